Context: an optimization exercise on an open-source flow, tuned for small area, a short achievable clock period and few clock cycles per item. The choices shown serve that exercise and are no tape-out recipe. At most, simulation tests tie the RTL to the original design; equivalence was not proved. The runs stand in the order in which they began. Some may have run side by side, so a run need not build on the results above it, and the first need not be the original design. Not every run is shown, and edits may drop behaviour that the tests do not exercise. No functional check of the RTL was part of run 12.

File: flow/config.mk
export PLATFORM = sky130hd
export DESIGN_NAME = sfp_norm_seq
export DESIGN_NICKNAME = sfp_norm_seq
export VERILOG_FILES = /design/flow/design.v
export SDC_FILE = /design/flow/constraint.sdc
export NUM_CORES = 4
export LEC_CHECK = 0
export CAP_MARGIN = 20
export CORE_MARGIN = 2
export CORE_UTILIZATION = 40
export SLEW_MARGIN = 20
File: flow/constraint.sdc
create_clock -name core_clock -period 6.0 [get_ports {clk}]
set_input_delay 1.2000 -clock core_clock [delete_from_list [all_inputs] [get_ports {clk}]]
set_output_delay 1.2000 -clock core_clock [all_outputs]
set_load 0.01 [all_outputs]
File: flow/design.v
module sfp_norm_seq #(
  parameter int COL = 8,
  parameter int BW_PSUM = 20,
  parameter int OUT_SHIFT = 8,
  parameter int SW = BW_PSUM + $clog2(COL),
  parameter int BW_OUT = OUT_SHIFT + 2
) (
  input  logic                      clk,
  input  logic                      reset,
  input  logic                      mode_signed,
  input  logic                      mode_dual,
  input  logic                      in_valid,
  output logic                      in_ready,
  input  logic [COL*BW_PSUM-1:0]    in_row,
  output logic [SW-1:0]             sum_out,
  output logic                      sum_out_valid,
  input  logic [SW:0]               sum_in,
  input  logic                      sum_in_valid,
  output logic                      out_valid,
  input  logic                      out_ready,
  output logic [COL*BW_OUT-1:0]     out_row,
  output logic                      busy
);
  localparam int QW = OUT_SHIFT + 1;
  localparam int CW = $clog2(QW + 1);
  localparam int RW = SW + 2;
  typedef enum logic [2:0] {IDLE, SUM, XCHG, DIV, DONE} state_t;
  state_t state, nxt;
  logic [BW_PSUM-1:0] abs_r [COL];
  logic [BW_PSUM-1:0] lane_in [COL];
  logic [BW_PSUM-1:0] abs_in [COL];
  logic [RW-1:0] rem [COL];
  logic [RW-1:0] rem_nx [COL];
  logic [QW-2:0] quo [COL];
  logic [QW-1:0] q_fin [COL];
  logic [COL-1:0] sgn, ge;
  logic [SW:0] div, partner, dsum;
  logic [SW-1:0] sum_abs, sum_c;
  logic [CW-1:0] cnt;
  logic [COL*BW_OUT-1:0] row_fin;
  logic smode, dmode, accept;
  assign in_ready = state == IDLE || (state == DONE && out_ready);
  assign accept = in_valid && in_ready;
  assign out_valid = state == DONE;
  assign sum_out_valid = state == XCHG;
  assign busy = state != IDLE;
  assign sum_out = sum_abs;
  assign dsum = {1'b0, sum_abs} + partner;
  always_comb begin
    sum_c = '0;
    row_fin = '0;
    ge = '0;
    for (int c = 0; c < COL; c++) begin
      lane_in[c] = in_row[c*BW_PSUM +: BW_PSUM];
      abs_in[c] = lane_in[c][BW_PSUM-1] ? -lane_in[c] : lane_in[c];
      sum_c = sum_c + {{(SW-BW_PSUM){1'b0}}, abs_r[c]};
      ge[c] = rem[c] >= {1'b0, div};
      rem_nx[c] = (ge[c] ? rem[c] - {1'b0, div} : rem[c]) << 1;
      q_fin[c] = {quo[c], ge[c]};
      row_fin[c*BW_OUT +: BW_OUT] = smode && sgn[c] ? -{1'b0, q_fin[c]} : {1'b0, q_fin[c]};
    end
  end
  always_comb begin
    nxt = state;
    case (state)
      IDLE:    nxt = accept ? SUM : IDLE;
      SUM:     nxt = dmode ? XCHG : DIV;
      XCHG:    nxt = sum_in_valid ? DIV : XCHG;
      DIV:     nxt = cnt == '0 ? DONE : DIV;
      DONE:    nxt = out_ready ? (in_valid ? SUM : IDLE) : DONE;
      default: nxt = IDLE;
    endcase
  end
  always_ff @(posedge clk) begin
    if (reset) begin
      state <= IDLE;
      sum_abs <= '0;
      div <= '0;
      partner <= '0;
      cnt <= '0;
      smode <= 1'b0;
      dmode <= 1'b0;
      sgn <= '0;
      out_row <= '0;
      for (int c = 0; c < COL; c++) begin
        abs_r[c] <= '0;
        rem[c] <= '0;
        quo[c] <= '0;
      end
    end else begin
      state <= nxt;
      if (accept) begin
        for (int c = 0; c < COL; c++) begin
          abs_r[c] <= abs_in[c];
          sgn[c] <= lane_in[c][BW_PSUM-1];
        end
        smode <= mode_signed;
        dmode <= mode_dual;
        partner <= '0;
        cnt <= CW'(QW);
      end
      if (state == SUM) sum_abs <= sum_c;
      if (state == XCHG && sum_in_valid) partner <= sum_in;
      if (state == DIV) begin
        cnt <= cnt - CW'(1);
        if (cnt == CW'(QW)) begin
          div <= dsum == '0 ? (SW+1)'(1) : dsum;
          for (int c = 0; c < COL; c++) rem[c] <= {{(RW-BW_PSUM){1'b0}}, abs_r[c]};
        end else begin
          for (int c = 0; c < COL; c++) begin
            rem[c] <= rem_nx[c];
            quo[c] <= q_fin[c][QW-2:0];
          end
          if (cnt == '0) out_row <= row_fin;
        end
      end
    end
  end
endmodule
File: flow/run.sh
#!/bin/bash
# synth_recipe.tcl (not shown) runs the flow's synth.tcl, then flattens the netlist and writes it again
# the make line also repeats each setting of config.mk as NAME=value (left out here)
make -C /OpenROAD-flow-scripts/flow DESIGN_CONFIG=/design/flow/config.mk WORK_HOME=/design/flow/orfs CLKGATE_MAP_FILE= SYNTH_SCRIPT=/design/flow/synth_recipe.tcl finish
==> results_dict.tcl, run 1 <==
set metrics [dict create \
    syn_avg_cell_area_um2 7.93 \
    groute.usage.overall_pct 28.5 \
    synthCells 5172 \
    synth-edff-count 0 \
    holdPathStages 2 \
    path_clk_slew_ns 0.06 \
    port_buffers 297 \
    setup_tns_ns 0 \
    fin_crit_sh_pct 90.6 \
    worstPathMaxFanout 3 \
    path_delay_family "adder cells" \
    required_ns 6.59 \
    fp.dieW_um 324 \
    placed_cell_area_mm2 0.0454 \
    row_count 117 \
    finalNetCount 5920 \
    rsz0062_at_grt "no" \
    cts_hold_buf 0 \
    drt_wl_total_mm 152 \
    power_density_mw_per_mm2 355 \
    cts_setup_buffers 0 \
    drive_gt1_share_pct 4.47 \
    start_util_pct 40.3 \
    drc_errors 0 \
    synth_warnings 8 \
    cts_buffers 72 \
    max_freq_ghz 0.184 \
    syn-cell-area_mm2 0.0410 \
    syn_to_final_growth_pct 16.9 \
    status "timing/DRC/antenna clean" \
    cp-start-kind "flip-flop" \
    maxCapViolCount 0 \
    grt_pass1_wl_mm 227 \
    timing.rr.start "abs_r[0][2]" \
    power.total_mw 17.0 \
    io_pins 298 \
    vias 38900 \
    async_reset_ff_share_pct 0 \
    first_pass_iters 6 \
    wire_per_inst_um 22.5 \
    hold_start "rem[2][24]" \
    period_needed_ns 5.44 \
    grt_pass1_vias 35600 \
    h-tree-depth 3 \
    dp_hpwl_mm 116 \
    clockBufferDepth 3 \
    critical_path_arrival_ns 6.03 \
    crit_buf_inv 5 \
    power_leakage_nw 19.5 \
    vias_per_cell 5.75 \
    min_path_type "flip-flop to flip-flop" \
    ys_seq_area_share_pct 28.9 \
    fin_area_mm2 0.0480 \
    final_antenna_net_count 0 \
    overflow 0 \
    critical_path.slowest_cell "fa_1" \
    fill_cells 10100 \
    cts_resized 0 \
    p_sw_share_pct 40.5 \
    switchingPower_mw 6.90 \
    synth_seq_cells 592 \
    share_seq_of_total_power_pct 26.7 \
    p_int_mw 10.1 \
    maxSlewHeadroom_pct 22.2 \
    clock_power_share_pct 28.0 \
    core_area_mm2 0.102 \
    hold_end "rem[2][24]" \
    gp_congestion 0.992 \
    synth_nets 5748 \
    reg2reg_depth 21 \
    r2r-end "sum_abs[20]" \
    synth-main-ff-cell "dfxtp_1" \
    root_buffer "clkbuf_16" \
    drtIter0Drc 3622 \
    setup_viol 0 \
    synth.distinct_cells 76 \
    grt_start_max_net_pins 144 \
    slowest_delay_ns 0.57 \
    worstMarginPinSlew_ns 1.15 \
    irDropWorstVdd_mv 0.301 \
    antenna_found_initial 3 \
    hold_viol 0 \
    chipHeight_um 324 \
    cts_tree "done" \
    clkSinkCount 592 \
    r2r_setup_slack_ns 0.56 \
    clk_latency_ns 0.67 \
    skew_ns 0.0298 \
    combPwrFrac_pct 45.3 \
    multi_input_area_mm2 0.0268 \
    crit_chain "inv_1 > fa_1 > inv_1 > fa_1 > fa_1 > inv_1 > fa_1 > inv_1 > ha_1 > inv_1 > fa_1 > nor2b_1 > o21ai_0 > a21boi_0 > o21ai_0 > a211oi_1 > o21ai_0 > a31oi_1 > xor2_1 > nand2_1 > a21oi_1" \
    hold_ws_ns 0.452 \
    die_area_mm2 0.105 \
    crit_type "flip-flop to flip-flop" \
    slew_viol_final 0 \
    seq_area_mm2 0.0119 \
    end_kind "flip-flop" \
    antennaDiodeCount 0 \
]
[cell families after synthesis]
family	Yosys count	share of synthesized area, %
flops	592	28.9
fa+ha+maj	385	14.1
xor+xnor	362	7.73
mux	74	1.81
buf+inv	651	5.97
compound gates	1603	25.2
simple gates	1505	16.3
[synth_stat cells (8+ instances only)]
| master | number | share of area [%] |
|---|---|---|
| buf_1 | 9 | 0.082 |
| mux2i_1 | 73 | 1.8 |
| nor4_1 | 26 | 0.40 |
| a311oi_1 | 18 | 0.38 |
| a21o_1 | 125 | 2.3 |
| or4_1 | 18 | 0.33 |
| a22oi_1 | 80 | 1.5 |
| o31ai_1 | 69 | 1.3 |
| a22o_1 | 22 | 0.47 |
| a31o_2 | 12 | 0.26 |
| xnor2_1 | 213 | 4.5 |
| nand2b_1 | 43 | 0.66 |
| o21a_1 | 28 | 0.51 |
| o221ai_1 | 8 | 0.17 |
| dfxtp_1 | 592 | 29 |
| or3_1 | 32 | 0.49 |
| a221o_1 | 8 | 0.20 |
| nor2_1 | 506 | 4.6 |
| o311ai_0 | 8 | 0.17 |
| inv_1 | 377 | 3.4 |
| nor2b_1 | 39 | 0.59 |
| nand3_1 | 82 | 1.0 |
| ha_1 | 257 | 7.8 |
| or2_2 | 16 | 0.24 |
| o41ai_1 | 25 | 0.53 |
| nand2_1 | 538 | 4.9 |
| o22ai_1 | 17 | 0.26 |
| nor3_1 | 89 | 1.1 |
| a211o_1 | 19 | 0.41 |
| a31oi_1 | 46 | 0.70 |
| o21ai_0 | 335 | 4.1 |
| clkbuf_1 | 260 | 2.4 |
| and3_1 | 31 | 0.47 |
| a221oi_1 | 9 | 0.19 |
| fa_1 | 128 | 6.2 |
| xor2_1 | 149 | 3.2 |
| a21oi_1 | 419 | 5.1 |
| nand4_1 | 38 | 0.58 |
| o211ai_1 | 23 | 0.42 |
| and2_1 | 17 | 0.26 |
| a211oi_1 | 236 | 4.3 |
| o21bai_1 | 23 | 0.42 |
| a32oi_1 | 23 | 0.49 |
[power groups by stage]
| stage | clock network, mW | registers [mW] | logic, mW |
|---|---|---|---|
| after floorplan | 0 | 4.49 | 5.26 |
| after global placement | 0 | 4.62 | 7.59 |
| after detailed placement | 0 | 4.63 | 7.57 |
| after CTS | 4.84 | 4.55 | 7.64 |
| after global routing | 4.99 | 4.58 | 8.50 |
| final | 4.76 | 4.55 | 7.71 |
[worst min-delay path, stage by stage, from the launching register on]
cell and delay, ns:
dfxtp_1 0.32, nand2_1 0.04, o21ai_0 0.05
[state kept, by name (all words and copies together), names as in the netlist]
signal   count
div         24
dmode        1
state        3
sgn          8
smode        1
cnt          4
out_row     80
sum_abs     23
abs_r      160
partner     24
rem        200
quo         64
[cells in the final DEF (no fill, tap or decap), types with 72 or more instances in the layout]
cell type and n:
ha_1 257, inv_1 377, fa_1 128, xor2_1 149, nor3_1 89, mux2i_1 73, a21oi_1 418, clkdlybuf4s50_1 296
dfxtp_1 592, clkbuf_16 72, nor2_1 500, nand2_1 535, xnor2_1 213, a22oi_1 80, a21o_1 125, a211oi_1 235
nand3_1 82, o21ai_0 335
[layer usage]
metal  routed length [um]  share of wire (%)  track usage (%)
met1                68500                 45             40.0
met2                65100                 43             43.1
met3                12100                8.0             4.78
met4                 6260                4.1             11.7
met5                   13             0.0086                0
[cell type report]
class	instances	area share (%)
Inverter	380	2.97
Clock inverter	31	1.13
Tap cell	1368	3.57
Clock buffer	95	4.17
Sequential cell	592	24.7
Timing Repair Buffer	369	7.49
Multi-Input combinational cell	3929	56.0
[metrics by stage]
stage	util [%]	std cells	setup slack (ns)
after global placement	44.6	6638	0.585
after CTS	47.1	6764	0.606
after floorplan	-	5172	1.12
after global routing	47.1	6764	0.158
final	47.1	6764	0.563
after detailed placement	44.6	6638	0.636
[worst max-delay path by stage]
| stage | to | from | cells past startpoint | slack [ns] |
|---|---|---|---|---|
| 2_1_floorplan | sum_abs[21] | abs_r[0][3] | 19 | 1.12 |
| 5_1_grt | sum_abs[22] | abs_r[0][2] | 20 | 0.16 |
| 3_5_place_dp | sum_abs[22] | abs_r[0][2] | 20 | 0.64 |
| 4_1_cts | sum_abs[21] | abs_r[0][3] | 19 | 0.61 |
| 6_report | sum_abs[20] | abs_r[0][2] | 21 | 0.56 |
| 3_3_place_gp | sum_abs[21] | abs_r[0][3] | 19 | 0.58 |
Testbench counts, summed over its fixed seeds: cycles 16,007, rows 1,280.
==> run 2: changes to the inputs <==
==> flow/design.v (replaced) <==
module sfp_norm_seq #(
  parameter int COL = 8,
  parameter int BW_PSUM = 20,
  parameter int OUT_SHIFT = 8,
  parameter int SW = BW_PSUM + $clog2(COL),
  parameter int BW_OUT = OUT_SHIFT + 2
) (
  input  logic                      clk,
  input  logic                      reset,
  input  logic                      mode_signed,
  input  logic                      mode_dual,
  input  logic                      in_valid,
  output logic                      in_ready,
  input  logic [COL*BW_PSUM-1:0]    in_row,
  output logic [SW-1:0]             sum_out,
  output logic                      sum_out_valid,
  input  logic [SW:0]               sum_in,
  input  logic                      sum_in_valid,
  output logic                      out_valid,
  input  logic                      out_ready,
  output logic [COL*BW_OUT-1:0]     out_row,
  output logic                      busy
);
  localparam int NS = 7;             
  localparam int RW = 25;            
  logic v0, v1, v2, v3, v4, vo;
  logic [NS:1] vd;
  logic xd2;                         
  logic hold, adv, go2, en2, en1, en0;
  assign hold = vo & ~out_ready;
  assign adv  = ~hold;
  logic dm2;
  assign go2 = ~dm2 | xd2 | sum_in_valid;
  assign en2 = ~v2 | (adv & go2);
  assign en1 = ~v1 | en2;
  assign en0 = ~v0 | en1;
  assign in_ready = en0;
  assign out_valid = vo;
  assign busy = v0 | v1 | v2 | v3 | v4 | (|vd) | vo;
  logic [COL*BW_PSUM-1:0] x0;
  logic sm0, dm0;
  always_ff @(posedge clk) begin
    if (reset) v0 <= 1'b0;
    else if (en0) v0 <= in_valid;
    if (en0) begin
      x0 <= in_row;
      sm0 <= mode_signed;
      dm0 <= mode_dual;
    end
  end
  function automatic logic [22:0] fa_s(input logic [22:0] a, input logic [22:0] b, input logic [22:0] c);
    fa_s = a ^ b ^ c;
  endfunction
  function automatic logic [22:0] fa_c(input logic [22:0] a, input logic [22:0] b, input logic [22:0] c, input logic cin);
    logic [22:0] m;
    m = (a & b) | (a & c) | (b & c);
    fa_c = {m[21:0], cin};
  endfunction
  logic [22:0] y [COL];
  logic [COL-1:0] g;
  logic [BW_PSUM-1:0] a_in [COL];
  logic [COL-1:0] ng_in;
  logic [22:0] l1s0, l1c0, l1s1, l1c1, l1s2, l1c2, l2s0, l2c0, l2s1, l2c1, l3s, l3c, l4s, l4c;
  always_comb begin
    for (int c = 0; c < COL; c++) begin
      g[c] = x0[c*BW_PSUM + BW_PSUM-1];
      y[c] = {4'b0, x0[c*BW_PSUM +: BW_PSUM-1] ^ {(BW_PSUM-1){g[c]}}};
      a_in[c] = g[c] ? -x0[c*BW_PSUM +: BW_PSUM] : x0[c*BW_PSUM +: BW_PSUM];
      ng_in[c] = g[c] & sm0;
    end
    l1s0 = fa_s(y[0], y[1], y[2]);          l1c0 = fa_c(y[0], y[1], y[2], g[1]);
    l1s1 = fa_s(y[3], y[4], y[5]);          l1c1 = fa_c(y[3], y[4], y[5], g[2]);
    l1s2 = fa_s(y[6], y[7], {22'b0, g[0]}); l1c2 = fa_c(y[6], y[7], {22'b0, g[0]}, g[3]);
    l2s0 = fa_s(l1s0, l1c0, l1s1);          l2c0 = fa_c(l1s0, l1c0, l1s1, g[4]);
    l2s1 = fa_s(l1c1, l1s2, l1c2);          l2c1 = fa_c(l1c1, l1s2, l1c2, g[5]);
    l3s  = fa_s(l2s0, l2c0, l2s1);          l3c  = fa_c(l2s0, l2c0, l2s1, g[6]);
    l4s  = fa_s(l3s, l3c, l2c1);            l4c  = fa_c(l3s, l3c, l2c1, g[7]);
  end
  logic [BW_PSUM-1:0] a1 [COL];
  logic [COL-1:0] ng1;
  logic dm1;
  logic [22:0] cs1, cc1;
  always_ff @(posedge clk) begin
    if (reset) v1 <= 1'b0;
    else if (en1) v1 <= v0;
    if (en1) begin
      for (int c = 0; c < COL; c++) a1[c] <= a_in[c];
      ng1 <= ng_in;
      dm1 <= dm0;
      cs1 <= l4s;
      cc1 <= l4c;
    end
  end
  logic [BW_PSUM-1:0] a2 [COL];
  logic [COL-1:0] ng2;
  logic [SW-1:0] s2;
  logic [SW:0] p2;
  always_ff @(posedge clk) begin
    if (reset) begin
      v2 <= 1'b0;
      xd2 <= 1'b0;
    end else if (en2) begin
      v2 <= v1;
      xd2 <= 1'b0;
    end else if (v2 && dm2 && !xd2 && sum_in_valid) begin
      xd2 <= 1'b1;
    end
    if (en2) begin
      for (int c = 0; c < COL; c++) a2[c] <= a1[c];
      ng2 <= ng1;
      dm2 <= dm1;
      s2 <= cs1 + cc1;
    end
    if (!xd2) p2 <= sum_in;
  end
  assign sum_out = s2;
  assign sum_out_valid = v2 & dm2 & ~xd2;
  logic [BW_PSUM-1:0] a3 [COL];
  logic [COL-1:0] ng3;
  logic [SW-1:0] s3;
  logic [SW:0] p3;
  always_ff @(posedge clk) begin
    if (reset) v3 <= 1'b0;
    else if (adv) v3 <= v2 & go2;
    if (adv) begin
      for (int c = 0; c < COL; c++) a3[c] <= a2[c];
      ng3 <= ng2;
      s3 <= s2;
      p3 <= dm2 ? (xd2 ? p2 : sum_in) : '0;
    end
  end
  logic [BW_PSUM-1:0] a4 [COL];
  logic [COL-1:0] ng4;
  logic [SW:0] d4, dsum;
  assign dsum = {1'b0, s3} + p3;
  always_ff @(posedge clk) begin
    if (reset) v4 <= 1'b0;
    else if (adv) v4 <= v3;
    if (adv) begin
      for (int c = 0; c < COL; c++) a4[c] <= a3[c];
      ng4 <= ng3;
      d4 <= {dsum[SW:1], dsum[0] | (dsum == '0)};
    end
  end
  logic [RW-1:0] r [NS+1][COL];
  logic [SW:0] dd [NS+1];
  logic [COL-1:0] ngd [NS+1];
  logic [COL-1:0] q8 [NS+1];
  logic [NS-1:0] qb [NS+1][COL];    
  logic [RW-1:0] rn [NS+1][COL];
  always_comb begin
    for (int c = 0; c < COL; c++) begin
      rn[0][c] = {4'b0, a4[c], 1'b0} - {1'b0, d4};
      for (int j = 1; j < NS; j++)
        rn[j][c] = {r[j][c][RW-2:0], 1'b0} + (r[j][c][RW-1] ? {1'b0, dd[j]} : -{1'b0, dd[j]});
      rn[NS][c] = {r[NS][c][RW-2:0], 1'b0} + (r[NS][c][RW-1] ? {1'b0, dd[NS]} : -{1'b0, dd[NS]});
    end
  end
  always_ff @(posedge clk) begin
    if (reset) vd <= '0;
    else if (adv) vd <= {vd[NS-1:1], v4};
    if (adv) begin
      dd[1] <= d4;
      ngd[1] <= ng4;
      for (int c = 0; c < COL; c++) begin
        r[1][c] <= rn[0][c];
        q8[1][c] <= {3'b0, a4[c]} == d4;
        qb[1][c] <= '0;
      end
      for (int j = 2; j <= NS; j++) begin
        dd[j] <= dd[j-1];
        ngd[j] <= ngd[j-1];
        q8[j] <= q8[j-1];
        for (int c = 0; c < COL; c++) begin
          r[j][c] <= rn[j-1][c];
          qb[j][c] <= qb[j-1][c];
          qb[j][c][j-2] <= ~r[j-1][c][RW-1];
        end
      end
    end
  end
  logic [COL*BW_OUT-1:0] row_fin;
  logic [8:0] qq;
  logic [7:0] qlo;
  always_comb begin
    qq = '0;
    qlo = '0;
    for (int c = 0; c < COL; c++) begin
      for (int k = 0; k < NS-1; k++) qlo[7-k] = qb[NS][c][k];
      qlo[1] = ~r[NS][c][RW-1];
      qlo[0] = ~rn[NS][c][RW-1];
      qq = q8[NS][c] ? 9'd256 : {1'b0, qlo};
      row_fin[c*BW_OUT +: BW_OUT] = ngd[NS][c] ? -{1'b0, qq} : {1'b0, qq};
    end
  end
  always_ff @(posedge clk) begin
    if (reset) vo <= 1'b0;
    else if (adv) vo <= vd[NS];
    if (adv) out_row <= row_fin;
  end
endmodule
==> results_dict.tcl, run 2 <==
set metrics [dict create \
    drc_errors 0 \
    cts_hold_buf 0 \
    synth_nets 17700 \
    gp_congestion 1.01 \
    synth.distinct_cells 91 \
    hold_viol 0 \
    yosys-top-cells-area "edfxtp_1 48%, ha_1 11%, xor2_1 8.7%" \
    clkSinkCount 2883 \
    start_util_pct 40.1 \
    cts_tree "done" \
    drive_gt1_share_pct 9.13 \
    cts_buffers 318 \
    largest_reg_flops 1344 \
    final_cell_mix "2,845 x edfxtp_1, 2,099 x nor2_1, 1,771 x xor2_1, 1,527 x ha_1, 1,102 x xnor2_1" \
    setup_viol 0 \
    synth_warnings 13 \
    die_area_mm2 0.451 \
    port_buffers 297 \
    layout_commonest_cell "edfxtp_1" \
    place_ws_ns -0.0127 \
    top_regs "r: 1344 flops, dd: 168 flops, qb: 168 flops" \
    period_needed_ns 5.69 \
    yosysTopAreaCell "edfxtp_1" \
    synthTopCellsByCount "2,845 x edfxtp_1, 2,100 x nor2_1, 1,771 x xor2_1" \
    synth-edff-count 2845 \
    holdPathStages 0 \
    vias_per_cell 5.30 \
    end_kind "flip-flop" \
    wire_per_inst_um 25.8 \
    hold_end "a4[1][5]" \
    synth_seq_cells 2883 \
    placed_cell_area_mm2 0.193 \
    vias 122000 \
    r2r-end "out_row[18]" \
    h-tree-depth 5 \
    synth_top_cell_area_share_pct 47.9 \
    syn-cell-area_mm2 0.178 \
    drt_wl_total_mm 593 \
    crit_type "flip-flop to flip-flop" \
    async_reset_ff_share_pct 0 \
    clockBufferDepth 4 \
    synth-main-ff-cell "edfxtp_1" \
    core_area_mm2 0.444 \
    drtIter0Drc 8898 \
    antenna_found_initial 21 \
    critical_path_arrival_ns 6.39 \
    overflow 0 \
    fin_ws_ns 0.310 \
    worstPathMaxFanout 5 \
    hold_start "a3[1][5]" \
    status "timing/DRC/antenna clean" \
    fin_crit_sh_pct 94.8 \
    syn_to_final_growth_pct 14.4 \
    syn_avg_cell_area_um2 11.3 \
    required_ns 6.70 \
    reg2reg_depth 26 \
    maxCapViolCount 0 \
    r2r_setup_slack_ns 0.31 \
    max_freq_ghz 0.176 \
    finalNetCount 18700 \
    rsz0062_at_grt "no" \
    root_buffer "clkbuf_16" \
    cp-start-kind "flip-flop" \
    slew_viol_final 0 \
    worstMarginPinSlew_ns 1.14 \
    row_count 245 \
    path_clk_slew_ns 0.06 \
    yosysMostFrequentCell "edfxtp_1" \
    chipHeight_um 672 \
    groute.usage.overall_pct 25.8 \
    timing.rr.start "dd[7][6]" \
    grt_pass1_vias 121000 \
    dp_hpwl_mm 483 \
    synthCells 15800 \
    skew_ns 0.0562 \
    maxSlewHeadroom_pct 24.0 \
    clk_latency_ns 0.96 \
    grt_pass1_wl_mm 841 \
    io_pins 298 \
    ys_seq_area_share_pct 48.3 \
    first_pass_iters 5 \
    final_antenna_net_count 0 \
    fin_area_mm2 0.204 \
    grt_start_max_net_pins 172 \
    fp.dieW_um 672 \
    regMostFlops "r" \
    min_path_type "flip-flop to flip-flop" \
]
run 2: worst max-delay path by stage:
stage	endpoint	start	slack (ns)
4_1_cts	out_row[78]	dd[7][1]	0.08
6_report	out_row[18]	dd[7][6]	0.31
3_5_place_dp	out_row[65]	dd[7][6]	-0.01
5_1_grt	out_row[18]	dd[7][6]	0.005
3_3_place_gp	r[34][24]	dd[3][1]	-0.10
2_1_floorplan	a1[0][0]	out_ready	-0.87
run 2: critical path, cell delays in order, from the launching register on:
cell       delay [ns]
edfxtp_1         0.41
nor4_2           0.41
nand2_1          0.17
nor4_2           0.17
buf_4            0.16
nor3b_2          0.30
buf_4            0.20
and3b_1          0.24
nand2b_1         0.11
nor2_1           0.21
buf_4            0.20
nor2_1           0.05
xor2_1           0.17
ha_1             0.32
a21o_1           0.18
a21o_1           0.17
a21o_1           0.18
a211oi_1         0.28
o2111ai_1        0.16
nand2_1          0.18
xnor2_1          0.23
and2_1           0.24
inv_1            0.09
ha_1             0.27
nand2b_1         0.20
nand2_1          0.08
o21ai_0          0.07
run 2: final cells by class:
class	instances	area, um^2
Fill cell	41100	240000
Multi-Input combinational cell	12000	88600
Sequential cell	2883	86200
Timing Repair Buffer	1064	9100
Clock buffer	364	8180
Tap cell	5928	7420
Clock inverter	202	2410
Inverter	538	2050
Antenna cell	44	110
run 2: cells by family (layout without fill, tap and decap cells):
kind of cell               after synthesis  after routing  synth area share, %
DFF                                   2883           2883                 48.3
xor gates and xnor gates              2884           2884                 14.2
adders and majority gates             1702           1702                 12.7
muxes                                   84             84                0.527
AOI/OAI and AO/OA                     2991           2991                 10.7
and+or+nand+nor                       4332           4332                 11.5
other                                    0             44                    0
buffers and inverters                  972           2168                 2.09
run 2: what timing repair did:
| item | 4_1_cts | 5_1_grt |
|---|---|---|
| endpoints found under the setup margin | 3 | 42 |
| gates resized for setup | 1 | 9 |
| pin swaps | 0 | 0 |
| cloned | 0 | 0 |
| setup buffers | 0 | 0 |
run 2: layer usage:
| layer | vias to the layer above | GRT usage, % | part of all wire (%) |
|---|---|---|---|
| met1 | 58500 | 29.4 | 39 |
| met2 | 3184 | 45.2 | 49 |
| met3 | 1230 | 2.22 | 3.3 |
| met4 | 2 | 18.9 | 8.9 |
| met5 | - | 0 | 0.0022 |
| li1 | 59000 | - | - |
run 2: metrics by stage:
stage               std cells  util (%)  TNS [ns]  hold slack [ns]
detailed placement      22400      43.5   -0.0127            0.405
global placement        22400      43.5    -0.543            0.400
finish                  23000      45.9         0            0.396
CTS                     23000      45.9         0            0.397
global route            23000      45.9         0            0.409
floorplan               15800         -  -1261.52            0.400
Testbench counts for the RTL of run 2, summed over its fixed seeds: cycles 1,384, rows 1,280.
Power of run 2 is left out: the tool's default activity adds up to more than one toggle a clock period on the data nets, which glitch-free logic cannot reach.
==> run 3: changes to the inputs <==
==> flow/design.v (replaced) <==
module sfp_norm_seq #(
  parameter int COL = 8,
  parameter int BW_PSUM = 20,
  parameter int OUT_SHIFT = 8,
  parameter int SW = BW_PSUM + $clog2(COL),
  parameter int BW_OUT = OUT_SHIFT + 2
) (
  input  logic                      clk,
  input  logic                      reset,
  input  logic                      mode_signed,
  input  logic                      mode_dual,
  input  logic                      in_valid,
  output logic                      in_ready,
  input  logic [COL*BW_PSUM-1:0]    in_row,
  output logic [SW-1:0]             sum_out,
  output logic                      sum_out_valid,
  input  logic [SW:0]               sum_in,
  input  logic                      sum_in_valid,
  output logic                      out_valid,
  input  logic                      out_ready,
  output logic [COL*BW_OUT-1:0]     out_row,
  output logic                      busy
);
  localparam int NS = 7;             
  localparam int RW = 25;            
  logic v0, v1, v2, v3, vo;
  logic [NS:1] vd;
  logic xd1;                         
  logic hold, adv, go1, en1, en0;
  logic dm1;
  assign hold = vo & ~out_ready;
  assign adv  = ~hold;
  assign go1 = ~dm1 | xd1 | sum_in_valid;
  assign en1 = ~v1 | (adv & go1);
  assign en0 = ~v0 | en1;
  assign in_ready = en0;
  assign out_valid = vo;
  assign busy = v0 | v1 | v2 | v3 | (|vd) | vo;
  function automatic logic [22:0] fa_s(input logic [22:0] a, input logic [22:0] b, input logic [22:0] c);
    fa_s = a ^ b ^ c;
  endfunction
  function automatic logic [22:0] fa_c(input logic [22:0] a, input logic [22:0] b, input logic [22:0] c, input logic cin);
    logic [22:0] m;
    m = (a & b) | (a & c) | (b & c);
    fa_c = {m[21:0], cin};
  endfunction
  logic [22:0] y [COL];
  logic [COL-1:0] gi;
  logic [22:0] l1s0, l1c0, l1s1, l1c1, l1s2, l1c2, l2s0, l2c0, l2s1, l2c1;
  always_comb begin
    for (int c = 0; c < COL; c++) begin
      gi[c] = in_row[c*BW_PSUM + BW_PSUM-1];
      y[c] = {4'b0, in_row[c*BW_PSUM +: BW_PSUM-1] ^ {(BW_PSUM-1){gi[c]}}};
    end
    l1s0 = fa_s(y[0], y[1], y[2]);           l1c0 = fa_c(y[0], y[1], y[2], gi[1]);
    l1s1 = fa_s(y[3], y[4], y[5]);           l1c1 = fa_c(y[3], y[4], y[5], gi[2]);
    l1s2 = fa_s(y[6], y[7], {22'b0, gi[0]}); l1c2 = fa_c(y[6], y[7], {22'b0, gi[0]}, gi[3]);
    l2s0 = fa_s(l1s0, l1c0, l1s1);           l2c0 = fa_c(l1s0, l1c0, l1s1, gi[4]);
    l2s1 = fa_s(l1c1, l1s2, l1c2);           l2c1 = fa_c(l1c1, l1s2, l1c2, gi[5]);
  end
  logic [COL*BW_PSUM-1:0] x0;
  logic sm0, dm0;
  logic [22:0] ps0 [4];
  always_ff @(posedge clk) begin
    if (reset) v0 <= 1'b0;
    else if (en0) v0 <= in_valid;
    if (en0) begin
      x0 <= in_row;
      sm0 <= mode_signed;
      dm0 <= mode_dual;
      ps0[0] <= l2s0;
      ps0[1] <= l2c0;
      ps0[2] <= l2s1;
      ps0[3] <= l2c1;
    end
  end
  logic [COL-1:0] g;
  logic [BW_PSUM-1:0] a_in [COL];
  logic [COL-1:0] ng_in;
  logic [22:0] l3s, l3c, l4s, l4c;
  always_comb begin
    for (int c = 0; c < COL; c++) begin
      g[c] = x0[c*BW_PSUM + BW_PSUM-1];
      a_in[c] = g[c] ? -x0[c*BW_PSUM +: BW_PSUM] : x0[c*BW_PSUM +: BW_PSUM];
      ng_in[c] = g[c] & sm0;
    end
    l3s = fa_s(ps0[0], ps0[1], ps0[2]);     l3c = fa_c(ps0[0], ps0[1], ps0[2], g[6]);
    l4s = fa_s(l3s, l3c, ps0[3]);           l4c = fa_c(l3s, l3c, ps0[3], g[7]);
  end
  logic [BW_PSUM-1:0] a1 [COL];
  logic [COL-1:0] ng1;
  logic [SW-1:0] s1;
  logic [SW:0] p1;
  always_ff @(posedge clk) begin
    if (reset) begin
      v1 <= 1'b0;
      xd1 <= 1'b0;
    end else if (en1) begin
      v1 <= v0;
      xd1 <= 1'b0;
    end else if (v1 && dm1 && !xd1 && sum_in_valid) begin
      xd1 <= 1'b1;
    end
    if (en1) begin
      for (int c = 0; c < COL; c++) a1[c] <= a_in[c];
      ng1 <= ng_in;
      dm1 <= dm0;
      s1 <= l4s + l4c;
    end
    if (!xd1) p1 <= sum_in;
  end
  assign sum_out = s1;
  assign sum_out_valid = v1 & dm1 & ~xd1;
  logic [BW_PSUM-1:0] a2 [COL];
  logic [COL-1:0] ng2;
  logic [SW-1:0] s2;
  logic [SW:0] p2;
  always_ff @(posedge clk) begin
    if (reset) v2 <= 1'b0;
    else if (adv) v2 <= v1 & go1;
    if (adv) begin
      for (int c = 0; c < COL; c++) a2[c] <= a1[c];
      ng2 <= ng1;
      s2 <= s1;
      p2 <= dm1 ? (xd1 ? p1 : sum_in) : '0;
    end
  end
  logic [BW_PSUM-1:0] a4 [COL];
  logic [COL-1:0] ng4;
  logic [SW:0] d4, dsum;
  assign dsum = {1'b0, s2} + p2;
  always_ff @(posedge clk) begin
    if (reset) v3 <= 1'b0;
    else if (adv) v3 <= v2;
    if (adv) begin
      for (int c = 0; c < COL; c++) a4[c] <= a2[c];
      ng4 <= ng2;
      d4 <= {dsum[SW:1], dsum[0] | (dsum == '0)};
    end
  end
  logic [RW-1:0] r [NS+1][COL];
  logic [SW:0] dd [NS+1];
  logic [COL-1:0] ngd [NS+1];
  logic [COL-1:0] q8 [NS+1];
  logic [NS-1:0] qb [NS+1][COL];    
  logic [RW-1:0] rn [NS+1][COL];
  function automatic logic [RW-1:0] nr_step(input logic [RW-1:0] rr, input logic [SW:0] dv);
    logic sub;
    logic [RW:0] t;
    sub = ~rr[RW-1];
    t = {rr[RW-2:0], 1'b0, 1'b1} + {sub, dv ^ {(SW+1){sub}}, sub};
    nr_step = t[RW:1];
  endfunction
  always_comb begin
    for (int c = 0; c < COL; c++) begin
      rn[0][c] = {4'b0, a4[c], 1'b0} - {1'b0, d4};
      for (int j = 1; j <= NS; j++) rn[j][c] = nr_step(r[j][c], dd[j]);
    end
  end
  always_ff @(posedge clk) begin
    if (reset) vd <= '0;
    else if (adv) vd <= {vd[NS-1:1], v3};
    if (adv) begin
      dd[1] <= d4;
      ngd[1] <= ng4;
      for (int c = 0; c < COL; c++) begin
        r[1][c] <= rn[0][c];
        q8[1][c] <= {3'b0, a4[c]} == d4;
        qb[1][c] <= '0;
      end
      for (int j = 2; j <= NS; j++) begin
        dd[j] <= dd[j-1];
        ngd[j] <= ngd[j-1];
        q8[j] <= q8[j-1];
        for (int c = 0; c < COL; c++) begin
          r[j][c] <= rn[j-1][c];
          qb[j][c] <= qb[j-1][c];
          qb[j][c][j-2] <= ~r[j-1][c][RW-1];
        end
      end
    end
  end
  logic [COL*BW_OUT-1:0] row_fin;
  logic [8:0] qq;
  logic [7:0] qlo;
  always_comb begin
    qq = '0;
    qlo = '0;
    for (int c = 0; c < COL; c++) begin
      for (int k = 0; k < NS-1; k++) qlo[7-k] = qb[NS][c][k];
      qlo[1] = ~r[NS][c][RW-1];
      qlo[0] = ~rn[NS][c][RW-1];
      qq = q8[NS][c] ? 9'd256 : {1'b0, qlo};
      row_fin[c*BW_OUT +: BW_OUT] = ngd[NS][c] ? -{1'b0, qq} : {1'b0, qq};
    end
  end
  always_ff @(posedge clk) begin
    if (reset) vo <= 1'b0;
    else if (adv) vo <= vd[NS];
    if (adv) out_row <= row_fin;
  end
endmodule
--- a/flow/config.mk
+++ b/flow/config.mk
@@ -7,5 +7,6 @@
 export LEC_CHECK = 0
 export CAP_MARGIN = 20
 export CORE_MARGIN = 2
-export CORE_UTILIZATION = 40
+export CORE_UTILIZATION = 50
+export SETUP_SLACK_MARGIN = 2.8
 export SLEW_MARGIN = 20
==> results_dict.tcl, run 3 <==
set metrics [dict create \
    timing.rr.start "x0[99]" \
    maxCapViolCount 0 \
    core_area_mm2 0.346 \
    yosysTopAreaCell "edfxtp_1" \
    syn_to_final_growth_pct 26.7 \
    worstMarginPinSlew_ns 1.13 \
    cts_buffers 315 \
    syn-cell-area_mm2 0.173 \
    synth_seq_cells 2797 \
    synth-edff-count 2760 \
    chipHeight_um 593 \
    cp.depth 16 \
    path_delay_family "adder cells" \
    drtIter0Drc 8490 \
    port_buffers 297 \
    finalNetCount 18700 \
    grt_pass1_wl_mm 796 \
    slowest_delay_ns 0.56 \
    grt_pass1_vias 121000 \
    hold_ws_ns 0.391 \
    io_pins 298 \
    startpoint "x0[99]" \
    start_util_pct 50.1 \
    regMostFlops "r" \
    syn_avg_cell_area_um2 11.7 \
    row_count 216 \
    crit_type "flip-flop to flip-flop" \
    placed_cell_area_mm2 0.183 \
    ys_seq_area_share_pct 48.3 \
    critical_path_arrival_ns 4.66 \
    synthCells 14800 \
    skew_ns 0.0689 \
    period_needed_ns 3.98 \
    crit_top_cell "a21oi_2" \
    gp_congestion 0.974 \
    synth-main-ff-cell "edfxtp_1" \
    yosys-top-cells-area "edfxtp_1 48%, xnor2_1 12%, ha_1 11%" \
    synth_warnings 13 \
    antenna_found_initial 11 \
    min_path_type "flip-flop to flip-flop" \
    worstPathMaxFanout 3 \
    grt_start_max_net_pins 198 \
    status "timing/DRC/antenna clean" \
    path_clk_slew_ns 0.06 \
    max_freq_ghz 0.252 \
    wire_per_inst_um 26.0 \
    fp.dieW_um 593 \
    end_kind "flip-flop" \
    critical_path.slowest_cell "fa_1" \
    drt_wl_total_mm 562 \
    root_buffer "clkbuf_16" \
    drc_errors 0 \
    overflow 0 \
    cts_tree "done" \
    endpoint "s1[22]" \
    holdPathStages 0 \
    groute.usage.overall_pct 30.8 \
    h-tree-depth 5 \
    r2r-end "s1[22]" \
    slew_viol_final 0 \
    synth_top_cell_area_share_pct 47.8 \
    setup_viol 0 \
    fin_area_mm2 0.220 \
    yosysMostFrequentCell "edfxtp_1" \
    async_reset_ff_share_pct 0 \
    synth.distinct_cells 98 \
    fill_cells 26100 \
    maxSlewHeadroom_pct 24.8 \
    drive_gt1_share_pct 23.6 \
    required_ns 6.69 \
    largest_reg_flops 1392 \
    dp_hpwl_mm 411 \
    cts_hold_buf 0 \
    vias 124000 \
    crit_buf_inv 2 \
    clockBufferDepth 4 \
    fin_crit_sh_pct 66.3 \
    final_cell_mix "2,760 x edfxtp_1, 2,228 x xnor2_1, 1,457 x ha_1, 1,287 x buf_4, 716 x nor2_1" \
    vias_per_cell 5.72 \
    synthTopCellsByCount "2,760 x edfxtp_1, 2,459 x xnor2_1, 1,576 x ha_1" \
    reg2reg_depth 16 \
    cp-start-kind "flip-flop" \
    layout_commonest_cell "edfxtp_1" \
    final_antenna_net_count 0 \
    die_area_mm2 0.351 \
    hold_viol 0 \
    r2r_setup_slack_ns 2.02 \
    synth_nets 16700 \
    crit_chain "fa_1 > inv_2 > fa_1 > inv_2 > ha_4 > fa_2 > a21o_1 > a21oi_2 > o21bai_1 > a21oi_2 > a2111oi_4 > nor2_2 > a21oi_2 > a21o_1 > a2111oi_4 > nor2_1" \
    top_regs "r: 1392 flops, dd: 168 flops, qb: 168 flops" \
    clkSinkCount 2797 \
    first_pass_iters 8 \
    clk_latency_ns 0.97 \
    rsz0062_at_grt "yes" \
]
## run 3: cell types whose count changed in the layout (fill, tap and decap cells not counted), sizes merged, moves of 60 or more
| cell | delta |
|---|---|
| xnor2 | +1346 |
| nor2 | -1329 |
| xor2 | -1125 |
| buf | +1017 |
| a21o | +194 |
| edfxtp | -85 |
| nand2 | -67 |
| inv | -60 |
## run 3: cell families after synthesis
logic type | synth area share [%]
multiplexers | 0.225
XOR/XNOR | 15.7
AO/OA/AOI/OAI | 12.5
adder cells (fa/ha/maj) | 12.8
flip-flops | 48.3
buffers and inverters | 2.06
AND/OR/NAND/NOR | 8.46
## run 3: what timing repair did
item / CTS / global route
resized for setup: 1491 / 1285
pin swaps: 897 / 1163
setup buffers: 995 / 439
gates cloned: 14 / 3
setup endpoints to repair: 1040 / 776
## run 3: how the worst min path moves through the flow
stage / endpoint / startpoint / slack (ns)
floorplan: a2[0][0] / a1[0][0] / 0.40
global placement: ngd[5][5] / ngd[4][5] / 0.40
detailed placement: a2[2][7] / a1[2][7] / 0.40
CTS: qb[55][3] / qb[47][3] / 0.39
global route: qb[55][3] / qb[47][3] / 0.39
finish: a4[5][12] / a2[5][12] / 0.39
## run 3: per-stage QoR
stage	setup TNS [ns]	std cells	util [%]	setup slack, ns
finish	0	21600	63.5	2.02
global route	0	21600	63.5	1.88
CTS	0	21200	60.6	1.98
detailed placement	0	19600	53.0	0.915
global placement	0	19600	53.0	0.651
floorplan	-1325.93	14800	-	-0.570
## run 3: layout make-up
| class | instances | area (um^2) | area share [%] |
|---|---|---|---|
| Antenna cell | 12 | 30.0 | 0.0137 |
| Clock buffer | 366 | 8190 | 3.73 |
| Clock inverter | 198 | 2160 | 0.982 |
| Inverter | 520 | 2080 | 0.946 |
| Multi-Input combinational cell | 11100 | 97800 | 44.5 |
| Sequential cell | 2797 | 83600 | 38.1 |
| Tap cell | 4578 | 5730 | 2.61 |
| Timing Repair Buffer | 2088 | 20000 | 9.11 |
## run 3: routing by layer
metal	up-vias	track usage [%]	routed length, um
li1	58400	-	-
met1	60200	36.4	217000
met2	3869	52.4	272000
met3	1356	3.46	23600
met4	0	21.9	49200
met5	-	0	0
Testbench counts for the RTL of run 3, summed over its fixed seeds: cycles 1,376, rows 1,280.
Power of run 3 is left out for the same reason.
==> run 4: changes to the inputs <==
==> flow/design.v (replaced) <==
module sfp_norm_seq #(
  parameter int COL = 8,
  parameter int BW_PSUM = 20,
  parameter int OUT_SHIFT = 8,
  parameter int SW = BW_PSUM + $clog2(COL),
  parameter int BW_OUT = OUT_SHIFT + 2
) (
  input  logic                      clk,
  input  logic                      reset,
  input  logic                      mode_signed,
  input  logic                      mode_dual,
  input  logic                      in_valid,
  output logic                      in_ready,
  input  logic [COL*BW_PSUM-1:0]    in_row,
  output logic [SW-1:0]             sum_out,
  output logic                      sum_out_valid,
  input  logic [SW:0]               sum_in,
  input  logic                      sum_in_valid,
  output logic                      out_valid,
  input  logic                      out_ready,
  output logic [COL*BW_OUT-1:0]     out_row,
  output logic                      busy
);
  localparam int NS = 7;             
  localparam int RW = 25;            
  logic v0, v1, v2, vo;
  logic [NS:1] vd;
  logic xd1;                         
  logic hold, adv, go1, en1, en0;
  logic dm1;
  logic nv0, nv1, nv2, nvo;
  logic [NS:1] nvd;
  assign hold = vo & ~out_ready;
  assign adv  = ~hold;
  assign go1 = ~dm1 | xd1 | sum_in_valid;
  assign en1 = ~v1 | (adv & go1);
  assign en0 = ~v0 | en1;
  assign in_ready = en0;
  assign out_valid = vo;
  assign nv0 = en0 ? in_valid : v0;
  assign nv1 = en1 ? v0 : v1;
  assign nv2 = adv ? v1 & go1 : v2;
  assign nvd = adv ? {vd[NS-1:1], v2} : vd;
  assign nvo = adv ? vd[NS] : vo;
  always_ff @(posedge clk) begin
    if (reset) begin
      v0 <= 1'b0;
      v1 <= 1'b0;
      v2 <= 1'b0;
      vd <= '0;
      vo <= 1'b0;
      busy <= 1'b0;
    end else begin
      v0 <= nv0;
      v1 <= nv1;
      v2 <= nv2;
      vd <= nvd;
      vo <= nvo;
      busy <= nv0 | nv1 | nv2 | (|nvd) | nvo;
    end
  end
  function automatic logic [22:0] fa_s(input logic [22:0] a, input logic [22:0] b, input logic [22:0] c);
    fa_s = a ^ b ^ c;
  endfunction
  function automatic logic [22:0] fa_c(input logic [22:0] a, input logic [22:0] b, input logic [22:0] c, input logic cin);
    logic [22:0] m;
    m = (a & b) | (a & c) | (b & c);
    fa_c = {m[21:0], cin};
  endfunction
  logic [22:0] y [COL];
  logic [COL-1:0] g;
  logic [BW_PSUM-1:0] a_in [COL];
  logic [COL-1:0] ng_in;
  logic [22:0] l1s0, l1c0, l1s1, l1c1, l1s2, l1c2, l2s0, l2c0, l2s1, l2c1, l3s, l3c, l4s, l4c;
  always_comb begin
    for (int c = 0; c < COL; c++) begin
      g[c] = in_row[c*BW_PSUM + BW_PSUM-1];
      y[c] = {4'b0, in_row[c*BW_PSUM +: BW_PSUM-1] ^ {(BW_PSUM-1){g[c]}}};
      a_in[c] = g[c] ? -in_row[c*BW_PSUM +: BW_PSUM] : in_row[c*BW_PSUM +: BW_PSUM];
      ng_in[c] = g[c] & mode_signed;
    end
    l1s0 = fa_s(y[0], y[1], y[2]);          l1c0 = fa_c(y[0], y[1], y[2], g[1]);
    l1s1 = fa_s(y[3], y[4], y[5]);          l1c1 = fa_c(y[3], y[4], y[5], g[2]);
    l1s2 = fa_s(y[6], y[7], {22'b0, g[0]}); l1c2 = fa_c(y[6], y[7], {22'b0, g[0]}, g[3]);
    l2s0 = fa_s(l1s0, l1c0, l1s1);          l2c0 = fa_c(l1s0, l1c0, l1s1, g[4]);
    l2s1 = fa_s(l1c1, l1s2, l1c2);          l2c1 = fa_c(l1c1, l1s2, l1c2, g[5]);
    l3s  = fa_s(l2s0, l2c0, l2s1);          l3c  = fa_c(l2s0, l2c0, l2s1, g[6]);
    l4s  = fa_s(l3s, l3c, l2c1);            l4c  = fa_c(l3s, l3c, l2c1, g[7]);
  end
  logic [BW_PSUM-1:0] a0 [COL];
  logic [COL-1:0] ng0;
  logic dm0, z0;
  logic [22:0] cs0, cc0;
  always_ff @(posedge clk) begin
    if (en0) begin
      for (int c = 0; c < COL; c++) a0[c] <= a_in[c];
      ng0 <= ng_in;
      dm0 <= mode_dual;
      z0 <= in_row == '0;
      cs0 <= l4s;
      cc0 <= l4c;
    end
  end
  logic [BW_PSUM-1:0] a1 [COL];
  logic [COL-1:0] ng1;
  logic z1;
  logic [SW-1:0] s1;
  logic [SW:0] p1;
  always_ff @(posedge clk) begin
    if (reset) xd1 <= 1'b0;
    else if (en1) xd1 <= 1'b0;
    else if (v1 && dm1 && !xd1 && sum_in_valid) xd1 <= 1'b1;
    if (en1) begin
      for (int c = 0; c < COL; c++) a1[c] <= a0[c];
      ng1 <= ng0;
      dm1 <= dm0;
      z1 <= z0;
      s1 <= cs0 + cc0;
    end
    if (!xd1) p1 <= sum_in;
  end
  assign sum_out = s1;
  assign sum_out_valid = v1 & dm1 & ~xd1;
  logic [BW_PSUM-1:0] a4 [COL];
  logic [COL-1:0] ng4;
  logic [SW:0] d4, psel, dsum;
  assign psel = dm1 ? (xd1 ? p1 : sum_in) : '0;
  assign dsum = {1'b0, s1} + psel;
  always_ff @(posedge clk) begin
    if (adv) begin
      for (int c = 0; c < COL; c++) a4[c] <= a1[c];
      ng4 <= ng1;
      d4 <= {dsum[SW:1], dsum[0] | (z1 & (psel == '0))};
    end
  end
  logic [RW-1:0] r [NS+1][COL];
  logic [SW:0] dd [NS+1];
  logic [COL-1:0] ngd [NS+1];
  logic [COL-1:0] q8 [NS+1];
  logic [NS-1:0] qb [NS+1][COL];    
  logic [RW-1:0] rn [NS+1][COL];
  function automatic logic [RW-1:0] bk_add(input logic [RW-1:0] x, input logic [RW-1:0] y, input logic ci);
    logic [RW-1:0] p, gg, pp;
    logic [RW:0] carry;
    p = x ^ y;
    gg = x & y;
    pp = p;
    for (int l = 1; l < RW; l = l * 2)
      for (int i = 2*l-1; i < RW; i += 2*l) begin
        gg[i] = gg[i] | (pp[i] & gg[i-l]);
        pp[i] = pp[i] & pp[i-l];
      end
    for (int l = 8; l >= 1; l = l / 2)
      for (int i = 3*l-1; i < RW; i += 2*l) begin
        gg[i] = gg[i] | (pp[i] & gg[i-l]);
        pp[i] = pp[i] & pp[i-l];
      end
    carry[0] = ci;
    for (int i = 0; i < RW; i++) carry[i+1] = gg[i] | (pp[i] & ci);
    bk_add = p ^ carry[RW-1:0];
  endfunction
  function automatic logic [RW-1:0] nr_step(input logic [RW-1:0] rr, input logic [SW:0] dv);
    logic sub;
    sub = ~rr[RW-1];
    nr_step = bk_add({rr[RW-2:0], 1'b0}, {sub, dv ^ {(SW+1){sub}}}, sub);
  endfunction
  always_comb begin
    for (int c = 0; c < COL; c++) begin
      rn[0][c] = bk_add({4'b0, a4[c], 1'b0}, ~{1'b0, d4}, 1'b1);
      for (int j = 1; j <= NS; j++) rn[j][c] = nr_step(r[j][c], dd[j]);
    end
  end
  always_ff @(posedge clk) begin
    if (adv) begin
      dd[1] <= d4;
      ngd[1] <= ng4;
      for (int c = 0; c < COL; c++) begin
        r[1][c] <= rn[0][c];
        q8[1][c] <= {3'b0, a4[c]} == d4;
        qb[1][c] <= '0;
      end
      for (int j = 2; j <= NS; j++) begin
        dd[j] <= dd[j-1];
        ngd[j] <= ngd[j-1];
        q8[j] <= q8[j-1];
        for (int c = 0; c < COL; c++) begin
          r[j][c] <= rn[j-1][c];
          qb[j][c] <= qb[j-1][c];
          qb[j][c][j-2] <= ~r[j-1][c][RW-1];
        end
      end
    end
  end
  logic [COL*BW_OUT-1:0] row_fin;
  logic [8:0] qq;
  logic [7:0] qlo;
  always_comb begin
    qq = '0;
    qlo = '0;
    for (int c = 0; c < COL; c++) begin
      for (int k = 0; k < NS-1; k++) qlo[7-k] = qb[NS][c][k];
      qlo[1] = ~r[NS][c][RW-1];
      qlo[0] = ~rn[NS][c][RW-1];
      qq = q8[NS][c] ? 9'd256 : {1'b0, qlo};
      row_fin[c*BW_OUT +: BW_OUT] = ngd[NS][c] ? -{1'b0, qq} : {1'b0, qq};
    end
  end
  always_ff @(posedge clk) begin
    if (adv) out_row <= row_fin;
  end
endmodule
--- a/flow/config.mk
+++ b/flow/config.mk
@@ -8,5 +8,5 @@
 export CAP_MARGIN = 20
 export CORE_MARGIN = 2
 export CORE_UTILIZATION = 50
-export SETUP_SLACK_MARGIN = 2.8
+export SETUP_SLACK_MARGIN = 2.6
 export SLEW_MARGIN = 20
==> results_dict.tcl, run 4 <==
set metrics [dict create \
    status "timing/DRC/antenna clean" \
    first_pass_iters 6 \
    setup_tns_ns 0 \
    cp-start-kind "flip-flop" \
    finalNetCount 16600 \
    reg2reg_depth 19 \
    synth_simple_gate_area_share_pct 7.93 \
    worstPathMaxFanout 4 \
    port_buffers 297 \
    drive_gt1_share_pct 19.9 \
    period_needed_ns 3.94 \
    overflow 0 \
    io_pins 298 \
    yosys-top-cells-area "edfxtp_1 48%, ha_1 13%, xnor2_1 13%" \
    synthCells 13100 \
    dp_hpwl_mm 433 \
    groute.usage.overall_pct 34.9 \
    multi_input_area_mm2 0.0854 \
    final_cell_mix "2,518 x edfxtp_1, 2,102 x xnor2_1, 1,504 x ha_1, 1,001 x buf_4, 736 x xor2_1" \
    clk_latency_ns 0.93 \
    layout_commonest_cell "edfxtp_1" \
    top_regs "r: 1393 flops, qb: 168 flops, dd: 167 flops" \
    synth-adder-area-share_pct 14.3 \
    syn_to_final_growth_pct 24.0 \
    largest_reg_flops 1393 \
    yosysTopAreaCell "edfxtp_1" \
    max_freq_ghz 0.254 \
    hold_viol 0 \
    worstMarginPinSlew_ns 1.18 \
    start_util_pct 50.2 \
    critical_path_arrival_ns 4.57 \
    maxCapViolCount 0 \
    fin_crit_sh_pct 65.7 \
    drc_errors 0 \
    regMostFlops "r" \
    crit_top_cell "buf_6" \
    seq_area_mm2 0.0764 \
    grt_pass1_vias 109000 \
    synth_top_cell_area_share_pct 48.0 \
    synth_seq_cells 2555 \
    ys_seq_area_share_pct 48.4 \
    critical_path.slowest_cell "edfxtp_1" \
    fill_cells 23900 \
    row_count 206 \
    synthXorXnorAreaFrac_pct 17.0 \
    syn_avg_cell_area_um2 12.0 \
    vias_per_cell 5.76 \
    path_clk_slew_ns 0.06 \
    min_path_type "flip-flop to flip-flop" \
    maxSlewHeadroom_pct 21.3 \
    crit_type "flip-flop to flip-flop" \
    clkSinkCount 2555 \
    wire_per_inst_um 29.9 \
    h-tree-depth 5 \
    clockBufferDepth 4 \
    synth_nets 15100 \
    die_area_mm2 0.320 \
    synth_warnings 12 \
    setup_viol 0 \
    core_area_mm2 0.314 \
    synth-main-ff-cell "edfxtp_1" \
    gp_congestion 1.01 \
    antenna_found_initial 43 \
    path_delay_family "compound AO/OA/AOI/OAI gates" \
    cp.depth 19 \
    slew_viol_final 0 \
    grt_start_max_net_pins 144 \
    rsz0062_at_grt "yes" \
    syn-cell-area_mm2 0.158 \
    synth.distinct_cells 76 \
    synth_comb_area_leader "XOR/XNOR gates" \
    synthTopCellsByCount "2,518 x edfxtp_1, 2,270 x xnor2_1, 1,592 x ha_1" \
    drt_wl_total_mm 572 \
    end_kind "flip-flop" \
    crit_chain "buf_12 > buf_6 > buf_6 > xnor2_2 > ha_2 > a21o_1 > a21o_1 > a21oi_4 > o2111ai_4 > buf_6 > a211o_1 > and4_1 > nor2b_4 > o21ai_2 > ha_4 > nand2b_4 > nand2_2 > nand2_1 > a31oi_1" \
    utilization_pct 62.2 \
    vias 110000 \
    grt_pass1_wl_mm 786 \
    holdPathStages 0 \
    synth.mux.area_fraction_pct 0.228 \
    final_antenna_net_count 0 \
    yosysMostFrequentCell "edfxtp_1" \
    root_buffer "clkbuf_16" \
    async_reset_ff_share_pct 0 \
    cts_buffers 294 \
    cts_tree "done" \
    crit_buf_inv 4 \
    synth-edff-count 2518 \
    drtIter0Drc 8102 \
    synth_compound_area_share_pct 9.89 \
    slowest_delay_ns 0.41 \
    required_ns 6.63 \
    fp.dieW_um 565 \
    chipHeight_um 565 \
    skew_ns 0.0473 \
]
## run 4: cell count changes after synthesis, moves of 77 or more
cell / delta
o21ai_1: -78
buf_1: +94
o21a_1: -77
a21oi_1: -171
nand2b_1: -109
o21ai_0: -160
xor2_1: +145
nor3_1: -83
edfxtp_1: -242
xnor2_1: -189
nor2_1: -225
clkbuf_1: -106
a21o_1: -185
## run 4: repair_timing
item | in CTS | in global routing
gates cloned | 14 | 6
pin swaps | 471 | 644
hold buffers | 0 | 0
endpoints found under the setup margin | 870 | 414
setup buffers | 666 | 306
gates resized for setup | 1119 | 815
## run 4: metrics by stage
stage / worst slack (ns) / std cells / area, um^2 / hold slack [ns]
after floorplan: -0.119 / 13100 / 158000 / 0.400
after global placement: 0.902 / 17600 / 167000 / 0.400
after detailed placement: 0.914 / 17600 / 167000 / 0.405
after CTS: 2.11 / 18800 / 189000 / 0.388
after global routing: 2.00 / 19100 / 195000 / 0.392
final: 2.06 / 19100 / 195000 / 0.388
## run 4: layout make-up
| type | instances | area share (%) |
|---|---|---|
| inverters | 511 | 1.03 |
| multi-input cells | 9667 | 43.7 |
| clock inverters | 184 | 0.980 |
| flip-flops and latches | 2555 | 39.1 |
| well taps | 4160 | 2.66 |
| clock buffers | 350 | 3.93 |
| repair buffers | 1656 | 8.53 |
| diodes | 54 | 0.0692 |
## run 4: final timing paths
kind | endpoint | slack (ns) | startpoint
worst max register to register | out_row[64] | 2.06 | r[62][24]
worst min-delay path | qb[48][0] | 0.39 | qb[40][0]
worst max-delay path | out_row[64] | 2.06 | r[62][24]
worst min register to register | qb[48][0] | 0.39 | qb[40][0]
## run 4: cells by family after synthesis
logic type | count (synthesis)
and+or+nand+nor | 2474
adders and majority gates | 1719
AOI/OAI and AO/OA | 2377
muxes | 34
xor gates and xnor gates | 3062
buffers and inverters | 925
DFF | 2555
## run 4: per-layer routing
metal  global-route usage, %  up-vias  share of wire, %
met4                    33.4       30                11
li1                        -    50900                 -
met1                    36.5    54100                35
met2                    60.1     3633                49
met5                       0        -             0.039
met3                    5.21     1461               4.5
Testbench counts for the RTL of run 4, summed over its fixed seeds: cycles 1,368, rows 1,280.
Power of run 4 is left out for the same reason.
==> run 5: changes to the inputs <==
--- a/flow/config.mk
+++ b/flow/config.mk
@@ -7,6 +7,7 @@
 export LEC_CHECK = 0
 export CAP_MARGIN = 20
 export CORE_MARGIN = 2
-export CORE_UTILIZATION = 50
-export SETUP_SLACK_MARGIN = 2.6
+export CORE_UTILIZATION = 65
+export CTS_CLUSTER_SIZE = 40
+export SETUP_SLACK_MARGIN = 2.0
 export SLEW_MARGIN = 20
==> results_dict.tcl, run 5 <==
set metrics [dict create \
    synthTopCellsByCount "2,518 x edfxtp_1, 2,270 x xnor2_1, 1,592 x ha_1" \
    drt_wl_total_mm 547 \
    start_util_pct 65.5 \
    period_needed_ns 4.26 \
    crit_type "flip-flop to flip-flop" \
    fin_crit_sh_pct 70.9 \
    place_ws_ns 0.672 \
    chipHeight_um 496 \
    grt_start_max_net_pins 184 \
    finalNetCount 15800 \
    layout_commonest_cell "edfxtp_1" \
    clk_latency_ns 1.01 \
    cts_buffers 287 \
    dp_hpwl_mm 405 \
    fill_cells 14700 \
    overflow 0 \
    drtIter0Drc 12900 \
    max_freq_ghz 0.235 \
    vias 113000 \
    synthCells 13100 \
    slowest_delay_ns 0.68 \
    syn-cell-area_mm2 0.158 \
    synth_nets 15100 \
    maxSlewHeadroom_pct 18.5 \
    synth.distinct_cells 76 \
    antenna_found_initial 46 \
    required_ns 6.69 \
    fin_ws_ns 1.74 \
    synth-main-ff-cell "edfxtp_1" \
    top_regs "r: 1393 flops, qb: 168 flops, dd: 167 flops" \
    critical_path_arrival_ns 4.94 \
    groute.usage.overall_pct 43.2 \
    hold_start "qb[35][1]" \
    worstMarginPinSlew_ns 1.21 \
    startpoint "dd[4][2]" \
    syn_to_final_growth_pct 14.0 \
    vias_per_cell 6.49 \
    die_area_mm2 0.246 \
    grt_pass1_wl_mm 761 \
    crit_buf_inv 2 \
    synth_warnings 12 \
    path_clk_slew_ns 0.07 \
    wire_per_inst_um 31.5 \
    final_cell_mix "2,518 x edfxtp_1, 2,249 x xnor2_1, 1,583 x ha_1, 786 x xor2_1, 748 x a21oi_1" \
    h-tree-depth 5 \
    rsz0062_at_grt "yes" \
    gp_congestion 1.04 \
    synth_top_cell_area_share_pct 48.0 \
    slew_viol_final 0 \
    crit_chain "buf_12 > buf_4 > xnor2_1 > ha_1 > nor4bb_1 > o211ai_1 > a31oi_1 > o21ai_1 > nand2_1 > a31oi_1 > o21bai_1 > xor2_1" \
    syn_avg_cell_area_um2 12.0 \
    path_delay_family "compound AO/OA/AOI/OAI gates" \
    maxCapViolCount 0 \
    yosysMostFrequentCell "edfxtp_1" \
    row_count 180 \
    crit_top_cell "a31oi_1" \
    status "timing/DRC/antenna clean" \
    largest_reg_flops 1393 \
    clockBufferDepth 4 \
    timing.rr.start "dd[4][2]" \
    cts_tree "done" \
    dp.cells 16500 \
    finalNonFillerCells 17400 \
    core_area_mm2 0.241 \
    final_antenna_net_count 0 \
    holdPathStages 0 \
    io_pins 298 \
    clkSinkCount 2555 \
    ys_seq_area_share_pct 48.4 \
    setup_tns_ns 0 \
    cp-start-kind "flip-flop" \
    root_buffer "clkbuf_16" \
    hold_viol 0 \
    cp.depth 12 \
    drive_gt1_share_pct 9.36 \
    reg2reg_depth 12 \
    min_path_type "flip-flop to flip-flop" \
    synth_seq_cells 2555 \
    drc_errors 0 \
    yosysTopAreaCell "edfxtp_1" \
    async_reset_ff_share_pct 0 \
    yosys-top-cells-area "edfxtp_1 48%, ha_1 13%, xnor2_1 13%" \
    port_buffers 297 \
    end_kind "flip-flop" \
    fp.dieW_um 496 \
    first_pass_iters 10 \
    critical_path.slowest_cell "o211ai_1" \
    regMostFlops "r" \
    setup_viol 0 \
    synth-edff-count 2518 \
    skew_ns 0.0983 \
    utilization_pct 74.6 \
    cts_hold_buf 0 \
    worstPathMaxFanout 9 \
    grt_pass1_vias 111000 \
]
## run 5: cell counts after synthesis
Identical to the previous run, type by type.
## run 5: cell type report
type	instances	area, um^2	area share (%)
Multi-Input combinational cell	9666	79000	44.0
Timing Repair Buffer	908	8900	4.95
Sequential cell	2555	76400	42.5
Antenna cell	64	160	0.0892
Inverter	511	1970	1.10
Tap cell	3185	3990	2.22
Clock inverter	168	1870	1.04
Clock buffer	331	7370	4.10
## run 5: layer usage
metal	vias up	share of wire [%]	global-route usage [%]
li1	49500	-	-
met1	53800	32	44.3
met2	7019	47	71.2
met3	2546	7.9	8.70
met4	14	14	46.4
met5	-	0.026	0
## run 5: stage by stage
step	cell area (um^2)	hold WS, ns
after floorplan	158000	0.400
after global placement	165000	0.400
after detailed placement	165000	0.405
after CTS	178000	0.386
after global routing	180000	0.396
final	180000	0.373
## run 5: worst paths after layout
| kind | slack (ns) | to |
|---|---|---|
| worst max-delay path | 1.74 | r[42][19] |
| worst min-delay path | 0.37 | qb[43][1] |
| worst max register to register | 1.74 | r[42][19] |
| worst min register to register | 0.37 | qb[43][1] |
## run 5: cell families after synthesis
| kind of cell | after synthesis | synth area share, % |
|---|---|---|
| adders and majority gates | 1719 | 14.3 |
| and+or+nand+nor | 2474 | 7.93 |
| buffers and inverters | 925 | 2.23 |
| DFF | 2555 | 48.4 |
| muxes | 34 | 0.228 |
| xor gates and xnor gates | 3062 | 17.0 |
| AOI/OAI and AO/OA | 2377 | 9.89 |
## run 5: repair_timing
| item | 4_1_cts | 5_1_grt |
|---|---|---|
| endpoints found under the setup margin | 298 | 146 |
| gates cloned | 1 | 1 |
| resized for setup | 131 | 148 |
| pin swaps | 27 | 56 |
| setup buffers | 236 | 108 |
## run 5: worst register-to-register path, delay by kind of cell, from the launching register on
family | cells | cell delay (ns)
and+or+nand+nor | 2 | 0.39
AOI/OAI and AO/OA | 5 | 2.02
adders and majority gates | 1 | 0.30
buffers and inverters | 2 | 0.36
xor gates and xnor gates | 2 | 0.35
DFF | 1 | 0.53
Power of run 5 is left out for the same reason.
==> run 6: changes to the inputs <==
--- a/flow/config.mk
+++ b/flow/config.mk
@@ -9,5 +9,5 @@
 export CORE_MARGIN = 2
 export CORE_UTILIZATION = 65
 export CTS_CLUSTER_SIZE = 40
-export SETUP_SLACK_MARGIN = 2.0
+export SETUP_SLACK_MARGIN = 2.6
 export SLEW_MARGIN = 20
==> results_dict.tcl, run 6 <==
set metrics [dict create \
    status "did not finish" \
    lastStage "global routing (5_1_grt)" \
    error_line "[ERROR GRT-0232] Routing congestion too high. Check the congestion heatmap in the GUI." \
    worst_path_end_type "register data pin" \
    io_pins 298 \
    root_buffer "clkbuf_16" \
    cts_hold_buf 0 \
    syn-cell-area_mm2 0.158 \
    synth_top_cell_area_share_pct 48.0 \
    async_reset_ff_share_pct 0 \
    start_util_pct 65.5 \
    synthTopCellsByCount "2,518 x edfxtp_1, 2,270 x xnor2_1, 1,592 x ha_1" \
    synth_warnings 12 \
    clockBufferDepth 4 \
    clkSinkCount 2555 \
    port_buffers 297 \
    synth_nets 15100 \
    syn_avg_cell_area_um2 12.0 \
    grt_start_max_net_pins 184 \
    yosysTopAreaCell "edfxtp_1" \
    cts_buffers 287 \
    dp_hpwl_mm 405 \
    ys_seq_area_share_pct 48.4 \
    synth-edff-count 2518 \
    synth_seq_cells 2555 \
    h-tree-depth 5 \
    yosysMostFrequentCell "edfxtp_1" \
    groute.usage.overall_pct 81.5 \
    synth-main-ff-cell "edfxtp_1" \
    postGrtWorstEndpoint "r[34][24]$_DFFE_PN_/D" \
    chipHeight_um 496 \
    synth_compound_area_share_pct 9.89 \
    overflow 1915 \
    synthXorXnorAreaFrac_pct 17.0 \
    fp.dieW_um 496 \
    yosys-top-cells-area "edfxtp_1 48%, ha_1 13%, xnor2_1 13%" \
    synthCells 13100 \
    gp_congestion 1.04 \
    synth_comb_area_leader "XOR/XNOR gates" \
    synth-adder-area-share_pct 14.3 \
    synth_simple_gate_area_share_pct 7.93 \
    synth.mux.area_fraction_pct 0.228 \
    synth.distinct_cells 76 \
    row_count 180 \
]
-- run 6: cells by family after synthesis --
group                      Yosys count
and+or+nand+nor                   2474
DFF                               2555
adders and majority gates         1719
AOI/OAI and AO/OA                 2377
muxes                               34
buffers and inverters              925
xor gates and xnor gates          3062
-- run 6: how the worst max path moves through the flow --
stage                     slack (ns)  depth (start not counted)           to      start
after CTS                       2.21                         15  out_row[72]  r[63][24]
after detailed placement        0.67                         14  out_row[48]  r[60][24]
after global placement          0.35                         15  out_row[16]  r[57][24]
after floorplan                -0.12                          2     a4[0][0]  out_ready
-- run 6: layer usage --
layer / overflow / GRT usage (%)
met5: 11 / 50.2
met4: 526 / 79.4
met3: 162 / 70.2
met2: 1039 / 95.0
met1: 177 / 80.7
-- run 6: per-stage QoR --
| step | TNS, ns | hold WS (ns) | area (um^2) | worst slack (ns) | std cells |
|---|---|---|---|---|---|
| after floorplan | -252.13 | 0.400 | 158000 | -0.119 | 13100 |
| after global placement | 0 | 0.400 | 165000 | 0.347 | 16500 |
| after detailed placement | 0 | 0.405 | 165000 | 0.672 | 16500 |
| after CTS | 0 | 0.386 | 186000 | 2.21 | 17700 |
-- run 6: timing repair --
item	CTS
pin swaps	466
setup endpoints to repair	889
gates cloned	13
setup buffers	751
gates resized for setup	1005
==> run 7: changes to the inputs <==
--- a/flow/design.v
+++ b/flow/design.v
@@ -89,21 +89,22 @@
   end
   logic [BW_PSUM-1:0] a0 [COL];
   logic [COL-1:0] ng0;
-  logic dm0, z0;
+  logic dm0;
+  logic [COL-1:0] nz0;
   logic [22:0] cs0, cc0;
   always_ff @(posedge clk) begin
     if (en0) begin
       for (int c = 0; c < COL; c++) a0[c] <= a_in[c];
       ng0 <= ng_in;
       dm0 <= mode_dual;
-      z0 <= in_row == '0;
+      for (int c = 0; c < COL; c++) nz0[c] <= |in_row[c*BW_PSUM +: BW_PSUM];
       cs0 <= l4s;
       cc0 <= l4c;
     end
   end
   logic [BW_PSUM-1:0] a1 [COL];
   logic [COL-1:0] ng1;
-  logic z1;
+  logic [COL-1:0] nz1;
   logic [SW-1:0] s1;
   logic [SW:0] p1;
   always_ff @(posedge clk) begin
@@ -114,7 +115,7 @@
       for (int c = 0; c < COL; c++) a1[c] <= a0[c];
       ng1 <= ng0;
       dm1 <= dm0;
-      z1 <= z0;
+      nz1 <= nz0;
       s1 <= cs0 + cc0;
     end
     if (!xd1) p1 <= sum_in;
@@ -124,13 +125,17 @@
   logic [BW_PSUM-1:0] a4 [COL];
   logic [COL-1:0] ng4;
   logic [SW:0] d4, psel, dsum;
+  logic [COL-1:0] nz4;
+  logic pz4;
   assign psel = dm1 ? (xd1 ? p1 : sum_in) : '0;
   assign dsum = {1'b0, s1} + psel;
   always_ff @(posedge clk) begin
     if (adv) begin
       for (int c = 0; c < COL; c++) a4[c] <= a1[c];
       ng4 <= ng1;
-      d4 <= {dsum[SW:1], dsum[0] | (z1 & (psel == '0))};
+      d4 <= {dsum[SW:1], dsum[0] | (~|nz1 & (psel == '0))};
+      nz4 <= nz1;
+      pz4 <= psel == '0;
     end
   end
   logic [RW-1:0] r [NS+1][COL];
@@ -159,15 +164,16 @@
     for (int i = 0; i < RW; i++) carry[i+1] = gg[i] | (pp[i] & ci);
     bk_add = p ^ carry[RW-1:0];
   endfunction
-  function automatic logic [RW-1:0] nr_step(input logic [RW-1:0] rr, input logic [SW:0] dv);
-    logic sub;
-    sub = ~rr[RW-1];
-    nr_step = bk_add({rr[RW-2:0], 1'b0}, {sub, dv ^ {(SW+1){sub}}}, sub);
+  function automatic logic [RW-1:0] nr_step(input logic [RW-1:0] rr, input logic qbit, input logic [SW:0] dv);
+    logic slo, shi;
+    slo = ~rr[RW-1];
+    shi = qbit;
+    nr_step = bk_add({rr[RW-2:0], 1'b0}, {shi, dv[SW:12] ^ {(SW-11){shi}}, dv[11:0] ^ {12{slo}}}, slo);
   endfunction
   always_comb begin
     for (int c = 0; c < COL; c++) begin
       rn[0][c] = bk_add({4'b0, a4[c], 1'b0}, ~{1'b0, d4}, 1'b1);
-      for (int j = 1; j <= NS; j++) rn[j][c] = nr_step(r[j][c], dd[j]);
+      for (int j = 1; j <= NS; j++) rn[j][c] = nr_step(r[j][c], qb[j][c][j-1], dd[j]);
     end
   end
   always_ff @(posedge clk) begin
@@ -176,8 +182,9 @@
       ngd[1] <= ng4;
       for (int c = 0; c < COL; c++) begin
         r[1][c] <= rn[0][c];
-        q8[1][c] <= {3'b0, a4[c]} == d4;
+        q8[1][c] <= nz4[c] & ~|(nz4 & ~(COL'(1) << c)) & pz4;
         qb[1][c] <= '0;
+        qb[1][c][0] <= ~rn[0][c][RW-1];
       end
       for (int j = 2; j <= NS; j++) begin
         dd[j] <= dd[j-1];
@@ -186,23 +193,26 @@
         for (int c = 0; c < COL; c++) begin
           r[j][c] <= rn[j-1][c];
           qb[j][c] <= qb[j-1][c];
-          qb[j][c][j-2] <= ~r[j-1][c][RW-1];
+          qb[j][c][j-1] <= ~rn[j-1][c][RW-1];
         end
       end
     end
   end
   logic [COL*BW_OUT-1:0] row_fin;
-  logic [8:0] qq;
-  logic [7:0] qlo;
+  logic [BW_OUT-2:0] hh, nh;
+  logic b0;
   always_comb begin
-    qq = '0;
-    qlo = '0;
+    hh = '0;
+    nh = '0;
+    b0 = 1'b0;
     for (int c = 0; c < COL; c++) begin
-      for (int k = 0; k < NS-1; k++) qlo[7-k] = qb[NS][c][k];
-      qlo[1] = ~r[NS][c][RW-1];
-      qlo[0] = ~rn[NS][c][RW-1];
-      qq = q8[NS][c] ? 9'd256 : {1'b0, qlo};
-      row_fin[c*BW_OUT +: BW_OUT] = ngd[NS][c] ? -{1'b0, qq} : {1'b0, qq};
+      hh = '0;
+      for (int k = 0; k < NS; k++) hh[6-k] = qb[NS][c][k];
+      nh = -hh;
+      b0 = ~rn[NS][c][RW-1];
+      if (q8[NS][c]) row_fin[c*BW_OUT +: BW_OUT] = ngd[NS][c] ? 10'h300 : 10'h100;
+      else if (!ngd[NS][c]) row_fin[c*BW_OUT +: BW_OUT] = {hh, b0};
+      else row_fin[c*BW_OUT +: BW_OUT] = b0 ? {~hh, 1'b1} : {nh, 1'b0};
     end
   end
   always_ff @(posedge clk) begin
==> results_dict.tcl, run 7 <==
set metrics [dict create \
    status "did not finish" \
    lastStage "global routing (5_1_grt)" \
    error_line "[ERROR GRT-0228] Horizontal edge usage exceeds the maximum allowed. (30, 53) usage=65535 limit=3200" \
    port_buffers 297 \
    syn_avg_cell_area_um2 12.2 \
    synth.distinct_cells 81 \
    io_pins 298 \
    syn-cell-area_mm2 0.157 \
    yosys-top-cells-area "edfxtp_1 50%, ha_1 13%, xnor2_1 9.1%" \
    h-tree-depth 5 \
    async_reset_ff_share_pct 0 \
    synthTopCellsByCount "2,597 x edfxtp_1, 1,630 x xnor2_1, 1,592 x ha_1" \
    clkSinkCount 2634 \
    synth_top_cell_area_share_pct 49.5 \
    cts_hold_buf 0 \
    synthCells 12900 \
    worst_path_end_type "register data pin" \
    fp.dieW_um 496 \
    cts_buffers 292 \
    root_buffer "clkbuf_16" \
    row_count 180 \
    placed_cell_area_mm2 0.164 \
    synth-edff-count 2597 \
    start_util_pct 65.4 \
    synth_seq_cells 2634 \
    synth_nets 14800 \
    place_ws_ns 0.605 \
    yosysTopAreaCell "edfxtp_1" \
    gp_congestion 1.00 \
    synth-main-ff-cell "edfxtp_1" \
    grt_start_max_net_pins 218 \
    yosysMostFrequentCell "edfxtp_1" \
    dp_hpwl_mm 360 \
    synth_warnings 12 \
    clockBufferDepth 4 \
    ys_seq_area_share_pct 50.0 \
    chipHeight_um 496 \
    postGrtWorstEndpoint "out_row[8]$_SDFFCE_PP1N_/D" \
]
run 7: cell types whose count changed after synthesis, moves of 67 or more:
| cell | delta |
|---|---|
| nor2_1 | +71 |
| xor2_1 | +448 |
| o2111ai_1 | +86 |
| clkbuf_1 | +67 |
| nand2_1 | -155 |
| edfxtp_1 | +79 |
| xnor2_1 | -640 |
run 7: worst max-delay path by stage:
stage / startpoint / to / depth (start not counted) / slack [ns]
floorplan: out_ready / a4[0][0] / 3 / -0.21
global placement: r[45][24] / r[53][24] / 11 / 0.72
detailed placement: r[45][24] / r[53][24] / 11 / 0.60
CTS: qb[62][6] / out_row[68] / 12 / 2.19
run 7: cells by family after synthesis:
logic type / count (synthesis) / synth area share (%)
simple gates: 2358 / 7.55
mux: 36 / 0.239
compound gates: 2301 / 9.53
buf+inv: 990 / 2.40
flops: 2634 / 50.0
xor+xnor: 2872 / 16.0
fa+ha+maj: 1719 / 14.3
run 7: through the flow:
step / std cells / hold WS (ns)
3_3_place_gp: 16200 / 0.400
3_5_place_dp: 16200 / 0.405
4_1_cts: 17600 / 0.389
2_1_floorplan: 12900 / 0.400
run 7: timing repair:
item | in CTS
hold endpoints to repair | 0
pin swaps | 615
setup endpoints to repair | 922
cloned | 5
setup buffers | 891
resized for setup | 1474
Testbench counts for the RTL of run 7, summed over its fixed seeds: cycles 1,368, rows 1,280.
==> run 8: changes to the inputs <==
--- a/flow/config.mk
+++ b/flow/config.mk
@@ -7,7 +7,7 @@
 export LEC_CHECK = 0
 export CAP_MARGIN = 20
 export CORE_MARGIN = 2
-export CORE_UTILIZATION = 65
+export CORE_UTILIZATION = 60
 export CTS_CLUSTER_SIZE = 40
-export SETUP_SLACK_MARGIN = 2.6
+export SETUP_SLACK_MARGIN = 2.3
 export SLEW_MARGIN = 20
==> results_dict.tcl, run 8 <==
set metrics [dict create \
    multi_input_area_mm2 0.0794 \
    antenna_found_initial 26 \
    placed_cell_area_mm2 0.165 \
    top_regs "r: 1393 flops, qb: 224 flops, dd: 167 flops" \
    regMostFlops "r" \
    cp-start-kind "flip-flop" \
    final_cell_mix "2,597 x edfxtp_1, 1,617 x xnor2_1, 1,579 x ha_1, 1,222 x xor2_1, 655 x buf_4" \
    status "timing/DRC/antenna clean" \
    dp.cells 16500 \
    synth_simple_gate_area_share_pct 7.55 \
    core_area_mm2 0.262 \
    cts_buffers 288 \
    die_area_mm2 0.266 \
    drt_wl_total_mm 472 \
    synth_comb_area_leader "XOR/XNOR gates" \
    crit_chain "buf_12 > buf_4 > xnor2_1 > ha_1 > o21ai_1 > a21o_1 > o21ai_0 > buf_4 > o21ai_4 > a21oi_4 > o41ai_4 > o2111ai_2 > a21oi_4 > xor2_4" \
    cts_tree "done" \
    syn_to_final_growth_pct 17.7 \
    largest_reg_flops 1393 \
    async_reset_ff_share_pct 0 \
    wire_per_inst_um 26.8 \
    finalNonFillerCells 17600 \
    yosys-top-cells-area "edfxtp_1 50%, ha_1 13%, xnor2_1 9.1%" \
    clk_latency_ns 0.95 \
    port_buffers 297 \
    clockBufferDepth 4 \
    slew_viol_final 0 \
    synthCells 12900 \
    synthTopCellsByCount "2,597 x edfxtp_1, 1,630 x xnor2_1, 1,592 x ha_1" \
    fill_cells 17500 \
    vias 105000 \
    max_freq_ghz 0.256 \
    io_pins 298 \
    timing.rr.start "r[39][24]" \
    worstMarginPinSlew_ns 1.22 \
    synth_compound_area_share_pct 9.53 \
    first_pass_iters 6 \
    required_ns 6.66 \
    grt_start_max_net_pins 202 \
    maxSlewHeadroom_pct 18.4 \
    fp.dieW_um 516 \
    synth_top_cell_area_share_pct 49.5 \
    ys_seq_area_share_pct 50.0 \
    finalNetCount 15800 \
    synth_warnings 12 \
    grt_pass1_vias 106000 \
    synth-adder-area-share_pct 14.3 \
    setup_viol 0 \
    groute.usage.overall_pct 34.8 \
    hold_viol 0 \
    rsz0062_at_grt "yes" \
    period_needed_ns 3.91 \
    dp_hpwl_mm 357 \
    gp_congestion 0.984 \
    layout_commonest_cell "edfxtp_1" \
    skew_ns 0.0816 \
    min_path_type "flip-flop to flip-flop" \
    path_clk_slew_ns 0.06 \
    drc_errors 0 \
    seq_area_mm2 0.0787 \
    chipHeight_um 516 \
    drtIter0Drc 8576 \
    yosysTopAreaCell "edfxtp_1" \
    synth_seq_cells 2634 \
    overflow 0 \
    final_antenna_net_count 0 \
    critical_path.slowest_cell "xor2_4" \
    vias_per_cell 5.93 \
    grt_pass1_wl_mm 677 \
    synth_nets 14800 \
    critical_path_arrival_ns 4.57 \
    synth-main-ff-cell "edfxtp_1" \
    worstPathMaxFanout 8 \
    clkSinkCount 2634 \
    slowest_delay_ns 0.44 \
    hold_start "qb[28][1]" \
    synth.distinct_cells 81 \
    start_util_pct 60.2 \
    root_buffer "clkbuf_16" \
    crit_type "flip-flop to flip-flop" \
    fin_crit_sh_pct 65.2 \
    h-tree-depth 5 \
    synthXorXnorAreaFrac_pct 16.0 \
    syn_avg_cell_area_um2 12.2 \
    synth-edff-count 2597 \
    drive_gt1_share_pct 14.4 \
    fin_area_mm2 0.185 \
    end_kind "flip-flop" \
    syn-cell-area_mm2 0.157 \
    maxCapViolCount 0 \
    synth.mux.area_fraction_pct 0.239 \
    hold_ws_ns 0.382 \
    row_count 188 \
    yosysMostFrequentCell "edfxtp_1" \
    startpoint "r[39][24]" \
]
==> run 8: per-stage QoR <==
stage,setup slack [ns],TNS (ns),utilization [%]
6_report,2.09,0,70.8
3_5_place_dp,0.761,0,63.1
5_1_grt,2.13,0,70.8
4_1_cts,2.15,0,69.6
3_3_place_gp,0.829,0,63.0
2_1_floorplan,-0.211,-459.98,-
==> run 8: path summary, 6_finish.rpt <==
check	to	slack, ns	cells past startpoint
setup / recovery	r[47][24]	2.09	14
hold / removal	qb[36][1]	0.38	0
setup reg to reg	r[47][24]	2.09	14
hold reg to reg	qb[36][1]	0.38	0
==> run 8: kinds of logic (layout without fill, tap and decap cells) <==
| family | after synthesis | after routing |
|---|---|---|
| compound gates | 2301 | 2301 |
| fa+ha+maj | 1719 | 1719 |
| buf+inv | 990 | 2180 |
| flops | 2634 | 2634 |
| simple gates | 2358 | 2358 |
| other cells | 0 | 18 |
| mux | 36 | 36 |
| xor+xnor | 2872 | 2873 |
==> run 8: critical path, delay by kind of cell, from the launching register on <==
kind	cells	cell delay [ns]
adder cells (fa/ha/maj)	1	0.35
AO/OA/AOI/OAI	8	1.69
flip-flops	1	0.43
buffers and inverters	3	0.56
XOR/XNOR	2	0.57
==> run 8: cell type report <==
class | count | share of cell area, %
inverter | 547 | 1.14
tap | 3515 | 2.37
antenna | 18 | 0.0243
sequential | 2634 | 42.5
clock buffer | 332 | 4.02
clock inverter | 190 | 1.20
multi-input combinational | 9287 | 42.9
timing repair buffer | 1111 | 5.84
==> run 8: routing by layer <==
| metal | GRT usage, % | routed length (um) |
|---|---|---|
| met1 | 39.9 | 173000 |
| met2 | 59.3 | 229000 |
| met3 | 4.02 | 24200 |
| met5 | 0 | 117 |
| met4 | 27.2 | 45600 |
==> run 8: what timing repair did <==
action / CTS / global route
setup buffers: 446 / 145
gates resized for setup: 528 / 327
setup endpoints to repair: 738 / 225
gates cloned: 0 / 3
pin swaps: 123 / 213
hold buffers: 0 / 0
Power of run 8 is left out for the same reason.
==> run 9: changes to the inputs <==
--- a/flow/config.mk
+++ b/flow/config.mk
@@ -5,6 +5,7 @@
 export SDC_FILE = /design/flow/constraint.sdc
 export NUM_CORES = 4
 export LEC_CHECK = 0
+export ABC_AREA = 1
 export CAP_MARGIN = 20
 export CORE_MARGIN = 2
 export CORE_UTILIZATION = 60
==> results_dict.tcl, run 9 <==
set metrics [dict create \
    status "timing/DRC/antenna clean" \
    h-tree-depth 5 \
    synth_top_cell_area_share_pct 46.9 \
    drtIter0Drc 7666 \
    vias_per_cell 5.31 \
    dp_hpwl_mm 386 \
    cts_buffers 289 \
    start_util_pct 60.3 \
    slew_viol_final 0 \
    port_buffers 297 \
    regMostFlops "r" \
    chipHeight_um 531 \
    fin_ws_ns 2.22 \
    row_count 193 \
    grt_pass1_vias 107000 \
    critical_path.slowest_cell "nor2_1" \
    min_path_type "flip-flop to flip-flop" \
    antenna_found_initial 11 \
    fin_area_mm2 0.184 \
    drc_errors 0 \
    cts_tree "done" \
    setup_tns_ns 0 \
    vias 111000 \
    drt_wl_total_mm 478 \
    final_cell_mix "3,429 x nand2_1, 2,597 x edfxtp_1, 1,963 x inv_1, 1,592 x ha_1, 1,584 x xor2_1" \
    fin_crit_sh_pct 63.0 \
    synth_warnings 12 \
    fill_cells 22000 \
    maxCapViolCount 0 \
    worstMarginPinSlew_ns 1.14 \
    skew_ns 0.0478 \
    yosys-top-cells-area "edfxtp_1 47%, ha_1 12%, xor2_1 8.5%" \
    groute.usage.overall_pct 34.0 \
    io_pins 298 \
    max_freq_ghz 0.265 \
    clk_latency_ns 0.92 \
    path_clk_slew_ns 0.06 \
    yosysTopAreaCell "edfxtp_1" \
    crit_chain "buf_12 > xnor2_1 > ha_1 > nand2_1 > nor2_1 > inv_1 > nor2_1 > nand3_1 > nand2_1 > inv_1 > nand3_1 > nand3_2 > a21oi_1 > nor2_1" \
    gp_congestion 1.00 \
    slowest_delay_ns 0.54 \
    crit_type "flip-flop to flip-flop" \
    fp.dieW_um 531 \
    clkSinkCount 2634 \
    setup_viol 0 \
    critical_path_arrival_ns 4.45 \
    wire_per_inst_um 22.8 \
    syn_avg_cell_area_um2 9.99 \
    grt_pass1_wl_mm 693 \
    layout_commonest_cell "nand2_1" \
    top_regs "r: 1393 flops, qb: 224 flops, dd: 167 flops" \
    largest_reg_flops 1393 \
    syn-cell-area_mm2 0.166 \
    hold_viol 0 \
    crit_top_cell "nor2_1" \
    synth.distinct_cells 53 \
    required_ns 6.67 \
    period_needed_ns 3.78 \
    async_reset_ff_share_pct 0 \
    overflow 0 \
    rsz0062_at_grt "yes" \
    root_buffer "clkbuf_16" \
    yosysMostFrequentCell "nand2_1" \
    drive_gt1_share_pct 5.17 \
    cp-start-kind "flip-flop" \
    first_pass_iters 8 \
    synth_seq_cells 2634 \
    core_area_mm2 0.276 \
    syn_to_final_growth_pct 10.8 \
    end_kind "flip-flop" \
    finalNetCount 18900 \
    die_area_mm2 0.281 \
    synth-edff-count 2597 \
    ys_seq_area_share_pct 47.3 \
    synth-main-ff-cell "edfxtp_1" \
    maxSlewHeadroom_pct 23.5 \
    synthTopCellsByCount "3,432 x nand2_1, 2,597 x edfxtp_1, 1,981 x inv_1" \
    clockBufferDepth 4 \
    hold_ws_ns 0.396 \
    worstPathMaxFanout 16 \
    placed_cell_area_mm2 0.173 \
    synth_nets 18600 \
    grt_start_max_net_pins 187 \
    synthCells 16600 \
    final_antenna_net_count 0 \
    place_ws_ns 1.27 \
]
run 9: cell count changes in the layout (fill, tap and decap cells not counted), moves of 133 or more:
cell      delta
xor2_1     +362
xnor2_1    -406
buf_4      -486
o21ai_0    -151
a21o_1     -305
nand3_1    +453
nand2b_1   -144
nor3_1     -135
o21a_1     -133
inv_1     +1430
nand2_1   +3012
a21oi_1    +491
nor2_1     +341
run 9: layout make-up:
type	instances	area (um^2)	area share, %
clock inverters	180	2020	1.10
repair buffers	514	5170	2.80
inverters	2006	7600	4.13
well taps	3705	4640	2.52
multi-input cells	11600	78600	42.6
flip-flops and latches	2634	78700	42.7
clock buffers	339	7530	4.08
diodes	5	12.5	0.00679
run 9: through the flow:
step,util (%),cells
floorplan,-,16600
global placement,62.7,20300
global route,66.8,20900
detailed placement,62.7,20300
CTS,66.5,20900
finish,66.8,21000
run 9: metal layers:
metal  wire length [um]  GRT usage [%]  part of all wire, %  up-vias
li1                   -              -                    -    55800
met1             182000           38.7                   38    51700
met2             231000           58.2                   48     2781
met3              19900           4.02                  4.2     1022
met4              45500           27.0                  9.5        6
met5                 34              0               0.0071        -
run 9: what timing repair did:
item                                    CTS  global route
endpoints found under the setup margin  163           166
pin swaps                                 3             3
resized for setup                        50            26
setup buffers                            62            58
hold buffers                              0             0
hold endpoints to repair                  0             0
run 9: worst max-delay path: cells and delay by family (launching register included):
kind                       cells  cell delay, ns
AOI/OAI and AO/OA              1            0.23
xor gates and xnor gates       1            0.14
adders and majority gates      1            0.30
buffers and inverters          3            0.32
DFF                            1            0.41
and+or+nand+nor                8            2.14
run 9: logic make-up after synthesis:
family / share of synthesized area, %
adders and majority gates: 13.5
and+or+nand+nor: 13.3
AOI/OAI and AO/OA: 5.35
buffers and inverters: 5.61
muxes: 0.0903
xor gates and xnor gates: 14.8
DFF: 47.3
run 9: worst paths after layout:
path | start | endpoint | slack [ns] | cells past startpoint
worst max-delay path | r[63][24] | out_row[75] | 2.22 | 14
worst min-delay path | a1[0][7] | a4[0][7] | 0.40 | 0
worst max register to register | r[63][24] | out_row[75] | 2.22 | 14
worst min register to register | a1[0][7] | a4[0][7] | 0.40 | 0
Power of run 9 is left out for the same reason.
==> run 10: changes to the inputs <==
--- a/flow/config.mk
+++ b/flow/config.mk
@@ -5,10 +5,11 @@
 export SDC_FILE = /design/flow/constraint.sdc
 export NUM_CORES = 4
 export LEC_CHECK = 0
-export ABC_AREA = 1
 export CAP_MARGIN = 20
 export CORE_MARGIN = 2
 export CORE_UTILIZATION = 60
-export CTS_CLUSTER_SIZE = 40
+export CTS_BUF_LIST = sky130_fd_sc_hd__clkbuf_8 sky130_fd_sc_hd__clkbuf_16
+export CTS_CLUSTER_DIAMETER = 60
+export CTS_CLUSTER_SIZE = 30
 export SETUP_SLACK_MARGIN = 2.3
 export SLEW_MARGIN = 20
==> results_dict.tcl, run 10 <==
set metrics [dict create \
    status "timing/DRC/antenna clean" \
    dp_hpwl_mm 357 \
    yosysMostFrequentCell "edfxtp_1" \
    required_ns 6.65 \
    vias 103000 \
    rsz0062_at_grt "yes" \
    end_kind "flip-flop" \
    fill_cells 17900 \
    cp-start-kind "flip-flop" \
    synthTopCellsByCount "2,597 x edfxtp_1, 1,630 x xnor2_1, 1,592 x ha_1" \
    ys_seq_area_share_pct 50.0 \
    core_area_mm2 0.262 \
    synth_warnings 12 \
    fin_crit_sh_pct 64.2 \
    syn-cell-area_mm2 0.157 \
    maxCapViolCount 0 \
    gp_congestion 0.984 \
    fp.dieW_um 516 \
    top_regs "r: 1393 flops, qb: 224 flops, dd: 167 flops" \
    worstMarginPinSlew_ns 1.48 \
    grt_pass1_vias 104000 \
    clkSinkCount 2634 \
    row_count 188 \
    min_path_type "flip-flop to flip-flop" \
    setup_viol 0 \
    finalNetCount 15700 \
    clk_latency_ns 0.94 \
    slew_viol_final 0 \
    io_pins 298 \
    synth-edff-count 2597 \
    grt_pass1_wl_mm 668 \
    synth_seq_cells 2634 \
    final_cell_mix "2,597 x edfxtp_1, 1,611 x xnor2_1, 1,575 x ha_1, 1,222 x xor2_1, 652 x buf_4" \
    start_util_pct 60.2 \
    slowest_delay_ns 0.43 \
    maxSlewHeadroom_pct 1.16 \
    cts_buffers 194 \
    vias_per_cell 5.93 \
    critical_path_arrival_ns 4.50 \
    syn_avg_cell_area_um2 12.2 \
    overflow 0 \
    seq_area_mm2 0.0787 \
    async_reset_ff_share_pct 0 \
    drive_gt1_share_pct 13.9 \
    yosys-top-cells-area "edfxtp_1 50%, ha_1 13%, xnor2_1 9.1%" \
    cts_tree "done" \
    synth-main-ff-cell "edfxtp_1" \
    synthCells 12900 \
    grt_start_max_net_pins 202 \
    drc_errors 0 \
    hold_ws_ns 0.407 \
    final_antenna_net_count 0 \
    antenna_found_initial 32 \
    syn_to_final_growth_pct 16.0 \
    hold_viol 0 \
    synth_top_cell_area_share_pct 49.5 \
    h-tree-depth 4 \
    first_pass_iters 6 \
    place_ws_ns 0.761 \
    die_area_mm2 0.266 \
    period_needed_ns 3.85 \
    port_buffers 297 \
    clockBufferDepth 4 \
    crit_buf_inv 3 \
    crit_chain "buf_12 > buf_4 > xnor2_1 > ha_1 > nand3_1 > a21o_1 > o21ai_0 > buf_4 > o21ai_4 > a21oi_4 > o41ai_4 > o2111ai_2 > a21oi_4 > xor2_4" \
    largest_reg_flops 1393 \
    root_buffer "clkbuf_16" \
    drt_wl_total_mm 466 \
    multi_input_area_mm2 0.0794 \
    wire_per_inst_um 26.7 \
    synth_nets 14800 \
    drtIter0Drc 8486 \
    critical_path.slowest_cell "edfxtp_1" \
    chipHeight_um 516 \
    yosysTopAreaCell "edfxtp_1" \
    groute.usage.overall_pct 34.4 \
    max_freq_ghz 0.260 \
    crit_type "flip-flop to flip-flop" \
    skew_ns 0.0585 \
    path_delay_family "compound AO/OA/AOI/OAI gates" \
    synth.distinct_cells 81 \
    layout_commonest_cell "edfxtp_1" \
    worstPathMaxFanout 8 \
    fin_ws_ns 2.15 \
    regMostFlops "r" \
    path_clk_slew_ns 0.11 \
]
## run 10: cell types whose count changed in the layout (fill, tap and decap cells not counted), moves of 306 or more
| cell | previous run | this run |
|---|---|---|
| nand2_1 | 3429 | 417 |
| xnor2_1 | 1211 | 1611 |
| a21o_1 | 35 | 341 |
| nor2_1 | 951 | 612 |
| nand3_1 | 681 | 228 |
| a21oi_1 | 1092 | 598 |
| buf_4 | 169 | 652 |
| inv_1 | 1963 | 538 |
| xor2_1 | 1584 | 1222 |
## run 10: final timing paths
check | from | end | slack, ns | cells past startpoint
max | r[39][24] | r[47][24] | 2.15 | 14
min reg2reg | qb[54][4] | qb[62][4] | 0.41 | 0
min | qb[54][4] | qb[62][4] | 0.41 | 0
max reg2reg | r[39][24] | r[47][24] | 2.15 | 14
## run 10: routing by layer
metal,vias to the layer above,global-route usage (%),part of all wire [%]
met1,50400,39.5,37
met4,18,26.9,9.4
li1,48400,-,-
met2,3544,58.9,49
met3,1124,3.43,4.6
met5,-,0,0.025
## run 10: area by class of cell
type,count,area share (%)
antenna,16,0.0219
inverter,547,1.16
timing repair buffer,1098,5.84
clock inverter,162,1.21
clock buffer,199,2.73
tap,3515,2.41
sequential,2634,43.1
multi-input combinational,9287,43.5
## run 10: worst reg2reg max path, cell delays in order (launching register included)
cell       delay, ns
edfxtp_1        0.43
buf_12          0.18
buf_4           0.19
xnor2_1         0.23
ha_1            0.32
nand3_1         0.12
a21o_1          0.16
o21ai_0         0.14
buf_4           0.20
o21ai_4         0.22
a21oi_4         0.12
o41ai_4         0.40
o2111ai_2       0.20
a21oi_4         0.26
xor2_4          0.43
## run 10: cells by family (layout without fill, tap and decap cells)
family	count (synthesis)	in the layout	synth area share [%]
flip-flops	2634	2634	50.0
AND/OR/NAND/NOR	2358	2358	7.55
XOR/XNOR	2872	2873	16.0
buffers and inverters	990	2006	2.40
other	0	16	0
AO/OA/AOI/OAI	2301	2301	9.53
multiplexers	36	36	0.239
adder cells (fa/ha/maj)	1719	1719	14.3
## run 10: metrics by stage
| stage | utilization (%) | TNS (ns) | cells | cell area (um^2) |
|---|---|---|---|---|
| 6_report | 69.8 | 0 | 17500 | 183000 |
| 5_1_grt | 69.8 | 0 | 17500 | 183000 |
| 4_1_cts | 68.5 | 0 | 17300 | 179000 |
| 3_5_place_dp | 63.1 | 0 | 16500 | 165000 |
| 3_3_place_gp | 63.0 | 0 | 16500 | 165000 |
| 2_1_floorplan | - | -459.98 | 12900 | 157000 |
## run 10: what timing repair did
action                                  4_1_cts  5_1_grt
cloned                                        0        3
pin swaps                                   113      207
resized for setup                           513      348
hold buffers                                  0        0
endpoints found under the setup margin      738      216
setup buffers                               425      154
Power of run 10 is left out for the same reason.
==> run 11: changes to the inputs <==
--- a/flow/config.mk
+++ b/flow/config.mk
@@ -5,11 +5,12 @@
 export SDC_FILE = /design/flow/constraint.sdc
 export NUM_CORES = 4
 export LEC_CHECK = 0
+export ABC_AREA = 1
 export CAP_MARGIN = 20
 export CORE_MARGIN = 2
 export CORE_UTILIZATION = 60
 export CTS_BUF_LIST = sky130_fd_sc_hd__clkbuf_8 sky130_fd_sc_hd__clkbuf_16
 export CTS_CLUSTER_DIAMETER = 60
 export CTS_CLUSTER_SIZE = 30
-export SETUP_SLACK_MARGIN = 2.3
+export SETUP_SLACK_MARGIN = 2.5
 export SLEW_MARGIN = 20
==> results_dict.tcl, run 11 <==
set metrics [dict create \
    chipHeight_um 531 \
    async_reset_ff_share_pct 0 \
    maxSlewHeadroom_pct 23.9 \
    start_util_pct 60.3 \
    core_area_mm2 0.276 \
    dr_wl_met2_mm 230 \
    setup_viol 0 \
    groute.usage.overall_pct 33.9 \
    layout_commonest_cell "nand2_1" \
    clkSinkCount 2634 \
    first_pass_iters 9 \
    synth_seq_cells 2634 \
    period_needed_ns 3.65 \
    required_ns 4.80 \
    synth-main-ff-cell "edfxtp_1" \
    critical_path.slowest_cell "clkdlybuf4s50_1" \
    fin_crit_sh_pct 60.9 \
    utilization_pct 66.6 \
    end_kind "primary output" \
    fin_area_mm2 0.184 \
    rsz0062_at_grt "yes" \
    top_layer "met5" \
    setup_tns_ns 0 \
    finalNetCount 19000 \
    finalNonFillerCells 20900 \
    syn-cell-area_mm2 0.166 \
    top_regs "r: 1393 flops, qb: 224 flops, dd: 167 flops" \
    die_area_mm2 0.281 \
    dr_wl_met3_mm 19.6 \
    final_antenna_net_count 0 \
    regMostFlops "r" \
    slew_viol_final 0 \
    grt_start_max_net_pins 187 \
    min_path_type "flip-flop to flip-flop" \
    max_freq_ghz 0.274 \
    slowest_delay_ns 0.41 \
    wl_met1_mm 181 \
    crit_type "primary input to primary output" \
    vias_per_cell 5.30 \
    root_buffer "clkbuf_16" \
    grt_pass1_wl_mm 690 \
    final_cell_mix "3,426 x nand2_1, 2,597 x edfxtp_1, 1,945 x inv_1, 1,592 x ha_1, 1,568 x xor2_1" \
    ys_seq_area_share_pct 47.3 \
    path_clk_slew_ns 0.10 \
    clockBufferDepth 4 \
    synthTopCellsByCount "3,432 x nand2_1, 2,597 x edfxtp_1, 1,981 x inv_1" \
    r2r_setup_slack_ns 2.50 \
    clk_latency_ns 0.93 \
    synth-edff-count 2597 \
    skew_ns 0.0526 \
    syn_to_final_growth_pct 10.5 \
    startpoint "out_ready" \
    grt_pass1_vias 107000 \
    synth_top_cell_area_share_pct 46.9 \
    wire_per_inst_um 22.8 \
    synth.distinct_cells 53 \
    antenna_found_initial 9 \
    port_buffers 297 \
    drtIter0Drc 7497 \
    reg2reg_depth 10 \
    row_count 193 \
    overflow 0 \
    drc_errors 0 \
    largest_reg_flops 1393 \
    crit_top_cell "nand2_8" \
    maxCapViolCount 0 \
    io_pins 298 \
    vias 111000 \
    status "timing/DRC/antenna clean" \
    cp.depth 7 \
    cp-start-kind "primary input" \
    cts_hold_buf 0 \
    crit_chain "clkdlybuf4s50_1 > or2_4 > nand2_4 > nand2_8 > clkinvlp_4 > nand2_8 > buf_6" \
    timing.rr.start "r[32][24]" \
    critical_path_arrival_ns 2.45 \
    cts_tree "done" \
    worstMarginPinSlew_ns 1.14 \
    h-tree-depth 4 \
    yosysTopAreaCell "edfxtp_1" \
    syn_avg_cell_area_um2 9.99 \
    synth_nets 18600 \
    cts_buffers 202 \
    worstPathMaxFanout 2 \
    yosys-top-cells-area "edfxtp_1 47%, ha_1 12%, xor2_1 8.5%" \
    hold_viol 0 \
    fill_cells 22000 \
    gp_congestion 1.00 \
    yosysMostFrequentCell "nand2_1" \
    drt_wl_total_mm 477 \
    path_delay_family "buffers and inverters" \
    crit_buf_inv 3 \
    synthCells 16600 \
    dp.cells 20300 \
    placed_cell_area_mm2 0.173 \
    drive_gt1_share_pct 5.90 \
    synth_warnings 12 \
    dp_hpwl_mm 386 \
    endpoint "in_ready" \
    r2r-end "r[40][24]" \
    fp.dieW_um 531 \
]
run 11: changes by cell type after synthesis, moves of 346 or more:
cell and change:
xor2_1 +366, nand3_1 +447, xnor2_1 -419, nor2_1 +346, nand2_1 +3009, inv_1 +1438
run 11: metal layers:
| metal | vias to the layer above | GRT usage [%] |
|---|---|---|
| met2 | 2718 | 58.1 |
| met4 | 6 | 27.1 |
| met3 | 1035 | 3.80 |
| li1 | 55800 | - |
| met5 | - | 0 |
| met1 | 51300 | 38.6 |
run 11: area by class of cell:
class | count | area, um^2 | area share [%]
Multi-Input combinational cell | 11600 | 78800 | 42.9
Sequential cell | 2634 | 78700 | 42.8
Inverter | 2006 | 7690 | 4.18
Timing Repair Buffer | 638 | 6530 | 3.55
Clock buffer | 208 | 5200 | 2.83
Tap cell | 3705 | 4640 | 2.52
Clock inverter | 163 | 2190 | 1.19
Antenna cell | 5 | 12.5 | 0.00681
run 11: worst min-delay path by stage:
stage	start	end	slack, ns	depth (start not counted)
floorplan	a0[0][0]	a1[0][0]	0.40	0
global placement	qb[52][3]	qb[60][3]	0.40	0
detailed placement	a0[0][17]	a1[0][17]	0.40	0
CTS	qb[40][3]	qb[48][3]	0.40	0
global route	a0[4][12]	a1[4][12]	0.40	0
finish	a0[4][12]	a1[4][12]	0.40	0
run 11: kinds of logic after synthesis:
| kind of cell | count (synthesis) | share of synthesized area [%] |
|---|---|---|
| simple gates | 5432 | 13.3 |
| flops | 2634 | 47.3 |
| buf+inv | 2443 | 5.61 |
| mux | 15 | 0.0903 |
| compound gates | 1587 | 5.35 |
| fa+ha+maj | 1719 | 13.5 |
| xor+xnor | 2816 | 14.8 |
run 11: repair_timing:
action	in CTS	in global routing
cloned	1	2
gates resized for setup	122	52
endpoints found under the setup margin	467	462
pin swaps	5	7
setup buffers	127	114
run 11: stage by stage:
stage / hold slack (ns) / setup WS [ns]
after floorplan: 0.400 / -1.88
after global routing: 0.403 / 2.29
after detailed placement: 0.405 / 1.27
final: 0.401 / 2.35
after CTS: 0.402 / 2.07
after global placement: 0.400 / 1.27
Power of run 11 is left out for the same reason.
==> run 12: changes to the inputs <==
--- a/flow/design.v
+++ b/flow/design.v
@@ -151,15 +151,11 @@
     gg = x & y;
     pp = p;
     for (int l = 1; l < RW; l = l * 2)
-      for (int i = 2*l-1; i < RW; i += 2*l) begin
-        gg[i] = gg[i] | (pp[i] & gg[i-l]);
-        pp[i] = pp[i] & pp[i-l];
-      end
-    for (int l = 8; l >= 1; l = l / 2)
-      for (int i = 3*l-1; i < RW; i += 2*l) begin
-        gg[i] = gg[i] | (pp[i] & gg[i-l]);
-        pp[i] = pp[i] & pp[i-l];
-      end
+      for (int i = 0; i < RW; i++)
+        if ((i & l) != 0) begin
+          gg[i] = gg[i] | (pp[i] & gg[((i / (2*l)) * (2*l)) + l - 1]);
+          pp[i] = pp[i] & pp[((i / (2*l)) * (2*l)) + l - 1];
+        end
     carry[0] = ci;
     for (int i = 0; i < RW; i++) carry[i+1] = gg[i] | (pp[i] & ci);
     bk_add = p ^ carry[RW-1:0];
==> results_dict.tcl, run 12 <==
set metrics [dict create \
    cts_buffers 211 \
    vias_per_cell 5.62 \
    final_cell_mix "3,019 x nand2_1, 2,597 x edfxtp_1, 1,998 x inv_1, 1,682 x xor2_1, 1,590 x ha_1" \
    fin_crit_sh_pct 58.7 \
    maxSlewHeadroom_pct 28.4 \
    min_path_type "flip-flop to flip-flop" \
    slew_viol_final 0 \
    fp.dieW_um 542 \
    hold_ws_ns 0.400 \
    start_util_pct 60.3 \
    synth.distinct_cells 53 \
    path_clk_slew_ns 0.10 \
    crit_top_cell "inv_1" \
    fill_cells 22900 \
    reg2reg_depth 12 \
    synth_top_cell_area_share_pct 44.9 \
    grt_pass1_vias 118000 \
    dr_wl_met2_mm 251 \
    async_reset_ff_share_pct 0 \
    seq_area_mm2 0.0787 \
    syn_to_final_growth_pct 11.1 \
    overflow 0 \
    critical_path.slowest_cell "xnor2_1" \
    gp_congestion 1.02 \
    ys_seq_area_share_pct 45.4 \
    wire_per_inst_um 23.5 \
    grt_start_max_net_pins 173 \
    cp-start-kind "flip-flop" \
    r2r_setup_slack_ns 2.48 \
    row_count 197 \
    core_area_mm2 0.288 \
    finalNetCount 20300 \
    synth-main-ff-cell "edfxtp_1" \
    synth-edff-count 2597 \
    critical_path_arrival_ns 4.13 \
    synth_warnings 12 \
    yosysMostFrequentCell "nand2_1" \
    clkSinkCount 2634 \
    synth_seq_cells 2634 \
    top_layer "met5" \
    drc_errors 0 \
    drive_gt1_share_pct 6.29 \
    status "timing/DRC/antenna clean" \
    root_buffer "clkbuf_16" \
    r2r-end "r[37][15]" \
    period_needed_ns 3.52 \
    grt_pass1_wl_mm 765 \
    syn-cell-area_mm2 0.174 \
    slowest_delay_ns 0.68 \
    max_freq_ghz 0.284 \
    vias 126000 \
    layout_commonest_cell "nand2_1" \
    top_regs "r: 1393 flops, qb: 224 flops, dd: 167 flops" \
    maxCapViolCount 0 \
    yosys-top-cells-area "edfxtp_1 45%, ha_1 11%, xor2_1 8.5%" \
    synthTopCellsByCount "3,027 x nand2_1, 2,597 x edfxtp_1, 2,033 x inv_1" \
    syn_avg_cell_area_um2 9.70 \
    rsz0062_at_grt "yes" \
    synthCells 17900 \
    yosysTopAreaCell "edfxtp_1" \
    port_buffers 297 \
    dr_wl_met3_mm 23.7 \
    largest_reg_flops 1393 \
    drtIter0Drc 10100 \
    holdPathStages 0 \
    wl_met1_mm 198 \
    drt_wl_total_mm 526 \
    hold_end "a4[2][1]" \
    io_pins 298 \
    groute.usage.overall_pct 35.6 \
    timing.rr.start "r[29][24]" \
    h-tree-depth 4 \
    place_ws_ns 0.949 \
    required_ns 6.61 \
    antenna_found_initial 16 \
    hold_start "a1[2][1]" \
    skew_ns 0.0491 \
    regMostFlops "r" \
    worstPathMaxFanout 14 \
    crit_type "flip-flop to flip-flop" \
    cts_tree "done" \
    clk_latency_ns 0.93 \
    chipHeight_um 542 \
    fin_ws_ns 2.48 \
    setup_viol 0 \
    synth_nets 19800 \
    final_antenna_net_count 0 \
    dp_hpwl_mm 420 \
    die_area_mm2 0.294 \
    crit_chain "buf_4 > inv_1 > ha_1 > inv_1 > nand2_1 > nor2_1 > nand2_1 > inv_1 > nand3_1 > nand3_1 > a21oi_1 > xnor2_1" \
    worstMarginPinSlew_ns 1.07 \
    first_pass_iters 8 \
    hold_viol 0 \
    multi_input_area_mm2 0.0854 \
    end_kind "flip-flop" \
    clockBufferDepth 4 \
]
run 12: cell types whose count changed after synthesis, sizes merged, moves of 65 or more:
cell	change
buf	+76
nor3	+174
nand2	-410
a21o	+151
o21ai	+153
a31oi	+65
nand3	+646
xnor2	-267
nand4	+426
xor2	+85
run 12: how the worst max path moves through the flow:
stage / startpoint / depth (start not counted) / endpoint / slack, ns
global route: r[48][24] / 12 / r[56][24] / 2.48
finish: r[29][24] / 12 / r[37][15] / 2.48
CTS: sum_in_valid / 5 / in_ready / 2.39
floorplan: out_ready / 5 / busy / -1.59
global placement: in_row[139] / 9 / cs0[18] / 0.97
detailed placement: in_row[139] / 9 / cs0[18] / 0.95
run 12: cell type report:
type                            count  area share [%]
Antenna cell                        7         0.00908
Clock buffer                      211            2.74
Clock inverter                    179            1.35
Inverter                         2041            4.06
Multi-Input combinational cell  12700            44.3
Sequential cell                  2634            40.8
Tap cell                         3781            2.45
Timing Repair Buffer              815            4.29
run 12: per-layer routing:
layer  global-route usage (%)  vias up
li1                         -    62000
met1                     40.7    58400
met2                     60.5     4053
met3                     3.90     1311
met4                     28.8       14
met5                        0        -
run 12: cells by family (layout without fill, tap and decap cells):
kind of cell	Yosys count	after routing	synth area share (%)
xor gates and xnor gates	2634	2634	13.3
AOI/OAI and AO/OA	2072	2072	6.83
muxes	16	16	0.0923
DFF	2634	2634	45.4
buffers and inverters	2558	3246	5.69
other	0	7	0
adders and majority gates	1719	1719	12.9
and+or+nand+nor	6251	6253	15.8
run 12: worst max-delay path: cells and delay by family, from the launching register on:
| kind | cells | cell delay (ns) |
|---|---|---|
| compound gates | 1 | 0.10 |
| flops | 1 | 0.36 |
| fa+ha+maj | 1 | 0.39 |
| buf+inv | 4 | 1.04 |
| xor+xnor | 1 | 0.68 |
| simple gates | 5 | 0.63 |
run 12: timing repair:
action / in CTS / in global routing
gates resized for setup: 107 / 88
gates cloned: 1 / 1
setup buffers: 240 / 157
pin swaps: 6 / 9
hold buffers: 0 / 0
endpoints found under the setup margin: 362 / 192
run 12: metrics by stage:
step	area (um^2)	cells	setup TNS (ns)	utilization (%)
finish	193000	22400	0	67.0
CTS	191000	22200	0	66.3
floorplan	174000	17900	-2418.73	-
global placement	180000	21600	0	62.6
global route	193000	22400	0	67.0
detailed placement	180000	21600	0	62.6
Power of run 12 is left out for the same reason.
==> run 13: changes to the inputs <==
--- a/flow/design.v
+++ b/flow/design.v
@@ -151,11 +151,15 @@
     gg = x & y;
     pp = p;
     for (int l = 1; l < RW; l = l * 2)
-      for (int i = 0; i < RW; i++)
-        if ((i & l) != 0) begin
-          gg[i] = gg[i] | (pp[i] & gg[((i / (2*l)) * (2*l)) + l - 1]);
-          pp[i] = pp[i] & pp[((i / (2*l)) * (2*l)) + l - 1];
-        end
+      for (int i = 2*l-1; i < RW; i += 2*l) begin
+        gg[i] = gg[i] | (pp[i] & gg[i-l]);
+        pp[i] = pp[i] & pp[i-l];
+      end
+    for (int l = 8; l >= 1; l = l / 2)
+      for (int i = 3*l-1; i < RW; i += 2*l) begin
+        gg[i] = gg[i] | (pp[i] & gg[i-l]);
+        pp[i] = pp[i] & pp[i-l];
+      end
     carry[0] = ci;
     for (int i = 0; i < RW; i++) carry[i+1] = gg[i] | (pp[i] & ci);
     bk_add = p ^ carry[RW-1:0];
--- a/flow/config.mk
+++ b/flow/config.mk
@@ -12,5 +12,5 @@
 export CTS_BUF_LIST = sky130_fd_sc_hd__clkbuf_8 sky130_fd_sc_hd__clkbuf_16
 export CTS_CLUSTER_DIAMETER = 60
 export CTS_CLUSTER_SIZE = 30
-export SETUP_SLACK_MARGIN = 2.5
+export SETUP_SLACK_MARGIN = 2.8
 export SLEW_MARGIN = 20
==> results_dict.tcl, run 13 <==
set metrics [dict create \
    cts_tree "done" \
    grt_start_max_net_pins 187 \
    synth_top_cell_area_share_pct 46.9 \
    period_needed_ns 3.50 \
    seq_area_mm2 0.0787 \
    path_clk_slew_ns 0.10 \
    start_util_pct 60.3 \
    yosys-top-cells-area "edfxtp_1 47%, ha_1 12%, xor2_1 8.5%" \
    cp-start-kind "primary input" \
    critical_path_arrival_ns 2.30 \
    clk_latency_ns 0.93 \
    slew_viol_final 0 \
    layout_commonest_cell "nand2_1" \
    required_ns 4.80 \
    regMostFlops "r" \
    synth_nets 18600 \
    core_area_mm2 0.276 \
    row_count 193 \
    utilization_pct 68.4 \
    cts_hold_buf 0 \
    end_kind "primary output" \
    syn_avg_cell_area_um2 9.99 \
    synth_warnings 12 \
    rsz0062_at_grt "yes" \
    fill_cells 21500 \
    drt_wl_total_mm 487 \
    yosysTopAreaCell "edfxtp_1" \
    yosysMostFrequentCell "nand2_1" \
    gp_congestion 1.00 \
    skew_ns 0.0495 \
    maxCapViolCount 0 \
    first_pass_iters 6 \
    synthTopCellsByCount "3,432 x nand2_1, 2,597 x edfxtp_1, 1,981 x inv_1" \
    ys_seq_area_share_pct 47.3 \
    multi_input_area_mm2 0.0802 \
    antenna_found_initial 14 \
    vias_per_cell 5.31 \
    port_buffers 297 \
    syn_to_final_growth_pct 13.5 \
    min_path_type "flip-flop to flip-flop" \
    status "timing/DRC/antenna clean" \
    clockBufferDepth 4 \
    fin_crit_sh_pct 58.3 \
    drive_gt1_share_pct 8.89 \
    worstPathMaxFanout 2 \
    synth-edff-count 2597 \
    max_freq_ghz 0.286 \
    io_pins 298 \
    wire_per_inst_um 22.9 \
    synth-main-ff-cell "edfxtp_1" \
    finalNetCount 19300 \
    clkSinkCount 2634 \
    largest_reg_flops 1393 \
    root_buffer "clkbuf_16" \
    chipHeight_um 531 \
    grt_pass1_wl_mm 698 \
    syn-cell-area_mm2 0.166 \
    fp.dieW_um 531 \
    h-tree-depth 4 \
    dp_hpwl_mm 386 \
    hold_viol 0 \
    synth_seq_cells 2634 \
    groute.usage.overall_pct 34.3 \
    synth.distinct_cells 53 \
    crit_type "primary input to primary output" \
    async_reset_ff_share_pct 0 \
    maxSlewHeadroom_pct 18.7 \
    synthCells 16600 \
    cts_buffers 202 \
    die_area_mm2 0.281 \
    grt_pass1_vias 108000 \
    final_cell_mix "3,401 x nand2_1, 2,597 x edfxtp_1, 1,926 x inv_1, 1,585 x ha_1, 1,553 x xor2_1" \
    worstMarginPinSlew_ns 1.22 \
    drtIter0Drc 7397 \
    setup_viol 0 \
    overflow 0 \
    drc_errors 0 \
    top_regs "r: 1393 flops, qb: 224 flops, dd: 167 flops" \
    final_antenna_net_count 0 \
    vias 113000 \
]
==> run 13: layer usage <==
layer	share of wire (%)	global-route usage, %
met5	0.019	0
met1	37	38.7
met4	10	27.2
met3	4.2	3.94
met2	48	59.1
==> run 13: worst paths after layout <==
| path | start | to | slack (ns) | cells after the start |
|---|---|---|---|---|
| worst max-delay path | sum_in_valid | in_ready | 2.50 | 7 |
| worst min-delay path | a0[4][12] | a1[4][12] | 0.40 | 0 |
| worst max register to register | r[32][24] | r[40][24] | 2.77 | 10 |
| worst min register to register | a0[4][12] | a1[4][12] | 0.40 | 0 |
==> run 13: per-stage QoR <==
step	hold WS, ns	TNS [ns]	cell area (um^2)	setup slack (ns)	cells
2_1_floorplan	0.400	-2570.02	166000	-1.88	16600
3_3_place_gp	0.400	0	173000	1.27	20300
3_5_place_dp	0.405	0	173000	1.27	20300
4_1_cts	0.402	0	186000	2.43	21000
5_1_grt	0.403	0	189000	2.45	21200
6_report	0.402	0	189000	2.50	21200
==> run 13: area by class of cell <==
type,instances,share of cell area [%]
flip-flops and latches,2634,41.7
multi-input cells,11600,42.5
inverters,2006,4.11
repair buffers,937,5.33
clock inverters,163,1.16
well taps,3705,2.46
diodes,8,0.0106
clock buffers,208,2.76
==> run 13: worst max-delay path, stage by stage <==
cell	delay, ns
dlygate4sd2_1	0.24
nand3b_1	0.24
nand2_4	0.14
nand2_8	0.06
clkinvlp_4	0.12
nand2_8	0.10
buf_6	0.16
==> run 13: timing repair <==
| item | CTS | global route |
|---|---|---|
| resized for setup | 385 | 289 |
| pin swaps | 32 | 45 |
| setup buffers | 359 | 171 |
| gates cloned | 2 | 11 |
| endpoints found under the setup margin | 1295 | 591 |
==> run 13: logic make-up after synthesis <==
family / share of synthesized area (%)
DFF: 47.3
and+or+nand+nor: 13.3
xor gates and xnor gates: 14.8
muxes: 0.0903
AOI/OAI and AO/OA: 5.35
adders and majority gates: 13.5
buffers and inverters: 5.61
Testbench counts for the RTL of run 13, summed over its fixed seeds: cycles 1,368, rows 1,280.
Power of run 13 is left out for the same reason.
==> run 14: changes to the inputs <==
--- a/flow/design.v
+++ b/flow/design.v
@@ -35,7 +35,8 @@
   assign go1 = ~dm1 | xd1 | sum_in_valid;
   assign en1 = ~v1 | (adv & go1);
   assign en0 = ~v0 | en1;
-  assign in_ready = en0;
+  logic ir_e, ir_o, ir_x;
+  assign in_ready = ir_e | ((ir_o | out_ready) & (ir_x | sum_in_valid));
   assign out_valid = vo;
   assign nv0 = en0 ? in_valid : v0;
   assign nv1 = en1 ? v0 : v1;
@@ -58,6 +59,16 @@
       vo <= nvo;
       busy <= nv0 | nv1 | nv2 | (|nvd) | nvo;
     end
+  end
+  always_ff @(posedge clk) begin
+    if (reset) begin
+      ir_e <= 1'b1;
+      ir_o <= 1'b1;
+    end else begin
+      ir_e <= ~nv0 | ~nv1;
+      ir_o <= ~nvo;
+    end
+    ir_x <= ~(en1 ? dm0 : dm1) | (~reset & ~en1 & (xd1 | (v1 & dm1 & sum_in_valid)));
   end
   function automatic logic [22:0] fa_s(input logic [22:0] a, input logic [22:0] b, input logic [22:0] c);
     fa_s = a ^ b ^ c;
==> results_dict.tcl, run 14 <==
set metrics [dict create \
    vias 113000 \
    first_pass_iters 8 \
    root_buffer "clkbuf_16" \
    synth_nets 18200 \
    hold_viol 0 \
    async_reset_ff_share_pct 0 \
    row_count 192 \
    die_area_mm2 0.279 \
    overflow 0 \
    grt_start_max_net_pins 180 \
    grt_pass1_vias 108000 \
    syn-cell-area_mm2 0.165 \
    setup_viol 0 \
    top_regs "r: 1393 flops, qb: 224 flops, dd: 167 flops" \
    antenna_found_initial 26 \
    largest_reg_flops 1393 \
    drt_wl_total_mm 494 \
    cts_hold_buf 0 \
    maxCapViolCount 0 \
    chipHeight_um 529 \
    synth.distinct_cells 56 \
    syn_to_final_growth_pct 14.2 \
    yosys-top-cells-area "edfxtp_1 47%, ha_1 12%, xor2_1 8.4%" \
    crit_type "flip-flop to flip-flop" \
    fp.dieW_um 529 \
    synth-main-ff-cell "edfxtp_1" \
    hold_ws_ns 0.376 \
    clk_latency_ns 0.97 \
    grt_pass1_wl_mm 704 \
    min_path_type "flip-flop to flip-flop" \
    end_kind "flip-flop" \
    layout_commonest_cell "nand2_1" \
    max_freq_ghz 0.301 \
    dp_hpwl_mm 385 \
    regMostFlops "r" \
    gp_congestion 1.02 \
    period_needed_ns 3.32 \
    synth_top_cell_area_share_pct 47.2 \
    clockBufferDepth 4 \
    fill_cells 20900 \
    use_met3_pct 4.01 \
    yosysMostFrequentCell "nand2_1" \
    rsz0062_at_grt "yes" \
    seq_area_mm2 0.0788 \
    wire_per_inst_um 23.6 \
    final_cell_mix "3,220 x nand2_1, 2,596 x edfxtp_1, 1,752 x inv_1, 1,586 x ha_1, 1,575 x xor2_1" \
    slew_viol_final 0 \
    final_antenna_net_count 0 \
    met2_usage_pct 59.8 \
    critical_path_arrival_ns 4.00 \
    yosysTopAreaCell "edfxtp_1" \
    synth_seq_cells 2637 \
    worstMarginPinSlew_ns 1.07 \
    drc_errors 0 \
    synthCells 16300 \
    core_area_mm2 0.274 \
    drive_gt1_share_pct 10.3 \
    cts_tree "done" \
    ys_seq_area_share_pct 47.7 \
    status "timing/DRC/antenna clean" \
    skew_ns 0.0588 \
    cp-start-kind "flip-flop" \
    clkSinkCount 2637 \
    maxSlewHeadroom_pct 28.7 \
    synthTopCellsByCount "3,353 x nand2_1, 2,596 x edfxtp_1, 1,782 x inv_1" \
    finalNetCount 19000 \
    groute.usage.overall_pct 34.9 \
    vias_per_cell 5.41 \
    fin_crit_sh_pct 55.3 \
    start_util_pct 60.3 \
    h-tree-depth 4 \
    drtIter0Drc 8255 \
    synth-edff-count 2596 \
    required_ns 6.68 \
    synth_warnings 12 \
    path_clk_slew_ns 0.09 \
    io_pins 298 \
    syn_avg_cell_area_um2 10.1 \
    multi_input_area_mm2 0.0800 \
    gr-max-usage-layer "met2" \
    cts_buffers 204 \
    met1_usage_pct 39.1 \
    port_buffers 297 \
    worstPathMaxFanout 7 \
]
## run 14: cell count changes after synthesis, moves of 17 or more
cell / change
nand4_1: +38
o21ai_0: -17
o21bai_1: +34
or2_2: -41
nor2_1: -32
nor2_2: +50
and2_1: -56
nand3_2: +34
nand2_1: -79
inv_1: -199
nor3_1: -29
a21oi_1: -25
## run 14: timing repair
action / in CTS / in global routing
resized for setup: 352 / 428
gates cloned: 1 / 11
pin swaps: 37 / 129
setup endpoints to repair: 918 / 480
setup buffers: 435 / 194
## run 14: kinds of logic after synthesis
family	after synthesis	share of synthesized area, %
xor+xnor	2787	14.8
fa+ha+maj	1719	13.6
buf+inv	2235	5.19
mux	11	0.0667
flops	2637	47.7
simple gates	5330	13.3
compound gates	1568	5.37
## run 14: critical path, cell delays in order (launching register included)
cell      delay, ns
edfxtp_1       0.44
buf_6          0.15
buf_12         0.14
xnor2_1        0.16
ha_1           0.34
buf_4          0.15
nand2_1        0.06
nand2_1        0.07
a21oi_1        0.22
nand2_4        0.16
nand2_1        0.11
nand2_2        0.11
nand2_1        0.11
nand3_2        0.16
nand2_2        0.15
nand2_4        0.07
nand2_4        0.11
nand2_4        0.06
nand2_2        0.09
nand2_4        0.12
## run 14: final cells by class
type | count | area share (%)
diodes | 13 | 0.0173
clock buffers | 207 | 2.75
flip-flops and latches | 2637 | 41.8
well taps | 3589 | 2.38
clock inverters | 169 | 1.14
multi-input cells | 11400 | 42.4
inverters | 1793 | 3.64
repair buffers | 1078 | 5.87
## run 14: stage by stage
step	instances	cell area, um^2	util, %	TNS, ns	worst slack, ns
floorplan	16300	165000	-	-2514.68	-1.74
global placement	19900	172000	62.8	0	0.968
finish	20900	189000	68.9	0	2.68
detailed placement	19900	172000	62.8	0	1.00
global route	20900	189000	68.9	0	2.64
CTS	20700	185000	67.6	0	2.71
## run 14: path summary, 6_finish.rpt
path | startpoint | endpoint | slack, ns | cells past startpoint
max | r[11][24] | r[19][24] | 2.68 | 19
max reg2reg | r[11][24] | r[19][24] | 2.68 | 19
min reg2reg | a1[7][9] | a4[7][9] | 0.38 | 0
min | a1[7][9] | a4[7][9] | 0.38 | 0
## run 14: metal layers
| metal | up-vias | wire, um |
|---|---|---|
| met5 | - | 147 |
| met4 | 24 | 51700 |
| met3 | 1270 | 23400 |
| met2 | 3346 | 237000 |
| met1 | 52600 | 182000 |
| li1 | 55900 | - |
Testbench counts for the RTL of run 14, summed over its fixed seeds: cycles 1,368, rows 1,280.
Power of run 14 is left out for the same reason.
==> run 15: changes to the inputs <==
--- a/flow/config.mk
+++ b/flow/config.mk
@@ -12,5 +12,5 @@
 export CTS_BUF_LIST = sky130_fd_sc_hd__clkbuf_8 sky130_fd_sc_hd__clkbuf_16
 export CTS_CLUSTER_DIAMETER = 60
 export CTS_CLUSTER_SIZE = 30
-export SETUP_SLACK_MARGIN = 2.8
+export SETUP_SLACK_MARGIN = 3.1
 export SLEW_MARGIN = 20
==> results_dict.tcl, run 15 <==
set metrics [dict create \
    status "timing/DRC/antenna clean" \
    drtIter0Drc 8986 \
    grt_start_max_net_pins 180 \
    regMostFlops "r" \
    row_count 192 \
    fin_ws_ns 2.84 \
    required_ns 6.69 \
    crit_type "flip-flop to flip-flop" \
    top_regs "r: 1393 flops, qb: 224 flops, dd: 167 flops" \
    drt_wl_total_mm 534 \
    place_ws_ns 1.00 \
    r2r-end "r[39][24]" \
    cts_tree "done" \
    yosys-top-cells-area "edfxtp_1 47%, ha_1 12%, xor2_1 8.4%" \
    period_needed_ns 3.16 \
    reg2reg_depth 15 \
    grt_pass1_wl_mm 731 \
    clkSinkCount 2637 \
    port_buffers 297 \
    final_antenna_net_count 0 \
    groute.usage.overall_pct 36.3 \
    io_pins 298 \
    vias_per_cell 5.55 \
    syn-cell-area_mm2 0.165 \
    skew_ns 0.0618 \
    core_area_mm2 0.274 \
    h-tree-depth 4 \
    drive_gt1_share_pct 22.0 \
    fp.dieW_um 529 \
    drc_errors 0 \
    path_clk_slew_ns 0.10 \
    utilization_pct 74.6 \
    syn_to_final_growth_pct 23.7 \
    holdPathStages 0 \
    maxCapViolCount 0 \
    synth.distinct_cells 56 \
    synth_top_cell_area_share_pct 47.2 \
    synth_nets 18200 \
    r2r_setup_slack_ns 2.84 \
    yosysMostFrequentCell "nand2_1" \
    min_path_type "flip-flop to flip-flop" \
    rsz0062_at_grt "yes" \
    synth_seq_cells 2637 \
    antenna_found_initial 28 \
    synth-edff-count 2596 \
    synth-main-ff-cell "edfxtp_1" \
    cts_hold_buf 0 \
    synthTopCellsByCount "3,353 x nand2_1, 2,596 x edfxtp_1, 1,782 x inv_1" \
    worstPathMaxFanout 8 \
    timing.rr.start "r[31][24]" \
    setup_tns_ns 0 \
    worstMarginPinSlew_ns 1.04 \
    slew_viol_final 0 \
    wire_per_inst_um 24.8 \
    max_freq_ghz 0.316 \
    fin_crit_sh_pct 52.7 \
    largest_reg_flops 1393 \
    synth_warnings 12 \
    cp-start-kind "flip-flop" \
    root_buffer "clkbuf_16" \
    ys_seq_area_share_pct 47.7 \
    final_cell_mix "2,752 x nand2_1, 2,596 x edfxtp_1, 1,656 x inv_1, 1,534 x xor2_1, 1,509 x ha_1" \
    async_reset_ff_share_pct 0 \
    hold_ws_ns 0.375 \
    end_kind "flip-flop" \
    cts_buffers 204 \
    clockBufferDepth 4 \
    layout_commonest_cell "nand2_1" \
    overflow 0 \
    gp_congestion 1.02 \
    hold_end "a4[7][9]" \
    maxSlewHeadroom_pct 30.6 \
    setup_viol 0 \
    vias 119000 \
    fill_cells 18500 \
    hold_start "a1[7][9]" \
    grt_pass1_vias 112000 \
    critical_path_arrival_ns 3.86 \
    syn_avg_cell_area_um2 10.1 \
    dp_hpwl_mm 385 \
    synthCells 16300 \
    die_area_mm2 0.279 \
    first_pass_iters 6 \
    start_util_pct 60.3 \
    clk_latency_ns 0.97 \
    hold_viol 0 \
    finalNetCount 19700 \
    chipHeight_um 529 \
    yosysTopAreaCell "edfxtp_1" \
]
-- run 15: cell counts after synthesis --
Identical to the previous run, type by type.
-- run 15: worst max path at each step --
stage,startpoint,end,slack (ns),depth (start not counted)
global route,in_row[119],cs0[0],2.82,10
floorplan,out_ready,busy,-1.74,7
finish,r[31][24],r[39][24],2.84,15
detailed placement,in_row[39],cs0[18],1.00,9
global placement,in_row[39],cs0[18],0.97,9
CTS,in_row[19],cs0[8],2.89,8
-- run 15: what timing repair did --
action,in CTS,in global routing
pin swaps,368,950
setup endpoints to repair,3015,961
resized for setup,1457,1859
setup buffers,788,441
gates cloned,20,24
-- run 15: metal layers --
layer,GRT usage (%),part of all wire (%),vias up
met3,4.71,5.1,1735
met2,61.5,47,4176
li1,-,-,57200
met1,39.6,35,56400
met4,33.8,13,18
met5,0,0.023,-
-- run 15: critical path, cell delays in order, from the launching register on --
cell,delay [ns]
edfxtp_1,0.42
buf_12,0.17
buf_16,0.18
xnor2_4,0.14
ha_4,0.28
inv_2,0.04
nor2_2,0.16
nand3_2,0.15
nor2_4,0.22
nand4_1,0.43
nand3_4,0.30
nand2_4,0.07
nand2_4,0.09
nand2_4,0.07
nand3_2,0.07
nand2_2,0.07
-- run 15: layout make-up --
cell class / instances / area, um^2 / area share, %
clock buffers: 207 / 5180 / 2.54
well taps: 3589 / 4490 / 2.20
repair buffers: 1705 / 17700 / 8.65
diodes: 18 / 45.0 / 0.0221
multi-input cells: 11400 / 88900 / 43.5
clock inverters: 169 / 2140 / 1.05
inverters: 1793 / 6990 / 3.42
flip-flops and latches: 2637 / 78800 / 38.6
-- run 15: metrics by stage --
stage | cells | area (um^2)
after floorplan | 16300 | 165000
after global placement | 19900 | 172000
final | 21500 | 204000
after global routing | 21500 | 204000
after detailed placement | 19900 | 172000
after CTS | 21100 | 192000
-- run 15: kinds of logic (layout without fill, tap and decap cells) --
family,count (synthesis),in the layout,share of synthesized area [%]
AO/OA/AOI/OAI,1568,1568,5.37
XOR/XNOR,2787,2787,14.8
adder cells (fa/ha/maj),1719,1719,13.6
buffers and inverters,2235,3874,5.19
flip-flops,2637,2637,47.7
multiplexers,11,11,0.0667
other,0,18,0
AND/OR/NAND/NOR,5330,5340,13.3
Power of run 15 is left out for the same reason.
==> run 16: changes to the inputs <==
--- a/flow/config.mk
+++ b/flow/config.mk
@@ -8,9 +8,9 @@
 export ABC_AREA = 1
 export CAP_MARGIN = 20
 export CORE_MARGIN = 2
-export CORE_UTILIZATION = 60
+export CORE_UTILIZATION = 55
 export CTS_BUF_LIST = sky130_fd_sc_hd__clkbuf_8 sky130_fd_sc_hd__clkbuf_16
 export CTS_CLUSTER_DIAMETER = 60
 export CTS_CLUSTER_SIZE = 30
-export SETUP_SLACK_MARGIN = 3.1
+export SETUP_SLACK_MARGIN = 2.8
 export SLEW_MARGIN = 20
==> results_dict.tcl, run 16 <==
set metrics [dict create \
    rsz0062_at_grt "yes" \
    regMostFlops "r" \
    crit_top_cell "fa_1" \
    clk_latency_ns 0.96 \
    gp_congestion 0.979 \
    antenna_found_initial 19 \
    port_buffers 297 \
    final_cell_mix "3,218 x nand2_1, 2,596 x edfxtp_1, 1,746 x inv_1, 1,588 x ha_1, 1,573 x xor2_1" \
    slowest_delay_ns 0.54 \
    dp.cells 20300 \
    start_util_pct 55.2 \
    clkSinkCount 2637 \
    worstPathMaxFanout 3 \
    placed_cell_area_mm2 0.173 \
    synth_seq_cells 2637 \
    yosys-top-cells-area "edfxtp_1 47%, ha_1 12%, xor2_1 8.4%" \
    chipHeight_um 552 \
    fin_crit_sh_pct 54.1 \
    layout_commonest_cell "nand2_1" \
    utilization_pct 63.5 \
    die_area_mm2 0.305 \
    hold_ws_ns 0.410 \
    ys_seq_area_share_pct 47.7 \
    synth.distinct_cells 56 \
    status "timing/DRC/antenna clean" \
    final_antenna_net_count 0 \
    syn_to_final_growth_pct 15.2 \
    drive_gt1_share_pct 10.2 \
    cts_buffers 225 \
    required_ns 6.70 \
    crit_chain "buf_4 > clkinvlp_4 > ha_4 > ha_1 > fa_1 > inv_1 > fa_1 > inv_1 > fa_1" \
    use_met3_pct 3.53 \
    synthCells 16300 \
    end_kind "flip-flop" \
    core_area_mm2 0.299 \
    path_clk_slew_ns 0.10 \
    io_pins 298 \
    largest_reg_flops 1393 \
    skew_ns 0.0357 \
    gr-max-usage-layer "met2" \
    top_regs "r: 1393 flops, qb: 224 flops, dd: 167 flops" \
    setup_viol 0 \
    clockBufferDepth 4 \
    critical_path_arrival_ns 3.94 \
    vias_per_cell 5.24 \
    holdPathStages 0 \
    hold_viol 0 \
    grt_pass1_wl_mm 707 \
    async_reset_ff_share_pct 0 \
    synth-edff-count 2596 \
    groute.usage.overall_pct 32.3 \
    h-tree-depth 4 \
    finalNetCount 19000 \
    synthTopCellsByCount "3,353 x nand2_1, 2,596 x edfxtp_1, 1,782 x inv_1" \
    yosysTopAreaCell "edfxtp_1" \
    overflow 0 \
    synth_nets 18200 \
    grt_pass1_vias 106000 \
    maxSlewHeadroom_pct 29.2 \
    first_pass_iters 6 \
    min_path_type "flip-flop to flip-flop" \
    met1_usage_pct 37.2 \
    cp-start-kind "primary input" \
    root_buffer "clkbuf_16" \
    worstMarginPinSlew_ns 1.06 \
    fin_area_mm2 0.190 \
    wire_per_inst_um 23.4 \
    row_count 201 \
    vias 112000 \
    reg2reg_depth 13 \
    drc_errors 0 \
    period_needed_ns 3.25 \
    cts_tree "done" \
    drtIter0Drc 7911 \
    crit_type "primary input to flip-flop" \
    synth_top_cell_area_share_pct 47.2 \
    synth-main-ff-cell "edfxtp_1" \
    finalNonFillerCells 21300 \
    dp_hpwl_mm 393 \
    fp.dieW_um 552 \
    maxCapViolCount 0 \
    grt_start_max_net_pins 184 \
    syn_avg_cell_area_um2 10.1 \
    max_freq_ghz 0.308 \
    drt_wl_total_mm 499 \
    synth_warnings 12 \
    syn-cell-area_mm2 0.165 \
    slew_viol_final 0 \
    critical_path.slowest_cell "fa_1" \
    met2_usage_pct 55.3 \
    yosysMostFrequentCell "nand2_1" \
]
[run 16: cell types whose count changed in the layout (fill, tap and decap cells not counted), moves of 143 or more]
cell,previous run,this run
a21oi_1,838,1037
a21oi_2,186,30
buf_4,1002,527
nand2_1,2752,3218
nand2_2,401,129
nand2_4,193,9
nand3_1,505,648
nor2_1,666,876
[run 16: cell type report]
class                           count  area, um^2
Clock inverter                    191        2630
Antenna cell                       12        30.0
Timing Repair Buffer             1044       11200
Clock buffer                      229        5730
Tap cell                         3958        4950
Multi-Input combinational cell  11400       79900
Fill cell                       24600      109000
Inverter                         1793        6890
Sequential cell                  2637       78800
[run 16: final timing paths]
| check | start | end | slack, ns |
|---|---|---|---|
| worst min-delay path | a0[4][9] | a1[4][9] | 0.41 |
| worst max-delay path | in_row[159] | cs0[18] | 2.75 |
| worst min register to register | a0[4][9] | a1[4][9] | 0.41 |
| worst max register to register | r[30][24] | r[38][15] | 2.80 |
[run 16: worst max-delay path: cells and delay by family]
| family | cells | cell delay [ns] |
|---|---|---|
| buffers and inverters | 4 | 0.63 |
| adder cells (fa/ha/maj) | 5 | 2.09 |
[run 16: layer usage]
metal  up-vias  share of wire (%)
li1      55900                  -
met1     51900                 38
met2      2616                 48
met3      1103                3.7
met4        10                9.7
met5         -              0.012
[run 16: cell families (layout without fill, tap and decap cells)]
family / Yosys count / in the layout / share of synthesized area, %
flops: 2637 / 2637 / 47.7
fa+ha+maj: 1719 / 1719 / 13.6
compound gates: 1568 / 1568 / 5.37
xor+xnor: 2787 / 2787 / 14.8
buf+inv: 2235 / 3257 / 5.19
other cells: 0 / 12 / 0
simple gates: 5330 / 5330 / 13.3
mux: 11 / 11 / 0.0667
[run 16: what timing repair did]
item,CTS,global route
resized for setup,361,429
pin swaps,43,102
setup buffers,420,163
gates cloned,0,11
hold buffers,0,0
endpoints found under the setup margin,1188,633
[run 16: stage by stage]
stage	worst slack, ns	TNS (ns)
floorplan	-1.74	-2514.68
global placement	1.03	0
detailed placement	0.977	0
CTS	2.65	0
global route	2.70	0
finish	2.75	0
Power of run 16 is left out for the same reason.
==> run 17: changes to the inputs <==
--- a/flow/config.mk
+++ b/flow/config.mk
@@ -8,9 +8,9 @@
 export ABC_AREA = 1
 export CAP_MARGIN = 20
 export CORE_MARGIN = 2
-export CORE_UTILIZATION = 55
+export CORE_UTILIZATION = 60
 export CTS_BUF_LIST = sky130_fd_sc_hd__clkbuf_8 sky130_fd_sc_hd__clkbuf_16
 export CTS_CLUSTER_DIAMETER = 60
 export CTS_CLUSTER_SIZE = 30
-export SETUP_SLACK_MARGIN = 2.8
+export SETUP_SLACK_MARGIN = 2.6
 export SLEW_MARGIN = 20
==> results_dict.tcl, run 17 <==
set metrics [dict create \
    syn_to_final_growth_pct 11.9 \
    timing.rr.start "dd[3][18]" \
    vias_per_cell 5.40 \
    grt_start_max_net_pins 180 \
    crit_type "primary input to flip-flop" \
    synth_comb_area_leader "XOR/XNOR gates" \
    layout_commonest_cell "nand2_1" \
    skew_ns 0.0620 \
    setup_viol 0 \
    yosysMostFrequentCell "nand2_1" \
    groute.usage.overall_pct 34.6 \
    synth-main-ff-cell "edfxtp_1" \
    yosys-top-cells-area "edfxtp_1 47%, ha_1 12%, xor2_1 8.4%" \
    fill_cells 21300 \
    final_cell_mix "3,319 x nand2_1, 2,596 x edfxtp_1, 1,778 x inv_1, 1,589 x ha_1, 1,587 x xor2_1" \
    synth_nets 18200 \
    syn-cell-area_mm2 0.165 \
    required_ns 6.70 \
    gp_congestion 1.02 \
    fp.dieW_um 529 \
    synthCells 16300 \
    top_regs "r: 1393 flops, qb: 224 flops, dd: 167 flops" \
    maxSlewHeadroom_pct 27.4 \
    antenna_found_initial 18 \
    finalNonFillerCells 20700 \
    period_needed_ns 3.41 \
    first_pass_iters 6 \
    worstPathMaxFanout 3 \
    chipHeight_um 529 \
    synth.mux.area_fraction_pct 0.0667 \
    synth_simple_gate_area_share_pct 13.3 \
    final_antenna_net_count 0 \
    critical_path_arrival_ns 4.11 \
    utilization_pct 67.5 \
    worstMarginPinSlew_ns 1.09 \
    overflow 0 \
    slew_viol_final 0 \
    drtIter0Drc 7931 \
    largest_reg_flops 1393 \
    synth-edff-count 2596 \
    synth.distinct_cells 56 \
    dp.cells 19900 \
    yosysTopAreaCell "edfxtp_1" \
    regMostFlops "r" \
    port_buffers 297 \
    fin_crit_sh_pct 56.9 \
    placed_cell_area_mm2 0.172 \
    grt_pass1_wl_mm 698 \
    synthTopCellsByCount "3,353 x nand2_1, 2,596 x edfxtp_1, 1,782 x inv_1" \
    finalNetCount 18800 \
    setup_tns_ns 0 \
    synthXorXnorAreaFrac_pct 14.8 \
    clk_latency_ns 0.96 \
    synth_warnings 12 \
    async_reset_ff_share_pct 0 \
    h-tree-depth 4 \
    path_clk_slew_ns 0.09 \
    ys_seq_area_share_pct 47.7 \
    startpoint "in_row[79]" \
    synth-adder-area-share_pct 13.6 \
    drc_errors 0 \
    rsz0062_at_grt "yes" \
    wire_per_inst_um 23.4 \
    vias 112000 \
    dp_hpwl_mm 385 \
    synth_seq_cells 2637 \
    fin_area_mm2 0.185 \
    cp-start-kind "primary input" \
    synth_top_cell_area_share_pct 47.2 \
    hold_start "a1[7][9]" \
    start_util_pct 60.3 \
    grt_pass1_vias 107000 \
    syn_avg_cell_area_um2 10.1 \
    die_area_mm2 0.279 \
    maxCapViolCount 0 \
    drt_wl_total_mm 485 \
    clkSinkCount 2637 \
    io_pins 298 \
    synth_compound_area_share_pct 5.37 \
    cts_buffers 204 \
    end_kind "flip-flop" \
    clockBufferDepth 4 \
    hold_viol 0 \
    status "timing/DRC/antenna clean" \
    row_count 192 \
    root_buffer "clkbuf_16" \
    core_area_mm2 0.274 \
    cts_tree "done" \
    max_freq_ghz 0.293 \
    cts_hold_buf 0 \
    min_path_type "flip-flop to flip-flop" \
    drive_gt1_share_pct 7.37 \
]
-- run 17: area by class of cell --
type / count / area, um^2 / area share [%]
well taps: 3589 / 4490 / 2.43
flip-flops and latches: 2637 / 78800 / 42.6
clock inverters: 169 / 2140 / 1.16
multi-input cells: 11400 / 78500 / 42.5
inverters: 1793 / 6790 / 3.67
repair buffers: 870 / 8890 / 4.81
clock buffers: 207 / 5180 / 2.80
diodes: 8 / 20.0 / 0.0108
-- run 17: cells by family (layout without fill, tap and decap cells) --
group                      Yosys count  in the layout
muxes                               11             11
DFF                               2637           2637
and+or+nand+nor                   5330           5332
adders and majority gates         1719           1719
other                                0              8
buffers and inverters             2235           3039
xor gates and xnor gates          2787           2787
AOI/OAI and AO/OA                 1568           1568
-- run 17: per-stage QoR --
stage / worst slack (ns) / hold WS (ns)
5_1_grt: 2.54 / 0.382
4_1_cts: 2.29 / 0.375
3_5_place_dp: 1.00 / 0.405
3_3_place_gp: 0.968 / 0.400
2_1_floorplan: -1.74 / 0.400
6_report: 2.59 / 0.377
-- run 17: worst paths after layout --
path	cells past startpoint	slack (ns)	end
worst max-delay path	9	2.59	cs0[18]
worst min-delay path	0	0.38	a4[7][9]
worst max register to register	11	2.59	r[39][24]
worst min register to register	0	0.38	a4[7][9]
-- run 17: worst max-delay path: stages --
cell,delay (ns)
buf_2,0.11
clkinv_1,0.38
ha_1,0.45
inv_1,0.06
fa_1,0.50
fa_1,0.45
fa_1,0.49
inv_1,0.05
fa_1,0.42
-- run 17: routing by layer --
layer  global-route usage [%]  vias to the layer above  wire length (um)
met2                     59.2                     3044            232000
met4                     28.3                       22             48900
met3                     4.00                     1169             21500
met1                     39.1                    52100            182000
li1                         -                    55500                 -
met5                        0                        -               132
-- run 17: repair_timing --
| action | CTS | global route |
|---|---|---|
| cloned | 1 | 1 |
| hold endpoints to repair | 0 | 0 |
| endpoints found under the setup margin | 504 | 469 |
| setup buffers | 247 | 182 |
| pin swaps | 6 | 17 |
| resized for setup | 56 | 175 |
Power of run 17 is left out for the same reason.
==> run 18: changes to the inputs <==
--- a/flow/config.mk
+++ b/flow/config.mk
@@ -12,5 +12,6 @@
 export CTS_BUF_LIST = sky130_fd_sc_hd__clkbuf_8 sky130_fd_sc_hd__clkbuf_16
 export CTS_CLUSTER_DIAMETER = 60
 export CTS_CLUSTER_SIZE = 30
-export SETUP_SLACK_MARGIN = 2.6
+export SETUP_SLACK_MARGIN = 2.8
 export SLEW_MARGIN = 20
+export TNS_END_PERCENT = 30
==> results_dict.tcl, run 18 <==
set metrics [dict create \
    vias 113000 \
    yosysTopAreaCell "edfxtp_1" \
    fin_area_mm2 0.188 \
    worstMarginPinSlew_ns 1.13 \
    status "timing/DRC/antenna clean" \
    synth_seq_cells 2637 \
    hold_viol 0 \
    layout_commonest_cell "nand2_1" \
    drtIter0Drc 8489 \
    async_reset_ff_share_pct 0 \
    setup_viol 0 \
    drt_wl_total_mm 492 \
    max_freq_ghz 0.295 \
    drc_errors 0 \
    vias_per_cell 5.41 \
    cp-start-kind "primary input" \
    synth_top_cell_area_share_pct 47.2 \
    finalNetCount 19000 \
    clockBufferDepth 4 \
    synth-edff-count 2596 \
    synthCells 16300 \
    fp.dieW_um 529 \
    first_pass_iters 8 \
    fill_cells 20900 \
    start_util_pct 60.3 \
    synth_warnings 12 \
    grt_pass1_wl_mm 701 \
    crit_chain "clkbuf_4 > clkinv_2 > ha_1 > inv_1 > fa_1 > fa_1 > fa_1 > inv_1 > fa_1" \
    maxCapViolCount 0 \
    clkSinkCount 2637 \
    cts_tree "done" \
    dp_hpwl_mm 385 \
    row_count 192 \
    h-tree-depth 4 \
    grt_pass1_vias 108000 \
    critical_path_arrival_ns 4.09 \
    rsz0062_at_grt "yes" \
    clk_latency_ns 0.97 \
    finalNonFillerCells 20900 \
    period_needed_ns 3.39 \
    crit_top_cell "fa_1" \
    final_cell_mix "3,248 x nand2_1, 2,596 x edfxtp_1, 1,755 x inv_1, 1,586 x ha_1, 1,578 x xor2_1" \
    synthTopCellsByCount "3,353 x nand2_1, 2,596 x edfxtp_1, 1,782 x inv_1" \
    syn_avg_cell_area_um2 10.1 \
    yosys-top-cells-area "edfxtp_1 47%, ha_1 12%, xor2_1 8.4%" \
    root_buffer "clkbuf_16" \
    setup_tns_ns 0 \
    antenna_found_initial 26 \
    path_delay_family "adder cells" \
    top_regs "r: 1393 flops, qb: 224 flops, dd: 167 flops" \
    dp.cells 19900 \
    crit_type "primary input to flip-flop" \
    largest_reg_flops 1393 \
    skew_ns 0.0646 \
    gp_congestion 1.02 \
    drive_gt1_share_pct 9.73 \
    maxSlewHeadroom_pct 24.6 \
    groute.usage.overall_pct 34.8 \
    syn_to_final_growth_pct 14.0 \
    wire_per_inst_um 23.6 \
    ys_seq_area_share_pct 47.7 \
    overflow 0 \
    placed_cell_area_mm2 0.172 \
    syn-cell-area_mm2 0.165 \
    fin_crit_sh_pct 56.5 \
    worstPathMaxFanout 4 \
    min_path_type "flip-flop to flip-flop" \
    required_ns 6.70 \
    end_kind "flip-flop" \
    synth.distinct_cells 56 \
    final_antenna_net_count 0 \
    path_clk_slew_ns 0.09 \
    yosysMostFrequentCell "nand2_1" \
    core_area_mm2 0.274 \
    synth-main-ff-cell "edfxtp_1" \
    port_buffers 297 \
    io_pins 298 \
    slowest_delay_ns 0.54 \
    crit_buf_inv 4 \
    chipHeight_um 529 \
    die_area_mm2 0.279 \
    cts_buffers 204 \
    regMostFlops "r" \
    grt_start_max_net_pins 180 \
    critical_path.slowest_cell "fa_1" \
    synth_nets 18200 \
    slew_viol_final 0 \
]
run 18: cell counts after synthesis:
Identical to the previous run, type by type.
run 18: stage by stage:
stage               hold WS, ns  worst slack, ns  utilization (%)
global route              0.382             2.61             68.8
global placement          0.400            0.968             62.8
floorplan                 0.400            -1.74                -
CTS                       0.375             2.52             67.3
finish                    0.373             2.61             68.8
detailed placement        0.405             1.00             62.8
run 18: kinds of logic after synthesis:
logic type                 Yosys count  share of synthesized area (%)
and+or+nand+nor                   5330                           13.3
xor gates and xnor gates          2787                           14.8
DFF                               2637                           47.7
buffers and inverters             2235                           5.19
adders and majority gates         1719                           13.6
AOI/OAI and AO/OA                 1568                           5.37
muxes                               11                         0.0667
run 18: layer usage:
metal,vias to the layer above,wire length (um),track usage (%)
li1,55800,-,-
met1,52600,182000,39.0
met2,3173,237000,59.4
met3,1239,22500,4.14
met4,30,50500,29.1
met5,-,202,0
run 18: final timing paths:
| kind | to | from | cells past startpoint | slack [ns] |
|---|---|---|---|---|
| worst max-delay path | cs0[18] | in_row[99] | 9 | 2.61 |
| worst min-delay path | a4[7][9] | a1[7][9] | 0 | 0.37 |
| worst max register to register | r[19][24] | r[11][24] | 19 | 2.68 |
| worst min register to register | a4[7][9] | a1[7][9] | 0 | 0.37 |
run 18: final cells by class:
cell class              count  area [um^2]  area share (%)
flip-flops and latches   2637        78800            41.9
clock inverters           169         2140            1.14
inverters                1793         6860            3.64
well taps                3589         4490            2.39
diodes                     13         32.5          0.0173
repair buffers           1043        11000            5.83
clock buffers             207         5180            2.75
multi-input cells       11400        79800            42.4
run 18: repair_timing:
action,in CTS,in global routing
gates cloned,1,9
setup endpoints to repair,918,580
setup buffers,376,218
pin swaps,29,97
hold buffers,0,0
gates resized for setup,228,440
Power of run 18 is left out for the same reason.
==> run 19: changes to the inputs <==
--- a/flow/config.mk
+++ b/flow/config.mk
@@ -6,12 +6,11 @@
 export NUM_CORES = 4
 export LEC_CHECK = 0
 export ABC_AREA = 1
-export CAP_MARGIN = 20
+export CAP_MARGIN = 5
 export CORE_MARGIN = 2
 export CORE_UTILIZATION = 60
 export CTS_BUF_LIST = sky130_fd_sc_hd__clkbuf_8 sky130_fd_sc_hd__clkbuf_16
 export CTS_CLUSTER_DIAMETER = 60
 export CTS_CLUSTER_SIZE = 30
 export SETUP_SLACK_MARGIN = 2.8
-export SLEW_MARGIN = 20
-export TNS_END_PERCENT = 30
+export SLEW_MARGIN = 5
==> results_dict.tcl, run 19 <==
set metrics [dict create \
    drt_wl_total_mm 494 \
    final_cell_mix "3,220 x nand2_1, 2,596 x edfxtp_1, 1,752 x inv_1, 1,586 x ha_1, 1,575 x xor2_1" \
    path_clk_slew_ns 0.09 \
    status "timing/DRC/antenna clean" \
    endpoint "r[19][24]" \
    grt_start_max_net_pins 180 \
    chipHeight_um 529 \
    required_ns 6.68 \
    syn_avg_cell_area_um2 10.1 \
    row_count 192 \
    synth.distinct_cells 56 \
    fin_crit_sh_pct 55.3 \
    io_pins 298 \
    period_needed_ns 3.32 \
    gp_congestion 1.02 \
    rsz0062_at_grt "yes" \
    maxCapViolCount 0 \
    synth-edff-count 2596 \
    multi_input_area_mm2 0.0800 \
    groute.usage.overall_pct 34.9 \
    cts_tree "done" \
    first_pass_iters 8 \
    maxSlewHeadroom_pct 28.7 \
    worstMarginPinSlew_ns 1.07 \
    place_ws_ns 1.00 \
    die_area_mm2 0.279 \
    synth-main-ff-cell "edfxtp_1" \
    slew_viol_final 0 \
    startpoint "r[11][24]" \
    synthTopCellsByCount "3,353 x nand2_1, 2,596 x edfxtp_1, 1,782 x inv_1" \
    syn_to_final_growth_pct 14.2 \
    drtIter0Drc 8255 \
    yosys-top-cells-area "edfxtp_1 47%, ha_1 12%, xor2_1 8.4%" \
    root_buffer "clkbuf_16" \
    fill_cells 20900 \
    worstPathMaxFanout 7 \
    wire_per_inst_um 23.6 \
    hold_viol 0 \
    clkSinkCount 2637 \
    skew_ns 0.0588 \
    layout_commonest_cell "nand2_1" \
    seq_area_mm2 0.0788 \
    largest_reg_flops 1393 \
    yosysMostFrequentCell "nand2_1" \
    fp.dieW_um 529 \
    reg2reg_depth 19 \
    clockBufferDepth 4 \
    port_buffers 297 \
    end_kind "flip-flop" \
    core_area_mm2 0.274 \
    timing.rr.start "r[11][24]" \
    max_freq_ghz 0.301 \
    antenna_found_initial 26 \
    h-tree-depth 4 \
    min_path_type "flip-flop to flip-flop" \
    critical_path_arrival_ns 4.00 \
    clk_latency_ns 0.97 \
    cp-start-kind "flip-flop" \
    drc_errors 0 \
    vias_per_cell 5.41 \
    ys_seq_area_share_pct 47.7 \
    synth_nets 18200 \
    r2r_setup_slack_ns 2.68 \
    synth_top_cell_area_share_pct 47.2 \
    fin_ws_ns 2.68 \
    synthCells 16300 \
    dp_hpwl_mm 385 \
    grt_pass1_wl_mm 704 \
    finalNetCount 19000 \
    cts_hold_buf 0 \
    start_util_pct 60.3 \
    grt_pass1_vias 108000 \
    regMostFlops "r" \
    vias 113000 \
    syn-cell-area_mm2 0.165 \
    synth_seq_cells 2637 \
    setup_viol 0 \
    overflow 0 \
    yosysTopAreaCell "edfxtp_1" \
    final_antenna_net_count 0 \
    async_reset_ff_share_pct 0 \
    drive_gt1_share_pct 10.3 \
    r2r-end "r[19][24]" \
    cts_buffers 204 \
    crit_type "flip-flop to flip-flop" \
    top_regs "r: 1393 flops, qb: 224 flops, dd: 167 flops" \
    synth_warnings 12 \
]
==> run 19: layout make-up <==
class | instances | area share [%]
multi-input cells | 11400 | 42.4
flip-flops and latches | 2637 | 41.8
repair buffers | 1078 | 5.87
inverters | 1793 | 3.64
clock buffers | 207 | 2.75
well taps | 3589 | 2.38
clock inverters | 169 | 1.14
diodes | 13 | 0.0173
==> run 19: kinds of logic (layout without fill, tap and decap cells) <==
family	after synthesis	count (layout)	synth area share [%]
mux	11	11	0.0667
simple gates	5330	5334	13.3
other cells	0	13	0
xor+xnor	2787	2787	14.8
compound gates	1568	1568	5.37
fa+ha+maj	1719	1719	13.6
buf+inv	2235	3247	5.19
flops	2637	2637	47.7
==> run 19: metrics by stage <==
stage / util, % / hold WS, ns / area, um^2 / cells / setup TNS (ns)
floorplan: - / 0.400 / 165000 / 16300 / -2514.68
global placement: 62.8 / 0.400 / 172000 / 19900 / 0
detailed placement: 62.8 / 0.405 / 172000 / 19900 / 0
CTS: 67.6 / 0.375 / 185000 / 20700 / 0
global route: 68.9 / 0.382 / 189000 / 20900 / 0
finish: 68.9 / 0.376 / 189000 / 20900 / 0
==> run 19: worst min path at each step <==
stage,from,to,cells past startpoint
after global placement,a1[5][0],a4[5][0],0
after detailed placement,a0[0][8],a1[0][8],0
after CTS,a1[7][9],a4[7][9],0
after floorplan,a0[0][0],a1[0][0],0
final,a1[7][9],a4[7][9],0
after global routing,a0[3][7],a1[3][7],0
==> run 19: metal layers <==
layer | track usage, % | up-vias | wire length, um
li1 | - | 55900 | -
met1 | 39.1 | 52600 | 182000
met2 | 59.8 | 3346 | 237000
met3 | 4.01 | 1270 | 23400
met4 | 29.0 | 24 | 51700
met5 | 0 | - | 147
==> run 19: timing repair <==
action	CTS	global route
setup buffers	435	194
resized for setup	352	428
pin swaps	37	129
cloned	1	11
setup endpoints to repair	918	480
==> run 19: worst max-delay path, cell delays in order (launching register included) <==
cell and delay (ns):
edfxtp_1 0.44, buf_6 0.15, buf_12 0.14, xnor2_1 0.16, ha_1 0.34, buf_4 0.15
nand2_1 0.06, nand2_1 0.07, a21oi_1 0.22, nand2_4 0.16, nand2_1 0.11, nand2_2 0.11
nand2_1 0.11, nand3_2 0.16, nand2_2 0.15, nand2_4 0.07, nand2_4 0.11, nand2_4 0.06
nand2_2 0.09, nand2_4 0.12
Power of run 19 is left out for the same reason.
==> run 20: changes to the inputs <==
--- a/flow/config.mk
+++ b/flow/config.mk
@@ -6,11 +6,12 @@
 export NUM_CORES = 4
 export LEC_CHECK = 0
 export ABC_AREA = 1
-export CAP_MARGIN = 5
+export CAP_MARGIN = 20
 export CORE_MARGIN = 2
 export CORE_UTILIZATION = 60
 export CTS_BUF_LIST = sky130_fd_sc_hd__clkbuf_8 sky130_fd_sc_hd__clkbuf_16
 export CTS_CLUSTER_DIAMETER = 60
 export CTS_CLUSTER_SIZE = 30
+export PLACE_DENSITY = 0.68
 export SETUP_SLACK_MARGIN = 2.8
-export SLEW_MARGIN = 5
+export SLEW_MARGIN = 20
==> results_dict.tcl, run 20 <==
set metrics [dict create \
    synthCells 16300 \
    yosysMostFrequentCell "nand2_1" \
    clockBufferDepth 4 \
    fin_area_mm2 0.188 \
    drive_gt1_share_pct 10.0 \
    start_util_pct 60.3 \
    finalNetCount 19000 \
    gp_congestion 1.01 \
    fin_crit_sh_pct 53.6 \
    synth.distinct_cells 56 \
    final_antenna_net_count 0 \
    vias_per_cell 5.43 \
    clk_latency_ns 0.97 \
    grt_start_max_net_pins 179 \
    root_buffer "clkbuf_16" \
    synthTopCellsByCount "3,353 x nand2_1, 2,596 x edfxtp_1, 1,782 x inv_1" \
    regMostFlops "r" \
    maxCapViolCount 0 \
    grt_pass1_wl_mm 701 \
    hold_viol 0 \
    yosys-top-cells-area "edfxtp_1 47%, ha_1 12%, xor2_1 8.4%" \
    chipHeight_um 529 \
    syn_avg_cell_area_um2 10.1 \
    ys_seq_area_share_pct 47.7 \
    synth-edff-count 2596 \
    top_regs "r: 1393 flops, qb: 224 flops, dd: 167 flops" \
    critical_path.slowest_cell "nand4_1" \
    end_kind "flip-flop" \
    cts_buffers 205 \
    drtIter0Drc 8201 \
    worstMarginPinSlew_ns 1.08 \
    period_needed_ns 3.22 \
    core_area_mm2 0.274 \
    rsz0062_at_grt "yes" \
    slowest_delay_ns 0.44 \
    skew_ns 0.0725 \
    synth_top_cell_area_share_pct 47.2 \
    synth_seq_cells 2637 \
    port_buffers 297 \
    required_ns 6.82 \
    wire_per_inst_um 23.6 \
    min_path_type "flip-flop to flip-flop" \
    io_pins 298 \
    synth_warnings 12 \
    cts_tree "done" \
    slew_viol_final 0 \
    antenna_found_initial 21 \
    async_reset_ff_share_pct 0 \
    crit_type "flip-flop to flip-flop" \
    worstPathMaxFanout 6 \
    synth-main-ff-cell "edfxtp_1" \
    path_clk_slew_ns 0.10 \
    crit_chain "buf_12 > buf_12 > xnor2_1 > ha_1 > nand2_1 > nor2_2 > inv_2 > nor2_4 > nand4_1 > nand3_2 > nand2_2 > nand2_2 > buf_4 > nand2_1 > a21oi_2" \
    cts_hold_buf 0 \
    largest_reg_flops 1393 \
    fp.dieW_um 529 \
    first_pass_iters 8 \
    cp-start-kind "flip-flop" \
    setup_tns_ns 0 \
    placed_cell_area_mm2 0.172 \
    status "timing/DRC/antenna clean" \
    yosysTopAreaCell "edfxtp_1" \
    layout_commonest_cell "nand2_1" \
    overflow 0 \
    die_area_mm2 0.279 \
    clkSinkCount 2637 \
    h-tree-depth 4 \
    dp_hpwl_mm 385 \
    synth_nets 18200 \
    groute.usage.overall_pct 34.6 \
    maxSlewHeadroom_pct 28.1 \
    drc_errors 0 \
    final_cell_mix "3,232 x nand2_1, 2,596 x edfxtp_1, 1,748 x inv_1, 1,586 x ha_1, 1,571 x xor2_1" \
    grt_pass1_vias 109000 \
    setup_viol 0 \
    row_count 192 \
    vias 113000 \
    critical_path_arrival_ns 4.03 \
    max_freq_ghz 0.311 \
    syn-cell-area_mm2 0.165 \
    syn_to_final_growth_pct 14.2 \
    drt_wl_total_mm 492 \
]
-- run 20: cell counts after synthesis --
No cell type changed its count.
-- run 20: metal layers --
layer	GRT usage, %	share of wire (%)	up-vias
met2	59.7	49	3164
met4	27.2	9.8	20
met3	3.99	4.6	1198
met1	39.1	37	53100
met5	0	0.028	-
li1	-	-	55800
-- run 20: final cells by class --
type                    instances  area [um^2]
flip-flops and latches       2637        78800
repair buffers               1032        10900
diodes                         16         40.0
inverters                    1793         6870
clock buffers                 208         5200
well taps                    3589         4490
fillers                     21100        85100
multi-input cells           11400        79900
clock inverters               173         2270
-- run 20: logic make-up after synthesis --
logic type / share of synthesized area, %
AO/OA/AOI/OAI: 5.37
buffers and inverters: 5.19
multiplexers: 0.0667
AND/OR/NAND/NOR: 13.3
adder cells (fa/ha/maj): 13.6
flip-flops: 47.7
XOR/XNOR: 14.8
-- run 20: worst max-delay path, delay by kind of cell (launching register included) --
kind | cells | cell delay, ns
compound gates | 1 | 0.18
xor+xnor | 1 | 0.12
fa+ha+maj | 1 | 0.36
buf+inv | 4 | 0.51
flops | 1 | 0.43
simple gates | 8 | 1.43
-- run 20: timing repair --
action,in CTS,in global routing
endpoints found under the setup margin,1032,443
setup buffers,389,188
cloned,0,14
gates resized for setup,340,462
pin swaps,47,114
-- run 20: path summary, 6_finish.rpt --
| path | startpoint | end | slack, ns | cells past startpoint |
|---|---|---|---|---|
| setup reg to reg | r[19][24] | r[27][23] | 2.78 | 15 |
| setup / recovery | r[19][24] | r[27][23] | 2.78 | 15 |
| hold reg to reg | qb[27][1] | qb[35][1] | 0.38 | 0 |
| hold / removal | qb[27][1] | qb[35][1] | 0.38 | 0 |
-- run 20: metrics by stage --
| stage | worst slack [ns] | std cells | util [%] | hold slack [ns] |
|---|---|---|---|---|
| 3_3_place_gp | 1.04 | 19900 | 62.9 | 0.400 |
| 3_5_place_dp | 1.03 | 19900 | 62.9 | 0.405 |
| 2_1_floorplan | -1.74 | 16300 | - | 0.400 |
| 5_1_grt | 2.73 | 20800 | 68.9 | 0.392 |
| 6_report | 2.78 | 20900 | 68.9 | 0.382 |
| 4_1_cts | 2.77 | 20600 | 67.5 | 0.389 |
Power of run 20 is left out for the same reason.
==> run 21: changes to the inputs <==
--- a/flow/config.mk
+++ b/flow/config.mk
@@ -12,6 +12,6 @@
 export CTS_BUF_LIST = sky130_fd_sc_hd__clkbuf_8 sky130_fd_sc_hd__clkbuf_16
 export CTS_CLUSTER_DIAMETER = 60
 export CTS_CLUSTER_SIZE = 30
-export PLACE_DENSITY = 0.68
+export PLACE_DENSITY = 0.75
 export SETUP_SLACK_MARGIN = 2.8
 export SLEW_MARGIN = 20
==> results_dict.tcl, run 21 <==
set metrics [dict create \
    io_pins 298 \
    maxSlewHeadroom_pct 22.6 \
    hold_viol 0 \
    row_count 192 \
    vias 114000 \
    finalNonFillerCells 20800 \
    synth-main-ff-cell "edfxtp_1" \
    synth_top_cell_area_share_pct 47.2 \
    synth_nets 18200 \
    syn-cell-area_mm2 0.165 \
    fp.dieW_um 529 \
    dp_hpwl_mm 381 \
    dp.cells 19900 \
    min_path_type "flip-flop to flip-flop" \
    clkSinkCount 2637 \
    syn_avg_cell_area_um2 10.1 \
    regMostFlops "r" \
    crit_type "flip-flop to flip-flop" \
    cts_tree "done" \
    overflow 0 \
    port_buffers 297 \
    largest_reg_flops 1393 \
    start_util_pct 60.3 \
    worstMarginPinSlew_ns 1.16 \
    fin_crit_sh_pct 53.9 \
    slew_viol_final 0 \
    clockBufferDepth 4 \
    path_clk_slew_ns 0.10 \
    async_reset_ff_share_pct 0 \
    fill_cells 20500 \
    vias_per_cell 5.50 \
    skew_ns 0.0764 \
    drt_wl_total_mm 489 \
    core_area_mm2 0.274 \
    synth.distinct_cells 56 \
    drtIter0Drc 9288 \
    die_area_mm2 0.279 \
    synthTopCellsByCount "3,353 x nand2_1, 2,596 x edfxtp_1, 1,782 x inv_1" \
    ys_seq_area_share_pct 47.7 \
    wire_per_inst_um 23.6 \
    max_freq_ghz 0.309 \
    end_kind "flip-flop" \
    yosysTopAreaCell "edfxtp_1" \
    grt_start_max_net_pins 192 \
    gp_congestion 1.03 \
    layout_commonest_cell "nand2_1" \
    cts_buffers 199 \
    setup_viol 0 \
    first_pass_iters 6 \
    drc_errors 0 \
    finalNetCount 18900 \
    cts_hold_buf 0 \
    drive_gt1_share_pct 9.42 \
    antenna_found_initial 26 \
    synth_warnings 12 \
    required_ns 6.70 \
    yosys-top-cells-area "edfxtp_1 47%, ha_1 12%, xor2_1 8.4%" \
    groute.usage.overall_pct 34.5 \
    grt_pass1_wl_mm 702 \
    maxCapViolCount 0 \
    synthCells 16300 \
    rsz0062_at_grt "yes" \
    final_antenna_net_count 0 \
    cp-start-kind "flip-flop" \
    status "timing/DRC/antenna clean" \
    clk_latency_ns 0.99 \
    grt_pass1_vias 109000 \
    yosysMostFrequentCell "nand2_1" \
    top_regs "r: 1393 flops, qb: 224 flops, dd: 167 flops" \
    syn_to_final_growth_pct 13.6 \
    synth_seq_cells 2637 \
    root_buffer "clkbuf_16" \
    critical_path_arrival_ns 3.94 \
    synth-edff-count 2596 \
    worstPathMaxFanout 9 \
    period_needed_ns 3.24 \
    final_cell_mix "3,239 x nand2_1, 2,596 x edfxtp_1, 1,746 x inv_1, 1,586 x ha_1, 1,571 x xor2_1" \
    chipHeight_um 529 \
    h-tree-depth 4 \
]
[run 21: area by class of cell]
cell class                 instances  area (um^2)  share of cell area [%]
antenna                           10         25.0                  0.0133
multi-input combinational      11400        79900                    42.6
timing repair buffer             940         9980                    5.32
inverter                        1793         6880                    3.67
clock buffer                     203         5080                    2.71
clock inverter                   164         2410                    1.29
sequential                      2637        78800                    42.0
tap                             3589         4490                    2.39
[run 21: worst max-delay path, cell delays in order, from the launching register on]
cell and delay (ns):
edfxtp_1 0.65, xor2_1 0.26, ha_1 0.35, nand2_1 0.09, nor2_1 0.45, nand4_1 0.44
nand3_2 0.29, nand2_1 0.07, nand2_1 0.13, nand2_1 0.12, nand2_1 0.08, a21oi_1 0.06
[run 21: final timing paths]
path	start	endpoint	slack (ns)	depth (start not counted)
setup / recovery	dd[3][16]	r[37][23]	2.76	11
hold / removal	ngd[1][0]	ngd[2][0]	0.41	0
setup reg to reg	dd[3][16]	r[37][23]	2.76	11
hold reg to reg	ngd[1][0]	ngd[2][0]	0.41	0
[run 21: routing by layer]
layer	global-route usage, %	vias to the layer above	wire, um
met2	57.7	3778	232000
met4	29.8	30	51500
met5	0	-	193
li1	-	55600	-
met1	39.1	53400	178000
met3	4.59	1302	26300
[run 21: timing repair]
item                        CTS  global route
cloned                        0             6
pin swaps                    47           114
resized for setup           321           450
setup endpoints to repair  1242           724
hold endpoints to repair      0             0
setup buffers               339           161
[run 21: stage by stage]
stage	setup slack, ns	utilization, %	cell area [um^2]	hold slack, ns	setup TNS [ns]
after floorplan	-1.74	-	165000	0.400	-2514.68
final	2.76	68.6	188000	0.411	0
after CTS	2.78	67.3	184000	0.404	0
after global routing	2.72	68.6	188000	0.412	0
after global placement	1.51	62.8	172000	0.400	0
after detailed placement	1.55	62.8	172000	0.405	0
[run 21: logic make-up (layout without fill, tap and decap cells)]
logic type / Yosys count / in the layout / synth area share, %
buffers and inverters: 2235 / 3100 / 5.19
xor gates and xnor gates: 2787 / 2787 / 14.8
adders and majority gates: 1719 / 1719 / 13.6
muxes: 11 / 11 / 0.0667
AOI/OAI and AO/OA: 1568 / 1568 / 5.37
and+or+nand+nor: 5330 / 5331 / 13.3
DFF: 2637 / 2637 / 47.7
other: 0 / 10 / 0
Power of run 21 is left out for the same reason.
==> run 22: changes to the inputs <==
--- a/flow/config.mk
+++ b/flow/config.mk
@@ -12,6 +12,6 @@
 export CTS_BUF_LIST = sky130_fd_sc_hd__clkbuf_8 sky130_fd_sc_hd__clkbuf_16
 export CTS_CLUSTER_DIAMETER = 60
 export CTS_CLUSTER_SIZE = 30
-export PLACE_DENSITY = 0.75
+export PLACE_DENSITY = 0.85
 export SETUP_SLACK_MARGIN = 2.8
 export SLEW_MARGIN = 20
==> results_dict.tcl, run 22 <==
set metrics [dict create \
    h-tree-depth 4 \
    dp.cells 19900 \
    maxCapViolCount 0 \
    grt_pass1_wl_mm 706 \
    core_area_mm2 0.274 \
    syn_avg_cell_area_um2 10.1 \
    die_area_mm2 0.279 \
    cts_buffers 195 \
    holdPathStages 0 \
    syn-cell-area_mm2 0.165 \
    r2r-end "r[39][19]" \
    end_kind "flip-flop" \
    drive_gt1_share_pct 9.45 \
    chipHeight_um 529 \
    synthCells 16300 \
    worstMarginPinSlew_ns 1.12 \
    vias_per_cell 5.60 \
    async_reset_ff_share_pct 0 \
    timing.rr.start "r[31][24]" \
    clk_latency_ns 0.95 \
    synth-main-ff-cell "edfxtp_1" \
    yosysTopAreaCell "edfxtp_1" \
    fin_area_mm2 0.187 \
    slew_viol_final 0 \
    cp-start-kind "flip-flop" \
    synth_top_cell_area_share_pct 47.2 \
    maxSlewHeadroom_pct 25.4 \
    synth_nets 18200 \
    synth_seq_cells 2637 \
    antenna_found_initial 11 \
    vias 116000 \
    status "timing/DRC/antenna clean" \
    cts_hold_buf 0 \
    overflow 0 \
    final_antenna_net_count 0 \
    required_ns 6.71 \
    clockBufferDepth 4 \
    port_buffers 297 \
    synth_warnings 12 \
    setup_viol 0 \
    regMostFlops "r" \
    synthTopCellsByCount "3,353 x nand2_1, 2,596 x edfxtp_1, 1,782 x inv_1" \
    groute.usage.overall_pct 34.6 \
    io_pins 298 \
    final_cell_mix "3,252 x nand2_1, 2,596 x edfxtp_1, 1,752 x inv_1, 1,586 x ha_1, 1,573 x xor2_1" \
    wire_per_inst_um 23.8 \
    placed_cell_area_mm2 0.172 \
    yosysMostFrequentCell "nand2_1" \
    grt_pass1_vias 112000 \
    fin_crit_sh_pct 55.6 \
    first_pass_iters 8 \
    finalNonFillerCells 20800 \
    crit_type "flip-flop to flip-flop" \
    max_freq_ghz 0.300 \
    grt_start_max_net_pins 189 \
    hold_ws_ns 0.398 \
    gp_congestion 1.03 \
    hold_end "ngd[7][2]" \
    root_buffer "clkbuf_16" \
    min_path_type "flip-flop to flip-flop" \
    cts_tree "done" \
    dp_hpwl_mm 382 \
    hold_start "ngd[6][2]" \
    clkSinkCount 2637 \
    synth.distinct_cells 56 \
    yosys-top-cells-area "edfxtp_1 47%, ha_1 12%, xor2_1 8.4%" \
    drtIter0Drc 10300 \
    period_needed_ns 3.34 \
    top_regs "r: 1393 flops, qb: 224 flops, dd: 167 flops" \
    skew_ns 0.0899 \
    worstPathMaxFanout 7 \
    fill_cells 19800 \
    fp.dieW_um 529 \
    ys_seq_area_share_pct 47.7 \
    rsz0062_at_grt "yes" \
    row_count 192 \
    critical_path_arrival_ns 4.05 \
    layout_commonest_cell "nand2_1" \
    drt_wl_total_mm 495 \
    synth-edff-count 2596 \
    path_clk_slew_ns 0.10 \
    reg2reg_depth 15 \
    hold_viol 0 \
    drc_errors 0 \
    r2r_setup_slack_ns 2.66 \
    syn_to_final_growth_pct 13.3 \
    finalNetCount 18900 \
    start_util_pct 60.3 \
    largest_reg_flops 1393 \
]
run 22: cell counts after synthesis:
Identical to the previous run, type by type.
run 22: final cells by class:
class | instances | area [um^2] | area share, %
multi-input combinational | 11400 | 79700 | 42.6
sequential | 2637 | 78800 | 42.1
timing repair buffer | 994 | 10200 | 5.47
inverter | 1793 | 6850 | 3.66
clock buffer | 196 | 4900 | 2.62
tap | 3589 | 4490 | 2.40
clock inverter | 152 | 1970 | 1.06
antenna | 7 | 17.5 | 0.00937
run 22: kinds of logic (layout without fill, tap and decap cells):
family / count (synthesis) / in the layout / synth area share [%]
muxes: 11 / 11 / 0.0667
other: 0 / 7 / 0
adders and majority gates: 1719 / 1719 / 13.6
xor gates and xnor gates: 2787 / 2787 / 14.8
DFF: 2637 / 2637 / 47.7
buffers and inverters: 2235 / 3135 / 5.19
AOI/OAI and AO/OA: 1568 / 1568 / 5.37
and+or+nand+nor: 5330 / 5331 / 13.3
run 22: how the worst max path moves through the flow:
stage	start	to	slack [ns]
after floorplan	out_ready	busy	-1.74
after global placement	in_row[39]	cs0[18]	1.40
after detailed placement	in_row[39]	cs0[18]	1.40
after CTS	in_row[19]	cs0[18]	2.74
after global routing	r[31][24]	r[39][19]	2.65
final	r[31][24]	r[39][19]	2.66
run 22: metrics by stage:
step           utilization (%)  setup WS (ns)  setup TNS [ns]
5_1_grt                   68.3           2.65               0
2_1_floorplan                -          -1.74        -2514.68
6_report                  68.3           2.66               0
3_3_place_gp              62.8           1.40               0
3_5_place_dp              62.8           1.40               0
4_1_cts                   66.8           2.74               0
run 22: routing by layer:
metal	vias up	wire length (um)	global-route usage, %	part of all wire (%)
met5	-	36	0	0.0073
met3	1484	29300	4.00	5.9
met1	54600	176000	39.0	36
li1	55700	-	-	-
met2	4751	235000	58.0	47
met4	6	54800	30.6	11
run 22: worst max-delay path, stage by stage (launching register included):
cell      delay (ns)
edfxtp_1        0.42
buf_12          0.17
buf_4           0.18
xnor2_1         0.15
ha_1            0.38
nand2_1         0.09
nor2_1          0.15
inv_1           0.09
nor2_4          0.21
nand2_1         0.08
nor2_1          0.26
nor2_1          0.15
o21ai_1         0.23
nand2_1         0.09
nand2_1         0.10
xor2_1          0.37
run 22: what timing repair did:
action / CTS / global route
setup buffers: 303 / 247
resized for setup: 352 / 418
pin swaps: 46 / 113
endpoints found under the setup margin: 1588 / 400
cloned: 1 / 9
Power of run 22 is left out for the same reason.
==> run 23: changes to the inputs <==
--- a/flow/config.mk
+++ b/flow/config.mk
@@ -8,10 +8,10 @@
 export ABC_AREA = 1
 export CAP_MARGIN = 20
 export CORE_MARGIN = 2
-export CORE_UTILIZATION = 60
+export CORE_UTILIZATION = 50
 export CTS_BUF_LIST = sky130_fd_sc_hd__clkbuf_8 sky130_fd_sc_hd__clkbuf_16
 export CTS_CLUSTER_DIAMETER = 60
 export CTS_CLUSTER_SIZE = 30
-export PLACE_DENSITY = 0.85
+export PLACE_DENSITY = 0.8
 export SETUP_SLACK_MARGIN = 2.8
 export SLEW_MARGIN = 20
==> results_dict.tcl, run 23 <==
set metrics [dict create \
    seq_area_mm2 0.0788 \
    clk_latency_ns 0.94 \
    worstMarginPinSlew_ns 1.06 \
    synthTopCellsByCount "3,353 x nand2_1, 2,596 x edfxtp_1, 1,782 x inv_1" \
    drive_gt1_share_pct 8.45 \
    synth_nets 18200 \
    first_pass_iters 8 \
    synthCells 16300 \
    hold_ws_ns 0.384 \
    rsz0062_at_grt "yes" \
    finalNonFillerCells 21400 \
    fin_crit_sh_pct 53.4 \
    setup_viol 0 \
    yosysMostFrequentCell "nand2_1" \
    clkSinkCount 2637 \
    wire_per_inst_um 22.1 \
    final_antenna_net_count 0 \
    drc_errors 0 \
    drtIter0Drc 9984 \
    drt_wl_total_mm 475 \
    fin_area_mm2 0.187 \
    vias 115000 \
    finalNetCount 18800 \
    multi_input_area_mm2 0.0794 \
    syn_avg_cell_area_um2 10.1 \
    row_count 210 \
    startpoint "r[28][24]" \
    yosysTopAreaCell "edfxtp_1" \
    fp.dieW_um 579 \
    grt_start_max_net_pins 170 \
    antenna_found_initial 47 \
    root_buffer "clkbuf_16" \
    synth-main-ff-cell "edfxtp_1" \
    timing.rr.start "r[28][24]" \
    h-tree-depth 4 \
    cts_tree "done" \
    dp.cells 20600 \
    status "timing/DRC/antenna clean" \
    synth_top_cell_area_share_pct 47.2 \
    io_pins 298 \
    holdPathStages 0 \
    hold_viol 0 \
    worstPathMaxFanout 10 \
    syn_to_final_growth_pct 13.0 \
    die_area_mm2 0.335 \
    reg2reg_depth 16 \
    groute.usage.overall_pct 27.7 \
    cp-start-kind "flip-flop" \
    dp_hpwl_mm 371 \
    critical_path_arrival_ns 3.84 \
    cts_buffers 185 \
    chipHeight_um 579 \
    overflow 0 \
    synth-edff-count 2596 \
    grt_pass1_wl_mm 685 \
    yosys-top-cells-area "edfxtp_1 47%, ha_1 12%, xor2_1 8.4%" \
    core_area_mm2 0.328 \
    top_regs "r: 1393 flops, qb: 224 flops, dd: 167 flops" \
    maxSlewHeadroom_pct 29.6 \
    required_ns 6.64 \
    max_freq_ghz 0.312 \
    setup_tns_ns 0 \
    end_kind "flip-flop" \
    critical_path.slowest_cell "edfxtp_1" \
    path_clk_slew_ns 0.11 \
    grt_pass1_vias 109000 \
    slew_viol_final 0 \
    fill_cells 26800 \
    synth.distinct_cells 56 \
    skew_ns 0.0838 \
    slowest_delay_ns 0.38 \
    crit_chain "buf_4 > buf_4 > xnor2_1 > ha_1 > inv_1 > nor2_1 > nand3_1 > nor2_4 > buf_12 > nand4_1 > nand3_2 > nand2_1 > nand2_1 > nand2_2 > nand3_1 > nand2_2" \
    syn-cell-area_mm2 0.165 \
    synth_seq_cells 2637 \
    async_reset_ff_share_pct 0 \
    clockBufferDepth 4 \
    gp_congestion 1.01 \
    regMostFlops "r" \
    synth_warnings 12 \
    port_buffers 297 \
    period_needed_ns 3.20 \
    cts_hold_buf 0 \
    ys_seq_area_share_pct 47.7 \
    start_util_pct 50.3 \
    vias_per_cell 5.36 \
    hold_start "q8[5][4]" \
    final_cell_mix "3,288 x nand2_1, 2,596 x edfxtp_1, 1,754 x inv_1, 1,588 x ha_1, 1,570 x xor2_1" \
    min_path_type "flip-flop to flip-flop" \
    largest_reg_flops 1393 \
    maxCapViolCount 0 \
    r2r_setup_slack_ns 2.80 \
    layout_commonest_cell "nand2_1" \
    placed_cell_area_mm2 0.173 \
    crit_type "flip-flop to flip-flop" \
]
[run 23: cell types whose count changed in the layout (fill, tap and decap cells not counted), sizes merged]
cell,delta
buf,-89
diode,+13
dlygate4sd2,-9
clkbuf,-8
dlymetal6s2s,+5
clkinvlp,-3
clkinv,-2
clkdlybuf4s15,+1
clkdlybuf4s50,+1
inv,-1
nand2,-1
[run 23: through the flow]
stage / worst slack [ns] / utilization (%)
floorplan: -1.74 / -
global placement: 1.05 / 52.7
detailed placement: 1.05 / 52.7
CTS: 2.76 / 55.8
global route: 2.71 / 56.9
finish: 2.80 / 56.9
[run 23: area by class of cell]
type,instances,area share (%)
Timing Repair Buffer,904,4.96
Multi-Input combinational cell,11400,42.6
Antenna cell,20,0.0268
Clock inverter,146,1.14
Clock buffer,187,2.51
Sequential cell,2637,42.2
Tap cell,4346,2.91
Inverter,1793,3.67
[run 23: per-layer routing]
metal | vias up | global-route usage (%) | part of all wire (%)
li1 | 55500 | - | -
met1 | 54100 | 33.0 | 38
met2 | 4166 | 46.3 | 47
met3 | 1211 | 3.79 | 6.4
met4 | 54 | 19.6 | 8.7
met5 | - | 0 | 0.072
[run 23: final timing paths]
path | end
worst max-delay path | r[36][24]
worst min-delay path | q8[6][4]
worst max register to register | r[36][24]
worst min register to register | q8[6][4]
[run 23: cells by family after synthesis]
logic type               count (synthesis)  synth area share, %
AO/OA/AOI/OAI                         1568                 5.37
XOR/XNOR                              2787                 14.8
adder cells (fa/ha/maj)               1719                 13.6
buffers and inverters                 2235                 5.19
flip-flops                            2637                 47.7
multiplexers                            11               0.0667
AND/OR/NAND/NOR                       5330                 13.3
[run 23: timing repair]
action,in CTS,in global routing
setup endpoints to repair,918,387
cloned,0,7
resized for setup,290,369
setup buffers,274,194
pin swaps,35,69
[run 23: critical path, delay by kind of cell, from the launching register on]
| family | cells | cell delay [ns] |
|---|---|---|
| flops | 1 | 0.38 |
| buf+inv | 4 | 0.62 |
| xor+xnor | 1 | 0.15 |
| fa+ha+maj | 1 | 0.33 |
| simple gates | 10 | 1.42 |
Power of run 23 is left out for the same reason.
==> run 24: changes to the inputs <==
--- a/flow/config.mk
+++ b/flow/config.mk
@@ -13,5 +13,5 @@
 export CTS_CLUSTER_DIAMETER = 60
 export CTS_CLUSTER_SIZE = 30
 export PLACE_DENSITY = 0.8
-export SETUP_SLACK_MARGIN = 2.8
+export SETUP_SLACK_MARGIN = 3.0
 export SLEW_MARGIN = 20
==> results_dict.tcl, run 24 <==
set metrics [dict create \
    maxSlewHeadroom_pct 27.4 \
    final_antenna_net_count 0 \
    synth-main-ff-cell "edfxtp_1" \
    ys_seq_area_share_pct 47.7 \
    h-tree-depth 4 \
    rsz0062_at_grt "yes" \
    gp_congestion 1.01 \
    antenna_found_initial 47 \
    finalNetCount 19200 \
    maxCapViolCount 0 \
    cp-start-kind "primary input" \
    final_cell_mix "3,077 x nand2_1, 2,596 x edfxtp_1, 1,714 x inv_1, 1,564 x ha_1, 1,550 x xor2_1" \
    min_path_type "flip-flop to flip-flop" \
    syn_to_final_growth_pct 17.4 \
    synth_nets 18200 \
    critical_path_arrival_ns 3.84 \
    grt_pass1_wl_mm 701 \
    first_pass_iters 6 \
    groute.usage.overall_pct 28.4 \
    period_needed_ns 3.20 \
    yosys-top-cells-area "edfxtp_1 47%, ha_1 12%, xor2_1 8.4%" \
    slowest_delay_ns 0.52 \
    slew_viol_final 0 \
    place_ws_ns 1.05 \
    io_pins 298 \
    start_util_pct 50.3 \
    layout_commonest_cell "nand2_1" \
    vias 118000 \
    wire_per_inst_um 22.7 \
    worstPathMaxFanout 6 \
    syn-cell-area_mm2 0.165 \
    fill_cells 25800 \
    crit_chain "buf_12 > clkinvlp_4 > ha_4 > fa_1 > inv_2 > fa_2 > fa_2 > inv_2 > fa_2" \
    synth_top_cell_area_share_pct 47.2 \
    port_buffers 297 \
    die_area_mm2 0.335 \
    top_regs "r: 1393 flops, qb: 224 flops, dd: 167 flops" \
    largest_reg_flops 1393 \
    crit_type "primary input to flip-flop" \
    row_count 210 \
    async_reset_ff_share_pct 0 \
    fp.dieW_um 579 \
    clk_latency_ns 0.94 \
    vias_per_cell 5.43 \
    drtIter0Drc 10500 \
    cts_tree "done" \
    core_area_mm2 0.328 \
    synth-edff-count 2596 \
    synthTopCellsByCount "3,353 x nand2_1, 2,596 x edfxtp_1, 1,782 x inv_1" \
    hold_viol 0 \
    drc_errors 0 \
    end_kind "flip-flop" \
    overflow 0 \
    setup_viol 0 \
    yosysMostFrequentCell "nand2_1" \
    synth_seq_cells 2637 \
    drt_wl_total_mm 496 \
    critical_path.slowest_cell "fa_2" \
    path_clk_slew_ns 0.11 \
    chipHeight_um 579 \
    status "timing/DRC/antenna clean" \
    synth_warnings 12 \
    finalNonFillerCells 21800 \
    syn_avg_cell_area_um2 10.1 \
    root_buffer "clkbuf_16" \
    clkSinkCount 2637 \
    skew_ns 0.0811 \
    grt_start_max_net_pins 170 \
    dp_hpwl_mm 371 \
    worstMarginPinSlew_ns 1.09 \
    utilization_pct 59.1 \
    fin_crit_sh_pct 53.3 \
    clockBufferDepth 4 \
    yosysTopAreaCell "edfxtp_1" \
    synthCells 16300 \
    cts_buffers 185 \
    grt_pass1_vias 112000 \
    required_ns 6.64 \
    drive_gt1_share_pct 14.4 \
    cts_hold_buf 0 \
    synth.distinct_cells 56 \
    regMostFlops "r" \
    fin_ws_ns 2.80 \
    crit_top_cell "fa_2" \
    max_freq_ghz 0.313 \
    dp.cells 20600 \
]
run 24: logic make-up after synthesis:
| group | Yosys count | synth area share, % |
|---|---|---|
| and+or+nand+nor | 5330 | 13.3 |
| adders and majority gates | 1719 | 13.6 |
| buffers and inverters | 2235 | 5.19 |
| muxes | 11 | 0.0667 |
| xor gates and xnor gates | 2787 | 14.8 |
| DFF | 2637 | 47.7 |
| AOI/OAI and AO/OA | 1568 | 5.37 |
run 24: layout make-up:
class	instances	area (um^2)	area share, %
multi-input combinational	11400	82900	42.8
sequential	2637	78800	40.7
timing repair buffer	1278	12900	6.66
inverter	1793	6930	3.58
tap	4346	5440	2.81
clock buffer	187	4680	2.41
clock inverter	146	2120	1.10
antenna	17	42.5	0.0220
run 24: path summary, 6_finish.rpt:
check             start         to  slack (ns)  depth (start not counted)
max          in_row[19]    cs0[18]        2.80                          9
min            q8[5][4]   q8[6][4]        0.38                          0
max reg2reg   r[23][24]  r[31][22]        2.85                         16
min reg2reg    q8[5][4]   q8[6][4]        0.38                          0
run 24: timing repair:
item | 4_1_cts | 5_1_grt
endpoints found under the hold margin | 0 | 0
gates resized for setup | 867 | 908
setup buffers | 509 | 322
pin swaps | 139 | 389
gates cloned | 8 | 12
endpoints found under the setup margin | 1952 | 578
run 24: through the flow:
step	hold slack (ns)	setup TNS, ns	instance area (um^2)
floorplan	0.400	-2514.68	165000
detailed placement	0.405	0	173000
finish	0.384	0	194000
global route	0.383	0	194000
CTS	0.387	0	187000
global placement	0.400	0	173000
run 24: worst max-delay path, delay by kind of cell:
kind / cells / cell delay [ns]
adder cells (fa/ha/maj): 5 / 2.14
buffers and inverters: 4 / 0.49
run 24: routing by layer:
layer  part of all wire, %  GRT usage [%]  up-vias
met5                 0.070              0        -
met4                   9.5           21.2       54
met3                   6.7           4.14     1428
met2                    47           47.5     4753
met1                    37           33.3    55900
li1                      -              -    56300
Power of run 24 is left out for the same reason.

[afterwards: timing with drivers on the ports]
No port has a modelled driver above. Below, the same layouts with a new extraction and two added sets of constraints.
Step 1 sets driving cells, clkbuf_16 on the clock port and buf_2 on the other inputs (assumed; they add their load-dependent delay and slew).
Step 2, shift: input delay + t, output delay - t, t = (earliest + latest rising clock arrival at the registers) / 2. This alone moves slack from input paths to output paths.
Slacks: ideal / step 1 / step 2; pairs: ideal / step 1.
run | t (ns) | setup slack, ns | worst setup path after step 2 | latest minus earliest clock arrival (ns)
run 1 | 0.733 | 0.563 / 0.563 / 0.563 | register to register | 0.031 / 0.030
run 2 | 1.049 | 0.310 / 0.310 / 0.310 | register to register | 0.064 / 0.064
run 3 | 1.056 | 2.025 / 2.025 / 1.940 | input to register | 0.070 / 0.069
run 4 | 1.026 | 2.059 / 2.059 / 1.520 | input to register | 0.068 / 0.067
run 5 | 1.063 | 1.744 / 1.744 / 1.185 | input to register | 0.101 / 0.102
run 8 | 1.006 | 2.090 / 2.090 / 1.373 | input to register | 0.089 / 0.089
run 9 | 1.008 | 2.220 / 2.220 / 1.462 | input to register | 0.066 / 0.066
run 10 | 1.002 | 2.147 / 2.147 / 1.372 | input to register | 0.084 / 0.084
run 11 | 1.014 | 2.346 / 2.284 / 1.565 | input to register | 0.057 / 0.057
run 12 | 1.017 | 2.478 / 2.478 / 1.577 | input to register | 0.060 / 0.060
run 13 | 1.016 | 2.503 / 2.424 / 1.761 | input to register | 0.053 / 0.053
run 14 | 1.043 | 2.680 / 2.680 / 1.792 | input to register | 0.065 / 0.066
run 15 | 1.048 | 2.835 / 2.835 / 1.859 | input to register | 0.065 / 0.066
run 16 | 1.038 | 2.754 / 2.735 / 1.784 | input to register | 0.043 / 0.043
run 17 | 1.050 | 2.588 / 2.589 / 1.632 | input to register | 0.065 / 0.065
run 18 | 1.042 | 2.608 / 2.661 / 1.642 | input to register | 0.068 / 0.068
run 19 | 1.043 | 2.680 / 2.680 / 1.792 | input to register | 0.065 / 0.066
run 20 | 1.020 | 2.783 / 2.725 / 1.750 | input to register | 0.086 / 0.087
run 21 | 1.042 | 2.765 / 2.729 / 1.848 | input to register | 0.082 / 0.082
run 22 | 1.011 | 2.665 / 2.665 / 1.834 | input to register | 0.091 / 0.091
run 23 | 0.995 | 2.798 / 2.739 / 1.869 | input to register | 0.092 / 0.091
run 24 | 1.004 | 2.803 / 2.845 / 1.841 | input to register | 0.086 / 0.086
After both steps setup and hold are still met in every run listed. The setup slack of run 20, which loses most, moves by -0.058 ns with the drivers and by -1.033 ns with both steps.
